This is an optimization exercise on Yosys and OpenROAD, whose aim is small area, a short achievable clock period and few clock cycles, not a production implementation.
Where RTL was checked, it was by simulation tests only, not by an equivalence proof against the original.
Runs are listed by start time; runs that overlapped did not see each other's results, and the first one shown may already differ from the original design.
The series may have gaps, and a smaller design here may also do less where the tests do not look.
Function not checked in runs 2 to 8, 10, 12 to 17, 19 to 22 and 24 to 26: the RTL went through the layout flow alone.
No activity file was given, so power comes from the tool's default toggle rates.

===== flow/config.mk =====
export PLATFORM = sky130hd
export DESIGN_NAME = mesh_top
export DESIGN_NICKNAME = mesh_top
export VERILOG_FILES = /design/flow/design.v
export SDC_FILE = /design/flow/constraint.sdc
export NUM_CORES = 4
export LEC_CHECK = 0
export CAP_MARGIN = 20
export CORE_MARGIN = 2
export CORE_UTILIZATION = 40
export SLEW_MARGIN = 20

===== flow/constraint.sdc =====
create_clock -name core_clock -period 3.8 [get_ports {clock}]
set_input_delay 0.7600 -clock core_clock [delete_from_list [all_inputs] [get_ports {clock}]]
set_output_delay 0.7600 -clock core_clock [all_outputs]
set_load 0.01 [all_outputs]

===== flow/design.v =====
module burst_source #(
    parameter [1:0] node = 2'd0
) (
    input  logic        clock,
    input  logic        reset,
    input  logic        req_valid,
    output logic        req_ready,
    input  logic [17:0] req,
    output logic        path_req,
    output logic [1:0]  path_dst,
    input  logic        path_grant,
    output logic [11:0] flit_out
);
    localparam [1:0] st_idle = 2'd0;
    localparam [1:0] st_wait = 2'd1;
    localparam [1:0] st_send = 2'd2;
    logic [1:0] state;
    logic [1:0] dst;
    logic [7:0] remaining;
    logic [7:0] data;
    always_ff @(posedge clock)
    begin
        if (reset)
        begin
            state <= st_idle;
        end
        else
        begin
            case (state)
                st_idle:
                begin
                    if (req_valid)
                    begin
                        state <= st_wait;
                    end
                end
                st_wait:
                begin
                    if (path_grant)
                    begin
                        state <= st_send;
                    end
                end
                default:
                begin
                    if (remaining == 8'd1)
                    begin
                        state <= st_idle;
                    end
                end
            endcase
        end
    end
    always_ff @(posedge clock)
    begin
        if (state == st_idle && req_valid)
        begin
            dst       <= req[17:16];
            remaining <= req[15:8];
            data      <= req[7:0];
        end
        else if (state == st_send)
        begin
            remaining <= remaining - 8'd1;
            data      <= data + 8'd1;
        end
    end
    assign req_ready = (state == st_idle);
    assign path_req  = (state == st_wait);
    assign path_dst  = dst;
    assign flit_out = {state == st_send, (state == st_send) && (remaining == 8'd1), node, data};
endmodule
module mesh_router (
    input  logic        clock,
    input  logic        reset,
    input  logic [5:0]  sel,
    input  logic [11:0] in_local,
    input  logic [11:0] in_horiz,
    input  logic [11:0] in_vert,
    output logic [11:0] out_local,
    output logic [11:0] out_horiz,
    output logic [11:0] out_vert
);
    localparam [1:0] sel_local = 2'd1;
    localparam [1:0] sel_horiz = 2'd2;
    localparam [1:0] sel_vert  = 2'd3;
    function automatic [11:0] pick(input [1:0] s, input [11:0] loc, input [11:0] hor,
                                   input [11:0] ver);
        case (s)
            sel_local: pick = loc;
            sel_horiz: pick = hor;
            sel_vert:  pick = ver;
            default:    pick = 12'd0;
        endcase
    endfunction
    always_ff @(posedge clock)
    begin
        if (reset)
        begin
            out_local <= 12'd0;
            out_horiz <= 12'd0;
            out_vert  <= 12'd0;
        end
        else
        begin
            out_local <= pick(sel[1:0], in_local, in_horiz, in_vert);
            out_horiz <= pick(sel[5:4], in_local, in_horiz, in_vert);
            out_vert  <= pick(sel[3:2], in_local, in_horiz, in_vert);
        end
    end
endmodule
module path_allocator (
    input  logic        clock,
    input  logic        reset,
    input  logic        block_all_paths,
    input  logic [3:0]  path_req,
    input  logic [7:0]  path_dst,
    output logic [3:0]  path_grant,
    input  logic [3:0]  burst_done,
    input  logic [7:0]  done_src,
    output logic [23:0] route_sel
);
    localparam [1:0] sel_none  = 2'd0;
    localparam [1:0] sel_local = 2'd1;
    localparam [1:0] sel_horiz = 2'd2;
    localparam [1:0] sel_vert  = 2'd3;
    logic [7:0]       link_busy;
    logic [11:0]      out_busy;
    logic [3:0]       dst_busy;
    logic [3:0]       held_valid;
    logic [3:0][31:0] held;
    logic [3:0][1:0]  held_dst;
    logic             grant_any;
    logic [1:0]       grant_idx;
    logic [31:0]      grant_path;
    logic [7:0]       link_next;
    logic [11:0]      out_next;
    logic [3:0]       dst_next;
    logic [3:0]       held_next;
    logic [23:0]      sel_next;
    function automatic [1:0] dir_of(input [1:0] a, input [1:0] b);
        dir_of = ((a ^ b) == 2'd1) ? sel_horiz : sel_vert;
    endfunction
    function automatic [2:0] link_idx(input [1:0] a, input [1:0] b);
        if ((a ^ b) == 2'd1)
        begin
            link_idx = {1'b0, a};
        end
        else
        begin
            link_idx = {1'b1, a[0], a[1]};
        end
    endfunction
    function automatic [31:0] path_table(input [1:0] src, input [1:0] dst, input choice);
        logic [1:0]  h1;
        logic [1:0]  h2;
        logic [1:0]  side;
        logic [1:0]  cur;
        logic [1:0]  nxt;
        logic [1:0]  in_sel;
        logic [1:0]  hop_n;
        logic [31:0] p;
        p      = 32'd0;
        side   = ~(src ^ dst);
        in_sel = sel_local;
        if ((src ^ dst) == 2'd3)
        begin
            h1    = choice ? (src ^ 2'd2) : (src ^ 2'd1);
            h2    = dst;
            hop_n = 2'd2;
        end
        else if (!choice)
        begin
            h1    = dst;
            h2    = dst;
            hop_n = 2'd1;
        end
        else
        begin
            h1    = src ^ side;
            h2    = dst ^ side;
            hop_n = 2'd3;
        end
        for (int i = 0; i < 3; i++)
        begin
            if (i < hop_n)
            begin
                cur = (i == 0) ? src : (i == 1) ? h1 : h2;
                nxt = (i == 0) ? h1 : (i == 1) ? h2 : dst;
                for (int r = 0; r < 4; r++)
                begin
                    if (cur == r)
                    begin
                        if (dir_of(cur, nxt) == sel_horiz)
                        begin
                            p[6*r+4 +: 2] = in_sel;
                        end
                        else
                        begin
                            p[6*r+2 +: 2] = in_sel;
                        end
                    end
                end
                for (int l = 0; l < 8; l++)
                begin
                    if (link_idx(cur, nxt) == l)
                    begin
                        p[24+l] = 1'b1;
                    end
                end
                in_sel = dir_of(cur, nxt);
            end
        end
        for (int r = 0; r < 4; r++)
        begin
            if (dst == r)
            begin
                p[6*r +: 2] = in_sel;
            end
        end
        path_table = p;
    endfunction
    function automatic [11:0] out_use(input [31:0] p);
        logic [11:0] u;
        for (int r = 0; r < 4; r++)
        begin
            u[3*r+2] = p[6*r+4 +: 2] != sel_none;
            u[3*r+1] = p[6*r+2 +: 2] != sel_none;
            u[3*r]   = p[6*r +: 2] != sel_none;
        end
        out_use = u;
    endfunction
    function automatic [5:0] merge_sel(input [5:0] cur, input [5:0] p, input set);
        logic [5:0] m;
        m = cur;
        if (p[5:4] != sel_none) m[5:4] = set ? p[5:4] : sel_none;
        if (p[3:2] != sel_none) m[3:2] = set ? p[3:2] : sel_none;
        if (p[1:0] != sel_none) m[1:0] = set ? p[1:0] : sel_none;
        merge_sel = m;
    endfunction
    always_comb
    begin
        logic [31:0] cand;
        grant_any  = 1'b0;
        grant_idx  = 2'd0;
        grant_path = 32'd0;
        for (int i = 0; i < 4; i++)
        begin
            for (int c = 0; c < 2; c++)
            begin
                cand = path_table(i[1:0], path_dst[2*i +: 2], c[0]);
                if (!grant_any && !block_all_paths && path_req[i] && !held_valid[i]
                    && !dst_busy[path_dst[2*i +: 2]] && ~|(cand[31:24] & link_busy)
                    && ~|(out_use(cand) & out_busy))
                begin
                    grant_any  = 1'b1;
                    grant_idx  = i[1:0];
                    grant_path = cand;
                end
            end
        end
    end
    always_comb
    begin
        logic [31:0] fp;
        fp        = 32'd0;
        link_next = link_busy;
        out_next  = out_busy;
        dst_next  = dst_busy;
        held_next = held_valid;
        sel_next  = route_sel;
        for (int k = 0; k < 4; k++)
        begin
            if (burst_done[k])
            begin
                for (int j = 0; j < 4; j++)
                begin
                    if (done_src[2*k +: 2] == j)
                    begin
                        fp = held[j];
                        link_next &= ~fp[31:24];
                        out_next  &= ~out_use(fp);
                        for (int d = 0; d < 4; d++)
                        begin
                            if (held_dst[j] == d)
                            begin
                                dst_next[d] = 1'b0;
                            end
                        end
                        held_next[j] = 1'b0;
                        for (int r = 0; r < 4; r++)
                        begin
                            sel_next[6*r +: 6] = merge_sel(sel_next[6*r +: 6], fp[6*r +: 6], 1'b0);
                        end
                    end
                end
            end
        end
        if (grant_any)
        begin
            link_next |= grant_path[31:24];
            out_next  |= out_use(grant_path);
            for (int d = 0; d < 4; d++)
            begin
                for (int j = 0; j < 4; j++)
                begin
                    if (grant_idx == j && path_dst[2*j +: 2] == d)
                    begin
                        dst_next[d] = 1'b1;
                    end
                end
                if (grant_idx == d)
                begin
                    held_next[d] = 1'b1;
                end
            end
            for (int r = 0; r < 4; r++)
            begin
                sel_next[6*r +: 6] = merge_sel(sel_next[6*r +: 6], grant_path[6*r +: 6], 1'b1);
            end
        end
    end
    always_ff @(posedge clock)
    begin
        if (reset)
        begin
            link_busy  <= 8'd0;
            out_busy   <= 12'd0;
            dst_busy   <= 4'd0;
            held_valid <= 4'd0;
            route_sel  <= 24'd0;
            path_grant <= 4'd0;
        end
        else
        begin
            link_busy  <= link_next;
            out_busy   <= out_next;
            dst_busy   <= dst_next;
            held_valid <= held_next;
            route_sel  <= sel_next;
            path_grant <= grant_any ? (4'b0001 << grant_idx) : 4'b0000;
        end
    end
    always_ff @(posedge clock)
    begin
        for (int j = 0; j < 4; j++)
        begin
            if (grant_any && grant_idx == j)
            begin
                held[j]     <= grant_path;
                held_dst[j] <= path_dst[2*j +: 2];
            end
        end
    end
endmodule
module burst_sink (
    input  logic        clock,
    input  logic        reset,
    input  logic [11:0] flit_in,
    output logic        recv_valid,
    output logic        recv_last,
    output logic [1:0]  recv_src,
    output logic [7:0]  recv_data,
    output logic        burst_done,
    output logic [1:0]  done_src
);
    logic [11:0] word;
    always_ff @(posedge clock)
    begin
        if (reset)
        begin
            word <= 12'd0;
        end
        else
        begin
            word <= flit_in;
        end
    end
    assign recv_valid = word[11];
    assign recv_last  = word[11] && word[10];
    assign recv_src   = word[9:8];
    assign recv_data  = word[7:0];
    assign burst_done = word[11] && word[10];
    assign done_src   = word[9:8];
endmodule
module mesh_top (
    input  logic        clock,
    input  logic        reset,
    input  logic        block_all_paths,
    input  logic [3:0]  req_valid,
    input  logic [71:0] req,
    output logic [3:0]  req_ready,
    output logic [3:0]  recv_valid,
    output logic [3:0]  recv_last,
    output logic [7:0]  recv_src,
    output logic [31:0] recv_data
);
    logic [3:0]  path_req;
    logic [7:0]  path_dst;
    logic [3:0]  path_grant;
    logic [3:0]  burst_done;
    logic [7:0]  done_src;
    logic [23:0] route_sel;
    logic [3:0][11:0] src_flit  ;
    logic [3:0][11:0] horiz_link;
    logic [3:0][11:0] vert_link ;
    logic [3:0][11:0] sink_flit ;
    path_allocator u_alloc (
        .clock           (clock),
        .reset           (reset),
        .block_all_paths (block_all_paths),
        .path_req        (path_req),
        .path_dst        (path_dst),
        .path_grant      (path_grant),
        .burst_done      (burst_done),
        .done_src        (done_src),
        .route_sel       (route_sel)
    );
    for (genvar i = 0; i < 4; i++)
    begin : g_node
        burst_source #(
            .node (i)
        ) u_source (
            .clock      (clock),
            .reset      (reset),
            .req_valid  (req_valid[i]),
            .req_ready  (req_ready[i]),
            .req        (req[18*i +: 18]),
            .path_req   (path_req[i]),
            .path_dst   (path_dst[2*i +: 2]),
            .path_grant (path_grant[i]),
            .flit_out   (src_flit[i])
        );
        mesh_router u_router (
            .clock     (clock),
            .reset     (reset),
            .sel       (route_sel[6*i +: 6]),
            .in_local  (src_flit[i]),
            .in_horiz  (horiz_link[i ^ 1]),
            .in_vert   (vert_link[i ^ 2]),
            .out_local (sink_flit[i]),
            .out_horiz (horiz_link[i]),
            .out_vert  (vert_link[i])
        );
        burst_sink u_sink (
            .clock      (clock),
            .reset      (reset),
            .flit_in    (sink_flit[i]),
            .recv_valid (recv_valid[i]),
            .recv_last  (recv_last[i]),
            .recv_src   (recv_src[2*i +: 2]),
            .recv_data  (recv_data[8*i +: 8]),
            .burst_done (burst_done[i]),
            .done_src   (done_src[2*i +: 2])
        );
    end
endmodule

===== flow/run.sh =====
#!/bin/bash
# synth_recipe.tcl (not shown) runs the flow's synth.tcl, then flattens the netlist and writes it again
# the make line also repeats each setting of config.mk as NAME=value (left out here)
make -C /OpenROAD-flow-scripts/flow DESIGN_CONFIG=/design/flow/config.mk WORK_HOME=/design/flow/orfs CLKGATE_MAP_FILE= SYNTH_SCRIPT=/design/flow/synth_recipe.tcl finish

==> results of run 1 <==
==> placed cells by master (no fill, tap or decap), drive strengths merged, types with 27 or more instances in the layout <==
master	synthesis	final
a21oi	145	145
a22oi	49	49
buf	73	62
clkbuf	88	73
clkdlybuf4s50	0	129
dfxtp	256	256
edfxtp	208	208
inv	58	62
mux2	54	54
mux2i	91	91
nand2	171	171
nand3	49	49
nor2	303	303
nor2b	68	68
o21ai	136	136
xor2	27	27
==> logic make-up (layout without fill, tap and decap cells) <==
family,count (synthesis),in the layout,synth area share (%)
buffers and inverters,221,342,5.14
and+or+nand+nor,737,737,16.8
xor gates and xnor gates,48,48,2.03
muxes,152,152,8.10
adders and majority gates,12,12,0.725
AOI/OAI and AO/OA,420,420,12.3
DFF,464,464,54.9
==> area by class of cell <==
type	count	area, um2
fillers	4752	27000
flip-flops and latches	464	11400
multi-input cells	1369	8270
repair buffers	191	1800
clock buffers	73	1480
well taps	680	851
inverters	60	228
clock inverters	18	174
==> per-layer routing <==
layer  vias up  share of wire [%]  routed length, um
met3       112                7.8               4830
met2       620                 44              26900
li1       7385                  -                  -
met5         -              0.021                 13
met4         2                2.8               1700
met1      7545                 46              28300
==> worst max-delay path, delay by kind of cell, from the launching register on <==
kind                   cells  cell delay (ps)
buffers and inverters      2              350
DFF                        1              340
AOI/OAI and AO/OA          3             1140
and+or+nand+nor            4             1320
==> how the worst min path moves through the flow <==
| stage | end | from |
|---|---|---|
| 2_1_floorplan | g_node[0].u_sink.word[0] | g_node[0].u_router.out_local[0] |
| 3_3_place_gp | g_node[0].u_sink.word[5] | g_node[0].u_router.out_local[5] |
| 3_5_place_dp | g_node[0].u_sink.word[4] | g_node[0].u_router.out_local[4] |
| 4_1_cts | g_node[0].u_sink.word[4] | g_node[0].u_router.out_local[4] |
| 5_1_grt | g_node[0].u_sink.word[0] | g_node[0].u_router.out_local[0] |
| 6_report | g_node[2].u_sink.word[8] | g_node[2].u_router.out_local[8] |
==> registers in the layout, indices dropped and copies added (netlist names), 24 cells and up <==
name,cells
g_node.u_sink.word,48
g_node.u_source.data,32
g_node.u_source.remaining,32
g_node.u_router.out_local,48
u_alloc.held,128
g_node.u_router.out_horiz,48
g_node.u_router.out_vert,48
u_alloc.route_sel,24
==> power groups by stage <==
stage / sequential (W) / combinational [W] / clock [W]
global route: 0.00595 / 0.00152 / 0.00516
global placement: 0.00601 / 0.00136 / 0
detailed placement: 0.00601 / 0.00138 / 0
CTS: 0.00591 / 0.00138 / 0.00496
floorplan: 0.00582 / 0.000957 / 0
finish: 0.00592 / 0.00139 / 0.00487
==> stage by stage <==
step / utilization [%] / total power [W] / cells
2_1_floorplan: - / 0.00678 / 2054
3_3_place_gp: 44.0 / 0.00737 / 2764
3_5_place_dp: 44.0 / 0.00739 / 2764
4_1_cts: 47.2 / 0.0123 / 2855
5_1_grt: 47.2 / 0.0126 / 2855
6_report: 47.2 / 0.0122 / 2855
==> summary.txt, run 1 <==
Clocking:
- The H-tree generated during clock tree synthesis spans 2 levels.
- Clock-pin slew was measured on the worst setup and hold paths at 60 ps.
- The clock latency on the worst-skew pair is 600 ps.
- The number of clock sinks is 464.
- The number of buffers inserted by hold repair at cts is 0.
- TritonCTS built the clock tree.
- The number of buffers inserted by post-CTS setup repair is 0.
- The cell sitting at the root of the clock tree is a clkbuf_16.
- The CTS buffer count is 50.
- Counting along the longest clock path gives a buffer depth of 3.
- Post-CTS repair changed the size of 0 cells.

Synth:
- Sorting the synthesized cells by area gives the leading types as edfxtp_1, dfxtp_1, nor2_1.
- The synthesized design contains 208 enable-type register cells.
- The count of distinct cell types in the synthesized netlist is 77.
- Of all flip-flops after synthesis, the portion carrying an async set or reset was 0%.
- A synthesized cell averages 10.1 um2.
- The main flop type after synthesis is dfxtp_1.
- In this run the biggest area consumer among cell types represents 30.2% of the synthesized area.
- The cell taking the most area after synthesis is edfxtp_1.
- The post-synthesis instance area is 20700 um2.
- By count the netlist is led by nor2_1, dfxtp_1, edfxtp_1, nand2_1, a21oi_1.
- Sequential elements use 54.9% of the synthesized area.
- The number of synthesized register bits is 464.
- After technology mapping, the gate count stands at 2054.
- For this run, the number of Yosys warnings is 7.
- In the post-synthesis netlist, the cell with the most instances is nor2_1.
- The net count after synthesis is 2145.

Place:
- Before CTS, the worst setup slack after placement is 116 ps.
- The placed instances occupy a cell area of 22500 um2.
- The HPWL reported at the end of detailed placement is 44700 um.
- The count of input and output buffers is 130.
- The routability congestion estimate from global placement is 0.906.

Run:
- The count of maximum capacitance violations is 0.

Worst setup path:
- In this run the worst path has a maximum fanout of 6.
- The worst register-to-register path begins at u_alloc.link_busy[5].
- In this design, the stage delay of the slowest critical-path cell is 560 ps.
- The startpoint-to-endpoint class of the critical path is reg -> reg.
- The most frequent cell on the critical path is buf_4.
- The slowest stage of the critical path is the nor2_1 cell.
- Following the worst setup path forward leads to its endpoint at u_alloc.held[79].
- The register-to-register path setup slack is 360 ps.
- Data on the critical path is required at its endpoint by 4100 ps.
- The critical path arrival is 3740 ps.
- The most critical setup path has its startpoint at u_alloc.link_busy[5].
- The kind of capture point of the worst setup path is a flip-flop.
- The count of cells along the worst register-to-register path is 9.
- The sort of element at the start of the critical path is a flip-flop.
- In this run the critical register-to-register path is captured at u_alloc.held[79].
- The critical path goes through nor2_1 -> nor4_1 -> buf_4 -> o211a_1 -> buf_4 -> o21ai_1 -> nand4_2 -> or2_2 -> o21ai_0.

Drt:
- The violation count after the first detailed-route iteration is 1768.
- The post-detailed-routing wire length is 61800 um.
- In the routed design, unresolved DRC markers number 0.
- The number of vias per cell after detailed routing is 5.49.
- The average detailed-routed wire length per instance is 21.6 um.
- The first detailed-routing pass ran for 7 iterations.
- The via count is 15700.
- The count of nets left with antenna violations once routing finished came out at 0.

Floorplanning:
- Measured along the y axis, the die boundary spans 232 um.
- The core footprint is 51200 um2.
- The initial standard-cell utilization of the core is 40.4%.
- The die covers 53600 um2.
- The I/O pin count is 131.
- The die is 232 um wide.
- The number of standard-cell rows in the floorplan is 83.

Layout:
- The number of antenna cells inserted is 0.
- From synthesis to final layout, the design area changed by 16.8%.
- At the end of the flow, the number of nets in the layout was 2227.
- The share of cells above drive strength 1 is 10.3%.
- The final instance area is 24200 um2.

STA:
- The slew of the pin with the lowest slew margin is 1060 ps.
- The worst pin sits at a relative slew slack of 29.0%.
- The final worst-path cycle share is 90.5%.
- Setup repair after global routing left no endpoint under its margin.
- The upper clock frequency limit is 291 MHz.
- The number of pins exceeding their max-slew limit in the final report is 0.
- The number of hold violations in the final report came to 0.
- The worst path meets setup with 362 ps of slack.
- The clock arrives with 22.4 ps of skew.
- After layout, the minimum clock period comes to 3440 ps.
- Setup violations remaining at the end of the flow were counted as 0.
- The tightest hold margin is 433 ps.
- Setup total negative slack on the finished layout was measured at 0 ps.

Global routing:
- Entering global routing, the biggest net connects 131 pins.
- For this run the aggregate overflow at the end of global routing stands at 0.
- The global routing's busiest layer is met2.
- For this run, global-route usage on met2 was measured as 34.7%.
- In the global route stage, overall resource usage came out at 23.0%.
- The met3 track demand over resource in global routing is 5.01%.
- The first global-routing pass estimated 93900 um of wire.
- The number of global-route vias before repair came to 15300.
- Global routing used 32.7% of the available met1 tracks.
- The initial antenna violation count is 1.

Power:
- The switching power as a share of total power is 26.2%.
- The analysis attributes to cell leakage a power of 8.41 nW.
- In this run the power spent charging and discharging nets is 0.00319 W.
- Combinational cells account for 11.4% of the total power.
- The register share of total power is 48.6%.
- The internal power is 0.00899 W.
- Power spread over the standard cell area amounts to 504 nW/um2.
- The share of total power dissipated in the clock network is 40.0%.
- Across the VDD grid, the largest voltage drop is 382 uV.

Hold path:
- The path class of the tightest hold or removal check is reg -> reg.
- The worst hold path cell count is 1.

Status:
- The run finished with no timing, DRC or antenna violations.
Testbench counts, summed over its fixed seeds: cycles 15,311.
==> run 2: changes to the inputs <==
==> flow/design.v (replaced) <==
module mesh_top (
    input  logic        clock,
    input  logic        reset,
    input  logic        block_all_paths,
    input  logic [3:0]  req_valid,
    input  logic [71:0] req,
    output logic [3:0]  req_ready,
    output logic [3:0]  recv_valid,
    output logic [3:0]  recv_last,
    output logic [7:0]  recv_src,
    output logic [31:0] recv_data
);
    localparam int KEY_LSB = 3;
    logic [3:0]      held;
    logic [3:0][1:0] h_dst;
    logic [3:0][7:0] h_len;
    logic [3:0][7:0] h_first;
    logic [3:0]      s_vld;
    logic [3:0]      s_last;
    logic [3:0][1:0] s_src;
    logic [3:0][7:0] s_data;
    logic [3:0][7:0] s_left;
    logic [3:0]      sink_free;
    logic [3:0]      win;
    logic [3:0][3:0] beats;    
    always_comb
    begin
        for (int a = 0; a < 4; a++)
        begin
            for (int b = 0; b < 4; b++)
            begin
                if (a < b)
                    beats[a][b] = h_len[a][7:KEY_LSB] <= h_len[b][7:KEY_LSB];
                else if (a > b)
                    beats[a][b] = !(h_len[b][7:KEY_LSB] <= h_len[a][7:KEY_LSB]);
                else
                    beats[a][b] = 1'b0;
            end
        end
    end
    always_comb
    begin
        for (int d = 0; d < 4; d++)
        begin
            sink_free[d] = !s_vld[d] || s_last[d];
        end
        for (int s = 0; s < 4; s++)
        begin
            win[s] = held[s] && sink_free[h_dst[s]] && !block_all_paths;
            for (int o = 0; o < 4; o++)
            begin
                if (o != s && held[o] && h_dst[o] == h_dst[s] && beats[o][s])
                    win[s] = 1'b0;
            end
        end
    end
    always_ff @(posedge clock)
    begin
        for (int s = 0; s < 4; s++)
        begin
            if (reset)
                held[s] <= 1'b0;
            else if (!held[s])
                held[s] <= req_valid[s];
            else if (win[s])
                held[s] <= 1'b0;
            if (!held[s])
            begin
                h_dst[s]   <= req[18*s+16 +: 2];
                h_len[s]   <= req[18*s+8 +: 8];
                h_first[s] <= req[18*s +: 8];
            end
        end
    end
    always_ff @(posedge clock)
    begin
        for (int d = 0; d < 4; d++)
        begin
            logic       ld;
            logic [1:0] ls;
            logic [7:0] ll;
            logic [7:0] lf;
            ld = 1'b0;
            ls = 2'd0;
            ll = 8'd0;
            lf = 8'd0;
            for (int s = 0; s < 4; s++)
            begin
                if (win[s] && h_dst[s] == d)
                begin
                    ld = 1'b1;
                    ls |= s[1:0];
                    ll |= h_len[s];
                    lf |= h_first[s];
                end
            end
            if (reset)
            begin
                s_vld[d]  <= 1'b0;
                s_last[d] <= 1'b0;
            end
            else if (ld)
            begin
                s_vld[d]  <= 1'b1;
                s_last[d] <= ll == 8'd1;
            end
            else if (s_last[d])
            begin
                s_vld[d]  <= 1'b0;
                s_last[d] <= 1'b0;
            end
            else if (s_vld[d])
            begin
                s_last[d] <= s_left[d] == 8'd2;
            end
            if (ld)
            begin
                s_src[d]  <= ls;
                s_data[d] <= lf;
                s_left[d] <= ll;
            end
            else
            begin
                s_data[d] <= s_data[d] + 8'd1;
                s_left[d] <= s_left[d] - 8'd1;
            end
        end
    end
    assign req_ready  = ~held;
    assign recv_valid = s_vld;
    assign recv_last  = s_last;
    for (genvar d = 0; d < 4; d++)
    begin : g_out
        assign recv_src[2*d +: 2]  = s_src[d];
        assign recv_data[8*d +: 8] = s_data[d];
    end
endmodule
==> run 2 against run 1 <==
Compared with the run above: still clean; sequential power fell by 53%; non-clock buffer count fell by 17; sequential share of layout area fell by 11 points; clock skew fell by 15 ps; die area fell by 58%; register-to-register slack got worse by 96 ps; critical path type unchanged; largest cell class is now multi-input gates.
==> summary.txt, run 2 <==
Power:
- Sequential cells account for 42.1% of the total power.
- The internal portion of the total power is 0.00440 W.
- The clock power share is 26.5%.
- Combinational cells account for 31.5% of the total power.
- Across the VDD grid, the largest voltage drop is 311 uV.
- The leakage component of the power is 4.14 nW.
- The power per unit of standard cell area is 610 nW/um2.
- The analysis attributes to net switching a power of 0.00222 W.
- The design draws 0.00662 W.
- The switching power as a share of total power is 33.5%.

Worst setup path:
- The signal on the critical path passes through inv_1 -> ha_1 -> and4_1 -> nor2b_1 -> nor3_1 -> nor2_1 -> and3_1 -> or2_1 -> or3_1 -> buf_4.
- The largest driver fanout on the critical path is 17.
- The worst endpoint required time is 3930 ps.
- The critical path arrival is 3670 ps.
- The capture instance of the worst register-to-register path is s_src[0].
- Among cell families on the critical path, the largest total delay comes from simple AND/OR/NAND/NOR gates.
- The slowest stage of the critical path is the nor2_1 cell.
- The worst stage delay on the critical path is 670 ps.
- STA classifies the critical path startpoint as a flip-flop.
- The number of cells on the worst reg-to-reg path is 10.
- The worst register-to-register path begins at h_len[31].
- The worst setup path is captured at a flip-flop.
- The setup check on the worst reg-to-reg path leaves a slack of 270 ps.
- The worst path buffer plus inverter count is 2.
- The startpoint-to-endpoint class of the critical path is reg -> reg.

STA:
- The normalized max-slew margin is 42.5%.
- The total negative slack for setup checks is 0 ps.
- After layout, the minimum clock period comes to 3530 ps.
- Setup repair after global routing left no endpoint under its margin.
- The minimum setup slack in the final design is 266 ps.
- The number of pins exceeding their max-slew limit in the final report is 0.
- The slew of the pin with the lowest slew margin is 859 ps.
- Timing would allow up to 283 MHz.
- The final worst clock skew is 7.45 ps.
- The total of endpoints with negative setup slack in the final report is 0.
- Dividing the final minimum period by the clock period gives 93.0%.
- The number of hold violations in the final report was 0.

Hold path:
- The path class of the tightest hold or removal check is reg -> reg.
- Along the worst hold path, the cell count comes to 1.
- The worst hold path terminates at s_data[24].
- The start point of the worst hold path is s_data[24].

Synth:
- The portion of synthesized cell area occupied by the leading cell type is 28.1%.
- Averaged over all synthesized cells, the footprint is 10.3 um2.
- By count the netlist is led by edfxtp_1, dfxtp_1, nand2_1, nor2_1, ha_1.
- The number of flops mapped to enable cells by yosys is 80.
- The portion of the post-synthesis area used by sequential elements is 45.8%.
- Sorting the synthesized cells by area gives the leading types as edfxtp_1, dfxtp_1, ha_1.
- Counting flops and latches in the post-synthesis netlist gives 156.
- The synthesized instance count is 831.
- The net count after synthesis is 952.
- After synthesis, the share of flip-flops with an asynchronous set or reset is 0%.
- For this run, the number of Yosys warnings is 1.
- edfxtp_1 is the most common cell in the netlist.
- The post-synthesis instance area is 8560 um2.
- The netlist uses 71 different library cells.
- Of all cell types, the one taking the most synthesized area is edfxtp_1.
- The most used flip-flop cell after synthesis is edfxtp_1.

Clocking:
- The number of gates resized after CTS was 0.
- The number of buffers inserted by post-CTS setup repair is 0.
- At the later pin of the worst-skew pair, clock insertion delay measures 440 ps.
- The cell at the root of the clock tree is clkbuf_16.
- In this run the number of H-tree levels came out at 4.
- Hold repair after CTS inserted 0 buffers.
- After clock tree synthesis, the clock-pin slew on the worst setup and hold paths is 60 ps.
- The number of clock buffers added by TritonCTS is 17.
- The maximum buffer depth of the clock tree is 2.
- The CTS tree is built.
- The clock net in this run drives a total of 156 sinks.

Floorplanning:
- The I/O pin count is 131.
- The number of standard-cell rows in the floorplan is 53.
- The die boundary height is 150 um.
- Once the floorplan was initialized, standard cells occupied 40.7% of the core.
- Measured along the x axis, the die boundary spans 150 um.
- The die covers 22600 um2.
- The core footprint is 21000 um2.

Drt:
- Using the TritonRoute via totals, the vias-per-cell ratio works out to 6.01.
- In the routed design, unresolved DRC markers number 0.
- The post-detailed-routing wire length is 28000 um.
- The number of detailed-route iterations in the first pass is 6.
- After detailed routing, the average wire length per cell comes to 22.3 um.
- After the first detailed-routing iteration, the DRC count stood at 879.
- The detail route stage leaves a number of antenna-violating nets equal to 0.
- For this block, the via count after detailed routing is 7566.

Layout:
- The repair_antennas step left the layout with diodes totalling 0.
- In the layout the commonest cells are clkdlybuf4s50_1, edfxtp_1, dfxtp_1.
- The share of cells above drive strength 1 is 10.5%.
- The commonest non-fill, non-tap cell in the layout is clkdlybuf4s50_1.
- Compared with the post-synthesis result, the final layout area differs by 26.9%.
- After the last flow step, the layout net total stands at 1091.

Place:
- At the placement stage, the worst setup path has a slack of 417 ps.
- The routability congestion estimate from global placement is 0.992.
- Detailed placement finished with a half-perimeter wire length of 21100 um.
- The count of input and output buffers is 130.

Status:
- The run finished with no timing, DRC or antenna violations.

Global routing:
- The first global-routing pass estimated 42300 um of wire.
- The overall fraction of global-route tracks in use is 25.0%.
- The final global-route overflow total is 0.
- Entering global routing, the biggest net connects 20 pins.
- The number of global-route vias before repair is 7195.
- The initial antenna violation count is 0.

Run:
- The count of maximum capacitance violations is 0.
[run 2: cell types whose count changed after synthesis, moves of 55 or more]
cell / before / now
nor2_1: 303 / 45
dfxtp_1: 256 / 76
edfxtp_1: 208 / 80
a21oi_1: 144 / 26
o21ai_0: 130 / 12
nand2_1: 170 / 58
mux2i_1: 91 / 1
clkbuf_1: 88 / 24
nor2b_1: 68 / 13
[run 2: metal layers]
metal / GRT usage [%] / wire length, um / vias to the layer above
met4: 8.54 / 693 / 0
met5: 0 / 0 / -
li1: - / - / 3466
met2: 36.6 / 12000 / 457
met3: 4.36 / 2560 / 54
met1: 37.0 / 12700 / 3589
[run 2: worst reg2reg max path, stage by stage (launching register included)]
cell	delay, ps
edfxtp_1	530
inv_1	160
ha_1	340
and4_1	200
nor2b_1	210
nor3_1	70
nor2_1	670
and3_1	300
or2_1	130
or3_1	350
buf_4	290
[run 2: cell families after synthesis]
group	share of synthesized area (%)
flip-flops	45.8
multiplexers	1.48
buffers and inverters	5.23
adder cells (fa/ha/maj)	6.14
AND/OR/NAND/NOR	18.7
XOR/XNOR	6.04
AO/OA/AOI/OAI	16.5
[run 2: power by group through the flow]
stage	Combinational, W	Clock [W]	Sequential (W)
2_1_floorplan	0.00125	0	0.00272
3_3_place_gp	0.00206	0	0.00281
3_5_place_dp	0.00207	0	0.00281
4_1_cts	0.00209	0.00178	0.00278
5_1_grt	0.00231	0.00186	0.00285
6_report	0.00208	0.00175	0.00278
[run 2: stage by stage]
stage | utilization, % | cell area, um2 | std cells | hold slack [ps]
3_3_place_gp | 48.8 | 10300 | 1226 | 470
5_1_grt | 51.7 | 10900 | 1258 | 516
6_report | 51.7 | 10900 | 1258 | 485
2_1_floorplan | - | 8560 | 831 | 449
4_1_cts | 51.7 | 10900 | 1258 | 492
3_5_place_dp | 48.8 | 10300 | 1226 | 478
[run 2: final cells by class]
class / count / area, um2
Tap cell: 275 / 344
Clock inverter: 15 / 175
Fill cell: 1913 / 10200
Clock buffer: 17 / 425
Sequential cell: 156 / 3920
Multi-Input combinational cell: 588 / 4190
Timing Repair Buffer: 174 / 1680
Inverter: 33 / 124
[run 2: worst max-delay path by stage]
stage | start | to | slack [ps] | cells after the start
finish | h_len[31] | s_src[0] | 270 | 10
global placement | h_len[31] | s_left[20] | 370 | 13
floorplan | h_len[14] | s_left[3] | 910 | 11
global route | h_len[28] | s_data[4] | 70 | 12
detailed placement | h_len[31] | s_src[0] | 420 | 10
CTS | h_len[31] | s_src[0] | 400 | 10
==> run 3: changes to the inputs <==
==> flow/design.v (replaced) <==
module mesh_top (
    input  logic        clock,
    input  logic        reset,
    input  logic        block_all_paths,
    input  logic [3:0]  req_valid,
    input  logic [71:0] req,
    output logic [3:0]  req_ready,
    output logic [3:0]  recv_valid,
    output logic [3:0]  recv_last,
    output logic [7:0]  recv_src,
    output logic [31:0] recv_data
);
    logic [3:0]      s_vld;
    logic [3:0]      s_last;
    logic [3:0][1:0] s_src;
    logic [3:0][7:0] s_data;
    logic [3:0][7:0] s_left;
    logic [3:0]      sink_free;
    logic [3:0]      win;
    always_comb
    begin
        for (int d = 0; d < 4; d++)
        begin
            sink_free[d] = !s_vld[d] || s_last[d];
        end
        for (int s = 0; s < 4; s++)
        begin
            win[s] = req_valid[s] && sink_free[req[18*s+16 +: 2]] && !block_all_paths;
            for (int o = 0; o < s; o++)
            begin
                if (req_valid[o] && req[18*o+16 +: 2] == req[18*s+16 +: 2])
                    win[s] = 1'b0;
            end
        end
    end
    always_ff @(posedge clock)
    begin
        for (int d = 0; d < 4; d++)
        begin
            logic       ld;
            logic [1:0] ls;
            logic [7:0] ll;
            logic [7:0] lf;
            ld = 1'b0;
            ls = 2'd0;
            ll = 8'd0;
            lf = 8'd0;
            for (int s = 0; s < 4; s++)
            begin
                if (win[s] && req[18*s+16 +: 2] == d)
                begin
                    ld = 1'b1;
                    ls |= s[1:0];
                    ll |= req[18*s+8 +: 8];
                    lf |= req[18*s +: 8];
                end
            end
            if (reset)
            begin
                s_vld[d]  <= 1'b0;
                s_last[d] <= 1'b0;
            end
            else if (ld)
            begin
                s_vld[d]  <= 1'b1;
                s_last[d] <= ll == 8'd1;
            end
            else if (s_last[d])
            begin
                s_vld[d]  <= 1'b0;
                s_last[d] <= 1'b0;
            end
            else if (s_vld[d])
            begin
                s_last[d] <= s_left[d] == 8'd2;
            end
            if (ld)
            begin
                s_src[d]  <= ls;
                s_data[d] <= lf;
                s_left[d] <= ll;
            end
            else
            begin
                s_data[d] <= s_data[d] + 8'd1;
                s_left[d] <= s_left[d] - 8'd1;
            end
        end
    end
    assign req_ready  = win;
    assign recv_valid = s_vld;
    assign recv_last  = s_last;
    for (genvar d = 0; d < 4; d++)
    begin : g_out
        assign recv_src[2*d +: 2]  = s_src[d];
        assign recv_data[8*d +: 8] = s_data[d];
    end
endmodule
==> run 3 against run 2 <==
Compared with the run above: clock skew barely moved; still clean; highest routed layer unchanged; die area fell by 36%; cell area fell by 33%; sequential share of layout area fell by 13 points; non-clock buffer count fell by 7; global-route usage rose by 2.1 points.
==> summary.txt, run 3 <==
Floorplanning:
- The die covers 14500 um2.
- Pin placement for this block handled 131 I/O pins.
- The number of standard-cell rows in the floorplan is 42.
- The die boundary height is 121 um.
- The initial standard-cell utilization of the core is 41.0%.
- The region available for standard cell placement spans 13200 um2.
- The die width is 121 um.

STA:
- Adding up every negative setup slack in the final design gives 0 ps.
- After layout, the minimum clock period comes to 3570 ps.
- The number of hold violations in the final report is 0.
- Setup repair after global routing left no endpoint under its margin.
- The number of pins exceeding their max-slew limit in the final report came to 0.
- Setup violations remaining at the end of the flow were counted as 0.
- The final worst-path cycle share is 93.9%.
- The normalized max-slew margin is 39.8%.
- The final worst clock skew is 7.61 ps.
- Derived from the worst setup path, the maximum achievable clock frequency is 280 MHz.
- The slew of the pin with the lowest slew margin is 895 ps.

Global routing:
- Global routing used 27.1% of the available tracks.
- The initial antenna violation count is 0.
- Entering global routing, the biggest net connects 25 pins.
- The final global-route overflow total is 0.
- The first-pass GRT wire length is 30200 um.
- The number of global-route vias before repair is 5457.

Synth:
- Dividing the synthesized area by the synthesized cell count gives 8.89 um2.
- Counting flops with a built-in enable in the synthesized netlist gives 8.
- The net count after synthesis is 702.
- The fraction of registers with async set/reset is 0%.
- By area the synthesized netlist is led by dfxtp_1, a222oi_1, xnor2_1.
- Of all cell types, the one taking the most synthesized area is dfxtp_1.
- Among all flip-flop cells after synthesis, the most frequent one is dfxtp_1.
- Of the synthesized area, sequential elements account for 31.0%.
- The most used standard cell by instance count after synthesis is dfxtp_1.
- Synthesis produced 611 cells.
- The post-synthesis instance area is 5430 um2.
- Counting instances in the post-synthesis netlist gives the leading cell types as dfxtp_1, nor2_1, nand2_1, a222oi_1.
- The number of warnings printed during yosys synthesis is 1.
- The count of distinct cell types in the synthesized netlist is 70.
- The portion of synthesized cell area occupied by the leading cell type is 26.5%.
- Synthesis inferred 80 register bits.

Power:
- The power per unit of standard cell area is 578 nW/um2.
- The maximum vdd ir drop is 310 uV.
- The leakage component of the power is 2.66 nW.

Layout:
- The library cells used most frequently in the layout, excluding fill and tap cells, are clkdlybuf4s50_1, dfxtp_1, nor2_1.
- The combined flip-flop and latch cell area is 1680 um2.
- 0 antenna diodes ended up in the layout.
- The fill cell instance count of the final layout is 1239.
- The area used by multi-input combinational logic is 3380 um2.
- For this run, the post-layout net count is 840.
- The library cell used most frequently in the layout, excluding fill and tap cells, is clkdlybuf4s50_1.
- The post-route netlist has 11.1% of its cells at a drive strength greater than 1.
- The final core area utilization is 54.9%.
- The area growth from synthesis to layout is 33.9%.
- The largest registers in the layout are s_data (32), s_left (32), s_src (8).

Drt:
- The final antenna-violating net count is 0.
- For this run, design rule violations remaining after detail routing come to 0.
- For this block, the initial DRC count from the detailed router was 888.
- Dividing the detail-routed via count by the number of cells gives 6.21.
- The first TritonRoute pass finished after 8 iterations.
- Summing over every cut layer, the via total after detailed routing is 5774.
- The final layout contains routed wiring with a total length of 19900 um.
- Dividing the detail-routed wire length by the instance count gives 21.4 um.

Clocking:
- After clock tree synthesis, the clock-pin slew on the worst setup and hold paths is 70 ps.
- The clock tree synthesis step divided the H-tree into 3 levels.
- Clock tree synthesis found a total of 80 sinks.
- The tree is rooted in a clkbuf_16.
- The number of gates given a new drive strength after cts is 0.
- TritonCTS built the clock tree.
- The CTS buffer count is 9.
- The number of buffers inserted by post-CTS setup repair is 0.
- Clock latency on the worst-skew pair, taken at its later pin, is 350 ps.
- The maximum buffer depth of the clock tree is 2.
- After clock tree synthesis, the flow added hold-fix buffers numbering 0.

Worst setup path:
- The startpoint-to-endpoint class of the critical path is in -> out.
- The kind of capture point of the worst setup path is an output pin.
- The worst setup path is launched from an input pin.
- The largest driver fanout on the critical path is 8.
- The worst endpoint required time is 3040 ps.
- The critical path arrival is 2810 ps.

Place:
- The HPWL after detailed placement is 15400 um.
- The congestion estimate from routability-driven global placement came to 0.976.
- The count of input and output buffers is 130.

Run:
- Max-cap violations in this run came to 0.

Status:
- The run finished with no timing, DRC or antenna violations.

Hold path:
- The kind of path behind the tightest hold check is reg -> reg.
## run 3: path summary, 6_finish.rpt
kind | startpoint | end | slack, ps | cells past startpoint
setup / recovery | req[53] | req_ready[2] | 230 | 6
setup reg to reg | s_last[0] | s_src[1] | 1110 | 6
hold / removal | s_data[24] | s_data[24] | 500 | 1
hold reg to reg | s_data[24] | s_data[24] | 500 | 1
## run 3: logic make-up after synthesis
logic type / count (synthesis) / synth area share, %
simple gates: 225 / 22.6
compound gates: 172 / 25.2
flops: 80 / 31.0
xor+xnor: 60 / 9.68
buf+inv: 58 / 7.03
fa+ha+maj: 12 / 2.77
mux: 4 / 1.73
## run 3: cell type report
class	count	area share (%)
Multi-Input combinational cell	473	46.5
Sequential cell	80	23.1
Timing Repair Buffer	167	22.1
Clock buffer	9	3.10
Tap cell	176	3.03
Clock inverter	7	1.21
Inverter	18	0.930
## run 3: critical path: stages
cell	delay [ps]
clkdlybuf4s50_1	590
xnor2_1	210
and3_1	210
or2_1	240
nor3_1	220
clkdlybuf4s50_1	580
## run 3: report_power, final
part / total [W] / internal (W) / switching (W)
combinational: 0.00171 / 0.000927 / 0.000781
sequential: 0.00158 / 0.00122 / 0.000358
clock: 0.000914 / 0.000523 / 0.000391
total: 0.00420 / 0.00267 / 0.00153
## run 3: layer usage
metal	vias to the layer above	global-route usage [%]	wire length (um)	share of wire [%]
li1	2644	-	-	-
met1	2701	34.3	7990	40
met2	375	45.1	9390	47
met3	54	4.76	1760	8.8
met4	0	11.8	729	3.7
met5	-	0	0	0
## run 3: metrics by stage
step | std cells | instance area, um2 | setup slack [ps] | hold WS [ps] | power [W]
global placement | 914 | 6960 | 249 | 484 | 0.00324
floorplan | 611 | 5430 | 981 | 463 | 0.00254
global route | 930 | 7270 | 140 | 530 | 0.00447
detailed placement | 914 | 6960 | 218 | 488 | 0.00328
CTS | 930 | 7270 | 212 | 502 | 0.00421
finish | 930 | 7270 | 231 | 501 | 0.00420
==> run 4: changes to the inputs <==
--- a/flow/design.v
+++ b/flow/design.v
@@ -15,8 +15,9 @@
     logic [3:0][1:0] s_src;
     logic [3:0][7:0] s_data;
     logic [3:0][7:0] s_left;
+    logic [3:0][3:0] want;     
+    logic [3:0][3:0] grant;    
     logic [3:0]      sink_free;
-    logic [3:0]      win;
     always_comb
     begin
         for (int d = 0; d < 4; d++)
@@ -25,12 +26,26 @@
         end
         for (int s = 0; s < 4; s++)
         begin
-            win[s] = req_valid[s] && sink_free[req[18*s+16 +: 2]] && !block_all_paths;
-            for (int o = 0; o < s; o++)
+            for (int d = 0; d < 4; d++)
             begin
-                if (req_valid[o] && req[18*o+16 +: 2] == req[18*s+16 +: 2])
-                    win[s] = 1'b0;
+                want[s][d] = (s != d) && req_valid[s] && req[18*s+16 +: 2] == d;
             end
+        end
+        for (int s = 0; s < 4; s++)
+        begin
+            for (int d = 0; d < 4; d++)
+            begin
+                grant[s][d] = want[s][d] && sink_free[d] && !block_all_paths;
+                for (int o = 0; o < s; o++)
+                begin
+                    if (want[o][d])
+                        grant[s][d] = 1'b0;
+                end
+            end
+        end
+        for (int s = 0; s < 4; s++)
+        begin
+            req_ready[s] = |grant[s];
         end
     end
     always_ff @(posedge clock)
@@ -47,7 +62,7 @@
             lf = 8'd0;
             for (int s = 0; s < 4; s++)
             begin
-                if (win[s] && req[18*s+16 +: 2] == d)
+                if (grant[s][d])
                 begin
                     ld = 1'b1;
                     ls |= s[1:0];
@@ -87,7 +102,6 @@
             end
         end
     end
-    assign req_ready  = win;
     assign recv_valid = s_vld;
     assign recv_last  = s_last;
     for (genvar d = 0; d < 4; d++)
==> flow/flow/run.sh (new file) <==
#!/bin/bash
# Standard layout, with every port buffered by a plain buf_1 instead of the
# cell buffer_ports picks on its own (a slow clkdlybuf4s50_1).
set -euo pipefail
bash standard.sh "BUFFER_PORTS_ARGS=-buffer_cell sky130_fd_sc_hd__buf_1" finish > standard_flow.log 2>&1
==> flow/standard.sh (new file) <==
#!/bin/bash
# synth_recipe.tcl (not shown) runs the flow's synth.tcl, then flattens the netlist and writes it again
# the make line also repeats each setting of config.mk as NAME=value (left out here)
make -C /OpenROAD-flow-scripts/flow DESIGN_CONFIG=/design/flow/config.mk WORK_HOME=/design/flow/orfs CLKGATE_MAP_FILE= SYNTH_SCRIPT=/design/flow/synth_recipe.tcl "${@:-finish}"
removed: flow/run.sh
==> run 4 against run 3 <==
Compared with the run above: utilization fell by 6.0 points; clock-buffer cell count up 1; total power shrank 11%; clock skew rose by 3.1 ps; synthesized cell count decreased by 21%; clock power grew 11%; cell area fell by 24%; cell count is 19% lower; maximum frequency increased by 20%; area after synthesis down 16%; routed wire length down 20%; sequential power decreased by 3%.
==> summary.txt, run 4 <==
Worst setup path:
- The critical path starts at req[17].
- The sort of element at the start of the critical path is an input pin.
- The number of cells on the worst reg-to-reg path is 4.
- STA classifies the critical path endpoint as an output pin.
- The startpoint-to-endpoint class of the critical path is in -> out.
- In this run the worst setup path terminates at req_ready[3].
- The setup check on the worst reg-to-reg path leaves a slack of 1500 ps.
- The largest driver fanout on the critical path is 19.
- Data on the critical path arrives at its endpoint at 2210 ps.
- The beginning of the worst register-to-register path is s_last[2].
- For the worst setup path, the data required time is 3040 ps.
- The capture instance of the worst register-to-register path is s_src[4].

Layout:
- Once layout is complete, the utilization of the core stands at 48.9%.
- Leaving out fill and tap cells, the most frequent cell in the layout is buf_1.
- The largest registers in the layout are s_data (32), s_left (32), s_src (8).
- The net total in the final layout is 698.
- The number of antenna cells inserted is 0.
- The share of cells above drive strength 1 is 8.01%.
- The library cells used most frequently in the layout, excluding fill and tap cells, are buf_1, dfxtp_1, a222oi_1.
- The fill cell instance count of the final layout is 1095.
- The layout overhead on the synthesized area is 20.8%.

STA:
- The slew of the pin with the lowest slew margin is 858 ps.
- The smallest clock period supported by the final layout is computed as 2970 ps.
- After layout, the worst path uses 78.3% of the clock period.
- In the final timing run, aggregate negative setup slack is 0 ps.
- The tightest hold margin is 505 ps.
- The number of hold violations in the final report came to 0.
- Setup violations remaining at the end of the flow were counted as 0.
- Setup repair after global routing left no endpoint under its margin.
- The upper clock frequency limit is 336 MHz.
- The number of pins exceeding their max-slew limit in the final report is 0.
- For the final database, setup skew stands at 10.7 ps.
- In this run the tightest slew margin relative to its limit is 42.8%.

Clocking:
- The number of buffers inserted by hold repair at cts is 0.
- The maximum buffer depth of the clock tree is 2.
- The maximum level of the CTS H-tree is 3.
- The number of buffers inserted by post-CTS setup repair is 0.
- The cell at the root of the clock tree is clkbuf_16.
- Gates resized during post-CTS repair numbered 0.
- Clock-pin slew was measured on the worst setup and hold paths at 60 ps.
- Clock tree synthesis found a total of 80 sinks.
- The CTS buffer count is 9.
- Clock latency on the worst-skew pair, taken at its later pin, is 340 ps.
- The CTS tree is built.

Synth:
- The post-synthesis instance area is 4560 um2.
- In the post-synthesis netlist, the biggest area contributors are dfxtp_1, a222oi_1, edfxtp_1.
- The synthesized netlist contains 53 unique library cells.
- The net count after synthesis is 575.
- The portion of synthesized cell area occupied by the leading cell type is 31.6%.
- For this run, the number of Yosys warnings is 1.
- The synthesized area per cell is 9.43 um2.
- The main flop type after synthesis is dfxtp_1.
- Of all flip-flops after synthesis, the portion carrying an async set or reset was 0%.
- After synthesis, flip-flops and latches occupy 36.9% of the total area.
- The number of synthesized register bits is 80.
- The synthesized design contains 8 enable-type register cells.
- The cell taking the most area after synthesis is dfxtp_1.
- By instance count, the leading cell after synthesis is dfxtp_1.
- Synthesis handed over a netlist of 484 instances.
- Sorting the synthesized cells by how often they occur yields dfxtp_1, a222oi_1, nor2_1, o21ai_1, xnor2_1.

Floorplanning:
- The region available for standard cell placement spans 11300 um2.
- The die is 111 um wide.
- The floorplan step defined a die boundary enclosing 12300 um2.
- 131 I/O pins were placed.
- The die boundary height is 111 um.
- Row generation in the floorplan step produced 39 rows.
- The initial standard-cell utilization of the core is 40.5%.

Status:
- The run finished with no timing, DRC or antenna violations.

Global routing:
- The pin count of the biggest net entering global routing is 27.
- The overall fraction of global-route tracks in use is 26.0%.
- The number of global-route vias before repair came to 4679.
- The final global-route overflow total is 0.
- The first global-routing pass estimated 25100 um of wire.
- The initial antenna violation count is 0.

Power:
- The leakage component of the power is 1.97 nW.
- In this run the power density over the cells is 675 nW/um2.
- The maximum vdd ir drop is 449 uV.

Drt:
- The number of vias per cell after detailed routing is 6.30.
- The violation count after the first detailed-route iteration is 755.
- In the routed design, unresolved DRC markers number 0.
- In this run the remaining antenna-violating nets after routing total 0.
- The routed design has 16000 um of wire.
- The number of detailed-route iterations in the first pass is 10.
- The via count is 4755.
- Dividing the detail-routed wire length by the instance count gives 21.2 um.

Hold path:
- The tightest min-delay check is of the reg -> reg type.
- Counting instances, the worst hold path has a depth of 1.

Place:
- At the end of routability-driven placement, the weighted congestion stood at 0.921.
- The HPWL after detailed placement is 12000 um.
- The count of input and output buffers is 130.

Run:
- Max-cap violations in this run came to 0.
[run 4: changes by cell type after synthesis, sizes merged, moves of 8 or more]
cell / delta
nor3: -12
a221oi: -23
xor2: -10
clkbuf: -20
o21ai: +23
a32o: -12
nand2b: -8
a222oi: +21
a31oi: -25
a22o: -10
buf: +11
nor2: -20
nand2: -33
[run 4: worst min path at each step]
stage / to / start / slack (ps)
floorplan: s_left[24] / s_left[24] / 460
global placement: s_data[24] / s_data[24] / 490
detailed placement: s_data[24] / s_data[24] / 490
CTS: s_data[24] / s_data[24] / 510
global route: s_data[24] / s_data[24] / 530
finish: s_data[24] / s_data[24] / 500
[run 4: report_power, final]
part	internal, W	switching [W]
Clock	0.000646	0.000360
Sequential	0.00120	0.000342
Combinational	0.000550	0.000619
Total	0.00240	0.00132
[run 4: critical path: stages]
cell	delay [ps]
buf_1	120
and3b_1	230
nor3_1	260
nand2_1	160
inv_2	300
or3_1	220
buf_1	160
[run 4: cell families after synthesis]
logic type	share of synthesized area, %
AO/OA/AOI/OAI	24.3
XOR/XNOR	9.02
adder cells (fa/ha/maj)	3.29
buffers and inverters	5.51
flip-flops	36.9
multiplexers	1.54
AND/OR/NAND/NOR	19.5
[run 4: layout make-up]
class                      count  area [um2]  area share (%)
multi-input combinational    357        2660            48.3
sequential                    80        1680            30.5
timing repair buffer         143         586            10.6
clock buffer                  10         229            4.15
tap                          143         179            3.25
clock inverter                 6         115            2.09
inverter                      16        60.1            1.09
[run 4: metrics by stage]
step	setup slack (ps)	area, um2	total power [W]	std cells
after detailed placement	866	5170	0.00272	739
after CTS	792	5510	0.00374	755
final	826	5510	0.00372	755
after floorplan	1140	4560	0.00233	484
after global routing	652	5510	0.00397	755
after global placement	873	5170	0.00268	739
[run 4: per-layer routing]
metal | GRT usage (%) | vias up | share of wire [%]
met5 | 0 | - | 0
met3 | 6.51 | 41 | 11
li1 | - | 2164 | -
met2 | 42.1 | 300 | 46
met1 | 33.2 | 2250 | 40
met4 | 10.4 | 0 | 3.1
==> run 5: changes to the inputs <==
==> flow/run.sh (new file) <==
#!/bin/bash
# synth_recipe.tcl (not shown) runs the flow's synth.tcl, then flattens the netlist and writes it again
# the make line also repeats each setting of config.mk as NAME=value (left out here)
make -C /OpenROAD-flow-scripts/flow DESIGN_CONFIG=/design/flow/config.mk WORK_HOME=/design/flow/orfs CLKGATE_MAP_FILE= SYNTH_SCRIPT=/design/flow/synth_recipe.tcl finish
--- a/flow/config.mk
+++ b/flow/config.mk
@@ -8,4 +8,5 @@
 export CAP_MARGIN = 20
 export CORE_MARGIN = 2
 export CORE_UTILIZATION = 40
+export SETUP_SLACK_MARGIN = 1.5
 export SLEW_MARGIN = 20
removed: flow/flow/run.sh
removed: flow/standard.sh
==> run 5 against run 4 <==
Compared with the run above: global-route usage grew 1.0 points; routed wire length is 6.4% higher; clock-buffer cell count did not move; maximum frequency up 14%; utilization up 9.8 points; critical path depth did not move; synthesized cell count did not move; sequential power barely moved; non-clock buffer count increased by 24; critical endpoint is now req_ready[2].
==> summary.txt, run 5 <==
Synth:
- The post-synthesis instance area is 4560 um2.
- The number of warnings printed during yosys synthesis is 1.
- The fraction of registers with async set/reset is 0%.
- The most used standard cell by instance count after synthesis is dfxtp_1.
- The portion of the post-synthesis area used by sequential elements is 36.9%.
- The cell taking the most area after synthesis is dfxtp_1.
- The synthesized instance count is 484.
- Sorting the synthesized cells by area gives the leading types as dfxtp_1, a222oi_1, edfxtp_1.
- The synthesized area per cell is 9.43 um2.
- Counting flops with a built-in enable in the synthesized netlist gives 8.
- The portion of synthesized cell area occupied by the leading cell type is 31.6%.
- The count of distinct cell types in the synthesized netlist is 53.
- The number of synthesized register bits is 80.
- By count the netlist is led by dfxtp_1, a222oi_1, nor2_1, o21ai_1, xnor2_1.
- The net count after synthesis is 575.
- For this run, the leading register cell type out of synthesis is dfxtp_1.

Worst setup path:
- Along the worst path, the maximum fanout reaches 3.
- The register-to-register path setup slack is 1780 ps.
- The kind of capture point of the worst setup path is an output pin.
- The count of cells along the worst register-to-register path is 6.
- The most frequent cell on the critical path is buf_6.
- The signal on the critical path passes through buf_8 -> nor3b_4 -> buf_4 -> buf_6 -> nor4b_4 -> or3_4 -> buf_6.
- The setup path with the least slack is of type in -> out.
- The cell family contributing the most delay on the critical path is simple AND/OR/NAND/NOR gates.
- Together, buffers and inverters on the worst path number 4.
- Data on the critical path is required at its endpoint by 3040 ps.
- The beginning of the worst register-to-register path is s_last[2].
- The capture instance of the worst register-to-register path is s_src[5].
- The critical path crosses 7 cells after its start point.
- The cell with the largest stage delay on the worst path is or3_4.
- The largest single stage delay on the critical path is 360 ps.
- STA classifies the critical path startpoint as an input pin.
- STA puts the critical path data arrival time at 1850 ps.

Global routing:
- The total overflow left after global routing is 0.
- The pin count of the biggest net entering global routing is 27.
- The number of global-route vias before repair is 4685.
- The initial antenna violation count came to 0.
- Global routing used 27.0% of the available tracks.
- The first-pass GRT wire length is 26000 um.

Hold path:
- The start point of the worst hold path is s_data[24].
- Counting instances, the worst hold path has a depth of 1.
- The path class of the tightest hold or removal check is reg -> reg.
- The capture endpoint of the worst hold path is s_data[24].

STA:
- For the pin with the worst max-slew slack, the measured transition is 560 ps.
- The number of hold violations in the final report was 0.
- The normalized max-slew margin is 62.5%.
- The number of pins exceeding their max-slew limit in the final report is 0.
- The total of endpoints with negative setup slack in the final report is 0.
- Timing would allow up to 383 MHz.
- Setup repair after global routing could not meet its margin everywhere.
- On the final layout, the worst clock skew is 9.23 ps.
- The minimum setup slack in the final design is 1190 ps.
- The final critical path takes up 68.7% of the cycle.
- Counting I/O delays and the setup requirement, the final critical path takes 2610 ps.
- Summed over all failing endpoints, the final setup total negative slack is 0 ps.

Layout:
- From synthesis to final layout, the design area changed by 45.1%.
- The final instance area is 6620 um2.
- The repair_antennas step left the layout with diodes totalling 0.
- After the last flow step, the layout net total stands at 722.
- The largest registers in the layout are s_data (32), s_left (32), s_src (8).
- The library cells used most frequently in the layout, excluding fill and tap cells, are clkdlybuf4s50_1, dfxtp_1, a222oi_1.
- The library cell used most frequently in the layout, excluding fill and tap cells, is clkdlybuf4s50_1.
- The share of cells above drive strength 1 is 17.5%.

Floorplanning:
- The total area inside the core boundary comes to 11300 um2.
- The initial standard-cell utilization of the core is 40.5%.
- The I/O pin count is 131.
- The floorplan has 39 rows.
- The die boundary height is 111 um.
- The die width is 111 um.
- The floorplan die area is 12300 um2.

Place:
- Summing all placed instances gives a cell area of 6070 um2.
- The count of input and output buffers is 130.
- OpenSTA, run right after detailed placement, puts the worst setup slack at 353 ps.
- The congestion estimate from routability-driven global placement came to 0.981.
- Once detailed placement completed, the half-perimeter wirelength came to 11900 um.

Drt:
- The count of nets left with antenna violations once routing finished came out at 0.
- The number of detailed-route iterations in the first pass is 8.
- Dividing the detail-routed wire length by the instance count gives 21.8 um.
- The DRC violation count after routing is 0.
- The post-detailed-routing wire length is 17000 um.
- Dividing the detail-routed via count by the number of cells gives 6.20.
- The routed layout has 4830 vias.
- The first routing iteration left 687 violations.

Power:
- Overall power consumption after layout is estimated at 0.00394 W.
- The power per unit of standard cell area is 595 nW/um2.
- Summed over all cells, the static leakage comes to 2.49 nW.
- VDD sags by at most 369 uV.

Status:
- The run finished with no timing, DRC or antenna violations.

Clocking:
- Clock-pin slew was measured on the worst setup and hold paths at 70 ps.
- TritonCTS created 9 clock buffers.
- The cell at the root of the clock tree is clkbuf_16.
- TritonCTS built the clock tree.
- The clock latency on the worst-skew pair is 350 ps.
- The number of clock sinks is 80.
- The longest clock path from root to sink contains 2 buffers.
- After clock tree synthesis, the flow added hold-fix buffers numbering 0.
- The maximum level of the CTS H-tree is 3.

Run:
- Max-cap violations in this run came to 0.
-- run 5: cell counts after synthesis --
Identical to the previous run, type by type.
-- run 5: final cells by class --
type / instances / area, um2
repair buffers: 167 / 1590
fillers: 971 / 4650
flip-flops and latches: 80 / 1680
multi-input cells: 357 / 2800
clock inverters: 6 / 85.1
inverters: 16 / 60.1
clock buffers: 10 / 229
well taps: 143 / 179
-- run 5: worst max path at each step --
stage,slack (ps),from,endpoint
after floorplan,1180,req_valid[0],req_ready[2]
after global placement,360,block_all_paths,req_ready[3]
after detailed placement,350,req[53],req_ready[3]
after CTS,1170,req[17],req_ready[2]
after global routing,1150,req_valid[0],req_ready[3]
final,1190,req[35],req_ready[2]
-- run 5: power breakdown --
part	leakage, nW	switching (W)	total [W]	internal [W]
Clock	0.148	0.000354	0.000927	0.000573
Combinational	1.66	0.000638	0.00146	0.000827
Sequential	0.686	0.000347	0.00155	0.00120
Total	2.49	0.00134	0.00394	0.00260
-- run 5: worst reg2reg max path: cells and delay by family (launching register included) --
family / cells / cell delay [ps]
buf+inv: 2 / 480
flops: 1 / 320
simple gates: 4 / 920
-- run 5: cell families (layout without fill, tap and decap cells) --
family | Yosys count | count (layout) | synth area share [%]
simple gates | 148 | 148 | 19.5
fa+ha+maj | 12 | 12 | 3.29
buf+inv | 47 | 199 | 5.51
flops | 80 | 80 | 36.9
compound gates | 143 | 143 | 24.3
xor+xnor | 47 | 47 | 9.02
mux | 7 | 7 | 1.54
-- run 5: through the flow --
stage	util (%)	std cells	hold WS, ps
3_5_place_dp	53.9	746	491
2_1_floorplan	-	484	463
4_1_cts	57.9	773	506
6_report	58.7	779	498
3_3_place_gp	53.9	746	480
5_1_grt	58.7	779	521
-- run 5: timing repair --
| action | in CTS | in global routing |
|---|---|---|
| cloned | 0 | 0 |
| pin swaps | 15 | 11 |
| setup buffers | 11 | 6 |
| gates resized for setup | 98 | 16 |
| endpoints found under the setup margin | 83 | 17 |
-- run 5: metal layers --
layer / global-route usage (%) / vias to the layer above / share of wire (%)
met4: 11.4 / 0 / 3.2
met1: 35.0 / 2250 / 40
met5: 0 / - / 0
li1: - / 2206 / -
met3: 5.41 / 43 / 11
met2: 43.8 / 331 / 46
==> run 6: changes to the inputs <==
==> flow/flow/run.sh (new file) <==
#!/bin/bash
# Standard layout, with every port buffered by a plain buf_1 instead of the
# cell buffer_ports picks on its own (a slow clkdlybuf4s50_1).
set -euo pipefail
bash standard.sh "BUFFER_PORTS_ARGS=-buffer_cell sky130_fd_sc_hd__buf_1" finish > standard_flow.log 2>&1
==> flow/standard.sh (new file) <==
#!/bin/bash
# synth_recipe.tcl (not shown) runs the flow's synth.tcl, then flattens the netlist and writes it again
# the make line also repeats each setting of config.mk as NAME=value (left out here)
make -C /OpenROAD-flow-scripts/flow DESIGN_CONFIG=/design/flow/config.mk WORK_HOME=/design/flow/orfs CLKGATE_MAP_FILE= SYNTH_SCRIPT=/design/flow/synth_recipe.tcl "${@:-finish}"
--- a/flow/config.mk
+++ b/flow/config.mk
@@ -8,5 +8,5 @@
 export CAP_MARGIN = 20
 export CORE_MARGIN = 2
 export CORE_UTILIZATION = 40
-export SETUP_SLACK_MARGIN = 1.5
+export SETUP_SLACK_MARGIN = 1.0
 export SLEW_MARGIN = 20
removed: flow/run.sh
==> run 6 against run 5 <==
Compared with the run above: still clean; area after synthesis unchanged; critical path depth unchanged; die area unchanged; worst hold slack improved by 6.0 ps; worst setup slack worse by 170 ps; routed wire length is 5.8% lower; cell area down 16%; sequential power about the same; first-iteration DRC count up 9.9%; cell count fell by 2.8%; largest cell class unchanged.
==> summary.txt, run 6 <==
Synth:
- The post-synthesis xor/xnor area fraction is 9.02%.
- The cell count after synthesis came out at 484.
- In this run the biggest area consumer among cell types represents 31.6% of the synthesized area.
- In this run, synthesis produced a sequential element count of 80.
- The count of distinct cell types in the synthesized netlist is 53.
- The commonest cells after synthesis are dfxtp_1, a222oi_1, nor2_1, o21ai_1, xnor2_1.
- By area, the combinational part of the netlist is dominated by compound AO/OA/AOI/OAI gates.
- The share of synthesized cell area in full adder, half adder and majority cells is 3.29%.
- Summing the areas of all and, or, nand and nor instances in the mapped netlist gives 19.5% of the synthesized area.
- The compound-gate portion of the synthesized area is 24.3%.
- The fraction of registers with async set/reset is 0%.
- For this run, the number of Yosys warnings is 1.
- The synthesized netlist occupies a cell area of 4560 um2.
- Synthesis produced a netlist with a net count of 575.
- The main flop type after synthesis is dfxtp_1.
- Measured against the total synthesized area, the mux share comes to 1.54%.
- The synthesized area per cell is 9.43 um2.
- The portion of the post-synthesis area used by sequential elements is 36.9%.
- By area the synthesized netlist is led by dfxtp_1, a222oi_1, edfxtp_1.
- Yosys mapped a number of flops with a built-in enable equal to 8.
- The cell taking the most area after synthesis is dfxtp_1.
- Yosys instantiated no cell more often than dfxtp_1.

Floorplanning:
- Once the floorplan was initialized, standard cells occupied 40.5% of the core.
- The number of standard-cell rows in the floorplan is 39.
- The die width is 111 um.
- The die boundary height is 111 um.
- The I/O pin count is 131.
- The floorplan die area is 12300 um2.
- The core region is 11300 um2.

Run:
- The count of maximum capacitance violations is 0.

Worst setup path:
- The kind of capture point of the worst setup path is an output pin.
- By startpoint and endpoint, the worst setup path is classified as in -> out.
- The worst endpoint required time is 3040 ps.
- The signal on the critical path passes through buf_1 -> nand3b_1 -> and3_4 -> nand2_2 -> inv_4 -> or3_4 -> buf_1.
- The most frequent cell on the critical path is buf_1.
- The critical path arrival is 2030 ps.
- The cell with the largest stage delay on the worst path is or3_4.
- For this run, the slowest stage of the critical path takes 410 ps.
- The sort of element at the start of the critical path is an input pin.
- The largest driver fanout on the critical path is 19.

Clocking:
- The CTS buffer count is 9.
- The H-tree was split into 3 levels.
- The maximum buffer depth of the clock tree is 2.
- The later pin in the worst-skew pair is clocked with a latency of 340 ps.
- The tree is rooted in a clkbuf_16.
- After clock tree synthesis, the clock-pin slew on the worst setup and hold paths is 60 ps.
- The number of clock sinks is 80.
- The number of buffers inserted by hold repair at cts is 0.
- TritonCTS built the clock tree.

Power:
- The internal power is 0.00240 W.
- The power after layout is 0.00373 W.
- The register share of total power is 41.4%.
- VDD sags by at most 448 uV.
- The fraction of power consumed by combinational cells is 31.6%.
- For this design the static power due to leakage is 1.99 nW.
- The power per unit of standard cell area is 666 nW/um2.
- Net switching is 35.5% of the power.
- Summed over all nets, the switching power comes to 0.00132 W.
- Of the total power, the clock network draws 27.0%.

Global routing:
- The pin count of the biggest net entering global routing is 27.
- The first-pass GRT wire length is 25100 um.
- The final global-route overflow total is 0.
- The number of global-route vias before repair is 4692.
- The initial antenna violation count is 0.
- The overall fraction of global-route tracks in use is 26.0%.

Layout:
- Cells with a size suffix above 1 make up 10.4% of the layout.
- The library cells used most frequently in the layout, excluding fill and tap cells, are buf_1, dfxtp_1, a222oi_1.
- The commonest non-fill, non-tap cell in the layout is buf_1.
- The net total in the final layout is 700.
- 0 antenna diodes ended up in the layout.
- In the final layout, the registers with the most flip-flops are s_data (32), s_left (32), s_src (8).
- The layout overhead on the synthesized area is 22.5%.
- The final instance area is 5590 um2.

Status:
- The run finished with no timing, DRC or antenna violations.

Place:
- The routability congestion estimate from global placement is 0.921.
- The count of buffers added on input and output ports is 130.
- The HPWL reported at the end of detailed placement is 12000 um.
- The placed cell area is 5170 um2.

STA:
- The shortest clock period the worst path allows after layout is 2790 ps.
- The total of endpoints with negative setup slack in the final report is 0.
- Based on the critical path, the design can be clocked at up to 359 MHz.
- The number of hold violations in the final report was 0.
- Setup repair after global routing could not meet its margin everywhere.
- Between clock sinks in the finished design, the worst skew comes to 11.2 ps.
- After routing, the total negative slack on setup checks comes to 0 ps.
- The number of pins exceeding their max-slew limit in the final report is 0.
- For the pin with the worst max-slew slack, the measured transition is 859 ps.
- The worst path uses 73.3% of the clock period.
- The normalized max-slew margin is 42.7%.

Hold path:
- In this run the worst hold path is classified as reg -> reg.

Drt:
- After detailed routing, the number of remaining DRC violations is 0.
- The final antenna-violating net count is 0.
- The via count is 4783.
- Summed over all layers, the routed wires come to 16000 um.
- The first detailed-routing pass took 7 iterations.
- The violation count after the first detailed-route iteration is 755.
- Dividing the detail-routed wire length by the instance count gives 21.2 um.
- In the routed layout, each cell is associated on average with a via count of 6.32.
-- run 6: cell count changes in the layout (fill, tap and decap cells not counted), moves of 4 or more --
cell,change
buf_1,+128
clkdlybuf4s50_1,-112
buf_4,-21
buf_6,-9
buf_2,-4
-- run 6: through the flow --
stage / worst slack (ps) / instances / hold WS (ps) / utilization [%]
after floorplan: 1140 / 484 / 463 / -
after global placement: 873 / 739 / 490 / 45.8
after detailed placement: 866 / 739 / 490 / 45.8
after CTS: 986 / 755 / 509 / 49.1
after global routing: 970 / 757 / 534 / 49.6
final: 1010 / 757 / 504 / 49.6
-- run 6: cell type report --
cell class | count | area [um2]
clock buffer | 10 | 229
clock inverter | 6 | 115
fill | 1103 | 5680
inverter | 16 | 62.6
multi-input combinational | 357 | 2710
sequential | 80 | 1680
tap | 143 | 179
timing repair buffer | 145 | 613
-- run 6: layer usage --
layer / global-route usage, % / vias to the layer above / wire, um / part of all wire (%)
met5: 0 / - / 0 / 0
met4: 10.1 / 0 / 506 / 3.2
met3: 6.51 / 38 / 1820 / 11
met2: 42.5 / 314 / 7450 / 47
met1: 33.1 / 2263 / 6250 / 39
li1: - / 2168 / - / -
-- run 6: critical path, delay by kind of cell --
family | cells | cell delay [ps]
buffers and inverters | 3 | 350
and+or+nand+nor | 4 | 900
-- run 6: power by group through the flow --
stage	clock network, W	registers [W]	logic, W
floorplan	0	0.00156	0.000773
global placement	0	0.00153	0.00115
detailed placement	0	0.00155	0.00116
CTS	0.00102	0.00154	0.00118
global route	0.00105	0.00159	0.00134
finish	0.00100	0.00154	0.00118
-- run 6: worst paths after layout --
check	from	slack (ps)	end	cells past startpoint
setup reg to reg	s_last[2]	1530	s_src[4]	4
hold / removal	s_data[24]	500	s_data[24]	1
setup / recovery	req[53]	1010	req_ready[3]	7
hold reg to reg	s_data[24]	500	s_data[24]	1
-- run 6: kinds of logic (layout without fill, tap and decap cells) --
group	count (synthesis)	count (layout)
adders and majority gates	12	12
AOI/OAI and AO/OA	143	143
muxes	7	7
DFF	80	80
and+or+nand+nor	148	148
xor gates and xnor gates	47	47
buffers and inverters	47	177
-- run 6: timing repair --
item,CTS,global route
setup buffers,0,2
hold endpoints to repair,0,0
endpoints found under the setup margin,4,4
cloned,0,0
resized for setup,10,10
==> run 7: changes to the inputs <==
--- a/flow/config.mk
+++ b/flow/config.mk
@@ -8,5 +8,5 @@
 export CAP_MARGIN = 20
 export CORE_MARGIN = 2
 export CORE_UTILIZATION = 40
-export SETUP_SLACK_MARGIN = 1.0
+export SETUP_SLACK_MARGIN = 1.6
 export SLEW_MARGIN = 20
==> run 7 against run 6 <==
Compared with the run above: still clean; clock power is 7% lower; critical path depth stayed put; cell count is 2.6% higher; sequential power hardly changed; first-iteration DRC count is 17% higher; maximum frequency is 2.8% higher; clock-buffer cell count stayed put; synthesized cell count stayed put; critical endpoint unchanged.
==> summary.txt, run 7 <==
Place:
- The HPWL reported at the end of detailed placement is 11400 um.
- The routability congestion estimate from global placement is 0.900.
- In this run, placement finished with an instance count of 737.
- Port buffering added 130 buffers.

Clocking:
- The maximum level of the CTS H-tree is 3.
- The maximum buffer depth of the clock tree is 2.
- At the later pin of the worst-skew pair, clock insertion delay measures 340 ps.
- The cell at the root of the clock tree is clkbuf_16.
- In this run, post-CTS hold repair placed 0 buffers.
- Counting the buffers created by CTS gives 9.
- The CTS tree is built.
- Clock-pin slew was measured on the worst setup and hold paths at 60 ps.
- Clock tree synthesis found a total of 80 sinks.

Power:
- Sequential cells burn 41.7% of the power.
- The power per unit of standard cell area is 624 nW/um2.
- The share of total power dissipated in the clock network is 25.3%.
- The analysis attributes to cell leakage a power of 2.16 nW.
- The switching power as a share of total power is 36.1%.
- The worst-case IR drop observed on VDD is 311 uV.
- For this design the total switching power over the nets is 0.00133 W.
- Combinational logic burns 33.1% of the power.
- The internal power of the cells totals 0.00236 W.

Synth:
- The synthesized netlist devotes 19.5% of its cell area to simple gates.
- The top cell type by area accounts for 31.6% of the synthesized area.
- The synthesized netlist devotes 3.29% of its cell area to adder and majority cells.
- After technology mapping, the gate count stands at 484.
- The compound-gate portion of the synthesized area is 24.3%.
- Yosys mapped the design onto 53 distinct sky130hd cell types.
- Counting every net in the synthesized netlist gives 575.
- After Yosys synthesis, XOR and XNOR cells account for 9.02% of the synthesized area.
- The most used standard cell by instance count after synthesis is dfxtp_1.
- The main flop type after synthesis is dfxtp_1.
- The number of flops mapped to enable cells by yosys is 8.
- The portion of synthesized area spent on multiplexers is 1.54%.
- For this run, the register share of the synthesized area comes to 36.9%.
- The number of warnings printed during yosys synthesis is 1.
- The cell area that synthesis handed to floorplanning was 4560 um2.
- The cell taking the most area after synthesis is dfxtp_1.
- A synthesized cell averages 9.43 um2.
- Counting flops with an async set or reset pin after synthesis yields a share of 0%.
- The main combinational cell family by area after synthesis is compound AO/OA/AOI/OAI gates.
- Counting flops and latches in the post-synthesis netlist gives 80.
- In the synthesized netlist, the cells that appear most often are dfxtp_1, a222oi_1, nor2_1, o21ai_1, xnor2_1.
- By area the synthesized netlist is led by dfxtp_1, a222oi_1, edfxtp_1.

Layout:
- 0 antenna diodes ended up in the layout.
- The post-route netlist has 16.6% of its cells at a drive strength greater than 1.
- In the final layout, the registers with the most flip-flops are s_data (32), s_left (32), s_src (8).
- The fill cell instance count of the final layout is 1063.
- The area growth from synthesis to layout is 29.8%.
- The net count of the finished layout is 720.
- In the layout the commonest cells are buf_1, dfxtp_1, a222oi_1.
- The final core area utilization is 52.6%.
- Leaving out fill and tap cells, the most frequent cell in the layout is buf_1.
- Once layout is complete, the cells apart from fillers number 777.

Floorplanning:
- The initial standard-cell utilization of the core is 40.5%.
- The die covers 12300 um2.
- The die boundary height is 111 um.
- The core region is 11300 um2.
- The die is 111 um wide.
- In this run the core area contains 39 standard-cell rows.
- The I/O pin count is 131.

Drt:
- The routed layout has 4974 vias.
- For this block, the routed nets add up to 16700 um of wire.
- The average detailed-routed wire length per instance is 21.5 um.
- The first detailed-routing pass ran for 13 iterations.
- For this block, the initial DRC count from the detailed router was 885.
- The number of vias per cell after detailed routing is 6.40.
- In the routed design, unresolved DRC markers number 0.
- The final antenna-violating net count is 0.

Worst setup path:
- The sort of element at the start of the critical path is an input pin.
- The start point of the critical path is req[17].
- The critical path is of the in -> out type.
- STA puts the critical path data arrival time at 1950 ps.
- Data on the critical path is required at its endpoint by 3040 ps.
- The largest driver fanout on the critical path is 4.
- The kind of capture point of the worst setup path is an output pin.
- The beginning of the worst register-to-register path is s_last[2].

STA:
- The shortest clock period the worst path allows after layout is 2710 ps.
- The final critical path takes up 71.4% of the cycle.
- Setup repair after global routing could not meet its margin everywhere.
- The number of pins exceeding their max-slew limit in the final report is 0.
- The normalized max-slew margin is 57.1%.
- At the pin with the least slew margin, the transition time is 644 ps.
- For this run, the top clock speed supported by timing is 369 MHz.
- The total of endpoints with negative setup slack in the final report is 0.
- For the final routed database, the setup TNS stands at 0 ps.
- For the final database, setup skew stands at 4.19 ps.
- The number of hold violations in the final report is 0.

Global routing:
- The number of global-route vias before repair came to 4750.
- Summed over all layers, the global routing overflow is 0.
- Global routing consumed, over all layers together, 25.7% of the routing resources.
- The first-pass GRT wire length is 25000 um.
- The pin count of the biggest net entering global routing is 27.
- The initial antenna violation count is 0.

Run:
- The count of maximum capacitance violations is 0.

Hold path:
- The worst hold path begins at s_data[24].
- The path class of the tightest hold or removal check is reg -> reg.

Status:
- The flow ran to the end and the layout has no timing, DRC or antenna violations.
-- run 7: cell counts after synthesis --
Identical to the previous run, type by type.
-- run 7: per-stage QoR --
stage | setup slack (ps) | hold slack, ps | area, um2 | power [W]
2_1_floorplan | 1180 | 463 | 4620 | 0.00233
3_3_place_gp | 795 | 478 | 5190 | 0.00268
3_5_place_dp | 778 | 488 | 5190 | 0.00271
4_1_cts | 1080 | 502 | 5760 | 0.00369
5_1_grt | 1070 | 548 | 5920 | 0.00395
6_report | 1090 | 493 | 5920 | 0.00370
-- run 7: logic make-up after synthesis --
kind of cell               count (synthesis)
DFF                                       80
adders and majority gates                 12
AOI/OAI and AO/OA                        143
muxes                                      7
buffers and inverters                     47
xor gates and xnor gates                  47
and+or+nand+nor                          148
-- run 7: repair_timing --
item / CTS / global route
pin swaps: 7 / 12
setup buffers: 9 / 9
gates resized for setup: 46 / 23
cloned: 4 / 2
endpoints found under the setup margin: 80 / 26
-- run 7: area by class of cell --
| class | instances | area, um2 | area share [%] |
|---|---|---|---|
| repair buffers | 163 | 842 | 14.2 |
| clock inverters | 6 | 92.6 | 1.56 |
| well taps | 143 | 179 | 3.02 |
| multi-input cells | 359 | 2830 | 47.7 |
| clock buffers | 10 | 229 | 3.86 |
| inverters | 16 | 72.6 | 1.22 |
| flip-flops and latches | 80 | 1680 | 28.4 |
-- run 7: final timing paths --
kind / to / slack, ps / cells after the start
setup reg to reg: s_data[21] / 1720 / 6
setup / recovery: req_ready[3] / 1090 / 7
hold reg to reg: s_data[24] / 490 / 1
hold / removal: s_data[24] / 490 / 1
-- run 7: power by group through the flow --
stage	sequential (W)	combinational, W	clock (W)
finish	0.00154	0.00122	0.000934
CTS	0.00153	0.00121	0.000954
global placement	0.00153	0.00115	0
floorplan	0.00156	0.000778	0
global route	0.00159	0.00138	0.000987
detailed placement	0.00154	0.00117	0
-- run 7: per-layer routing --
| metal | GRT usage [%] | wire length, um |
|---|---|---|
| met5 | 0 | 0 |
| met4 | 12.3 | 646 |
| met3 | 7.27 | 1970 |
| met2 | 39.6 | 7380 |
| met1 | 33.3 | 6730 |
-- run 7: critical path: stages --
cell and delay [ps]:
buf_6 90, and3b_2 300, nor3_4 80, nand2_4 120, clkinv_8 60, or3_4 400, buf_6 130
==> run 8: changes to the inputs <==
--- a/flow/design.v
+++ b/flow/design.v
@@ -15,27 +15,34 @@
     logic [3:0][1:0] s_src;
     logic [3:0][7:0] s_data;
     logic [3:0][7:0] s_left;
+    logic [3:0]      ready;
+    logic [3:0][3:0] aim;      
+    logic [3:0][3:0] take;     
     logic [3:0][3:0] want;     
     logic [3:0][3:0] grant;    
-    logic [3:0]      sink_free;
+    logic [3:0]      load;
+    logic [3:0]      free_next;
     always_comb
     begin
+        for (int s = 0; s < 4; s++)
+        begin
+            for (int d = 0; d < 4; d++)
+            begin
+                aim[s][d]  = (s != d) && req_valid[s] && req[18*s+16 +: 2] == d;
+                take[s][d] = aim[s][d] && ready[s];
+                want[s][d] = aim[s][d] && !ready[s];
+            end
+        end
         for (int d = 0; d < 4; d++)
         begin
-            sink_free[d] = !s_vld[d] || s_last[d];
+            load[d] = take[0][d] || take[1][d] || take[2][d] || take[3][d];
+            free_next[d] = !load[d] && (!s_vld[d] || s_last[d] || s_left[d] == 8'd2);
         end
         for (int s = 0; s < 4; s++)
         begin
             for (int d = 0; d < 4; d++)
             begin
-                want[s][d] = (s != d) && req_valid[s] && req[18*s+16 +: 2] == d;
-            end
-        end
-        for (int s = 0; s < 4; s++)
-        begin
-            for (int d = 0; d < 4; d++)
-            begin
-                grant[s][d] = want[s][d] && sink_free[d] && !block_all_paths;
+                grant[s][d] = want[s][d] && free_next[d] && !block_all_paths;
                 for (int o = 0; o < s; o++)
                 begin
                     if (want[o][d])
@@ -43,28 +50,31 @@
                 end
             end
         end
+    end
+    always_ff @(posedge clock)
+    begin
         for (int s = 0; s < 4; s++)
         begin
-            req_ready[s] = |grant[s];
+            if (reset)
+                ready[s] <= 1'b0;
+            else
+                ready[s] <= |grant[s];
         end
     end
     always_ff @(posedge clock)
     begin
         for (int d = 0; d < 4; d++)
         begin
-            logic       ld;
             logic [1:0] ls;
             logic [7:0] ll;
             logic [7:0] lf;
-            ld = 1'b0;
             ls = 2'd0;
             ll = 8'd0;
             lf = 8'd0;
             for (int s = 0; s < 4; s++)
             begin
-                if (grant[s][d])
+                if (take[s][d])
                 begin
-                    ld = 1'b1;
                     ls |= s[1:0];
                     ll |= req[18*s+8 +: 8];
                     lf |= req[18*s +: 8];
@@ -75,7 +85,7 @@
                 s_vld[d]  <= 1'b0;
                 s_last[d] <= 1'b0;
             end
-            else if (ld)
+            else if (load[d])
             begin
                 s_vld[d]  <= 1'b1;
                 s_last[d] <= ll == 8'd1;
@@ -89,7 +99,7 @@
             begin
                 s_last[d] <= s_left[d] == 8'd2;
             end
-            if (ld)
+            if (load[d])
             begin
                 s_src[d]  <= ls;
                 s_data[d] <= lf;
@@ -102,6 +112,7 @@
             end
         end
     end
+    assign req_ready  = ready;
     assign recv_valid = s_vld;
     assign recv_last  = s_last;
     for (genvar d = 0; d < 4; d++)
==> flow/flow/run.sh (replaced) <==
#!/bin/bash
# Standard layout with two changes: every port is buffered by a plain buf_1
# (buffer_ports otherwise picks a slow clkdlybuf4s50_1), and clock tree
# synthesis adds no dummy load cells.
set -euo pipefail
bash standard.sh \
    "BUFFER_PORTS_ARGS=-buffer_cell sky130_fd_sc_hd__buf_1" \
    "CTS_ARGS=-sink_clustering_enable -repair_clock_nets -dont_use_dummy_load" \
    finish > standard_flow.log 2>&1
--- a/flow/config.mk
+++ b/flow/config.mk
@@ -8,5 +8,5 @@
 export CAP_MARGIN = 20
 export CORE_MARGIN = 2
 export CORE_UTILIZATION = 40
-export SETUP_SLACK_MARGIN = 1.6
+export SETUP_SLACK_MARGIN = 2.0
 export SLEW_MARGIN = 20
==> run 8 against run 7 <==
Compared with the run above: die area increased by 1.4%; non-clock buffer count increased by 47; cell count increased by 12%; synthesized cell count increased by 10%; area after synthesis increased by 1.5%; critical endpoint is now s_data[14]; largest cell class unchanged; largest power group unchanged; highest routed layer unchanged.
==> summary.txt, run 8 <==
Synth:
- The main flop type after synthesis is dfxtp_1.
- The mapped netlist covers 4630 um2.
- By count the netlist is led by dfxtp_1, nand2_1, a21oi_1, a222oi_1, o21ai_0.
- The post-synthesis xor/xnor area fraction is 8.70%.
- The compound-gate portion of the synthesized area is 25.0%.
- The number of flops mapped to enable cells by yosys is 8.
- By area, the combinational part of the netlist is dominated by compound AO/OA/AOI/OAI gates.
- The share of synthesized cell area in full adder, half adder and majority cells is 3.24%.
- Multiplexer cells account for 0.216% of the synthesized area.
- In this run, distinct cell masters in the synthesized netlist total 51.
- In the post-synthesis netlist, the cell with the most instances is dfxtp_1.
- For this run, the number of Yosys warnings is 1.
- Sequential cells were found to cover 38.0% of the synthesized design area.
- The synthesized area per cell is 8.67 um2.
- The net count after synthesis is 625.
- The number of synthesized register bits is 84.
- The cell count after synthesis came out at 534.
- The synthesized netlist devotes 20.6% of its cell area to simple gates.
- Yosys attributes the largest share of cell area to dfxtp_1, a222oi_1, edfxtp_1.
- The cell taking the most area after synthesis is dfxtp_1.
- The portion of synthesized cell area occupied by the leading cell type is 32.9%.
- The fraction of registers with async set/reset is 0%.

Clocking:
- The number of clock sinks is 84.
- The clock passes through at most 2 buffers.
- The post-CTS clock slew at the launch and capture registers of the worst setup and hold paths is 70 ps.
- For the worst-skew pair, the clock arrives at the later sink with an insertion delay of 340 ps.
- TritonCTS built the clock tree.
- The clock tree synthesis step divided the H-tree into 3 levels.
- The root buffer cell chosen for the clock tree is clkbuf_16.
- The CTS buffer count is 9.

STA:
- The number of hold violations in the final report is 0.
- At the pin with the least slew margin, the transition time is 677 ps.
- After layout, the worst path uses 50.1% of the clock period.
- The final worst clock skew is 13.6 ps.
- Based on the critical path, the design can be clocked at up to 525 MHz.
- In this run the tightest slew margin relative to its limit is 54.2%.
- Setup repair after global routing could not meet its margin everywhere.
- The shortest clock period the worst path allows after layout is 1900 ps.
- Setup violations remaining at the end of the flow were counted as 0.
- The total negative slack for setup checks is 0 ps.
- The number of pins exceeding their max-slew limit in the final report is 0.

Global routing:
- The number of global-route vias before repair came to 5102.
- The first-pass GRT wire length is 26400 um.
- Summed over all layers, the global routing overflow is 0.
- The initial antenna violation count is 0.
- Entering global routing, the biggest net connects 26 pins.
- Global routing used 27.0% of the available tracks.

Layout:
- Of the cells placed in the final design, the portion with a size suffix greater than 1 is 23.9%.
- The largest registers in the layout are s_data (32), s_left (32), s_src (8).
- The layout overhead on the synthesized area is 45.2%.
- In the final design database the tool counted 817 nets.
- The library cell used most frequently in the layout, excluding fill and tap cells, is buf_1.
- The final instance area is 6730 um2.
- The number of antenna cells inserted is 0.
- In the layout the commonest cells are buf_1, dfxtp_1, buf_4.

Drt:
- The pre-antenna-repair detailed-routing pass consisted of 8 iterations.
- The via count is 5435.
- After detailed routing, the number of vias per cell comes to 6.27.
- For this block, the initial DRC count from the detailed router was 922.
- After detailed routing, the average wire length per cell comes to 21.1 um.
- The routed design has 18300 um of wire.
- After detailed routing, the number of remaining DRC violations is 0.
- The count of nets left with antenna violations once routing finished came out at 0.

Status:
- The flow ran to the end and the layout has no timing, DRC or antenna violations.

Power:
- For this design the static power due to leakage is 2.57 nW.
- IR analysis of the VDD net gives a maximum drop of 317 uV.
- The power per unit of standard cell area is 553 nW/um2.

Place:
- In this run the cell area measured after placement is 5340 um2.
- The count of buffers added on input and output ports is 130.
- Summed over all nets, the half-perimeter wirelength after detailed placement is 12400 um.
- The routability congestion estimate from global placement is 0.978.

Worst setup path:
- Walking the worst path, the cells encountered are buf_8 -> and4b_1 -> buf_12 -> buf_16 -> buf_4 -> buf_12 -> a222oi_1 -> o21ai_1.
- The critical path arrival is 2110 ps.
- STA classifies the critical path startpoint as an input pin.
- The worst endpoint required time is 4010 ps.
- The kind of capture point of the worst setup path is a flip-flop.
- The number of buffers and inverters on the critical path is 5.
- The startpoint-to-endpoint class of the critical path is in -> reg.
- The most frequent cell on the critical path is buf_12.
- In this design, the stage delay of the slowest critical-path cell is 350 ps.
- The kind of cell adding the most delay to the critical path is buffers and inverters.
- Of all nets on the critical path, the largest fanout is 5.
- The cell with the largest stage delay on the worst path is a222oi_1.

Floorplanning:
- Pin placement for this block handled 131 I/O pins.
- The floorplan die area is 12500 um2.
- The core footprint is 11400 um2.
- The floorplan step set the die width to 112 um.
- The floorplan has 39 rows.
- From bottom edge to top edge, the die measures 112 um.
- The initial utilization of the core area, before any placement, comes to 40.7%.

Run:
- Max-cap violations in this run came to 0.

Hold path:
- The path class of the tightest hold or removal check is reg -> reg.
run 8: path summary, 6_finish.rpt:
kind           endpoint  slack, ps  cells past startpoint    startpoint
min reg2reg  s_left[24]        480                      1    s_left[24]
min          s_left[24]        480                      1    s_left[24]
max reg2reg   s_last[0]       1950                      7      ready[3]
max          s_data[14]       1900                      8  req_valid[2]
run 8: per-stage QoR:
stage / utilization, % / total power, W / setup slack (ps) / hold slack (ps) / instances
finish: 59.2 / 0.00372 / 1900 / 484 / 867
global route: 59.2 / 0.00396 / 1840 / 500 / 867
CTS: 54.9 / 0.00364 / 1920 / 485 / 843
detailed placement: 47.0 / 0.00286 / 1050 / 481 / 786
global placement: 47.0 / 0.00283 / 1120 / 465 / 786
floorplan: - / 0.00246 / 1700 / 435 / 534
run 8: timing repair:
action | in CTS | in global routing
pin swaps | 31 | 33
gates resized for setup | 82 | 70
setup buffers | 45 | 18
endpoints found under the hold margin | 0 | 0
gates cloned | 3 | 6
hold buffers | 0 | 0
setup endpoints to repair | 79 | 35
run 8: metal layers:
layer / track usage, % / up-vias / part of all wire (%)
met2: 43.9 / 391 / 45
li1: - / 2433 / -
met3: 6.42 / 82 / 11
met1: 34.4 / 2529 / 40
met5: 0 / - / 0
met4: 11.6 / 0 / 4.4
run 8: final cells by class:
cell class              count  area, um2
clock buffers               9        225
well taps                 143        179
repair buffers            210       1460
fillers                  1010       4640
inverters                  16       72.6
flip-flops and latches     84       1760
multi-input cells         405       3030
run 8: cells by family (layout without fill, tap and decap cells):
logic type / Yosys count / in the layout
AO/OA/AOI/OAI: 164 / 164
XOR/XNOR: 46 / 46
adder cells (fa/ha/maj): 12 / 12
buffers and inverters: 48 / 235
flip-flops: 84 / 84
multiplexers: 1 / 1
AND/OR/NAND/NOR: 179 / 182
run 8: power by group:
part,leakage (nW),switching [W],internal (W),total [W]
logic,1.75,0.000688,0.000651,0.00134
clock network,0.111,0.000329,0.000417,0.000746
registers,0.708,0.000366,0.00127,0.00163
total,2.57,0.00138,0.00234,0.00372
==> run 9: changes to the inputs <==
--- a/flow/design.v
+++ b/flow/design.v
@@ -15,9 +15,7 @@
     logic [3:0][1:0] s_src;
     logic [3:0][7:0] s_data;
     logic [3:0][7:0] s_left;
-    logic [3:0]      ready;
-    logic [3:0][3:0] aim;      
-    logic [3:0][3:0] take;     
+    logic [3:0][3:0] take;
     logic [3:0][3:0] want;     
     logic [3:0][3:0] grant;    
     logic [3:0]      load;
@@ -26,11 +24,11 @@
     begin
         for (int s = 0; s < 4; s++)
         begin
+            req_ready[s] = |take[s];
             for (int d = 0; d < 4; d++)
             begin
-                aim[s][d]  = (s != d) && req_valid[s] && req[18*s+16 +: 2] == d;
-                take[s][d] = aim[s][d] && ready[s];
-                want[s][d] = aim[s][d] && !ready[s];
+                want[s][d] = (s != d) && req_valid[s] && !req_ready[s]
+                             && req[18*s+16 +: 2] == d;
             end
         end
         for (int d = 0; d < 4; d++)
@@ -55,19 +53,24 @@
     begin
         for (int s = 0; s < 4; s++)
         begin
-            if (reset)
-                ready[s] <= 1'b0;
-            else
-                ready[s] <= |grant[s];
+            for (int d = 0; d < 4; d++)
+            begin
+                if (s == d || reset)
+                    take[s][d] <= 1'b0;
+                else
+                    take[s][d] <= grant[s][d];
+            end
         end
     end
     always_ff @(posedge clock)
     begin
         for (int d = 0; d < 4; d++)
         begin
+            logic       lv;
             logic [1:0] ls;
             logic [7:0] ll;
             logic [7:0] lf;
+            lv = 1'b0;
             ls = 2'd0;
             ll = 8'd0;
             lf = 8'd0;
@@ -75,6 +78,7 @@
             begin
                 if (take[s][d])
                 begin
+                    lv |= req_valid[s];
                     ls |= s[1:0];
                     ll |= req[18*s+8 +: 8];
                     lf |= req[18*s +: 8];
@@ -87,8 +91,8 @@
             end
             else if (load[d])
             begin
-                s_vld[d]  <= 1'b1;
-                s_last[d] <= ll == 8'd1;
+                s_vld[d]  <= lv;
+                s_last[d] <= lv && ll == 8'd1;
             end
             else if (s_last[d])
             begin
@@ -112,7 +116,6 @@
             end
         end
     end
-    assign req_ready  = ready;
     assign recv_valid = s_vld;
     assign recv_last  = s_last;
     for (genvar d = 0; d < 4; d++)
==> run 9 against run 8 <==
Compared with the run above: still clean on timing, DRC and antenna; maximum frequency up 1.7%; combinational power is 11% lower; global-route usage down 0.65 points; via count shrank 6.9%; cell area down 9.2%; sequential share of layout area increased by 6.0 points.
==> summary.txt, run 9 <==
Status:
- The flow ran to the end and the layout has no timing, DRC or antenna violations.

Power:
- The maximum vdd ir drop is 333 uV.
- The internal power is 0.00231 W.
- The switching power as a share of total power is 36.6%.
- The share of total power dissipated in the clock network is 20.4%.
- The fraction of power consumed by combinational cells is 32.8%.
- In this run, flip-flops and latches consume 46.8% of the power.
- For this design the total switching power over the nets is 0.00133 W.
- The power per unit of standard cell area is 595 nW/um2.
- For this design the static power due to leakage is 2.29 nW.

Worst setup path:
- The critical path arrival is 1110 ps.
- In this run the critical register-to-register path is captured at s_last[3].
- For flop-to-flop paths, the worst setup slack is 1990 ps.
- In this run the worst path has a maximum fanout of 3.
- The sort of element at the start of the critical path is a flip-flop.
- The kind of capture point of the worst setup path is an output pin.
- The worst setup path is of the reg -> out kind.
- For the worst flop-to-flop path, the logic depth is 6.
- The beginning of the worst register-to-register path is take[11].
- For the worst setup path, the data required time is 3040 ps.

Hold path:
- The path class of the tightest hold or removal check is reg -> reg.
- Counting instances, the worst hold path has a depth of 1.
- The capture endpoint of the worst hold path is s_left[24].
- The startpoint identified for the worst hold timing path is s_left[24].

Synth:
- The post-synthesis xor/xnor area fraction is 8.69%.
- The number of flops mapped to enable cells by yosys is 8.
- For this run, the number of Yosys warnings is 1.
- The portion of the post-synthesis area used by sequential elements is 40.6%.
- After synthesis, the most frequently instantiated cells are dfxtp_1, a222oi_1, o21ai_0, nor2_1, xor2_1.
- The main flop type after synthesis is dfxtp_1.
- The most used standard cell by instance count after synthesis is dfxtp_1.
- The netlist uses 50 different library cells.
- The number of synthesized register bits is 92.
- The net count after synthesis is 589.
- The cell taking the most area after synthesis is dfxtp_1.
- The compound-gate portion of the synthesized area is 22.8%.
- After Yosys synthesis, and, or, nand and nor cells account for 17.3% of the synthesized area.
- The post-synthesis instance area is 4740 um2.
- Summing the areas of all fa, ha and maj instances in the mapped netlist gives 3.17% of the synthesized area.
- In the synthesized netlist, the number of instances is 498.
- Of all flip-flops after synthesis, the portion carrying an async set or reset was 0%.
- Ranked by total cell area, the synthesized netlist is headed by dfxtp_1, a222oi_1, xor2_1.
- The multiplexer area fraction after synthesis is 1.69%.
- Each instance of the synthesized netlist takes up on average 9.51 um2.
- The main combinational cell family by area after synthesis is compound AO/OA/AOI/OAI gates.
- The portion of synthesized cell area occupied by the leading cell type is 35.5%.

Clocking:
- The maximum buffer depth of the clock tree is 2.
- The clock latency on the worst-skew pair is 340 ps.
- After clock tree synthesis, the clock-pin slew on the worst setup and hold paths is 60 ps.
- The clock drives 92 sinks.
- The CTS buffer count is 9.
- The CTS tree is built.
- The tree is rooted in a clkbuf_16.
- The H-tree generated during clock tree synthesis spans 3 levels.

Drt:
- The detailed router finished its first iteration with 959 violations.
- The via count is 5061.
- After detailed routing, the average wire length per cell comes to 21.5 um.
- The first TritonRoute pass finished after 9 iterations.
- The DRC violation count after routing is 0.
- The number of vias per cell after detailed routing is 6.26.
- The post-detailed-routing wire length is 17300 um.
- The final antenna-violating net count is 0.

Layout:
- The number of antenna diodes in the final layout is 0.
- The area growth from synthesis to layout is 29.0%.
- In the layout the commonest cells are buf_1, dfxtp_1, a222oi_1.
- The net total in the final layout is 758.
- In the final layout, the share of cells above drive strength 1 is 18.3%.
- The commonest non-fill, non-tap cell in the layout is buf_1.
- The largest registers in the layout are s_data (32), s_left (32), take (12).
- Cells fill 53.3% of the core in the end.
- Once layout is done, the placed cells without fillers occupy 6110 um2.

Global routing:
- The overall fraction of global-route tracks in use is 26.4%.
- The routing usage on met1 is 32.2%.
- The pin count of the biggest net entering global routing is 25.
- The final global-route overflow total is 0.
- The number of global-route vias before repair is 4665.
- For this run, global-route usage on met2 was measured as 44.7%.
- The global routing's busiest layer is met2.
- The initial antenna violation count is 0.
- For this run, global-route usage on met3 was measured as 6.86%.
- The first global-routing pass estimated 25700 um of wire.

STA:
- The final worst-path cycle share is 49.3%.
- Setup repair after global routing could not meet its margin everywhere.
- Setup total negative slack on the finished layout was measured at 0 ps.
- Setup violations remaining at the end of the flow were counted as 0.
- The slew of the pin with the lowest slew margin is 660 ps.
- The smallest clock period supported by the final layout is computed as 1870 ps.
- The normalized max-slew margin is 56.0%.
- For this run, the top clock speed supported by timing is 534 MHz.
- The number of hold violations in the final report is 0.
- The tightest hold margin is 504 ps.
- The number of pins exceeding their max-slew limit in the final report is 0.
- Clock skew on the completed layout was measured at 6.31 ps.

Floorplanning:
- The core footprint is 11500 um2.
- Row generation in the floorplan step produced 39 rows.
- The initial standard-cell utilization of the core is 41.3%.
- The floorplan die area is 12700 um2.
- 131 I/O pins were placed.
- The die width is 113 um.
- The die boundary height is 113 um.

Place:
- The count of input and output buffers is 130.
- The placed cell area is 5190 um2.
- Detailed placement ended at an HPWL of 11800 um.
- The routability congestion estimate from global placement is 0.887.

Run:
- The tool flagged a number of max-cap violations equal to 0.
==> run 9: changes by cell type after synthesis, sizes merged, moves of 8 or more <==
cell / before / now
a21oi: 37 / 16
a222oi: 37 / 67
a22o: 10 / 1
a22oi: 17 / 0
dfxtp: 76 / 84
nand2: 49 / 13
o21ai: 32 / 44
xnor2: 24 / 15
xor2: 22 / 32
==> run 9: area by class of cell <==
cell class              count  area [um2]
inverters                  16        63.8
well taps                 143         179
flip-flops and latches     92        1970
multi-input cells         355        2650
fillers                  1108        5360
repair inverters            1        5.00
clock buffers               9         225
repair buffers            192        1020
==> run 9: logic make-up after synthesis <==
family / after synthesis
buf+inv: 52
mux: 8
simple gates: 147
compound gates: 140
fa+ha+maj: 12
xor+xnor: 47
flops: 92
==> run 9: layer usage <==
layer,routed length (um),part of all wire [%]
met4,616,3.6
met1,6590,38
met5,0,0
met2,8410,49
met3,1710,9.9
==> run 9: worst max-delay path: stages (launching register included) <==
cell and delay (ps):
dfxtp_4 360, nor3_4 220, inv_1 70, buf_1 130
==> run 9: worst max path at each step <==
stage	start	to	slack [ps]	cells past startpoint
after floorplan	req[46]	s_last[3]	1950	4
after global placement	reset	take[9]	1590	4
after detailed placement	reset	take[9]	1550	4
after CTS	take[14]	req_ready[3]	1890	3
after global routing	take[13]	req_ready[3]	1890	3
final	take[13]	req_ready[3]	1930	3
==> run 9: per-stage QoR <==
step	cells	setup WS (ps)	total power, W
3_5_place_dp	735	1550	0.00285
6_report	808	1930	0.00363
3_3_place_gp	735	1590	0.00282
4_1_cts	784	1890	0.00361
2_1_floorplan	498	1950	0.00245
5_1_grt	808	1890	0.00390
==> run 9: power by group through the flow <==
stage / clock network [W] / registers (W) / logic, W
after detailed placement: 0 / 0.00172 / 0.00114
after global routing: 0.000798 / 0.00175 / 0.00135
after global placement: 0 / 0.00170 / 0.00112
final: 0.000740 / 0.00170 / 0.00119
after floorplan: 0 / 0.00172 / 0.000733
after CTS: 0.000754 / 0.00169 / 0.00117
==> run 9: what timing repair did <==
action	CTS	global route
resized for setup	39	38
gates cloned	1	1
hold buffers	0	0
setup endpoints to repair	92	12
setup buffers	39	23
pin swaps	11	25
Testbench counts for the RTL of run 9, summed over its fixed seeds: cycles 11,356.
==> run 10: changes to the inputs <==
--- a/flow/design.v
+++ b/flow/design.v
@@ -16,6 +16,7 @@
     logic [3:0][7:0] s_data;
     logic [3:0][7:0] s_left;
     logic [3:0][3:0] take;
+    logic [3:0]      ready;    
     logic [3:0][3:0] want;     
     logic [3:0][3:0] grant;    
     logic [3:0]      load;
@@ -24,10 +25,9 @@
     begin
         for (int s = 0; s < 4; s++)
         begin
-            req_ready[s] = |take[s];
             for (int d = 0; d < 4; d++)
             begin
-                want[s][d] = (s != d) && req_valid[s] && !req_ready[s]
+                want[s][d] = (s != d) && req_valid[s] && !ready[s]
                              && req[18*s+16 +: 2] == d;
             end
         end
@@ -53,6 +53,7 @@
     begin
         for (int s = 0; s < 4; s++)
         begin
+            ready[s] <= !reset && |grant[s];
             for (int d = 0; d < 4; d++)
             begin
                 if (s == d || reset)
@@ -116,6 +117,7 @@
             end
         end
     end
+    assign req_ready  = ready;
     assign recv_valid = s_vld;
     assign recv_last  = s_last;
     for (genvar d = 0; d < 4; d++)
--- a/flow/flow/run.sh
+++ b/flow/flow/run.sh
@@ -5,5 +5,5 @@
 set -euo pipefail
 bash standard.sh \
     "BUFFER_PORTS_ARGS=-buffer_cell sky130_fd_sc_hd__buf_1" \
-    "CTS_ARGS=-sink_clustering_enable -repair_clock_nets -dont_use_dummy_load" \
+    "CTS_ARGS=-sink_clustering_enable -repair_clock_nets -dont_use_dummy_load -buf_list sky130_fd_sc_hd__clkbuf_8" \
     finish > standard_flow.log 2>&1
--- a/flow/config.mk
+++ b/flow/config.mk
@@ -8,5 +8,5 @@
 export CAP_MARGIN = 20
 export CORE_MARGIN = 2
 export CORE_UTILIZATION = 40
-export SETUP_SLACK_MARGIN = 2.0
+export SETUP_SLACK_MARGIN = 2.2
 export SLEW_MARGIN = 20
==> run 10 against run 9 <==
Compared with the run above: still clean on timing, DRC and antenna; sequential power up 5%; worst hold slack worse by 28 ps; die area up 2.3%; flip-flop and latch count up 4; area after synthesis up 2.4%; utilization up 5.0 points; clock skew up 7.8 ps; via count up 6.0%; non-clock buffer count up 30; maximum frequency up 2.8%; critical endpoint is now s_last[2]; largest power group is now combinational cells; highest routed layer unchanged.
==> summary.txt, run 10 <==
Worst setup path:
- The signal on the critical path passes through buf_6 -> a222oi_1 -> buf_4 -> nand4b_1 -> or4_4 -> o31ai_2.
- The critical path is of the in -> reg type.
- At the worst endpoint, the arrival time is 2080 ps.
- The sort of element at the start of the critical path is an input pin.
- The worst setup path is captured at a flip-flop.
- The kind of cell with the highest combined delay along the critical path is simple AND/OR/NAND/NOR gates.
- In this run the worst path has a maximum fanout of 3.
- The worst path buffer plus inverter count is 2.
- The cell with the largest stage delay on the worst path is or4_4.
- For this run, the slowest stage of the critical path takes 500 ps.
- The worst endpoint required time is 4060 ps.

Layout:
- Cells with a size suffix above 1 make up 39.6% of the layout.
- The layout overhead on the synthesized area is 43.2%.
- The multi-input combinational cells in the finished layout cover a total of 2830 um2.
- Leaving out fill and tap cells, the most frequent cell in the layout is buf_4.
- The library cells used most frequently in the layout, excluding fill and tap cells, are buf_4, a222oi_1, buf_1.
- After the last flow step, the layout net total stands at 788.
- Fill cells in the final layout number 1068.
- The final instance count without filler cells is 842.
- The sequential cells in the finished layout cover a total of 2120 um2.
- 0 antenna diodes ended up in the layout.
- In the final layout, the registers with the most flip-flops are s_data (32), s_left (32), take (12).

Synth:
- The synthesized design contains 96 register bits.
- Counting instances in the post-synthesis netlist gives the leading cell types as dfxtp_1, a222oi_1, xor2_1, nor2_1, o21ai_0.
- The main flop type after synthesis is dfxtp_1.
- The post-synthesis instance area is 4850 um2.
- The number of flops mapped to enable cells by yosys is 8.
- The synthesized instance count is 497.
- The most common cell in the synthesized netlist is dfxtp_1.
- Of the post-synthesis cell area, the dominant cell type holds 36.3%.
- A synthesized cell averages 9.76 um2.
- Summed over all instances, the cell type with the most area after synthesis is dfxtp_1.
- The net count after synthesis is 588.
- After synthesis, the cell types taking the most area are dfxtp_1, a222oi_1, xor2_1.
- For this run, the number of Yosys warnings is 1.
- The fraction of registers with async set/reset is 0%.
- The portion of the post-synthesis area used by sequential elements is 41.3%.
- Synthesis instantiated 55 different standard cells from the library.

Global routing:
- For this run the aggregate overflow at the end of global routing stands at 0.
- In this run the most used layer during global routing was met2.
- The initial antenna violation count is 0.
- Global routing consumed, on the met1 layer, 36.9% of the routing resources.
- The number of global-route vias before repair was 5097.
- The pin count of the biggest net entering global routing is 28.
- For this run, the total global-route usage over all layers was measured as 27.3%.
- The first global-routing pass estimated 27400 um of wire.
- Global routing consumed, on the met2 layer, 43.7% of the routing resources.
- The met3 track demand over resource in global routing is 3.97%.

Hold path:
- The min-delay analysis places its worst path in the category reg -> reg.

STA:
- In this run the tightest slew margin relative to its limit is 59.8%.
- The tightest hold margin is 476 ps.
- Across the routed clock network, the largest skew measured is 14.1 ps.
- Setup total negative slack on the finished layout was measured at 0 ps.
- For this run, the top clock speed supported by timing is 549 MHz.
- The final worst-path cycle share is 47.9%.
- At the pin with the least slew margin, the transition time is 603 ps.
- Setup violations remaining at the end of the flow were counted as 0.
- The number of hold violations in the final report is 0.
- Setup repair after global routing could not meet its margin everywhere.
- The number of pins exceeding their max-slew limit in the final report is 0.
- The shortest clock period the worst path allows after layout is 1820 ps.

Run:
- The count of maximum capacitance violations is 0.

Clocking:
- The CTS buffer count is 9.
- The maximum buffer depth of the clock tree is 2.
- The post-CTS clock slew at the launch and capture registers of the worst setup and hold paths is 80 ps.
- The tree built by TritonCTS fans out to 96 sinks.
- TritonCTS built the clock tree.
- The clock tree synthesis step divided the H-tree into 3 levels.
- The clock reaches the later pin of the worst-skew pair after 360 ps.
- The cell at the root of the clock tree is clkbuf_8.

Floorplanning:
- The die boundary height is 114 um.
- The die covers 13000 um2.
- The die width is 114 um.
- The number of standard-cell rows in the floorplan is 40.
- The core region is 11900 um2.
- In this run the count of I/O pins placed on the die edge is 131.
- The initial standard-cell utilization of the core is 40.7%.

Drt:
- The final route contains 5367 vias.
- The DRC violation count after routing is 0.
- The violation count after the first detailed-route iteration is 865.
- The post-detailed-routing wire length is 18500 um.
- The number of vias per cell after detailed routing is 6.37.
- The final antenna-violating net count is 0.
- The average detailed-routed wire length per instance is 22.0 um.
- Before antenna repair, the detailed router went through 14 iterations.

Place:
- In this run, placement finished with an instance count of 741.
- Routability-driven placement finished with a final weighted congestion of 0.874.
- The wire-length estimate of the detail-placed layout is 11900 um.
- The count of input and output buffers is 130.

Power:
- Summed over all cells, the static leakage comes to 2.70 nW.
- The power per unit of standard cell area is 598 nW/um2.
- VDD sags by at most 375 uV.

Status:
- The run finished with no timing, DRC or antenna violations.
[run 10: report_power, final]
group	switching (W)	internal [W]	total [W]
Sequential	0.000360	0.00143	0.00179
Combinational	0.000815	0.00101	0.00182
Clock	0.000324	0.000213	0.000538
Total	0.00150	0.00265	0.00415
[run 10: routing by layer]
metal  vias up  share of wire [%]
met4         0                3.4
met1      2546                 39
met2       400                 45
met3        63                 12
li1       2358                  -
met5         -                  0
[run 10: worst reg2reg max path: stages, from the launching register on]
cell and delay [ps]:
dfxtp_4 440, a222oi_1 370, buf_4 190, nand4b_1 110, or4_4 500, o31ai_2 70
[run 10: kinds of logic (layout without fill, tap and decap cells)]
kind of cell | count (synthesis) | in the layout | share of synthesized area [%]
adder cells (fa/ha/maj) | 12 | 12 | 3.10
multiplexers | 10 | 10 | 2.06
flip-flops | 96 | 96 | 41.3
XOR/XNOR | 48 | 48 | 8.67
buffers and inverters | 47 | 244 | 4.23
AND/OR/NAND/NOR | 147 | 148 | 18.7
AO/OA/AOI/OAI | 137 | 137 | 21.9
[run 10: repair_timing]
action | in CTS | in global routing
pin swaps | 35 | 24
setup buffers | 68 | 22
hold endpoints to repair | 0 | 0
cloned | 1 | 1
hold buffers | 0 | 0
endpoints found under the setup margin | 147 | 60
gates resized for setup | 160 | 96
[run 10: final timing paths]
kind	cells past startpoint	startpoint	slack, ps	end
setup reg to reg	5	take[6]	2020	s_last[2]
setup / recovery	6	req[28]	1980	s_last[2]
hold reg to reg	1	s_data[16]	480	s_data[16]
hold / removal	1	s_data[16]	480	s_data[16]
[run 10: area by class of cell]
| cell class | count | share of cell area [%] |
|---|---|---|
| multi-input combinational | 355 | 40.7 |
| sequential | 96 | 30.5 |
| timing repair buffer | 222 | 23.5 |
| tap | 147 | 2.65 |
| clock buffer | 9 | 1.78 |
| inverter | 12 | 0.739 |
| timing repair inverter | 1 | 0.108 |
[run 10: metrics by stage]
step / power (W) / worst slack (ps) / utilization (%) / area, um2
6_report: 0.00415 / 1980 / 58.3 / 6940
5_1_grt: 0.00442 / 1950 / 58.3 / 6940
4_1_cts: 0.00386 / 2050 / 53.9 / 6410
2_1_floorplan: 0.00253 / 1950 / - / 4880
3_3_place_gp: 0.00289 / 1090 / 45.4 / 5400
3_5_place_dp: 0.00293 / 1170 / 45.4 / 5400
==> run 11: changes to the inputs <==
--- a/flow/design.v
+++ b/flow/design.v
@@ -16,7 +16,6 @@
     logic [3:0][7:0] s_data;
     logic [3:0][7:0] s_left;
     logic [3:0][3:0] take;
-    logic [3:0]      ready;    
     logic [3:0][3:0] want;     
     logic [3:0][3:0] grant;    
     logic [3:0]      load;
@@ -25,9 +24,10 @@
     begin
         for (int s = 0; s < 4; s++)
         begin
+            req_ready[s] = |take[s];
             for (int d = 0; d < 4; d++)
             begin
-                want[s][d] = (s != d) && req_valid[s] && !ready[s]
+                want[s][d] = (s != d) && req_valid[s] && !req_ready[s]
                              && req[18*s+16 +: 2] == d;
             end
         end
@@ -53,7 +53,6 @@
     begin
         for (int s = 0; s < 4; s++)
         begin
-            ready[s] <= !reset && |grant[s];
             for (int d = 0; d < 4; d++)
             begin
                 if (s == d || reset)
@@ -117,7 +116,6 @@
             end
         end
     end
-    assign req_ready  = ready;
     assign recv_valid = s_vld;
     assign recv_last  = s_last;
     for (genvar d = 0; d < 4; d++)
--- a/flow/config.mk
+++ b/flow/config.mk
@@ -8,5 +8,5 @@
 export CAP_MARGIN = 20
 export CORE_MARGIN = 2
 export CORE_UTILIZATION = 40
-export SETUP_SLACK_MARGIN = 2.2
+export SETUP_SLACK_MARGIN = 2.0
 export SLEW_MARGIN = 20
==> run 11 against run 10 <==
Compared with the run above: still clean; via count decreased by 5.9%; cell count decreased by 4.6%; critical path depth decreased by 3; combinational power decreased by 35%; maximum frequency decreased by 5.7%; sequential power decreased by 5%; worst setup slack got worse by 110 ps; total power decreased by 18%; clock power decreased by 4.6%; clock skew decreased by 3.0 ps; routed wire length decreased by 6.4%; critical endpoint is now req_ready[3]; largest cell class unchanged; largest power group is now registers.
==> summary.txt, run 11 <==
Worst setup path:
- On the critical path, the stage with the largest delay is an instance of dfxtp_4.
- Tracing the worst setup path back leads to its startpoint at take[14].
- The startpoint-to-endpoint class of the critical path is reg -> out.
- The most critical setup path has its endpoint at req_ready[3].
- The worst endpoint required time is 3040 ps.
- The register-to-register path setup slack is 1930 ps.
- The critical path runs through a total of 3 cells.
- Among cell families on the critical path, the largest total delay comes from flip-flops.
- The worst stage delay on the critical path is 380 ps.
- The worst register-to-register path has a depth of 3.
- Together, buffers and inverters on the worst path number 2.
- The signal on the critical path passes through nor3_4 -> inv_1 -> buf_1.
- For the worst setup path, the data arrival time is 1170 ps.
- Of all nets on the critical path, the largest fanout is 4.
- STA classifies the critical path startpoint as a flip-flop.
- The capture instance of the worst register-to-register path is take[14].
- The worst register-to-register path begins at take[14].
- The worst setup path is captured at an output pin.

Drt:
- The average detailed-routed wire length per instance is 21.6 um.
- The number of detailed-route iterations in the first pass is 9.
- The routed layout has 5048 vias.
- The final layout contains routed wiring with a total length of 17300 um.
- The number of vias per cell after detailed routing is 6.29.
- The DRC violation count after routing is 0.
- The detailed router finished its first iteration with 983 violations.
- The final antenna-violating net count is 0.

STA:
- Dividing the final minimum period by the clock period gives 50.8%.
- The upper clock frequency limit is 518 MHz.
- The final worst clock skew is 11.1 ps.
- The slew of the pin with the lowest slew margin is 699 ps.
- The number of pins exceeding their max-slew limit in the final report is 0.
- The total negative slack for setup checks is 0 ps.
- Headroom to the max-slew limit came out at 53.4%.
- The number of hold violations in the final report is 0.
- The shortest clock period the worst path allows after layout is 1930 ps.
- The tightest hold margin is 499 ps.
- Setup repair after global routing could not meet its margin everywhere.
- Setup violations remaining at the end of the flow were counted as 0.

Synth:
- Dividing the synthesized area by the synthesized cell count gives 9.51 um2.
- The portion of the post-synthesis area used by sequential elements is 40.6%.
- Yosys mapped a number of flops with a built-in enable equal to 8.
- Summed over all instances, the cell type with the most area after synthesis is dfxtp_1.
- In this run the cell area of the synthesized design comes to 4740 um2.
- In this run the biggest area consumer among cell types represents 35.5% of the synthesized area.
- The fraction of registers with async set/reset is 0%.
- By area the synthesized netlist is led by dfxtp_1, a222oi_1, xor2_1.
- By count the netlist is led by dfxtp_1, a222oi_1, o21ai_0, nor2_1, xor2_1.
- The synthesized instance count is 498.
- The main flop type after synthesis is dfxtp_1.
- The count of distinct cell types in the synthesized netlist is 50.
- After synthesis the netlist holds a flip-flop and latch count of 92.
- The most used standard cell by instance count after synthesis is dfxtp_1.
- The number of warnings printed during yosys synthesis is 1.
- The net count after synthesis is 589.

Clocking:
- The clock tree synthesis step divided the H-tree into 3 levels.
- The cell at the root of the clock tree is clkbuf_8.
- TritonCTS built the clock tree.
- Clock tree synthesis inserted a total of 9 buffers.
- The maximum buffer depth of the clock tree is 2.
- The number of buffers inserted by hold repair at cts is 0.
- The clock reaches the later pin of the worst-skew pair after 360 ps.
- The number of clock sinks is 92.
- Clock-pin slew was measured on the worst setup and hold paths at 80 ps.

Power:
- The worst-case IR drop observed on VDD is 311 uV.
- The analysis attributes to cell leakage a power of 2.17 nW.
- Dividing total power by cell area gives a power density of 576 nW/um2.

Layout:
- The net count of the finished layout is 753.
- The layout has 1146 filler cells.
- The finished layout holds 803 standard cells, fillers aside.
- Relative to the synthesized area, the layout overhead comes to 24.4%.
- Summing all multi-input logic gate instances after layout gives 2630 um2.
- Of the cells placed in the final design, the portion with a size suffix greater than 1 is 16.2%.
- The library cells used most frequently in the layout, excluding fill and tap cells, are buf_1, dfxtp_1, a222oi_1.
- The number of antenna cells inserted is 0.
- Leaving out fill and tap cells, the most frequent cell in the layout is buf_1.
- The largest registers in the layout are s_data (32), s_left (32), take (12).
- The combined flip-flop and latch cell area is 1970 um2.

Floorplanning:
- The region available for standard cell placement spans 11500 um2.
- The die boundary height is 113 um.
- The initialized floorplan defines 39 standard-cell rows.
- From left edge to right edge, the die measures 113 um.
- The initial standard-cell utilization of the core is 41.3%.
- The I/O pin count is 131.
- The floorplan die area is 12700 um2.

Global routing:
- Across every metal layer, demand over resource in global routing totals 26.7%.
- The first-pass GRT wire length is 26000 um.
- The number of global-route vias before repair is 4651.
- The initial antenna violation count is 0.
- The final global-route overflow total is 0.
- Entering global routing, the biggest net connects 25 pins.

Run:
- The count of maximum capacitance violations is 0.

Place:
- At the end of routability-driven placement, the weighted congestion stood at 0.887.
- Once placement completed, the tool counted placed cells totaling 735.
- Port buffering added 130 buffers.
- The HPWL reported at the end of detailed placement is 11800 um.

Hold path:
- The kind of path behind the tightest hold check is reg -> reg.
- The worst hold path cell count is 1.
- The start point of the worst hold path is s_data[8].

Status:
- The run finished with no timing, DRC or antenna violations.
[run 11: changes by cell type after synthesis, sizes merged, moves of 4 or more]
cell	before	now
buf	18	8
clkbuf	17	28
dfxtp	88	84
inv	12	16
nor2	28	34
nor3	11	15
nor3b	4	0
or4	6	2
[run 11: how the worst min path moves through the flow]
stage | end | slack [ps]
6_report | s_data[8] | 500
4_1_cts | s_data[8] | 510
2_1_floorplan | s_src[5] | 420
3_5_place_dp | s_data[8] | 490
3_3_place_gp | s_data[8] | 470
5_1_grt | s_data[24] | 530
[run 11: cells by family after synthesis]
| kind of cell | after synthesis | synth area share [%] |
|---|---|---|
| xor gates and xnor gates | 47 | 8.69 |
| and+or+nand+nor | 147 | 17.3 |
| buffers and inverters | 52 | 5.73 |
| AOI/OAI and AO/OA | 140 | 22.8 |
| adders and majority gates | 12 | 3.17 |
| DFF | 92 | 40.6 |
| muxes | 8 | 1.69 |
[run 11: power by group]
part           internal [W]  switching [W]
combinational      0.000542       0.000639
sequential          0.00134       0.000360
clock              0.000212       0.000301
[run 11: final cells by class]
cell class	instances	share of cell area, %
timing repair inverter	1	0.0850
clock buffer	9	2.10
inverter	16	1.08
sequential	92	33.4
timing repair buffer	187	15.7
tap	143	3.04
multi-input combinational	355	44.6
[run 11: repair_timing]
item | 4_1_cts | 5_1_grt
gates cloned | 2 | 0
endpoints found under the hold margin | 0 | 0
setup endpoints to repair | 93 | 14
gates resized for setup | 39 | 9
setup buffers | 44 | 13
pin swaps | 14 | 15
[run 11: metrics by stage]
step	setup WS (ps)	total power, W	util (%)	cell area (um2)
2_1_floorplan	1950	0.00245	-	4740
3_3_place_gp	1590	0.00282	45.3	5190
3_5_place_dp	1550	0.00285	45.3	5190
4_1_cts	1850	0.00339	50.3	5760
5_1_grt	1840	0.00365	51.4	5890
6_report	1870	0.00339	51.4	5890
[run 11: worst register-to-register path, cell delays in order, from the launching register on]
cell,delay [ps]
dfxtp_4,380
or3_2,720
a2111o_1,490
nor3_1,190
[run 11: layer usage]
layer | wire, um | GRT usage (%) | share of wire, %
met4 | 649 | 10.7 | 3.7
met3 | 1780 | 6.00 | 10
met1 | 6580 | 33.7 | 38
met5 | 0 | 0 | 0
met2 | 8320 | 44.4 | 48
Testbench counts for the RTL of run 11, summed over its fixed seeds: cycles 11,356.
==> run 12: changes to the inputs <==
--- a/flow/design.v
+++ b/flow/design.v
@@ -16,6 +16,7 @@
     logic [3:0][7:0] s_data;
     logic [3:0][7:0] s_left;
     logic [3:0][3:0] take;
+    logic [3:0]      ready;    
     logic [3:0][3:0] want;     
     logic [3:0][3:0] grant;    
     logic [3:0]      load;
@@ -24,10 +25,9 @@
     begin
         for (int s = 0; s < 4; s++)
         begin
-            req_ready[s] = |take[s];
             for (int d = 0; d < 4; d++)
             begin
-                want[s][d] = (s != d) && req_valid[s] && !req_ready[s]
+                want[s][d] = (s != d) && req_valid[s] && !ready[s]
                              && req[18*s+16 +: 2] == d;
             end
         end
@@ -53,6 +53,7 @@
     begin
         for (int s = 0; s < 4; s++)
         begin
+            ready[s] <= !reset && |grant[s];
             for (int d = 0; d < 4; d++)
             begin
                 if (s == d || reset)
@@ -67,10 +68,12 @@
         for (int d = 0; d < 4; d++)
         begin
             logic       lv;
+            logic       l1;
             logic [1:0] ls;
             logic [7:0] ll;
             logic [7:0] lf;
             lv = 1'b0;
+            l1 = 1'b0;
             ls = 2'd0;
             ll = 8'd0;
             lf = 8'd0;
@@ -79,6 +82,7 @@
                 if (take[s][d])
                 begin
                     lv |= req_valid[s];
+                    l1 |= req[18*s+8 +: 8] == 8'd1;
                     ls |= s[1:0];
                     ll |= req[18*s+8 +: 8];
                     lf |= req[18*s +: 8];
@@ -92,7 +96,7 @@
             else if (load[d])
             begin
                 s_vld[d]  <= lv;
-                s_last[d] <= lv && ll == 8'd1;
+                s_last[d] <= lv && l1;
             end
             else if (s_last[d])
             begin
@@ -116,6 +120,7 @@
             end
         end
     end
+    assign req_ready  = ready;
     assign recv_valid = s_vld;
     assign recv_last  = s_last;
     for (genvar d = 0; d < 4; d++)
--- a/flow/config.mk
+++ b/flow/config.mk
@@ -8,5 +8,5 @@
 export CAP_MARGIN = 20
 export CORE_MARGIN = 2
 export CORE_UTILIZATION = 40
-export SETUP_SLACK_MARGIN = 2.0
+export SETUP_SLACK_MARGIN = 2.2
 export SLEW_MARGIN = 20
==> run 12 against run 11 <==
Compared with the run above: via count is 6.0% higher; combinational power is 63% higher; routed wire length is 10% higher; synthesized cell count is 2.8% higher; maximum frequency is 12% higher; critical path type unchanged; critical endpoint is now recv_src[1]; largest cell class unchanged.
==> summary.txt, run 12 <==
Power:
- The clock power share is 12.9%.
- For this design the total switching power over the nets is 0.00158 W.
- The fraction of power consumed by combinational cells is 45.0%.
- Of the total power, the share spent switching nets is 37.1%.
- Internal power comes to 0.00269 W.
- The leakage component of the power is 2.65 nW.
- The maximum vdd ir drop is 412 uV.
- Sequential cells burn 42.1% of the power.
- Dividing total power by cell area gives a power density of 606 nW/um2.

Synth:
- For this run, the number of Yosys warnings is 1.
- Synthesis instantiated 48 different standard cells from the library.
- The top cell type by area accounts for 35.6% of the synthesized area.
- dfxtp_1 is the most common cell in the netlist.
- The cell taking the most area after synthesis is dfxtp_1.
- Sorting the synthesized cells by how often they occur yields dfxtp_1, a222oi_1, nand3_1, nor2_1, xor2_1.
- The post-synthesis instance area is 4950 um2.
- By area the synthesized netlist is led by dfxtp_1, a222oi_1, xor2_1.
- The number of synthesized register bits is 96.
- After synthesis, flip-flops and latches occupy 40.4% of the total area.
- The fraction of registers with async set/reset is 0%.
- The average instance in the mapped netlist occupies 9.67 um2.
- The net count after synthesis is 603.
- Among all flip-flop cells after synthesis, the most frequent one is dfxtp_1.
- The number of flops mapped to enable cells by yosys is 8.
- Counting every instance in the synthesized netlist gives 512.

Place:
- Once detailed placement completed, the half-perimeter wirelength came to 13000 um.
- At the end of routability-driven placement, the weighted congestion stood at 0.898.
- After detailed placement, the design holds a cell count of 782.
- The count of buffers added on input and output ports is 130.

Layout:
- The commonest non-fill, non-tap cell in the layout is a222oi_1.
- The final instance count without filler cells is 858.
- The layout overhead on the synthesized area is 42.4%.
- The share of cells above drive strength 1 is 37.2%.
- The fill cell instance count of the final layout is 1093.
- In the layout the commonest cells are a222oi_1, buf_1, buf_4.
- The net total in the final layout is 783.
- The largest registers in the layout are s_data (32), s_left (32), take (12).
- Cells fill 58.5% of the core in the end.
- The number of antenna cells inserted is 0.

Clocking:
- Counting every sink on the clock net gives 96.
- The clock reaches the later pin of the worst-skew pair after 380 ps.
- The maximum level of the CTS H-tree is 3.
- The cell at the root of the clock tree is clkbuf_8.
- The CTS tree is built.
- The CTS buffer count is 9.
- The post-CTS clock slew at the launch and capture registers of the worst setup and hold paths is 80 ps.
- The number of buffers inserted by hold repair at cts is 0.
- The maximum buffer depth of the clock tree is 2.

STA:
- The upper clock frequency limit is 580 MHz.
- The normalized max-slew margin is 61.8%.
- The slew of the pin with the lowest slew margin is 573 ps.
- The final worst clock skew is 20.9 ps.
- The number of pins exceeding their max-slew limit in the final report is 0.
- Setup repair after global routing could not meet its margin everywhere.
- After layout, the minimum clock period comes to 1720 ps.
- Summed over all failing endpoints, the final setup total negative slack is 0 ps.
- The final worst-path cycle share is 45.4%.
- The number of hold violations in the final report was 0.
- Setup violations remaining at the end of the flow were counted as 0.

Drt:
- Dividing the detail-routed wire length by the instance count gives 22.3 um.
- The final antenna-violating net count is 0.
- The number of vias per cell after detailed routing is 6.24.
- The number of detailed-route iterations in the first pass is 11.
- In the routed design, unresolved DRC markers number 0.
- The first routing iteration left 731 violations.
- The via count is 5350.
- After detailed routing, the total wire length is 19100 um.

Worst setup path:
- Walking the worst path, the cells encountered are clkbuf_2.
- The worst path buffer plus inverter count is 1.
- The kind of cell adding the most delay to the critical path is flip-flops.
- The worst endpoint required time is 3040 ps.
- The critical path in this run is classified as reg -> out.
- The sort of element at the start of the critical path is a flip-flop.
- The largest driver fanout on the critical path is 1.
- The kind of capture point of the worst setup path is an output pin.
- Data arrives at the worst endpoint at 960 ps.
- The cell with the largest stage delay on the worst path is edfxtp_1.
- The worst stage delay on the critical path is 430 ps.

Global routing:
- The final global-route overflow total is 0.
- For this run, the total global-route usage over all layers was measured as 28.5%.
- The number of global-route vias before repair is 5278.
- The first-pass GRT wire length is 28700 um.
- The pin count of the biggest net entering global routing is 24.
- The initial antenna violation count is 0.

Status:
- The run finished with no timing, DRC or antenna violations.

Floorplanning:
- For this design the top-level I/O count stands at 131.
- The die boundary height is 115 um.
- After floorplanning, the core was sized to cover 12100 um2.
- The die width is 115 um.
- The floorplan die area is 13300 um2.
- The number of standard-cell rows in the floorplan is 40.
- The initial standard-cell utilization of the core is 41.1%.

Hold path:
- The tightest min-delay check is of the reg -> reg type.

Run:
- The count of maximum capacitance violations is 0.
==> run 12: cell type report <==
cell class              count  area [um2]  area share [%]
inverters                  19        85.1            1.21
repair buffers            200        1410            20.0
multi-input cells         365        3100            44.0
clock buffers               9         124            1.76
repair inverters            1        7.51           0.106
well taps                 168         210            2.98
flip-flops and latches     96        2110            30.0
==> run 12: metrics by stage <==
step	setup WS (ps)	hold WS [ps]	power, W	instance area [um2]
3_3_place_gp	1490	476	0.00294	5700
2_1_floorplan	2100	403	0.00255	5100
3_5_place_dp	1400	471	0.00298	5700
6_report	2080	505	0.00428	7050
5_1_grt	2050	536	0.00455	7050
4_1_cts	2070	495	0.00407	6660
==> run 12: power groups by stage <==
stage	clock, W	sequential [W]	combinational, W
final	0.000552	0.00180	0.00192
after global routing	0.000604	0.00184	0.00211
after CTS	0.000561	0.00177	0.00174
after detailed placement	0	0.00177	0.00121
after global placement	0	0.00176	0.00118
after floorplan	0	0.00177	0.000778
==> run 12: logic make-up (layout without fill, tap and decap cells) <==
| group | after synthesis | count (layout) | synth area share, % |
|---|---|---|---|
| mux | 21 | 21 | 4.24 |
| fa+ha+maj | 12 | 12 | 3.03 |
| buf+inv | 52 | 229 | 4.19 |
| flops | 96 | 96 | 40.4 |
| simple gates | 153 | 154 | 18.1 |
| compound gates | 131 | 131 | 21.7 |
| xor+xnor | 47 | 47 | 8.31 |
==> run 12: repair_timing <==
item,CTS,global route
gates resized for setup,167,75
pin swaps,10,25
gates cloned,2,1
setup endpoints to repair,135,81
setup buffers,46,18
==> run 12: path summary, 6_finish.rpt <==
| check | cells past startpoint | startpoint | slack (ps) | endpoint |
|---|---|---|---|---|
| worst max-delay path | 1 | s_src[1] | 2080 | recv_src[1] |
| worst min-delay path | 1 | s_left[16] | 500 | s_left[16] |
| worst max register to register | 5 | s_left[20] | 2120 | ready[1] |
| worst min register to register | 1 | s_left[16] | 500 | s_left[16] |
==> run 12: layer usage <==
metal / vias up / routed length [um] / GRT usage [%]
li1: 2386 / - / -
met1: 2540 / 7510 / 36.0
met2: 356 / 8850 / 46.6
met3: 68 / 1780 / 5.06
met4: 0 / 945 / 14.7
met5: - / 0 / 0
==> run 13: changes to the inputs <==
--- a/flow/config.mk
+++ b/flow/config.mk
@@ -8,5 +8,5 @@
 export CAP_MARGIN = 20
 export CORE_MARGIN = 2
 export CORE_UTILIZATION = 40
-export SETUP_SLACK_MARGIN = 2.2
+export SETUP_SLACK_MARGIN = 2.0
 export SLEW_MARGIN = 20
==> run 13 against run 12 <==
Compared with the run above: clock skew up 0.85 ps; routed wire length down 12%; combinational power down 36%; largest power group is now registers; sequential power down 2%; critical path depth up 4; cell count down 6.6%; critical path type is now in -> reg; worst setup slack worse by 97 ps; die area unchanged; cell area down 17%.
==> summary.txt, run 13 <==
Status:
- The flow ran to the end and the layout has no timing, DRC or antenna violations.

Place:
- The congestion estimate from routability-driven global placement came to 0.899.
- The HPWL reported at the end of detailed placement is 12500 um.
- Buffers placed on the I/O ports in this run total 130.

Synth:
- The synthesized netlist contains 48 unique library cells.
- The synthesized design devotes to its leading area cell type 35.6% of total area.
- In this run the cell area of the synthesized design comes to 4950 um2.
- After synthesis the netlist holds a flip-flop and latch count of 96.
- The main flop type after synthesis is dfxtp_1.
- The synthesized instance count is 512.
- The number of flops mapped to enable cells by yosys is 8.
- The most used standard cell by instance count after synthesis is dfxtp_1.
- dfxtp_1 takes more of the synthesized area than any other cell.
- The net count after synthesis is 603.
- After synthesis, the mean cell area works out to 9.67 um2.
- Counting flops with an async set or reset pin after synthesis yields a share of 0%.
- Counting instances in the post-synthesis netlist gives the leading cell types as dfxtp_1, a222oi_1, nand3_1, nor2_1, xor2_1.
- By area the synthesized netlist is led by dfxtp_1, a222oi_1, xor2_1.
- Sequential elements use 40.4% of the synthesized area.
- For this run, the number of Yosys warnings is 1.

Floorplanning:
- Row generation in the floorplan step produced 40 rows.
- The core region is 12100 um2.
- The floorplan step defined a die boundary enclosing 13300 um2.
- The initial standard-cell utilization of the core is 41.1%.
- The die boundary height is 115 um.
- The die width is 115 um.
- The I/O pin count is 131.

Hold path:
- The capture endpoint of the worst hold path is s_left[0].
- The kind of path behind the tightest hold check is reg -> reg.
- Along the worst hold path, the cell count comes to 1.
- The start point of the worst hold path is s_left[0].

Layout:
- The layout overhead on the synthesized area is 18.5%.
- The share of cells above drive strength 1 is 9.32%.
- The number of antenna cells inserted is 0.
- At the end of the flow the core is filled with cells to 48.7%.
- After the last flow step, the layout net total stands at 726.
- The library cell used most frequently in the layout, excluding fill and tap cells, is buf_1.
- The largest registers in the layout are s_data (32), s_left (32), take (12).
- The library cells used most frequently in the layout, excluding fill and tap cells, are buf_1, dfxtp_1, a222oi_1.

Worst setup path:
- STA classifies the critical path startpoint as an input pin.
- The count of cells along the worst register-to-register path is 4.
- The worst endpoint required time is 4090 ps.
- The critical path is of the in -> reg type.
- The largest driver fanout on the critical path is 4.
- In this run the worst setup path begins at req[45].
- The worst register-to-register path has a setup slack of 2040 ps.
- The capture instance of the worst register-to-register path is ready[3].
- The worst setup path is captured at a flip-flop.
- The critical path arrival is 2110 ps.
- The beginning of the worst register-to-register path is s_left[20].

Global routing:
- The pin count of the biggest net entering global routing is 24.
- In the global route stage, met1 resource usage came out at 33.8%.
- The number of global-route vias before repair is 4793.
- The met2 capacity usage during global routing is 40.6%.
- The overall fraction of global-route tracks in use is 25.5%.
- The total overflow left after global routing is 0.
- The initial antenna violation count is 0.
- The first global-routing pass estimated 25800 um of wire.
- Global routing consumed, on the met3 layer, 5.22% of the routing resources.
- The global routing's busiest layer is met2.

STA:
- Setup repair after global routing could not meet its margin everywhere.
- The final worst clock skew is 21.8 ps.
- Derived from the worst setup path, the maximum achievable clock frequency is 549 MHz.
- The total of endpoints with negative setup slack in the final report is 0.
- The slew of the pin with the lowest slew margin is 627 ps.
- The normalized max-slew margin is 57.7%.
- After layout, the worst path uses 47.9% of the clock period.
- The number of pins exceeding their max-slew limit in the final report is 0.
- After routing, the total negative slack on setup checks comes to 0 ps.
- The number of hold violations in the final report is 0.
- The shortest clock period the worst path allows after layout is 1820 ps.

Drt:
- For this block, the initial DRC count from the detailed router was 844.
- The detail route stage leaves a number of antenna-violating nets equal to 0.
- The number of detailed-route iterations in the first pass is 11.
- The post-detailed-routing wire length is 16800 um.
- The average detailed-routed wire length per instance is 21.0 um.
- The detailed router placed 5013 vias in this run.
- For this run, design rule violations remaining after detail routing come to 0.
- The number of vias per cell after detailed routing is 6.26.

Clocking:
- Hold repair after CTS inserted 0 buffers.
- The cell at the root of the clock tree is clkbuf_8.
- TritonCTS built the clock tree.
- The CTS buffer count is 9.
- Clock-pin slew was measured on the worst setup and hold paths at 90 ps.
- In this run the number of H-tree levels came out at 3.
- The number of clock sinks is 96.
- The clock latency on the worst-skew pair is 370 ps.
- The maximum buffer depth of the clock tree is 2.

Run:
- Across the run, the number of max-cap violations was 0.

Power:
- The fraction of power consumed by combinational cells is 34.7%.
- The analysis attributes to net switching a power of 0.00137 W.
- The power per unit of standard cell area is 600 nW/um2.
- The internal power is 0.00215 W.
- The clock power share is 15.4%.
- VDD sags by at most 267 uV.
- The switching power as a share of total power is 39.0%.
- The design draws 0.00352 W.
- The register share of total power is 50.0%.
- In this run the static leakage power is 2.01 nW.
[run 13: cell counts after synthesis]
No cell type changed its count.
[run 13: power by group through the flow]
stage	combinational [W]	clock [W]	sequential (W)
after detailed placement	0.00120	0	0.00177
after global routing	0.00139	0.000598	0.00182
after floorplan	0.000772	0	0.00177
after CTS	0.00121	0.000552	0.00175
final	0.00122	0.000541	0.00176
after global placement	0.00118	0	0.00176
[run 13: final cells by class]
cell class,instances,area (um2)
inverters,19,80.1
repair inverters,1,7.51
multi-input cells,364,2830
well taps,168,210
fillers,1193,6190
clock buffers,9,124
flip-flops and latches,96,2020
repair buffers,144,602
[run 13: worst max path at each step]
stage	endpoint	slack [ps]	depth (start not counted)
6_report	s_last[1]	1980	5
5_1_grt	s_last[1]	1940	5
4_1_cts	ready[2]	1940	6
3_5_place_dp	ready[2]	1530	6
3_3_place_gp	ready[2]	1540	6
2_1_floorplan	s_last[0]	2000	4
[run 13: timing repair]
item | in CTS | in global routing
pin swaps | 1 | 1
hold endpoints to repair | 0 | 0
setup buffers | 3 | 4
setup endpoints to repair | 50 | 19
resized for setup | 13 | 19
cloned | 1 | 0
[run 13: per-stage QoR]
step / cell area (um2) / instances / hold WS [ps] / setup WS, ps
3_5_place_dp: 5570 / 784 / 486 / 1530
5_1_grt: 5870 / 801 / 539 / 1940
2_1_floorplan: 4960 / 512 / 403 / 2000
4_1_cts: 5750 / 797 / 513 / 1940
3_3_place_gp: 5570 / 784 / 476 / 1540
6_report: 5870 / 801 / 504 / 1980
[run 13: routing by layer]
layer  up-vias  part of all wire, %
met3        41                  9.7
met5         -                    0
met4         0                  3.2
li1       2264                    -
met2       356                   46
met1      2352                   42
[run 13: kinds of logic after synthesis]
group                    Yosys count  share of synthesized area, %
AO/OA/AOI/OAI                    131                          21.7
XOR/XNOR                          47                          8.31
adder cells (fa/ha/maj)           12                          3.03
buffers and inverters             52                          4.19
flip-flops                        96                          40.4
multiplexers                      21                          4.24
AND/OR/NAND/NOR                  153                          18.1
[run 13: critical path, stage by stage]
cell and delay [ps]:
buf_1 160, nor4b_1 590, nand3_1 180, a311o_1 360, o31ai_1 70
==> run 14: changes to the inputs <==
--- a/flow/config.mk
+++ b/flow/config.mk
@@ -8,5 +8,6 @@
 export CAP_MARGIN = 20
 export CORE_MARGIN = 2
 export CORE_UTILIZATION = 40
-export SETUP_SLACK_MARGIN = 2.0
+export SETUP_SLACK_MARGIN = 2.2
 export SLEW_MARGIN = 20
+export TNS_END_PERCENT = 0
==> run 14 against run 13 <==
Compared with the run above: still clean on timing, DRC and antenna; maximum frequency increased by 7.6%; routed wire length grew 1.7%; cell count unchanged; cell area grew 1.4%; synthesized cell count did not move; clock skew increased by 3.0 ps; combinational power hardly changed; die area did not move; sequential power is essentially flat; area after synthesis unchanged; clock-buffer cell count did not move; global-route usage up 0.17 points; critical endpoint is now s_last[2].
==> summary.txt, run 14 <==
Status:
- The flow ran to the end and the layout has no timing, DRC or antenna violations.

STA:
- Setup violations remaining at the end of the flow were counted as 0.
- The upper clock frequency limit is 591 MHz.
- The number of pins exceeding their max-slew limit in the final report is 0.
- The final worst clock skew is 24.8 ps.
- For the pin with the worst max-slew slack, the measured transition is 546 ps.
- The number of hold violations in the final report was 0.
- Setup repair after global routing could not meet its margin everywhere.
- The normalized max-slew margin is 63.3%.
- The total negative slack for setup checks is 0 ps.
- Counting I/O delays and the setup requirement, the final critical path takes 1690 ps.
- Of the available clock period, the critical path in the final layout requires 44.5%.

Place:
- The placed cell area is 5630 um2.
- During placement, the flow inserted port buffers numbering 130.
- The routability congestion estimate from global placement is 0.974.
- The wire-length estimate of the detail-placed layout is 12600 um.

Worst setup path:
- At the worst endpoint, the arrival time is 1970 ps.
- The worst setup path is launched from an input pin.
- The total number of cells along the worst setup path is 5.
- Among cell families on the critical path, the largest total delay comes from simple AND/OR/NAND/NOR gates.
- Traced cell by cell, the critical path runs through buf_1 -> nor4_2 -> nand3_1 -> a311o_1 -> o31ai_2.
- The worst stage delay on the critical path is 450 ps.
- The count of cells along the worst register-to-register path is 4.
- The worst setup path is captured at a flip-flop.
- The cell with the largest stage delay on the worst path is nor4_2.
- The register-to-register path setup slack is 2110 ps.
- The critical path starts at req[68].
- The beginning of the worst register-to-register path is s_left[20].
- The number of buffers and inverters on the critical path is 1.
- Of all nets on the critical path, the largest fanout is 4.
- The startpoint-to-endpoint class of the critical path is in -> reg.
- STA puts the critical path data required time at 4070 ps.

Floorplanning:
- 131 I/O pins were placed.
- The core footprint is 12100 um2.
- The floorplan die area is 13300 um2.
- The initial standard-cell utilization of the core is 41.1%.
- The die width is 115 um.
- The die is 115 um tall.
- The floorplan has 40 rows.

Global routing:
- The first-pass GRT wire length is 25800 um.
- The initial antenna violation count is 0.
- The number of global-route vias before repair is 4768.
- The overall fraction of global-route tracks in use is 25.6%.
- The pin count of the biggest net entering global routing is 24.
- The final global-route overflow total is 0.

Hold path:
- The worst hold path cell count is 1.
- The start point of the worst hold path is s_data[8].
- The kind of path behind the tightest hold check is reg -> reg.

Synth:
- The number of different library cells used by synthesis comes to 48.
- The synthesized instance count is 512.
- The portion of the post-synthesis area used by sequential elements is 40.4%.
- The number of warnings printed during yosys synthesis is 1.
- The post-synthesis instance area is 4950 um2.
- Yosys attributes the largest share of cell area to dfxtp_1, a222oi_1, xor2_1.
- Counting flops with an async set or reset pin after synthesis yields a share of 0%.
- After synthesis, the most frequently instantiated cells are dfxtp_1, a222oi_1, nand3_1, nor2_1, xor2_1.
- The portion of synthesized cell area occupied by the leading cell type is 35.6%.
- Yosys mapped a number of flops with a built-in enable equal to 8.
- The number of synthesized register bits is 96.
- Each instance of the synthesized netlist takes up on average 9.67 um2.
- When the netlist entered floorplanning its net count stood at 603.
- By instance count, the leading cell after synthesis is dfxtp_1.
- The cell taking the most area after synthesis is dfxtp_1.
- Among all flip-flop cells after synthesis, the most frequent one is dfxtp_1.

Run:
- The count of maximum capacitance violations is 0.

Layout:
- The area used by multi-input combinational logic is 2880 um2.
- In the layout the commonest cells are buf_1, a222oi_1, dfxtp_1.
- In the final layout, the share of cells above drive strength 1 is 15.3%.
- The final instance area is 5950 um2.
- At the end of the flow the core is filled with cells to 49.3%.
- The commonest non-fill, non-tap cell in the layout is buf_1.
- The fill cell instance count of the final layout is 1158.
- The largest registers in the layout are s_data (32), s_left (32), take (12).
- The combined flip-flop and latch cell area is 2040 um2.
- From synthesis to final layout, the design area changed by 20.2%.
- The number of antenna cells inserted is 0.
- In the final design database the tool counted 726 nets.

Clocking:
- The cell at the root of the clock tree is clkbuf_8.
- The longest clock path from root to sink contains 2 buffers.
- CTS built an H-tree with a depth of 3.
- TritonCTS built the clock tree.
- The clock net in this run drives a total of 96 sinks.
- The CTS buffer count is 9.
- The clock latency on the worst-skew pair is 370 ps.
- The post-CTS clock slew at the launch and capture registers of the worst setup and hold paths is 80 ps.

Drt:
- The final antenna-violating net count is 0.
- The via count is 5020.
- For this block, the initial DRC count from the detailed router was 834.
- The DRC violation count after routing is 0.
- The number of detailed-route iterations in the first pass is 10.
- The average detailed-routed wire length per instance is 21.4 um.
- The post-detailed-routing wire length is 17100 um.
- The number of vias per cell after detailed routing is 6.27.

Power:
- The power per unit of standard cell area is 597 nW/um2.
- Power comes to 0.00355 W.
- Summed over all cells, the static leakage comes to 2.07 nW.
- The maximum vdd ir drop is 297 uV.
==> run 14: cell families (layout without fill, tap and decap cells) <==
kind of cell	Yosys count	in the layout	share of synthesized area, %
AO/OA/AOI/OAI	131	131	21.7
XOR/XNOR	47	47	8.31
adder cells (fa/ha/maj)	12	12	3.03
buffers and inverters	52	172	4.19
flip-flops	96	96	40.4
multiplexers	21	21	4.24
AND/OR/NAND/NOR	153	154	18.1
==> run 14: worst paths after layout <==
kind | to
setup reg to reg | ready[3]
hold / removal | s_data[8]
hold reg to reg | s_data[8]
setup / recovery | s_last[2]
==> run 14: layer usage <==
| metal | GRT usage [%] | part of all wire [%] | up-vias |
|---|---|---|---|
| met5 | 0 | 0 | - |
| met4 | 11.8 | 3.2 | 0 |
| met3 | 3.85 | 9.0 | 43 |
| met2 | 41.6 | 46 | 321 |
| met1 | 33.6 | 42 | 2385 |
| li1 | - | - | 2271 |
==> run 14: through the flow <==
stage	worst slack, ps	hold WS [ps]	std cells
4_1_cts	2120	474	798
6_report	2110	472	801
3_5_place_dp	1430	479	782
3_3_place_gp	1460	476	782
2_1_floorplan	2100	403	512
5_1_grt	2030	501	801
==> run 14: cell type report <==
| cell class | instances | area share (%) |
|---|---|---|
| Timing Repair inverter | 1 | 0.126 |
| Multi-Input combinational cell | 365 | 48.4 |
| Tap cell | 168 | 3.53 |
| Timing Repair Buffer | 143 | 10.2 |
| Sequential cell | 96 | 34.3 |
| Clock buffer | 9 | 2.08 |
| Inverter | 19 | 1.35 |
==> run 14: power by group <==
group / switching (W) / internal, W / leakage, nW
Sequential: 0.000377 / 0.00140 / 0.806
Clock: 0.000322 / 0.000213 / 0.0647
Combinational: 0.000667 / 0.000571 / 1.20
Total: 0.00137 / 0.00219 / 2.07
==> run 14: what timing repair did <==
| item | 4_1_cts | 5_1_grt |
|---|---|---|
| setup endpoints to repair | 134 | 84 |
| resized for setup | 58 | 0 |
| pin swaps | 5 | 1 |
| hold buffers | 0 | 0 |
| setup buffers | 5 | 3 |
| gates cloned | 2 | 0 |
==> run 15: changes to the inputs <==
--- a/flow/config.mk
+++ b/flow/config.mk
@@ -7,7 +7,7 @@
 export LEC_CHECK = 0
 export CAP_MARGIN = 20
 export CORE_MARGIN = 2
-export CORE_UTILIZATION = 40
-export SETUP_SLACK_MARGIN = 2.2
+export CORE_UTILIZATION = 55
+export SETUP_SLACK_MARGIN = 2.1
 export SLEW_MARGIN = 20
 export TNS_END_PERCENT = 0
==> run 15 against run 14 <==
Compared with the run above: routed wire length fell by 0.32%; total power fell by 0.93%; worst hold slack improved by 31 ps; register-to-register slack got worse by 98 ps; clock-buffer cell count did not move; cell area fell by 2.9%; clock skew rose by 10 ps; critical path type is now reg -> reg; largest power group unchanged; highest routed layer unchanged.
==> summary.txt, run 15 <==
Status:
- The run finished with no timing, DRC or antenna violations.

Floorplanning:
- After floorplanning, the core was sized to cover 8720 um2.
- The floorplan step defined a die boundary enclosing 9780 um2.
- In this run the count of I/O pins placed on the die edge is 131.
- The die is 98.9 um tall.
- The initialized floorplan defines 34 standard-cell rows.
- From left edge to right edge, the die measures 98.9 um.
- Once the floorplan was initialized, standard cells occupied 56.8% of the core.

Clocking:
- Counting along the longest clock path gives a buffer depth of 2.
- The cell at the root of the clock tree is clkbuf_8.
- The number of clock sinks is 96.
- The post-CTS clock slew at the launch and capture registers of the worst setup and hold paths is 110 ps.
- The CTS tree is built.
- The later pin in the worst-skew pair is clocked with a latency of 370 ps.
- The maximum level of the CTS H-tree is 3.
- Clock tree synthesis inserted a total of 9 buffers.

Hold path:
- The kind of path behind the tightest hold check is reg -> reg.
- The worst hold path begins at s_left[0].

Synth:
- The main flop type after synthesis is dfxtp_1.
- After synthesis, the mean cell area works out to 9.67 um2.
- The net count after synthesis is 603.
- The number of warnings printed during yosys synthesis is 1.
- The portion of the post-synthesis area used by sequential elements is 40.4%.
- Yosys instantiated no cell more often than dfxtp_1.
- By area the synthesized netlist is led by dfxtp_1, a222oi_1, xor2_1.
- The number of flops mapped to enable cells by yosys is 8.
- The top cell type by area accounts for 35.6% of the synthesized area.
- The fraction of registers with async set/reset is 0%.
- The number of synthesized register bits is 96.
- The synthesized instance count is 512.
- The post-synthesis instance area is 4950 um2.
- The count of distinct cell types in the synthesized netlist is 48.
- The largest total area in the synthesized netlist belongs to dfxtp_1.
- In the synthesized netlist, the cells that appear most often are dfxtp_1, a222oi_1, nand3_1, nor2_1, xor2_1.

STA:
- After layout, the worst path uses 47.1% of the clock period.
- Counting I/O delays and the setup requirement, the final critical path takes 1790 ps.
- Summed over all failing endpoints, the final setup total negative slack is 0 ps.
- The number of pins exceeding their max-slew limit in the final report came to 0.
- The number of hold violations in the final report is 0.
- Setup violations remaining at the end of the flow were counted as 0.
- The final worst clock skew is 35.2 ps.
- Setup repair after global routing could not meet its margin everywhere.
- Static timing analysis puts the maximum clock frequency at 559 MHz.
- The normalized max-slew margin is 50.3%.
- At the pin with the least slew margin, the transition time is 745 ps.
- On the final layout, the worst hold slack is 502 ps.

Worst setup path:
- Data on the critical path arrives at its endpoint at 2040 ps.
- The start point of the critical path is take[12].
- In this run the worst path has a maximum fanout of 20.
- The critical path goes through buf_4 -> or2_4 -> nor2_8 -> inv_4 -> nor3_1 -> and3_1 -> or3_1.
- The kind of capture point of the worst setup path is a flip-flop.
- The cell with the largest stage delay on the worst path is dfxtp_1.
- The worst register-to-register path begins at take[12].
- The worst setup path is launched from a flip-flop.
- The worst endpoint required time is 4050 ps.
- The cell family contributing the most delay on the critical path is simple AND/OR/NAND/NOR gates.
- The startpoint-to-endpoint class of the critical path is reg -> reg.
- The worst path buffer plus inverter count is 2.
- The worst stage delay on the critical path is 320 ps.

Global routing:
- The initial antenna violation count came to 0.
- Entering global routing, the biggest net connects 25 pins.
- The number of global-route vias before repair is 4677.
- The overall fraction of global-route tracks in use is 34.3%.
- The total overflow left after global routing is 0.
- The first-pass GRT wire length is 26100 um.

Drt:
- The violation count after the first detailed-route iteration is 934.
- The first detailed-routing pass took 11 iterations.
- The number of vias per cell after detailed routing is 6.80.
- For this run, design rule violations remaining after detail routing come to 0.
- The via count is 5023.
- The average detailed-routed wire length per instance is 23.1 um.
- The post-detailed-routing wire length is 17000 um.
- The final antenna-violating net count is 0.

Run:
- The count of maximum capacitance violations is 0.

Layout:
- The number of antenna cells inserted is 0.
- The layout overhead on the synthesized area is 16.7%.
- Fill cells in the final layout number 749.
- In the layout the commonest cells are buf_1, dfxtp_1, a222oi_1.
- In the final layout, the registers with the most flip-flops are s_data (32), s_left (32), take (12).
- The share of cells above drive strength 1 is 9.19%.
- Once layout is complete, the utilization of the core stands at 66.3%.
- The commonest non-fill, non-tap cell in the layout is buf_1.
- The net count of the finished layout is 724.

Place:
- Detailed placement ended at an HPWL of 12500 um.
- The count of input and output buffers is 130.
- The routability congestion estimate from global placement is 0.937.

Power:
- The maximum vdd ir drop is 406 uV.
- Summed over all cells, the static leakage comes to 2.00 nW.
- The power per unit of standard cell area is 609 nW/um2.
==> run 15: cell counts after synthesis <==
Identical to the previous run, type by type.
==> run 15: worst reg2reg max path: stages (launching register included) <==
cell and delay, ps:
dfxtp_1 320, buf_4 260, or2_4 210, nor2_8 60, inv_4 200, nor3_1 110, and3_1 200, or3_1 300
==> run 15: final cells by class <==
type                    count  area, um2  area share, %
clock buffers               9        124           2.14
inverters                  19       80.1           1.39
multi-input cells         364       2840           49.1
flip-flops and latches     96       2020           34.9
well taps                 108        135           2.34
repair buffers            142        579           10.0
repair inverters            1       7.51          0.130
==> run 15: repair_timing <==
action | 4_1_cts | 5_1_grt
endpoints found under the setup margin | 91 | 52
setup buffers | 4 | 2
cloned | 1 | 0
hold buffers | 0 | 0
pin swaps | 2 | 1
gates resized for setup | 19 | 0
==> run 15: per-layer routing <==
layer	share of wire, %	wire (um)	track usage (%)	up-vias
li1	-	-	-	2265
met1	40	6780	48.8	2316
met2	43	7400	51.1	398
met3	13	2260	6.52	44
met4	3.6	620	14.6	0
met5	0	0	0	-
==> run 15: final timing paths <==
check | end | slack, ps | depth (start not counted)
max reg2reg | ready[2] | 2010 | 7
min reg2reg | s_left[0] | 500 | 1
min | s_left[0] | 500 | 1
max | ready[2] | 2010 | 7
==> run 15: cells by family (layout without fill, tap and decap cells) <==
family / Yosys count / count (layout) / synth area share (%)
AOI/OAI and AO/OA: 131 / 131 / 21.7
adders and majority gates: 12 / 12 / 3.03
buffers and inverters: 52 / 171 / 4.19
muxes: 21 / 21 / 4.24
DFF: 96 / 96 / 40.4
xor gates and xnor gates: 47 / 47 / 8.31
and+or+nand+nor: 153 / 153 / 18.1
==> run 15: power by group <==
group          switching, W  leakage, nW  total [W]  internal (W)
Sequential         0.000380        0.803    0.00176       0.00138
Clock              0.000327       0.0647   0.000541      0.000213
Combinational      0.000666         1.13    0.00122      0.000552
==> run 15: metrics by stage <==
| step | cells | total power (W) | instance area, um2 | setup WS [ps] |
|---|---|---|---|---|
| after global routing | 739 | 0.00376 | 5780 | 1930 |
| final | 739 | 0.00352 | 5780 | 2010 |
| after floorplan | 512 | 0.00255 | 5020 | 2080 |
| after global placement | 723 | 0.00291 | 5550 | 1490 |
| after CTS | 737 | 0.00352 | 5760 | 2040 |
| after detailed placement | 723 | 0.00296 | 5550 | 1440 |
==> run 16: changes to the inputs <==
--- a/flow/config.mk
+++ b/flow/config.mk
@@ -7,7 +7,7 @@
 export LEC_CHECK = 0
 export CAP_MARGIN = 20
 export CORE_MARGIN = 2
-export CORE_UTILIZATION = 55
-export SETUP_SLACK_MARGIN = 2.1
+export CORE_UTILIZATION = 40
+export SETUP_SLACK_MARGIN = 2.5
 export SLEW_MARGIN = 20
 export TNS_END_PERCENT = 0
==> run 16 against run 15 <==
Compared with the run above: sequential share of layout area fell by 0.56 points; non-clock buffer count up 1; total power up 0.94%; synthesized cell count stayed put; global-route usage decreased by 8.7 points; maximum frequency increased by 5.8%; flip-flop and latch count stayed put; critical path type is now in -> reg.
==> summary.txt, run 16 <==
Status:
- The run finished with no timing, DRC or antenna violations.

Worst setup path:
- The sort of element at the start of the critical path is an input pin.
- The largest driver fanout on the critical path is 4.
- Data on the critical path arrives at its endpoint at 1970 ps.
- STA classifies the critical path endpoint as a flip-flop.
- The capture instance of the worst register-to-register path is ready[3].
- Walking the worst path, the cells encountered are buf_1 -> nor4_2 -> nand3_1 -> a311o_1 -> o31ai_2.
- The largest single stage delay on the critical path is 450 ps.
- The largest individual stage delay along the critical path comes from the cell nor4_2.
- The count of cells along the worst register-to-register path is 4.
- The register-to-register path setup slack is 2110 ps.
- For the worst setup path, the data required time is 4070 ps.
- The worst path buffer plus inverter count is 1.
- The critical path is of the in -> reg type.
- The startpoint identified for the worst register-to-register timing path is s_left[20].
- The kind of cell adding the most delay to the critical path is simple AND/OR/NAND/NOR gates.

STA:
- The slew of the pin with the lowest slew margin is 546 ps.
- The worst path needs 1690 ps of the cycle, external delays included.
- Setup total negative slack on the finished layout was measured at 0 ps.
- The number of hold violations in the final report came to 0.
- The final worst-path cycle share is 44.5%.
- The number of pins exceeding their max-slew limit in the final report is 0.
- The total of endpoints with negative setup slack in the final report is 0.
- Setup repair after global routing could not meet its margin everywhere.
- In this run the tightest slew margin relative to its limit is 63.3%.
- The final worst clock skew is 24.8 ps.
- Static timing analysis puts the maximum clock frequency at 591 MHz.

Global routing:
- Entering global routing, the biggest net connects 24 pins.
- The global routing's busiest layer is met2.
- The initial antenna violation count is 0.
- The final global-route overflow total is 0.
- The first-pass GRT wire length is 25800 um.
- For this run, global-route usage on met3 was measured as 3.85%.
- The met2 capacity usage during global routing is 41.6%.
- Global routing consumed, over all layers together, 25.6% of the routing resources.
- The number of global-route vias before repair is 4768.
- Global routing consumed, on the met1 layer, 33.6% of the routing resources.

Place:
- After legalization and detailed placement, the total HPWL measured 12600 um.
- Routability-driven placement finished with a final weighted congestion of 0.974.
- The count of input and output buffers is 130.

Layout:
- Leaving out fill and tap cells, the most frequent cell in the layout is buf_1.
- The number of antenna cells inserted is 0.
- The area growth from synthesis to layout is 20.2%.
- The largest registers in the layout are s_data (32), s_left (32), take (12).
- Cells with a size suffix above 1 make up 15.3% of the layout.
- The net total in the final layout is 726.
- The library cells used most frequently in the layout, excluding fill and tap cells, are buf_1, a222oi_1, dfxtp_1.

Synth:
- Counting every instance in the synthesized netlist gives 512.
- The synthesized area per cell is 9.67 um2.
- The share of the Yosys chip area taken by registers is 40.4%.
- The most used standard cell by instance count after synthesis is dfxtp_1.
- The synthesized design contains 8 enable-type register cells.
- For this run, the number of Yosys warnings is 1.
- The count of distinct cell types in the synthesized netlist is 48.
- The number of nets handed over by synthesis was 603.
- The commonest cells after synthesis are dfxtp_1, a222oi_1, nand3_1, nor2_1, xor2_1.
- In the synthesized netlist the async set-or-reset flop fraction comes to 0%.
- In this run, synthesis produced a sequential element count of 96.
- The synthesized netlist occupies a cell area of 4950 um2.
- The main flop type after synthesis is dfxtp_1.
- Ranked by total cell area, the synthesized netlist is headed by dfxtp_1, a222oi_1, xor2_1.
- The portion of synthesized cell area occupied by the leading cell type is 35.6%.
- The cell taking the most area after synthesis is dfxtp_1.

Power:
- Dividing total power by cell area gives a power density of 597 nW/um2.
- Summed over all nets, the switching power comes to 0.00137 W.
- The maximum vdd ir drop is 297 uV.
- The switching power as a share of total power is 38.5%.
- Overall power consumption after layout is estimated at 0.00355 W.
- The register share of total power is 50.1%.
- The leakage component of the power is 2.07 nW.
- Cell internal power was estimated by the tool at 0.00219 W.
- The share of total power dissipated in the clock network is 15.1%.
- The fraction of power consumed by combinational cells is 34.9%.

Drt:
- The detail route stage leaves a number of antenna-violating nets equal to 0.
- The detailed router finished its first iteration with 834 violations.
- The average detailed-routed wire length per instance is 21.4 um.
- The post-detailed-routing wire length is 17100 um.
- The number of vias per cell after detailed routing is 6.27.
- The DRC violation count after routing is 0.
- The number of detailed-route iterations in the first pass is 10.
- The via count is 5020.

Floorplanning:
- The number of standard-cell rows in the floorplan is 40.
- The core footprint is 12100 um2.
- Pin placement for this block handled 131 I/O pins.
- The initial utilization of the core area, before any placement, comes to 41.1%.
- The die boundary height is 115 um.
- The die width is 115 um.
- The floorplan step defined a die boundary enclosing 13300 um2.

Clocking:
- After clock tree synthesis, the clock-pin slew on the worst setup and hold paths is 80 ps.
- The cell at the root of the clock tree is clkbuf_8.
- TritonCTS built the clock tree.
- The number of clock sinks is 96.
- The clock latency on the worst-skew pair is 370 ps.
- The clock passes through at most 2 buffers.
- Counting the buffers created by CTS gives 9.
- In this run the number of H-tree levels came out at 3.

Run:
- The count of maximum capacitance violations is 0.

Hold path:
- The worst hold path cell count is 1.
- The start point of the worst hold path is s_data[8].
- The capture endpoint of the worst hold path is s_data[8].
- The tightest min-delay check is of the reg -> reg type.
==> run 16: how the worst max path moves through the flow <==
stage / from / endpoint / slack [ps] / cells past startpoint
floorplan: req[34] / ready[2] / 2100 / 4
global placement: take[7] / ready[2] / 1460 / 4
detailed placement: take[7] / ready[2] / 1430 / 4
CTS: s_src[4] / recv_src[4] / 2120 / 1
global route: s_left[20] / ready[3] / 2030 / 4
finish: req[68] / s_last[2] / 2110 / 5
==> run 16: cell type report <==
| cell class | instances | area (um2) |
|---|---|---|
| tap | 168 | 210 |
| timing repair inverter | 1 | 7.51 |
| fill | 1158 | 6110 |
| multi-input combinational | 365 | 2880 |
| clock buffer | 9 | 124 |
| inverter | 19 | 80.1 |
| sequential | 96 | 2040 |
| timing repair buffer | 143 | 607 |
==> run 16: stage by stage <==
step | cell area (um2) | hold WS [ps] | cells | setup slack, ps | utilization, %
5_1_grt | 5950 | 501 | 801 | 2030 | 49.3
6_report | 5950 | 472 | 801 | 2110 | 49.3
3_3_place_gp | 5630 | 476 | 782 | 1460 | 46.7
3_5_place_dp | 5630 | 479 | 782 | 1430 | 46.7
2_1_floorplan | 5030 | 403 | 512 | 2100 | -
4_1_cts | 5930 | 474 | 798 | 2120 | 49.2
==> run 16: cells by family (layout without fill, tap and decap cells) <==
group                    count (synthesis)  in the layout  synth area share, %
flip-flops                              96             96                 40.4
buffers and inverters                   52            172                 4.19
AO/OA/AOI/OAI                          131            131                 21.7
adder cells (fa/ha/maj)                 12             12                 3.03
XOR/XNOR                                47             47                 8.31
multiplexers                            21             21                 4.24
AND/OR/NAND/NOR                        153            154                 18.1
==> run 16: timing repair <==
action | 4_1_cts | 5_1_grt
pin swaps | 5 | 1
cloned | 2 | 0
setup buffers | 5 | 3
hold buffers | 0 | 0
setup endpoints to repair | 148 | 145
resized for setup | 58 | 0
==> run 16: metal layers <==
metal | vias up | part of all wire, % | wire [um]
met5 | - | 0 | 0
met4 | 0 | 3.2 | 550
met3 | 43 | 9.0 | 1530
met2 | 321 | 46 | 7910
met1 | 2385 | 42 | 7110
li1 | 2271 | - | -
==> run 16: power by group through the flow <==
stage	Sequential (W)	Combinational (W)	Clock [W]
floorplan	0.00177	0.000775	0
global placement	0.00175	0.00117	0
detailed placement	0.00177	0.00119	0
CTS	0.00177	0.00124	0.000548
global route	0.00183	0.00140	0.000590
finish	0.00178	0.00124	0.000535
==> run 17: changes to the inputs <==
--- a/flow/design.v
+++ b/flow/design.v
@@ -41,7 +41,7 @@
             for (int d = 0; d < 4; d++)
             begin
                 grant[s][d] = want[s][d] && free_next[d] && !block_all_paths;
-                for (int o = 0; o < s; o++)
+                for (int o = s + 1; o < 4; o++)
                 begin
                     if (want[o][d])
                         grant[s][d] = 1'b0;
--- a/flow/config.mk
+++ b/flow/config.mk
@@ -8,6 +8,6 @@
 export CAP_MARGIN = 20
 export CORE_MARGIN = 2
 export CORE_UTILIZATION = 40
-export SETUP_SLACK_MARGIN = 2.5
+export SETUP_SLACK_MARGIN = 2.2
 export SLEW_MARGIN = 20
 export TNS_END_PERCENT = 0
==> run 17 against run 16 <==
Compared with the run above: still clean on timing, DRC and antenna; worst hold slack improved by 5.0 ps; combinational power about the same; die area decreased by 1.4%; maximum frequency decreased by 8.3%; total power increased by 1.5%; non-clock buffer count increased by 3; worst setup slack got worse by 150 ps; area after synthesis decreased by 1.4%; clock skew decreased by 3.3 ps; global-route usage increased by 0.28 points; critical path type unchanged; highest routed layer unchanged.
==> summary.txt, run 17 <==
Layout:
- The layout overhead on the synthesized area is 19.9%.
- The commonest non-fill, non-tap cell in the layout is buf_1.
- The repair_antennas step left the layout with diodes totalling 0.
- The layout has 1146 filler cells.
- The multi-input combinational cells in the finished layout cover a total of 2830 um2.
- The final instance area is 5850 um2.
- In the final layout, the registers with the most flip-flops are s_data (32), s_left (32), take (12).
- The share of cells above drive strength 1 is 14.0%.
- Registers take 2060 um2.
- The library cells used most frequently in the layout, excluding fill and tap cells, are buf_1, a222oi_1, dfxtp_1.
- The net total in the final layout is 729.

Power:
- IR analysis of the VDD net gives a maximum drop of 434 uV.
- Internal power comes to 0.00221 W.
- Registers are responsible for 50.1% of the overall power.
- Net switching is 38.8% of the power.
- The fraction of power consumed by combinational cells is 35.0%.
- In this run the power density over the cells is 616 nW/um2.
- The switching power of the nets is 0.00140 W.
- The clock power share is 14.9%.
- Summed over all cells, the static leakage comes to 2.03 nW.

Place:
- The HPWL reported at the end of detailed placement is 12200 um.
- The placed cell area is 5420 um2.
- The worst slack after detailed placement is 1400 ps.
- The count of buffers added on input and output ports is 130.
- Routability-driven placement finished with a final weighted congestion of 0.968.

STA:
- The number of pins exceeding their max-slew limit in the final report came to 0.
- Setup repair after global routing could not meet its margin everywhere.
- For this run, the top clock speed supported by timing is 542 MHz.
- The final worst-path cycle share is 48.6%.
- The shortest clock period the worst path allows after layout is 1850 ps.
- The normalized max-slew margin is 59.3%.
- Once routing completed, OpenROAD measured the worst setup slack at 1950 ps.
- The number of hold violations in the final report is 0.
- The final worst clock skew is 21.5 ps.
- After routing, the total negative slack on setup checks comes to 0 ps.
- The total of endpoints with negative setup slack in the final report is 0.
- At the pin with the least slew margin, the transition time is 611 ps.

Clocking:
- The CTS buffer count is 9.
- The maximum level of the CTS H-tree is 3.
- The maximum buffer depth of the clock tree is 2.
- The root buffer cell chosen for the clock tree is clkbuf_8.
- TritonCTS built the clock tree.
- Clock-pin slew was measured on the worst setup and hold paths at 70 ps.
- For this design, the sink count on the clock tree is 96.
- The clock latency on the worst-skew pair is 380 ps.

Global routing:
- The overall fraction of global-route tracks in use is 25.9%.
- For this run the aggregate overflow at the end of global routing stands at 0.
- The number of global-route vias before repair is 4630.
- The first-pass GRT wire length is 26000 um.
- The initial antenna violation count came to 0.
- Entering global routing, the biggest net connects 30 pins.

Synth:
- The synthesized area per cell is 9.43 um2.
- In this run, synthesis produced a sequential element count of 96.
- The post-synthesis instance area is 4880 um2.
- The main flop type after synthesis is dfxtp_1.
- Sorting the synthesized cells by how often they occur yields dfxtp_1, a222oi_1, nor2_1, a21oi_1, xor2_1.
- The portion of the post-synthesis area used by sequential elements is 41.0%.
- The synthesized instance count is 518.
- By area the synthesized netlist is led by dfxtp_1, a222oi_1, xor2_1.
- The net count after synthesis is 609.
- Summed over its instances, the top area cell type makes up 36.1% of the synthesized netlist area.
- Synthesis instantiated 46 different standard cells from the library.
- In the post-synthesis netlist, the cell with the most instances is dfxtp_1.
- For this run, the number of Yosys warnings is 1.
- The cell taking the most area after synthesis is dfxtp_1.
- The number of flops mapped to enable cells by yosys is 8.
- After synthesis, the share of flip-flops with an asynchronous set or reset is 0%.

Worst setup path:
- The register-to-register path setup slack is 2070 ps.
- The critical path in this run is classified as in -> reg.
- The largest driver fanout on the critical path is 4.
- The sort of element at the start of the critical path is an input pin.
- The kind of capture point of the worst setup path is a flip-flop.
- STA puts the critical path data required time at 4060 ps.
- Data on the critical path arrives at its endpoint at 2110 ps.

Drt:
- For this run, the detailed router's first-pass iteration total came to 12.
- Dividing the detail-routed wire length by the instance count gives 21.4 um.
- The via count is 4889.
- The final antenna-violating net count is 0.
- After detailed routing, the number of remaining DRC violations is 0.
- The post-detailed-routing wire length is 16800 um.
- In the routed layout, each cell is associated on average with a via count of 6.24.
- The violation count after the first detailed-route iteration is 1098.

Floorplanning:
- The initial standard-cell utilization of the core is 40.8%.
- The I/O pin count is 131.
- The die width is 114 um.
- The die boundary height is 114 um.
- The core footprint is 12000 um2.
- The number of standard-cell rows in the floorplan is 40.
- The die covers 13100 um2.

Run:
- Across the run, the number of max-cap violations was 0.

Hold path:
- In this run the worst hold path is classified as reg -> reg.

Status:
- The run finished with no timing, DRC or antenna violations.
==> run 17: changes by cell type after synthesis, moves of 5 or more <==
cell | before | now
nor4b_1 | 9 | 4
mux2i_1 | 21 | 10
a311o_1 | 5 | 0
inv_1 | 17 | 8
o21ai_0 | 18 | 4
nor2_1 | 32 | 49
a21oi_1 | 23 | 33
o21ai_1 | 7 | 22
nand2b_1 | 3 | 8
buf_2 | 10 | 3
clkbuf_1 | 20 | 30
nand3_1 | 35 | 17
nand2_1 | 10 | 17
nor3b_1 | 1 | 6
==> run 17: layout make-up <==
type	instances	share of cell area [%]
Timing Repair Buffer	146	10.7
Multi-Input combinational cell	377	48.3
Inverter	8	0.513
Sequential cell	96	35.3
Tap cell	147	3.14
Clock buffer	9	2.12
==> run 17: logic make-up after synthesis <==
group | synth area share [%]
mux | 2.05
fa+ha+maj | 3.08
buf+inv | 3.77
flops | 41.0
xor+xnor | 8.61
simple gates | 18.8
compound gates | 22.7
==> run 17: what timing repair did <==
action                     in CTS  in global routing
cloned                          1                  0
setup endpoints to repair     133                 72
hold buffers                    0                  0
pin swaps                      12                  0
gates resized for setup        67                  2
setup buffers                  13                  0
==> run 17: final timing paths <==
check / to / start / cells past startpoint
setup reg to reg: ready[1] / s_left[3] / 5
setup / recovery: s_last[2] / req[13] / 6
hold reg to reg: s_left[0] / s_left[0] / 1
hold / removal: s_left[0] / s_left[0] / 1
==> run 17: metrics by stage <==
stage | cells | utilization, % | hold WS (ps) | total power, W
after floorplan | 518 | - | 406 | 0.00257
after global placement | 760 | 45.3 | 454 | 0.00294
after detailed placement | 760 | 45.3 | 462 | 0.00298
after CTS | 783 | 48.8 | 484 | 0.00362
after global routing | 783 | 48.9 | 495 | 0.00390
final | 783 | 48.9 | 477 | 0.00361
==> run 17: routing by layer <==
metal | track usage (%) | vias to the layer above | part of all wire [%]
li1 | - | 2262 | -
met1 | 35.9 | 2298 | 43
met2 | 39.2 | 282 | 45
met3 | 6.56 | 47 | 8.9
met4 | 8.70 | 0 | 3.2
met5 | 0 | - | 0
==> run 17: power by group through the flow <==
| stage | logic [W] | clock network (W) | registers [W] |
|---|---|---|---|
| floorplan | 0.000787 | 0 | 0.00178 |
| CTS | 0.00127 | 0.000553 | 0.00180 |
| global route | 0.00145 | 0.000588 | 0.00186 |
| global placement | 0.00117 | 0 | 0.00176 |
| finish | 0.00126 | 0.000536 | 0.00181 |
| detailed placement | 0.00120 | 0 | 0.00178 |
==> run 17: critical path, stage by stage <==
cell and delay (ps):
buf_1 230, nor4_1 110, and4b_1 230, a222oi_1 510, o22a_1 220, nor2_1 40
==> run 18: changes to the inputs <==
--- a/flow/design.v
+++ b/flow/design.v
@@ -17,6 +17,7 @@
     logic [3:0][7:0] s_left;
     logic [3:0][3:0] take;
     logic [3:0]      ready;    
+    logic [3:0]      one;
     logic [3:0][3:0] want;     
     logic [3:0][3:0] grant;    
     logic [3:0]      load;
@@ -54,6 +55,7 @@
         for (int s = 0; s < 4; s++)
         begin
             ready[s] <= !reset && |grant[s];
+            one[s]   <= req[18*s+8 +: 8] == 8'd1;
             for (int d = 0; d < 4; d++)
             begin
                 if (s == d || reset)
@@ -82,7 +84,7 @@
                 if (take[s][d])
                 begin
                     lv |= req_valid[s];
-                    l1 |= req[18*s+8 +: 8] == 8'd1;
+                    l1 |= one[s];
                     ls |= s[1:0];
                     ll |= req[18*s+8 +: 8];
                     lf |= req[18*s +: 8];
==> run 18 against run 17 <==
Compared with the run above: worst setup slack improved by 170 ps; still clean; largest cell class unchanged; highest routed layer unchanged; die area rose by 3.6%; non-clock buffer count fell by 3.
==> summary.txt, run 18 <==
Status:
- The run finished with no timing, DRC or antenna violations.

Worst setup path:
- Broken down by cell family, the worst path's largest delay share belongs to flip-flops.
- By startpoint and endpoint, the worst setup path is classified as reg -> out.
- Together, buffers and inverters on the worst path number 1.
- The capture instance of the worst register-to-register path is ready[3].
- The count of cells along the worst register-to-register path is 4.
- The worst endpoint required time is 3040 ps.
- The setup check on the worst reg-to-reg path leaves a slack of 2150 ps.
- The beginning of the worst register-to-register path is s_left[12].
- The worst stage delay on the critical path is 380 ps.
- Walking the worst path, the cells encountered are buf_1.
- Of all nets on the critical path, the largest fanout is 3.
- STA classifies the critical path startpoint as a flip-flop.
- STA puts the critical path data arrival time at 920 ps.
- The cell with the largest stage delay on the worst path is dfxtp_1.
- The worst setup path is captured at an output pin.

Synth:
- Synthesis instantiated 51 different standard cells from the library.
- The multiplexer area fraction after synthesis is 4.74%.
- The largest total area in the synthesized netlist belongs to dfxtp_1.
- In the post-synthesis netlist, the biggest area contributors are dfxtp_1, a222oi_1, xor2_1.
- When the netlist entered floorplanning its net count stood at 602.
- The number of flops mapped to enable cells by yosys is 8.
- In this run, synthesis produced a sequential element count of 100.
- The basic-gate share of the synthesized area counting and, or, nand and nor cells is 18.7%.
- The post-synthesis xor/xnor area fraction is 8.13%.
- The portion of synthesized cell area occupied by the leading cell type is 36.4%.
- The fraction of registers with async set/reset is 0%.
- In this run the mean area of a mapped cell was 9.91 um2.
- The most common cell in the synthesized netlist is dfxtp_1.
- The share of synthesized cell area in full adder, half adder and majority cells is 2.96%.
- For this run, the number of Yosys warnings is 1.
- The commonest cells after synthesis are dfxtp_1, a222oi_1, nor2_1, xor2_1, a21oi_1.
- Sequential cells were found to cover 41.1% of the synthesized design area.
- The cell area that synthesis handed to floorplanning was 5060 um2.
- After synthesis, the largest family of logic cells by area is compound AO/OA/AOI/OAI gates.
- The synthesized instance count is 511.
- The compound-gate portion of the synthesized area is 20.4%.
- The main flop type after synthesis is dfxtp_1.

Drt:
- The DRC violation count after routing is 0.
- Dividing the detail-routed via count by the number of cells gives 6.22.
- The violation count after the first detailed-route iteration is 848.
- The average detailed-routed wire length per instance is 20.9 um.
- The post-detailed-routing wire length is 16800 um.
- The number of detailed-route iterations in the first pass is 10.
- The final route contains 4994 vias.
- The detail route stage leaves a number of antenna-violating nets equal to 0.

Floorplanning:
- The core footprint is 12500 um2.
- The die boundary height is 117 um.
- In this run the count of I/O pins placed on the die edge is 131.
- The die is 117 um wide.
- The initial standard-cell utilization of the core is 40.6%.
- The number of standard-cell rows in the floorplan is 41.
- The floorplan die area is 13600 um2.

Layout:
- The finished layout holds 803 standard cells, fillers aside.
- Fill cells in the final layout number 1233.
- From synthesis to final layout, the design area changed by 18.9%.
- The combined flip-flop and latch cell area is 2140 um2.
- At the end of the flow, the number of nets in the layout was 724.
- In the layout the commonest cells are buf_1, a222oi_1, dfxtp_1.
- The multi-input combinational cells in the finished layout cover a total of 2880 um2.
- Cells with a size suffix above 1 make up 14.7% of the layout.
- The largest registers in the layout are s_data (32), s_left (32), take (12).
- Leaving out fill and tap cells, the most frequent cell in the layout is buf_1.
- The number of antenna cells inserted is 0.

STA:
- Dividing the final minimum period by the clock period gives 44.1%.
- The number of pins exceeding their max-slew limit in the final report is 0.
- The total of endpoints with negative setup slack in the final report is 0.
- In this run the tightest slew margin relative to its limit is 66.2%.
- The slew of the pin with the lowest slew margin is 507 ps.
- Setup repair after global routing could not meet its margin everywhere.
- In the final timing run, aggregate negative setup slack is 0 ps.
- The number of hold violations in the final report is 0.
- The final worst clock skew is 18.7 ps.
- The upper clock frequency limit is 596 MHz.
- After layout, the minimum clock period comes to 1680 ps.

Hold path:
- The start point of the worst hold path is s_data[24].
- The capture endpoint of the worst hold path is s_data[24].
- Counting instances, the worst hold path has a depth of 1.
- In this run the worst hold path is classified as reg -> reg.

Clocking:
- The CTS tree is built.
- The longest clock path from root to sink contains 2 buffers.
- CTS placed an instance of clkbuf_8 at the clock tree root.
- The post-CTS clock slew at the launch and capture registers of the worst setup and hold paths is 90 ps.
- The H-tree was split into 3 levels.
- The clock latency on the worst-skew pair is 370 ps.
- The number of buffers inserted by hold repair at cts is 0.
- TritonCTS created 9 clock buffers.
- Counting every sink on the clock net gives 100.

Place:
- The placed instance count is 783.
- Summed over all nets, the half-perimeter wirelength after detailed placement is 12600 um.
- Routability-driven placement finished with a final weighted congestion of 0.969.
- Buffers placed on the I/O ports in this run total 130.

Global routing:
- The first global-routing pass estimated 25100 um of wire.
- In the global route stage, overall resource usage came out at 24.4%.
- The number of global-route vias before repair is 4612.
- The final global-route overflow total is 0.
- Entering global routing, the biggest net connects 25 pins.
- The initial antenna violation count was 0.

Power:
- The power per unit of standard cell area is 592 nW/um2.
- IR analysis of the VDD net gives a maximum drop of 343 uV.
- The leakage component of the power is 2.16 nW.

Run:
- The tool flagged a number of max-cap violations equal to 0.
## run 18: cells by family after synthesis
| group | count (synthesis) |
|---|---|
| muxes | 24 |
| DFF | 100 |
| xor gates and xnor gates | 47 |
| buffers and inverters | 47 |
| and+or+nand+nor | 155 |
| adders and majority gates | 12 |
| AOI/OAI and AO/OA | 126 |
## run 18: area by class of cell
| type | instances | share of cell area [%] |
|---|---|---|
| multi-input combinational | 364 | 47.8 |
| sequential | 100 | 35.5 |
| timing repair buffer | 143 | 9.97 |
| timing repair inverter | 1 | 0.125 |
| inverter | 14 | 0.976 |
| clock buffer | 9 | 2.06 |
| tap | 172 | 3.57 |
## run 18: metal layers
| metal | global-route usage (%) | vias up | share of wire, % |
|---|---|---|---|
| li1 | - | 2273 | - |
| met1 | 31.5 | 2346 | 40 |
| met2 | 39.4 | 340 | 46 |
| met3 | 7.01 | 35 | 12 |
| met4 | 7.78 | 0 | 2.1 |
| met5 | 0 | - | 0 |
## run 18: power breakdown
part           total (W)  internal [W]  switching (W)
Combinational    0.00122      0.000553       0.000669
Clock           0.000540      0.000213       0.000327
Sequential       0.00180       0.00143       0.000371
Total            0.00357       0.00220        0.00137
## run 18: stage by stage
stage | utilization, % | total power, W | setup WS [ps] | area (um2) | hold slack, ps
floorplan | - | 0.00258 | 2100 | 5120 | 403
global placement | 45.7 | 0.00295 | 1700 | 5690 | 481
detailed placement | 45.7 | 0.00298 | 1620 | 5690 | 492
CTS | 47.4 | 0.00355 | 2080 | 5910 | 503
global route | 48.3 | 0.00384 | 2060 | 6020 | 496
finish | 48.3 | 0.00357 | 2120 | 6020 | 469
## run 18: how the worst max path moves through the flow
stage               cells after the start  slack [ps]    startpoint             to
global route                            4        2060    s_left[12]       ready[3]
global placement                        5        1700  req_valid[2]       ready[1]
finish                                  1        2120    s_data[20]  recv_data[20]
CTS                                     5        2080      take[14]      s_last[2]
detailed placement                      4        1620       take[6]       ready[3]
floorplan                               4        2100  req_valid[3]       ready[2]
## run 18: what timing repair did
item,CTS,global route
setup buffers,5,5
pin swaps,2,0
gates resized for setup,28,28
hold endpoints to repair,0,0
setup endpoints to repair,125,69
cloned,1,0
Testbench counts for the RTL of run 18, summed over its fixed seeds: cycles 11,138.
==> run 19: changes to the inputs <==
--- a/flow/design.v
+++ b/flow/design.v
@@ -22,6 +22,13 @@
     logic [3:0][3:0] grant;    
     logic [3:0]      load;
     logic [3:0]      free_next;
+    function automatic [1:0] rank(input int s, input int d);
+        case ((s - d) & 3)
+            1:       rank = 2'd0;
+            3:       rank = 2'd1;
+            default: rank = 2'd2;
+        endcase
+    endfunction
     always_comb
     begin
         for (int s = 0; s < 4; s++)
@@ -42,9 +49,9 @@
             for (int d = 0; d < 4; d++)
             begin
                 grant[s][d] = want[s][d] && free_next[d] && !block_all_paths;
-                for (int o = s + 1; o < 4; o++)
+                for (int o = 0; o < 4; o++)
                 begin
-                    if (want[o][d])
+                    if (rank(o, d) < rank(s, d) && want[o][d])
                         grant[s][d] = 1'b0;
                 end
             end
==> run 19 against run 18 <==
Compared with the run above: critical endpoint is now s_last[0]; clock power is 0.7% higher; flip-flop and latch count stayed put; utilization is 0.82 points lower; die area is 1.8% lower; maximum frequency is 12% lower; cell count stayed put; global-route usage is 0.078 points higher; largest cell class unchanged; combinational power hardly changed; clock-buffer cell count stayed put; synthesized cell count is 3.3% higher; routed wire length is 2.7% lower.
==> summary.txt, run 19 <==
Status:
- The flow ran to the end and the layout has no timing, DRC or antenna violations.

Synth:
- Yosys mapped a number of flops with a built-in enable equal to 8.
- The synthesized netlist occupies a cell area of 4970 um2.
- The multiplexer area fraction after synthesis is 2.62%.
- The number of synthesized register bits is 100.
- The count of distinct cell types in the synthesized netlist is 49.
- The cell taking the most area after synthesis is dfxtp_1.
- The compound-gate portion of the synthesized area is 22.3%.
- The main combinational cell family by area after synthesis is compound AO/OA/AOI/OAI gates.
- In the synthesized netlist the async set-or-reset flop fraction comes to 0%.
- The portion of synthesized cell area occupied by the leading cell type is 37.1%.
- The average instance in the mapped netlist occupies 9.41 um2.
- The commonest cells after synthesis are dfxtp_1, a222oi_1, nor2_1, a21oi_1, xor2_1.
- The main flop type after synthesis is dfxtp_1.
- Summing the areas of all and, or, nand and nor instances in the mapped netlist gives 17.7% of the synthesized area.
- After Yosys synthesis, XOR and XNOR cells account for 8.11% of the synthesized area.
- By area the synthesized netlist is led by dfxtp_1, a222oi_1, xor2_1.
- The number of warnings printed during yosys synthesis is 1.
- Sequential cells were found to cover 41.9% of the synthesized design area.
- The net count after synthesis is 619.
- dfxtp_1 is the most common cell in the netlist.
- After Yosys synthesis, full adders, half adders and majority gates account for 3.02% of the synthesized area.
- The synthesized instance count is 528.

Global routing:
- The first-pass GRT wire length is 24800 um.
- Global routing consumed, over all layers together, 24.4% of the routing resources.
- For this run the aggregate overflow at the end of global routing stands at 0.
- The initial antenna violation count was 1.
- The pin count of the biggest net entering global routing is 30.
- The number of global-route vias before repair came to 4472.

Place:
- At the end of routability-driven placement, the weighted congestion stood at 1.04.
- Summing all placed instances gives a cell area of 5550 um2.
- During placement, the flow inserted port buffers numbering 130.
- The placed instance count is 793.
- Timing analysis after detailed placement gives a worst setup slack of 1410 ps.
- Detailed placement finished with a half-perimeter wire length of 12500 um.

Run:
- The count of maximum capacitance violations is 0.

Clocking:
- Buffers inserted to repair hold after CTS numbered 0.
- Clock-pin slew was measured on the worst setup and hold paths at 90 ps.
- The later pin in the worst-skew pair is clocked with a latency of 390 ps.
- The CTS tree is built.
- In this run the number of H-tree levels came out at 3.
- Clock tree synthesis selected as its root buffer the cell clkbuf_8.
- In this run the deepest clock path goes through 2 buffers.
- The number of buffers inserted by post-CTS setup repair is 0.
- In this run, CTS created clock tree buffers numbering 9.
- The clock drives 100 sinks.

Layout:
- Relative to the synthesized area, the layout overhead comes to 15.3%.
- The share of cells above drive strength 1 is 6.14%.
- In the layout the commonest cells are buf_1, dfxtp_1, a222oi_1.
- The final instance area is 5730 um2.
- The final instance count without filler cells is 803.
- The repair_antennas step left the layout with diodes totalling 0.
- Fill cells in the final layout number 1193.
- The largest registers in the layout are s_data (32), s_left (32), take (12).
- The net total in the final layout is 728.
- The commonest non-fill, non-tap cell in the layout is buf_1.

STA:
- The total of endpoints with negative setup slack in the final report is 0.
- At the pin with the least slew margin, the transition time is 787 ps.
- The minimum setup slack in the final design is 1900 ps.
- The number of hold violations in the final report is 0.
- The routed design could run at a clock period as short as 1900 ps.
- The final worst clock skew is 25.8 ps.
- In this run the tightest slew margin relative to its limit is 47.4%.
- The tightest hold path in the finished design has a slack of 464 ps.
- The number of pins exceeding their max-slew limit in the final report is 0.
- After layout, the worst path uses 50.1% of the clock period.
- Static timing analysis puts the maximum clock frequency at 525 MHz.
- The total negative slack for setup checks is 0 ps.
- Setup repair after global routing could not meet its margin everywhere.

Worst setup path:
- The worst endpoint required time is 4110 ps.
- The startpoint identified for the worst register-to-register timing path is take[12].
- The kind of capture point of the worst setup path is a flip-flop.
- In this run the worst setup path begins at take[12].
- The startpoint-to-endpoint class of the critical path is reg -> reg.
- The worst setup path is launched from a flip-flop.
- The critical path arrival is 2210 ps.
- Along the worst path, the maximum fanout reaches 22.

Power:
- The internal power is 0.00218 W.
- In this run, the clock network consumes 15.4% of the power.
- Of the total power, registers draw 50.7%.
- The maximum vdd ir drop is 418 uV.
- The leakage component of the power is 2.02 nW.
- The power per unit of standard cell area is 616 nW/um2.
- The switching power as a share of total power is 38.3%.
- Summed over all nets, the switching power comes to 0.00135 W.
- The fraction of power consumed by combinational cells is 33.8%.

Drt:
- The routed layout has 4830 vias.
- The number of vias per cell after detailed routing is 6.01.
- The first detailed-routing pass took 14 iterations.
- The final antenna-violating net count is 0.
- The violation count after the first detailed-route iteration is 770.
- The post-detailed-routing wire length is 16300 um.
- After detailed routing, the number of remaining DRC violations is 0.
- The average detailed-routed wire length per instance is 20.3 um.

Hold path:
- The min-delay analysis places its worst path in the category reg -> reg.
- In this run the most critical hold path is launched from s_left[16].

Floorplanning:
- The number of standard-cell rows in the floorplan is 40.
- The die boundary height is 115 um.
- The floorplan step defined a die boundary enclosing 13300 um2.
- The initial standard-cell utilization of the core is 41.2%.
- The die width is 115 um.
- 131 I/O pins were placed.
- The core region is 12100 um2.
==> run 19: cell types whose count changed after synthesis, moves of 3 or more <==
cell and change:
nor2_1 +19, a21oi_1 +12, mux2i_1 -11, clkbuf_1 +8, nand2_1 +7, xor2_1 -5, and3_1 -4, buf_2 -4
xnor2_1 +4, inv_1 +3, nor3_2 -3
==> run 19: layout make-up <==
cell class	instances	area (um2)	area share (%)
multi-input combinational	377	2720	47.5
sequential	100	2100	36.6
timing repair buffer	133	514	8.98
tap	168	210	3.67
clock buffer	9	124	2.16
inverter	16	61.3	1.07
==> run 19: path summary, 6_finish.rpt <==
| path | slack [ps] | cells past startpoint | to |
|---|---|---|---|
| worst max register to register | 1900 | 4 | s_last[0] |
| worst min register to register | 460 | 1 | s_left[16] |
| worst min-delay path | 460 | 1 | s_left[16] |
| worst max-delay path | 1900 | 4 | s_last[0] |
==> run 19: cells by family (layout without fill, tap and decap cells) <==
logic type	after synthesis	in the layout
and+or+nand+nor	165	166
AOI/OAI and AO/OA	140	140
DFF	100	100
buffers and inverters	52	158
xor gates and xnor gates	46	46
muxes	13	13
adders and majority gates	12	12
==> run 19: timing repair <==
| action | CTS | global route |
|---|---|---|
| gates cloned | 1 | 0 |
| pin swaps | 3 | 0 |
| resized for setup | 16 | 0 |
| setup endpoints to repair | 117 | 123 |
==> run 19: metrics by stage <==
stage,utilization [%],total power (W)
after detailed placement,46.0,0.00299
after global placement,46.0,0.00295
after CTS,47.5,0.00355
final,47.5,0.00353
after global routing,47.5,0.00382
after floorplan,-,0.00259
==> run 19: critical path, stage by stage (launching register included) <==
cell	delay, ps
dfxtp_1	550
or3_4	600
or3b_1	400
o22a_1	210
nor2_1	80
==> run 19: power groups by stage <==
stage	clock network (W)	registers, W	logic, W
finish	0.000544	0.00179	0.00119
detailed placement	0	0.00181	0.00119
CTS	0.000562	0.00179	0.00120
floorplan	0	0.00181	0.000776
global placement	0	0.00179	0.00116
global route	0.000608	0.00184	0.00137
==> run 19: layer usage <==
metal  track usage [%]  vias up  share of wire (%)
met4              7.31        2                1.9
met3              6.07       24                8.9
met2              38.1      255                 46
met5                 0        -              0.080
met1              33.6     2287                 43
li1                  -     2262                  -
==> run 20: changes to the inputs <==
--- a/flow/config.mk
+++ b/flow/config.mk
@@ -10,4 +10,4 @@
 export CORE_UTILIZATION = 40
 export SETUP_SLACK_MARGIN = 2.2
 export SLEW_MARGIN = 20
-export TNS_END_PERCENT = 0
+export TNS_END_PERCENT = 30
==> run 20 against run 19 <==
Compared with the run above: sequential share of layout area decreased by 2.2 points; area after synthesis unchanged; non-clock buffer count up 36; cell area is 9.6% higher; worst hold slack hardly changed; clock-buffer cell count stayed put; critical path depth is 1 higher; flip-flop and latch count did not move; critical path type unchanged.
==> summary.txt, run 20 <==
Synth:
- The number of synthesized register bits is 100.
- Counting flops with a built-in enable in the synthesized netlist gives 8.
- The portion of synthesized cell area occupied by the leading cell type is 37.1%.
- The synthesized netlist contains 49 unique library cells.
- The cell taking the most area after synthesis is dfxtp_1.
- Among all cell types in the netlist, the one instantiated most often is dfxtp_1.
- For this run, the leading register cell type out of synthesis is dfxtp_1.
- The synthesized area per cell is 9.41 um2.
- The portion of the post-synthesis area used by sequential elements is 41.9%.
- In the synthesized netlist, the number of instances is 528.
- Synthesis produced a netlist with a net count of 619.
- In this run the cell area of the synthesized design comes to 4970 um2.
- By count the netlist is led by dfxtp_1, a222oi_1, nor2_1, a21oi_1, xor2_1.
- For this run, asynchronously set or reset flops after synthesis account for 0%.
- After synthesis, the cell types taking the most area are dfxtp_1, a222oi_1, xor2_1.
- For this run, the number of Yosys warnings is 1.

Drt:
- After detailed routing, the number of remaining DRC violations is 0.
- The post-detailed-routing wire length is 17100 um.
- The number of vias per cell after detailed routing is 6.03.
- The via count is 5060.
- The pre-antenna-repair detailed-routing pass consisted of 13 iterations.
- After detailed routing, the average wire length per cell comes to 20.4 um.
- The violation count after the first detailed-route iteration is 902.
- The detail route stage leaves a number of antenna-violating nets equal to 0.

STA:
- The shortest clock period the worst path allows after layout is 1850 ps.
- The slew of the pin with the lowest slew margin is 742 ps.
- The final worst-path cycle share is 48.7%.
- The total negative slack for setup checks is 0 ps.
- Setup repair after global routing could not meet its margin everywhere.
- Timing would allow up to 540 MHz.
- Setup slack closes at 1950 ps.
- Setup violations remaining at the end of the flow were counted as 0.
- The final worst clock skew is 16.3 ps.
- The number of hold violations in the final report is 0.
- The normalized max-slew margin is 50.5%.
- The tightest hold margin is 464 ps.
- The number of pins exceeding their max-slew limit in the final report came to 0.

Place:
- Timing analysis after detailed placement gives a worst setup slack of 1460 ps.
- In this run the cell area measured after placement is 5570 um2.
- The congestion estimate from routability-driven global placement came to 1.02.
- The count of input and output buffers is 130.
- The HPWL reported at the end of detailed placement is 12300 um.

Layout:
- The library cells used most frequently in the layout, excluding fill and tap cells, are buf_1, a222oi_1, dfxtp_1.
- The layout overhead on the synthesized area is 26.4%.
- Leaving out fill and tap cells, the most frequent cell in the layout is buf_1.
- The repair_antennas step left the layout with diodes totalling 0.
- The net total in the final layout is 764.
- The share of cells above drive strength 1 is 18.5%.
- The largest registers in the layout are s_data (32), s_left (32), take (12).
- Fill cells in the final layout number 1175.
- With fillers left out, the area of the finished cells amounts to 6280 um2.

Worst setup path:
- The worst setup path is captured at a flip-flop.
- At the worst endpoint, the required time is 4090 ps.
- On the critical path, the stage with the largest delay is an instance of or4_4.
- The critical path goes through or4_4 -> o41ai_4 -> nand4_1 -> or3_4 -> o211ai_2.
- The sort of element at the start of the critical path is a flip-flop.
- For this run, the slowest stage of the critical path takes 560 ps.
- The largest driver fanout on the critical path is 2.
- By startpoint and endpoint, the worst setup path is classified as reg -> reg.
- The critical path arrival is 2140 ps.
- The worst register-to-register path has a setup slack of 1950 ps.

Status:
- The flow ran to the end and the layout has no timing, DRC or antenna violations.

Global routing:
- For this run, the total global-route usage over all layers was measured as 25.0%.
- Entering global routing, the biggest net connects 30 pins.
- Summed over all layers, the global routing overflow is 0.
- The initial antenna violation count was 0.
- The first global-routing pass estimated 25300 um of wire.
- The number of global-route vias before repair is 4504.

Clocking:
- No sink is reached through more buffers than the 2 on the longest clock path.
- The maximum level of the CTS H-tree is 3.
- TritonCTS built the clock tree.
- The clock latency on the worst-skew pair is 360 ps.
- Counting every sink on the clock net gives 100.
- The post-CTS clock slew at the launch and capture registers of the worst setup and hold paths is 90 ps.
- The number of buffers inserted by hold repair at cts is 0.
- The CTS buffer count is 9.
- The cell at the root of the clock tree is clkbuf_8.

Floorplanning:
- The die covers 13300 um2.
- Pin placement for this block handled 131 I/O pins.
- The die width is 115 um.
- The die boundary height is 115 um.
- In this run the standard cell core region covers 12100 um2.
- The initial standard-cell utilization of the core is 41.2%.
- The floorplan has 40 rows.

Run:
- The count of maximum capacitance violations is 0.

Power:
- The analysis attributes to cell leakage a power of 2.31 nW.
- IR analysis of the VDD net gives a maximum drop of 378 uV.
- The power after layout is 0.00390 W.
- The power per unit of standard cell area is 621 nW/um2.

Hold path:
- The path class of the tightest hold or removal check is reg -> reg.
run 20: per-layer routing:
layer | global-route usage [%] | wire length, um | up-vias
met2 | 37.6 | 7750 | 305
met1 | 35.7 | 7190 | 2377
met3 | 4.55 | 1600 | 48
met4 | 9.64 | 583 | 0
met5 | 0 | 0 | -
li1 | - | - | 2330
run 20: path summary, 6_finish.rpt:
kind         startpoint    endpoint  cells past startpoint
min reg2reg  s_left[16]  s_left[16]                      1
min          s_left[16]  s_left[16]                      1
max reg2reg  s_left[20]    ready[1]                      5
max          s_left[20]    ready[1]                      5
run 20: logic make-up (layout without fill, tap and decap cells):
logic type	after synthesis	in the layout	synth area share, %
flip-flops	100	100	41.9
XOR/XNOR	46	46	8.11
buffers and inverters	52	194	4.28
AND/OR/NAND/NOR	165	166	17.7
AO/OA/AOI/OAI	140	140	22.3
adder cells (fa/ha/maj)	12	12	3.02
multiplexers	13	13	2.62
run 20: worst max-delay path: cells and delay by family, from the launching register on:
kind	cells	cell delay, ps
flops	1	320
compound gates	2	320
simple gates	3	1150
run 20: area by class of cell:
class	instances	area, um2	area share, %
well taps	168	210	3.35
clock buffers	9	124	1.97
flip-flops and latches	100	2160	34.4
multi-input cells	377	2780	44.3
inverters	16	65.1	1.04
repair buffers	169	938	14.9
run 20: stage by stage:
stage / util [%] / cells
floorplan: - / 528
global placement: 46.2 / 794
detailed placement: 46.2 / 794
CTS: 49.3 / 820
global route: 52.1 / 839
finish: 52.1 / 839
run 20: timing repair:
action,in CTS,in global routing
cloned,3,0
setup buffers,14,19
endpoints found under the setup margin,108,83
gates resized for setup,34,81
pin swaps,11,4
run 20: power breakdown:
part           switching (W)  leakage [nW]  total (W)  internal [W]
logic               0.000737          1.39    0.00151      0.000771
registers           0.000373         0.858    0.00185       0.00147
clock network       0.000331        0.0647   0.000544      0.000213
==> run 21: changes to the inputs <==
--- a/flow/config.mk
+++ b/flow/config.mk
@@ -10,4 +10,4 @@
 export CORE_UTILIZATION = 40
 export SETUP_SLACK_MARGIN = 2.2
 export SLEW_MARGIN = 20
-export TNS_END_PERCENT = 30
+export TNS_END_PERCENT = 10
==> run 21 against run 20 <==
Compared with the run above: still clean; flip-flop and latch count unchanged; sequential share of layout area grew 0.24 points; synthesized cell count unchanged; area after synthesis is the same; largest power group unchanged.
==> summary.txt, run 21 <==
Floorplanning:
- The number of standard-cell rows in the floorplan is 40.
- The initial utilization of the core area, before any placement, comes to 41.2%.
- The die boundary height is 115 um.
- The die is 115 um wide.
- 131 I/O pins were placed.
- In this run the standard cell core region covers 12100 um2.
- The die covers 13300 um2.

Layout:
- The net total in the final layout is 757.
- The commonest non-fill, non-tap cell in the layout is buf_1.
- The largest registers in the layout are s_data (32), s_left (32), take (12).
- In the layout the commonest cells are buf_1, dfxtp_1, a222oi_1.
- The multi-input combinational cells in the finished layout cover a total of 2800 um2.
- Counting the fill cells in the layout gives 1182.
- The number of antenna cells inserted is 0.
- After routing the design area is 6080 um2.
- Registers take 2110 um2.
- Of the cells placed in the final design, the portion with a size suffix greater than 1 is 12.8%.
- The layout overhead on the synthesized area is 22.4%.

Drt:
- In the final routing, the length of wire on met1 measures 7360 um.
- The number of vias per cell after detailed routing is 6.01.
- The final antenna-violating net count is 0.
- Dividing the detail-routed wire length by the instance count gives 20.7 um.
- Summed over all nets, wire length on met2 after detailed routing comes to 8050 um.
- In the detailed route, the total length drawn on met3 is 1440 um.
- The first TritonRoute pass finished after 15 iterations.
- For this run, design rule violations remaining after detail routing come to 0.
- Routed signal wires occupy layers up through met5.
- The violation count after the first detailed-route iteration is 910.
- The via count is 5002.
- The post-detailed-routing wire length is 17300 um.

Clocking:
- The cell sitting at the root of the clock tree is a clkbuf_8.
- TritonCTS built the clock tree.
- The post-CTS clock slew at the launch and capture registers of the worst setup and hold paths is 90 ps.
- The tree built by TritonCTS fans out to 100 sinks.
- The clock passes through at most 2 buffers.
- The H-tree was split into 3 levels.
- The number of clock buffers added by TritonCTS is 9.
- For the worst-skew pair, the clock arrives at the later sink with an insertion delay of 390 ps.

Synth:
- The synthesized design spends more area on one cell type than any other, namely dfxtp_1.
- The count of distinct cell types in the synthesized netlist is 49.
- The main flop type after synthesis is dfxtp_1.
- By count the netlist is led by dfxtp_1, a222oi_1, nor2_1, a21oi_1, xor2_1.
- The number of flops mapped to enable cells by yosys is 8.
- The number of synthesized register bits is 100.
- The net count after synthesis is 619.
- The fraction of registers with async set/reset is 0%.
- The number of warnings printed during yosys synthesis is 1.
- The most used standard cell by instance count after synthesis is dfxtp_1.
- Yosys attributes the largest share of cell area to dfxtp_1, a222oi_1, xor2_1.
- The mapped netlist covers 4970 um2.
- After technology mapping, the gate count stands at 528.
- Of the post-synthesis cell area, the dominant cell type holds 37.1%.
- The portion of the post-synthesis area used by sequential elements is 41.9%.
- Each instance of the synthesized netlist takes up on average 9.41 um2.

STA:
- At the pin with the least slew margin, the transition time is 809 ps.
- Timing would allow up to 525 MHz.
- Adding up every negative setup slack in the final design gives 0 ps.
- Setup violations remaining at the end of the flow were counted as 0.
- The number of hold violations in the final report is 0.
- The final worst clock skew is 25.7 ps.
- The worst pin sits at a relative slew slack of 46.0%.
- The number of pins exceeding their max-slew limit in the final report is 0.
- The worst path uses 50.1% of the clock period.
- Setup repair after global routing could not meet its margin everywhere.
- The worst path in the final design needs a cycle of 1900 ps, including I/O delays and setup.
- Across all hold checks on the routed design, the worst slack comes to 465 ps.

Status:
- The run finished with no timing, DRC or antenna violations.

Global routing:
- The overall fraction of global-route tracks in use is 24.5%.
- The first global-routing pass estimated 24900 um of wire.
- The final global-route overflow total is 0.
- The pin count of the biggest net entering global routing is 30.
- The number of global-route vias before repair is 4484.
- The initial antenna violation count came to 1.

Worst setup path:
- The worst stage delay on the critical path is 560 ps.
- The startpoint-to-endpoint class of the critical path is reg -> reg.
- STA puts the critical path data arrival time at 2220 ps.
- Walking the worst path, the cells encountered are or4_4 -> o41ai_4 -> nand4_1 -> or3_4 -> o211ai_2.
- In this run the worst path has a maximum fanout of 3.
- The sort of element at the start of the critical path is a flip-flop.
- The cell with the largest stage delay on the worst path is or4_4.
- STA classifies the critical path endpoint as a flip-flop.
- The worst endpoint required time is 4120 ps.

Run:
- The count of maximum capacitance violations is 0.

Place:
- The routability congestion estimate from global placement is 1.04.
- The placed cell area is 5550 um2.
- The HPWL reported at the end of detailed placement is 12500 um.
- The count of input and output buffers is 130.

Power:
- The maximum vdd ir drop is 419 uV.
- The power per unit of standard cell area is 593 nW/um2.
- The power after layout is 0.00361 W.
- For this design the static power due to leakage is 2.20 nW.

Hold path:
- In this run the worst hold path is classified as reg -> reg.
run 21: where the power goes:
part           internal, W  switching, W  leakage [nW]
Sequential         0.00143      0.000389         0.853
Combinational     0.000570      0.000671          1.28
Clock             0.000213      0.000336        0.0647
run 21: through the flow:
step	utilization, %	instances	setup WS [ps]
after global routing	50.4	832	1800
after floorplan	-	528	1900
after detailed placement	46.0	793	1410
after global placement	46.0	793	1500
after CTS	47.9	805	1910
final	50.4	832	1900
run 21: critical path: cells and delay by family (launching register included):
kind	cells	cell delay (ps)
AOI/OAI and AO/OA	2	320
DFF	1	340
and+or+nand+nor	3	1180
run 21: timing repair:
item                       CTS  global route
hold buffers                 0             0
pin swaps                    4             7
resized for setup           24            21
setup endpoints to repair  117           104
cloned                       1             2
setup buffers                2            25
run 21: area by class of cell:
type                    count  area share (%)
inverters                  16            1.07
clock buffers               9            2.04
repair buffers            162            12.7
flip-flops and latches    100            34.7
multi-input cells         377            46.0
well taps                 168            3.46
run 21: path summary, 6_finish.rpt:
check	from	to	slack [ps]	cells past startpoint
hold / removal	s_left[16]	s_left[16]	470	1
hold reg to reg	s_left[16]	s_left[16]	470	1
setup reg to reg	s_left[20]	ready[1]	1900	5
setup / recovery	s_left[20]	ready[1]	1900	5
run 21: cells by family after synthesis:
family                   Yosys count  synth area share (%)
XOR/XNOR                          46                  8.11
multiplexers                      13                  2.62
AO/OA/AOI/OAI                    140                  22.3
buffers and inverters             52                  4.28
AND/OR/NAND/NOR                  165                  17.7
flip-flops                       100                  41.9
adder cells (fa/ha/maj)           12                  3.02
run 21: routing by layer:
layer	up-vias	global-route usage, %
li1	2313	-
met1	2387	33.7
met2	256	38.2
met3	44	6.07
met4	2	7.31
met5	-	0
==> run 22: changes to the inputs <==
--- a/flow/design.v
+++ b/flow/design.v
@@ -12,12 +12,14 @@
 );
     logic [3:0]      s_vld;
     logic [3:0]      s_last;
+    logic [3:0]      s_pen;    
     logic [3:0][1:0] s_src;
     logic [3:0][7:0] s_data;
     logic [3:0][7:0] s_left;
     logic [3:0][3:0] take;
     logic [3:0]      ready;    
     logic [3:0]      one;
+    logic [3:0]      two;      
     logic [3:0][3:0] want;     
     logic [3:0][3:0] grant;    
     logic [3:0]      load;
@@ -42,7 +44,7 @@
         for (int d = 0; d < 4; d++)
         begin
             load[d] = take[0][d] || take[1][d] || take[2][d] || take[3][d];
-            free_next[d] = !load[d] && (!s_vld[d] || s_last[d] || s_left[d] == 8'd2);
+            free_next[d] = !load[d] && (!s_vld[d] || s_last[d] || s_pen[d]);
         end
         for (int s = 0; s < 4; s++)
         begin
@@ -63,6 +65,7 @@
         begin
             ready[s] <= !reset && |grant[s];
             one[s]   <= req[18*s+8 +: 8] == 8'd1;
+            two[s]   <= req[18*s+8 +: 8] == 8'd2;
             for (int d = 0; d < 4; d++)
             begin
                 if (s == d || reset)
@@ -78,11 +81,13 @@
         begin
             logic       lv;
             logic       l1;
+            logic       l2;
             logic [1:0] ls;
             logic [7:0] ll;
             logic [7:0] lf;
             lv = 1'b0;
             l1 = 1'b0;
+            l2 = 1'b0;
             ls = 2'd0;
             ll = 8'd0;
             lf = 8'd0;
@@ -92,6 +97,7 @@
                 begin
                     lv |= req_valid[s];
                     l1 |= one[s];
+                    l2 |= two[s];
                     ls |= s[1:0];
                     ll |= req[18*s+8 +: 8];
                     lf |= req[18*s +: 8];
@@ -101,20 +107,24 @@
             begin
                 s_vld[d]  <= 1'b0;
                 s_last[d] <= 1'b0;
+                s_pen[d]  <= 1'b0;
             end
             else if (load[d])
             begin
                 s_vld[d]  <= lv;
                 s_last[d] <= lv && l1;
+                s_pen[d]  <= lv && l2;
             end
             else if (s_last[d])
             begin
                 s_vld[d]  <= 1'b0;
                 s_last[d] <= 1'b0;
+                s_pen[d]  <= 1'b0;
             end
             else if (s_vld[d])
             begin
-                s_last[d] <= s_left[d] == 8'd2;
+                s_last[d] <= s_pen[d];
+                s_pen[d]  <= s_left[d] == 8'd3;
             end
             if (load[d])
             begin
--- a/flow/config.mk
+++ b/flow/config.mk
@@ -10,4 +10,4 @@
 export CORE_UTILIZATION = 40
 export SETUP_SLACK_MARGIN = 2.2
 export SLEW_MARGIN = 20
-export TNS_END_PERCENT = 10
+export TNS_END_PERCENT = 0
==> run 22 against run 21 <==
Compared with the run above: non-clock buffer count is 21 lower; sequential power increased by 2%; die area grew 8.0%; combinational power is essentially flat; critical path depth unchanged; largest power group unchanged; highest routed layer is now met4.
==> summary.txt, run 22 <==
Hold path:
- The worst hold path cell count is 2.
- The start point of the worst hold path is s_vld[3].
- The kind of path behind the tightest hold check is reg -> reg.
- The capture endpoint of the worst hold path is s_vld[3].

Place:
- At the end of routability-driven placement, the weighted congestion stood at 0.986.
- After detailed placement, the design holds a cell count of 849.
- Summed over all nets, the half-perimeter wirelength after detailed placement is 13800 um.
- The count of input and output buffers is 130.
- The worst slack after detailed placement is 1370 ps.

Synth:
- The fraction of registers with async set/reset is 0%.
- After synthesis, the netlist uses 52 different library cells.
- In the synthesized netlist, the number of instances is 571.
- Dividing the synthesized area by the synthesized cell count gives 9.43 um2.
- The number of warnings printed during yosys synthesis is 1.
- After synthesis, the cell types taking the most area are dfxtp_1, a222oi_1, xor2_1.
- The most used standard cell by instance count after synthesis is dfxtp_1.
- The synthesized design contains 8 enable-type register cells.
- The cell taking the most area after synthesis is dfxtp_1.
- Counting instances in the post-synthesis netlist gives the leading cell types as dfxtp_1, a222oi_1, nor2_1, xor2_1.
- The net count after synthesis is 662.
- The main flop type after synthesis is dfxtp_1.
- The number of synthesized register bits is 108.
- The synthesized netlist occupies a cell area of 5380 um2.
- The portion of the post-synthesis area used by sequential elements is 41.7%.
- Of the post-synthesis cell area, the dominant cell type holds 37.2%.

Floorplanning:
- The die is 120 um tall.
- The floorplan has 42 rows.
- The floorplan step defined a die boundary enclosing 14400 um2.
- The core footprint is 13200 um2.
- During I/O placement, the number of pins put on the boundary was 131.
- The initial standard-cell utilization of the core is 40.8%.
- The die width is 120 um.

Worst setup path:
- Of all nets on the critical path, the largest fanout is 14.
- In this run the critical register-to-register path is launched from take[13].
- The worst setup path is captured at a flip-flop.
- For the worst setup path, the data required time is 4080 ps.
- The startpoint-to-endpoint class of the critical path is in -> reg.
- The endpoint identified for the worst register-to-register timing path is ready[0].
- STA puts the critical path data arrival time at 2020 ps.
- Across all register-to-register paths, the minimum setup slack is 2130 ps.
- The worst register-to-register path has a depth of 7.
- STA classifies the critical path startpoint as an input pin.

Global routing:
- The first global-routing pass estimated 27400 um of wire.
- The overall fraction of global-route tracks in use is 24.7%.
- The initial antenna violation count is 1.
- The routing usage on met1 is 33.6%.
- The met2 capacity usage during global routing is 39.0%.
- met2 is the most crowded layer.
- Entering global routing, the biggest net connects 27 pins.
- The met3 track demand over resource in global routing is 6.32%.
- The final global-route overflow total is 0.
- The number of global-route vias before repair is 4849.

Clocking:
- The CTS tree is built.
- In this run the number of H-tree levels came out at 3.
- Clock-pin slew was measured on the worst setup and hold paths at 100 ps.
- The number of buffers inserted by hold repair at cts is 0.
- The maximum buffer depth of the clock tree is 2.
- The clock drives 108 sinks.
- The clock latency on the worst-skew pair is 390 ps.
- The CTS buffer count is 9.
- The cell sitting at the root of the clock tree is a clkbuf_8.

STA:
- Dividing the final minimum period by the clock period gives 45.7%.
- The clock arrives with 20.7 ps of skew.
- The total negative slack for setup checks is 0 ps.
- The routed design could run at a clock period as short as 1740 ps.
- The number of pins exceeding their max-slew limit in the final report is 0.
- The slew of the pin with the lowest slew margin is 635 ps.
- Based on the critical path, the design can be clocked at up to 575 MHz.
- Headroom to the max-slew limit came out at 57.5%.
- Setup repair after global routing could not meet its margin everywhere.
- The number of hold violations in the final report is 0.
- Setup violations remaining at the end of the flow were counted as 0.
- The minimum setup slack in the final design is 2060 ps.

Drt:
- The average detailed-routed wire length per instance is 21.1 um.
- The number of vias per cell after detailed routing is 6.15.
- The number of detailed-route iterations in the first pass is 12.
- In this run the remaining antenna-violating nets after routing total 0.
- The post-detailed-routing wire length is 18200 um.
- After detailed routing, the number of remaining DRC violations is 0.
- After the first detailed-routing iteration, the DRC count stood at 1111.
- The via count is 5315.

Power:
- For this design the static power due to leakage is 2.24 nW.
- The power after layout is 0.00364 W.
- Across the VDD grid, the largest voltage drop is 311 uV.
- The power per unit of standard cell area is 580 nW/um2.

Layout:
- After the last flow step, the layout net total stands at 781.
- Leaving out fill and tap cells, the most frequent cells in the layout are buf_1, dfxtp_1, a222oi_1.
- Across the whole layout, storage elements account for 2280 um2.
- The largest registers in the layout are s_data (32), s_left (32), take (12).
- The finished layout holds 864 standard cells, fillers aside.
- The share of cells above drive strength 1 is 9.74%.
- After filler insertion, the fill cell instance count of the layout stands at 1295.
- The commonest non-fill, non-tap cell in the layout is buf_1.
- The repair_antennas step left the layout with diodes totalling 0.
- In the final layout, the multi-input gates occupy 2980 um2.
- The layout overhead on the synthesized area is 16.5%.

Status:
- The flow ran to the end and the layout has no timing, DRC or antenna violations.

Run:
- Across the run, the number of max-cap violations was 0.
-- run 22: changes by cell type in the layout (fill, tap and decap cells not counted), sizes merged, moves of 4 or more --
cell / before / now
dfxtp: 92 / 100
nor3b: 2 / 10
nor3: 7 / 14
buf: 160 / 138
o21ai: 18 / 30
a31oi: 2 / 7
nor2: 62 / 57
or3: 9 / 4
a21oi: 39 / 27
a22o: 0 / 4
mux2i: 13 / 20
and3: 6 / 10
nand2: 15 / 24
inv: 15 / 20
-- run 22: area by class of cell --
class,count,share of cell area (%)
clock buffer,9,1.97
inverter,20,1.44
multi-input combinational,410,47.5
sequential,108,36.4
tap,176,3.51
timing repair buffer,141,9.20
-- run 22: repair_timing --
action                                 CTS  global route
setup buffers                            2             4
gates resized for setup                 26            15
endpoints found under the hold margin    0             0
pin swaps                                2             3
setup endpoints to repair              129            87
-- run 22: worst max-delay path by stage --
stage | endpoint | cells after the start | slack [ps] | from
after floorplan | ready[0] | 4 | 1930 | req_valid[3]
after global placement | s_last[0] | 6 | 1450 | take[12]
after detailed placement | s_last[0] | 6 | 1370 | take[8]
after CTS | recv_src[1] | 1 | 2050 | s_src[1]
after global routing | recv_data[26] | 1 | 2030 | s_data[26]
final | ready[1] | 5 | 2060 | reset
-- run 22: per-stage QoR --
step | area, um2 | hold slack (ps) | utilization, %
6_report | 6270 | 489 | 47.6
5_1_grt | 6270 | 511 | 47.6
4_1_cts | 6200 | 499 | 47.0
3_5_place_dp | 6010 | 476 | 45.6
3_3_place_gp | 6010 | 468 | 45.6
2_1_floorplan | 5390 | 442 | -
-- run 22: layer usage --
layer  vias to the layer above  part of all wire [%]  routed length (um)
li1                       2440                     -                   -
met1                      2552                    42                7600
met2                       289                    47                8530
met3                        34                   9.5                1730
met4                         0                   2.0                 369
met5                         -                     0                   0
-- run 22: logic make-up (layout without fill, tap and decap cells) --
group | Yosys count | after routing | share of synthesized area (%)
multiplexers | 20 | 20 | 3.72
XOR/XNOR | 46 | 46 | 7.48
buffers and inverters | 53 | 170 | 3.77
adder cells (fa/ha/maj) | 12 | 12 | 2.79
AO/OA/AOI/OAI | 148 | 148 | 21.3
flip-flops | 108 | 108 | 41.7
AND/OR/NAND/NOR | 184 | 184 | 19.2
-- run 22: worst max-delay path, cell delays in order --
cell and delay [ps]:
buf_2 270, or2_1 320, nor2_1 120, and3_1 190, or3_1 360
-- run 22: power by group --
part           leakage (nW)  switching [W]  internal (W)  total (W)
combinational          1.27       0.000669      0.000543    0.00121
sequential            0.911       0.000351       0.00151    0.00186
clock                0.0647       0.000352      0.000214   0.000565
total                  2.24        0.00137       0.00227    0.00364
==> run 23: changes to the inputs <==
==> flow/design.v: back to that of run 18 <==
--- a/flow/config.mk
+++ b/flow/config.mk
@@ -7,7 +7,7 @@
 export LEC_CHECK = 0
 export CAP_MARGIN = 20
 export CORE_MARGIN = 2
-export CORE_UTILIZATION = 40
+export CORE_UTILIZATION = 50
 export SETUP_SLACK_MARGIN = 2.2
 export SLEW_MARGIN = 20
 export TNS_END_PERCENT = 0
==> run 23 against run 22 <==
Compared with the run above: register-to-register slack got worse by 50 ps; clock skew fell by 4.4 ps; critical path depth stayed put; worst hold slack better by 18 ps; routed wire length shrank 8.1%; clock power shrank 4.1%; worst setup slack worse by 21 ps; sequential share of layout area fell by 0.46 points; utilization rose by 12 points; total power fell by 3.1%; first-iteration DRC count fell by 19%; critical endpoint is now ready[2].
==> summary.txt, run 23 <==
Place:
- During placement, the flow inserted port buffers numbering 130.
- The placed instances occupy a cell area of 5640 um2.
- OpenSTA, run right after detailed placement, puts the worst setup slack at 1610 ps.
- The routability congestion estimate from global placement is 0.980.
- The HPWL reported at the end of detailed placement is 12300 um.

STA:
- The slew of the pin with the lowest slew margin is 630 ps.
- The total of endpoints with negative setup slack in the final report is 0.
- The final worst clock skew is 16.2 ps.
- The shortest clock period the worst path allows after layout is 1760 ps.
- Dividing the final minimum period by the clock period gives 46.3%.
- The number of pins exceeding their max-slew limit in the final report is 0.
- The number of hold violations in the final report is 0.
- The normalized max-slew margin is 58.0%.
- Setup repair after global routing could not meet its margin everywhere.
- The minimum setup slack in the final design is 2040 ps.
- Static timing analysis puts the maximum clock frequency at 569 MHz.
- Adding up every negative setup slack in the final design gives 0 ps.

Worst setup path:
- The worst setup path is captured at a flip-flop.
- The worst endpoint required time is 4040 ps.
- Along the worst path, the maximum fanout reaches 10.
- For this design, the slowest cell found on the critical path is buf_1.
- The critical path starts at reset.
- The startpoint-to-endpoint class of the critical path is in -> reg.
- The critical path arrival is 2000 ps.
- The sort of element at the start of the critical path is an input pin.
- The number of cells on the worst reg-to-reg path is 5.
- The largest single stage delay on the critical path is 400 ps.
- The capture instance of the worst register-to-register path is ready[2].
- The end point of the critical path is ready[2].
- The critical path goes through buf_1 -> or2_4 -> nor3_1 -> and3_1 -> or3_1.
- The setup check on the worst reg-to-reg path leaves a slack of 2080 ps.
- The worst register-to-register path begins at s_left[24].

Clocking:
- Clock-pin slew was measured on the worst setup and hold paths at 80 ps.
- The clock drives 100 sinks.
- For this design, the CTS-stage hold fixing added 0 buffers.
- The CTS tree is built.
- The CTS buffer count is 9.
- The maximum level of the CTS H-tree is 3.
- The clock passes through at most 2 buffers.
- At the later pin of the worst-skew pair, clock insertion delay measures 360 ps.
- The cell at the root of the clock tree is clkbuf_8.

Hold path:
- Counting instances, the worst hold path has a depth of 1.
- The kind of path behind the tightest hold check is reg -> reg.

Drt:
- The DRC violation count after routing is 0.
- The pre-antenna-repair detailed-routing pass consisted of 13 iterations.
- The routed design has 16800 um of wire.
- The detailed router finished its first iteration with 898 violations.
- The via count is 4923.
- Dividing the detail-routed via count by the number of cells gives 6.48.
- The average detailed-routed wire length per instance is 22.0 um.
- The final antenna-violating net count is 0.

Synth:
- After synthesis, flip-flops and latches occupy 41.1% of the total area.
- Of the total synthesized cell area, the portion taken by AND, OR, NAND and NOR gates is 18.7%.
- The compound-gate portion of the synthesized area is 20.4%.
- In the synthesized netlist the dominant register cell turns out to be dfxtp_1.
- dfxtp_1 takes more of the synthesized area than any other cell.
- After synthesis the cells add up to 5060 um2.
- The portion of synthesized area spent on multiplexers is 4.74%.
- The count of distinct cell types in the synthesized netlist is 51.
- Synthesis handed over a netlist of 511 instances.
- The most used standard cell by instance count after synthesis is dfxtp_1.
- The main combinational cell family by area after synthesis is compound AO/OA/AOI/OAI gates.
- Synthesis inferred 100 register bits.
- The share of synthesized cell area in full adder, half adder and majority cells is 2.96%.
- The number of flops mapped to enable cells by yosys is 8.
- By area the synthesized netlist is led by dfxtp_1, a222oi_1, xor2_1.
- For this run, the number of Yosys warnings is 1.
- The portion of synthesized cell area occupied by the leading cell type is 36.4%.
- Sorting the synthesized cells by how often they occur yields dfxtp_1, a222oi_1, nor2_1, xor2_1, a21oi_1.
- The post-synthesis xor/xnor area fraction is 8.13%.
- Counting every net in the synthesized netlist gives 602.
- The synthesized area per cell is 9.91 um2.
- The fraction of registers with async set/reset is 0%.

Power:
- Per report_power, the clock group accounts for 15.4% of the total.
- The switching power as a share of total power is 38.5%.
- The register share of total power is 50.5%.
- The internal power is 0.00217 W.
- The maximum vdd ir drop is 429 uV.
- For this design the static power due to leakage is 2.11 nW.
- The fraction of power consumed by combinational cells is 34.1%.
- The analysis attributes to net switching a power of 0.00136 W.
- Dividing total power by cell area gives a power density of 599 nW/um2.

Global routing:
- The pin count of the biggest net entering global routing is 27.
- The overall fraction of global-route tracks in use is 30.0%.
- The final global-route overflow total is 0.
- The initial antenna violation count is 0.
- The first global-routing pass estimated 25600 um of wire.
- The number of global-route vias before repair came to 4668.

Floorplanning:
- For this configuration, the core starts out at a cell density of 51.6%.
- The die boundary height is 105 um.
- From left edge to right edge, the die measures 105 um.
- The number of standard-cell rows in the floorplan is 36.
- 131 I/O pins were placed.
- The core footprint is 9820 um2.
- The floorplan die area is 11000 um2.

Layout:
- The number of antenna cells inserted is 0.
- The layout overhead on the synthesized area is 16.2%.
- With fillers left out, the area of the finished cells amounts to 5890 um2.
- The share of cells above drive strength 1 is 10.5%.
- Measured on the finished design, the core utilization comes to 59.9%.
- The largest registers in the layout are s_data (32), s_left (32), take (12).
- In the layout the commonest cells are buf_1, dfxtp_1, a222oi_1.
- The net total in the final layout is 720.
- The commonest non-fill, non-tap cell in the layout is buf_1.

Run:
- The count of maximum capacitance violations is 0.

Status:
- The run finished with no timing, DRC or antenna violations.
==> run 23: cell types whose count changed after synthesis, moves of 4 or more <==
cell      change
a22o_1        -4
buf_2         +5
clkbuf_1      -7
dfxtp_1       -8
inv_1         -4
mux2i_1       +4
nand2_1      -16
nor2_1       -12
nor3_1        -7
nor3b_1       -7
o21ai_0      -12
==> run 23: worst max-delay path, delay by kind of cell <==
| kind | cells | cell delay (ps) |
|---|---|---|
| and+or+nand+nor | 4 | 830 |
| buffers and inverters | 1 | 400 |
==> run 23: area by class of cell <==
class                           count  area (um2)
Multi-Input combinational cell    364        2860
Timing Repair inverter              1        7.51
Sequential cell                   100        2120
Timing Repair Buffer              139         557
Inverter                           14        58.8
Fill cell                         967        3930
Clock buffer                        9         124
Tap cell                          133         166
==> run 23: per-layer routing <==
metal	GRT usage [%]	wire [um]	vias up
li1	-	-	2255
met1	38.8	6840	2305
met2	49.3	7720	323
met3	5.36	1710	40
met4	13.1	488	0
met5	0	0	-
==> run 23: how the worst min path moves through the flow <==
stage                     slack (ps)         end        from
after floorplan                  400    s_src[2]    take[13]
after global placement           480   s_data[0]   s_data[0]
after detailed placement         490   s_data[0]   s_data[0]
after CTS                        510  s_data[16]  s_data[16]
after global routing             540  s_data[16]  s_data[16]
final                            510  s_data[16]  s_data[16]
==> run 23: what timing repair did <==
action,4_1_cts,5_1_grt
pin swaps,2,0
endpoints found under the setup margin,117,83
resized for setup,25,4
gates cloned,1,0
setup buffers,5,1
==> run 23: cell families after synthesis <==
| kind of cell | count (synthesis) |
|---|---|
| AND/OR/NAND/NOR | 155 |
| AO/OA/AOI/OAI | 126 |
| flip-flops | 100 |
| XOR/XNOR | 47 |
| buffers and inverters | 47 |
| multiplexers | 24 |
| adder cells (fa/ha/maj) | 12 |
==> run 23: stage by stage <==
stage	total power, W	hold WS [ps]	instances
6_report	0.00353	508	760
5_1_grt	0.00379	537	760
4_1_cts	0.00354	505	759
3_5_place_dp	0.00298	492	744
3_3_place_gp	0.00293	478	744
2_1_floorplan	0.00258	403	511
==> run 23: power groups by stage <==
stage	sequential (W)	combinational, W	clock (W)
3_5_place_dp	0.00179	0.00119	0
4_1_cts	0.00178	0.00121	0.000551
5_1_grt	0.00183	0.00137	0.000586
2_1_floorplan	0.00180	0.000780	0
6_report	0.00178	0.00120	0.000542
3_3_place_gp	0.00178	0.00116	0
Testbench counts for the RTL of run 23, summed over its fixed seeds: cycles 11,138.
==> run 24: changes to the inputs <==
--- a/flow/design.v
+++ b/flow/design.v
@@ -22,6 +22,13 @@
     logic [3:0][3:0] grant;    
     logic [3:0]      load;
     logic [3:0]      free_next;
+    function automatic [1:0] rank(input int s, input int d);
+        case ((s - d) & 3)
+            1:       rank = 2'd0;
+            3:       rank = 2'd1;
+            default: rank = 2'd2;
+        endcase
+    endfunction
     always_comb
     begin
         for (int s = 0; s < 4; s++)
@@ -42,9 +49,9 @@
             for (int d = 0; d < 4; d++)
             begin
                 grant[s][d] = want[s][d] && free_next[d] && !block_all_paths;
-                for (int o = s + 1; o < 4; o++)
+                for (int o = 0; o < 4; o++)
                 begin
-                    if (want[o][d])
+                    if (rank(o, d) < rank(s, d) && want[o][d])
                         grant[s][d] = 1'b0;
                 end
             end
==> run 24 against run 23 <==
Compared with the run above: die area down 1.8%; sequential share of layout area up 1.1 points; worst hold slack worse by 42 ps; critical endpoint is now ready[1]; still clean.
==> summary.txt, run 24 <==
Place:
- The count of buffers added on input and output ports is 130.
- The HPWL reported at the end of detailed placement is 11600 um.
- The routability congestion estimate from global placement is 1.05.

Worst setup path:
- For the worst flop-to-flop path, the logic depth is 5.
- The register-to-register path setup slack is 1910 ps.
- The largest driver fanout on the critical path is 3.
- The critical path arrival is 2190 ps.
- In this run the worst setup path begins at s_left[20].
- The capture instance of the worst register-to-register path is ready[1].
- The kind of capture point of the worst setup path is a flip-flop.
- The startpoint-to-endpoint class of the critical path is reg -> reg.
- Data on the critical path is required at its endpoint by 4090 ps.
- The beginning of the worst register-to-register path is s_left[20].
- The worst setup path is launched from a flip-flop.

STA:
- The normalized max-slew margin is 51.3%.
- Setup violations remaining at the end of the flow were counted as 0.
- Setup repair after global routing could not meet its margin everywhere.
- The total negative slack for setup checks is 0 ps.
- The upper clock frequency limit is 528 MHz.
- The slew of the pin with the lowest slew margin is 729 ps.
- The final worst-path cycle share is 49.8%.
- The final worst clock skew is 27.4 ps.
- The number of pins exceeding their max-slew limit in the final report is 0.
- The shortest clock period the worst path allows after layout is 1890 ps.
- The number of hold violations in the final report is 0.

Global routing:
- The initial antenna violation count is 0.
- In the global route stage, overall resource usage came out at 28.0%.
- The pin count of the biggest net entering global routing is 30.
- The first global-routing pass estimated 23800 um of wire.
- Summed over all layers, the global routing overflow is 0.
- The number of global-route vias before repair is 4308.

Drt:
- The number of vias per cell after detailed routing is 6.24.
- The first detailed-routing pass took 13 iterations.
- Dividing the detail-routed wire length by the instance count gives 20.0 um.
- The violation count after the first detailed-route iteration is 915.
- The via count is 4788.
- The post-detailed-routing wire length is 15400 um.
- Once detail routing completed, the nets flagged for antenna violations numbered 0.
- In the routed design, unresolved DRC markers number 0.

Synth:
- The synthesized design contains 8 enable-type register cells.
- The portion of the post-synthesis area used by sequential elements is 41.9%.
- The synthesized area per cell is 9.41 um2.
- Among all cell types in the netlist, the one instantiated most often is dfxtp_1.
- The number of warnings printed during yosys synthesis is 1.
- Summed over all instances, the cell type with the most area after synthesis is dfxtp_1.
- The fraction of registers with async set/reset is 0%.
- The post-synthesis instance area is 4970 um2.
- The number of nets handed over by synthesis was 619.
- By count the netlist is led by dfxtp_1, a222oi_1, nor2_1, a21oi_1, xor2_1.
- Synthesis handed over a netlist of 528 instances.
- The portion of synthesized cell area occupied by the leading cell type is 37.1%.
- The most used flip-flop cell after synthesis is dfxtp_1.
- The count of distinct cell types in the synthesized netlist is 49.
- Ranked by total cell area, the synthesized netlist is headed by dfxtp_1, a222oi_1, xor2_1.
- After synthesis the netlist holds a flip-flop and latch count of 100.

Power:
- The internal power is 0.00218 W.
- The maximum vdd ir drop is 373 uV.
- The clock power share is 15.1%.
- The switching power as a share of total power is 37.7%.
- In this run the static leakage power is 2.02 nW.
- Overall power consumption after layout is estimated at 0.00350 W.
- The register share of total power is 50.8%.
- The fraction of power consumed by combinational cells is 34.1%.
- Dividing total power by cell area gives a power density of 614 nW/um2.
- For this design the total switching power over the nets is 0.00132 W.

Clocking:
- Clock-pin slew was measured on the worst setup and hold paths at 90 ps.
- The maximum buffer depth of the clock tree is 2.
- The CTS tree is built.
- The maximum level of the CTS H-tree is 3.
- The clock latency on the worst-skew pair is 360 ps.
- The cell at the root of the clock tree is clkbuf_8.
- The number of buffers inserted by post-CTS setup repair is 0.
- For this design, the sink count on the clock tree is 100.
- The CTS buffer count is 9.

Hold path:
- The start point of the worst hold path is s_left[16].
- In this run the worst hold path is classified as reg -> reg.
- Along the worst hold path, the cell count comes to 1.
- For hold timing, the worst endpoint is s_left[16].

Layout:
- After the last flow step, the layout net total stands at 727.
- The top cell types in the final layout, fill and taps aside, are buf_1, dfxtp_1, a222oi_1.
- After filler insertion, the fill cell instance count of the layout stands at 948.
- The commonest non-fill, non-tap cell in the layout is buf_1.
- Relative to the synthesized area, the layout overhead comes to 14.6%.
- The number of antenna diodes in the final layout is 0.
- In the final layout, the registers with the most flip-flops are s_data (32), s_left (32), take (12).
- The share of cells above drive strength 1 is 6.94%.

Floorplanning:
- For this configuration, the core starts out at a cell density of 51.1%.
- The die width is 104 um.
- During I/O placement, the number of pins put on the boundary was 131.
- After floorplanning, the core was divided into 36 placement rows.
- The floorplan die area is 10800 um2.
- The core footprint is 9730 um2.
- Measured along the y axis, the die boundary spans 104 um.

Run:
- The count of maximum capacitance violations is 0.

Status:
- The flow ran to the end and the layout has no timing, DRC or antenna violations.
run 24: changes by cell type after synthesis, sizes merged, moves of 7 or more:
cell,delta
clkbuf,+8
a21oi,+12
nand2,+7
mux2i,-11
nor2,+19
run 24: worst max path at each step:
| stage | end | slack [ps] | cells past startpoint |
|---|---|---|---|
| detailed placement | ready[2] | 1430 | 4 |
| CTS | ready[1] | 1920 | 5 |
| finish | ready[1] | 1910 | 5 |
| global placement | ready[2] | 1490 | 4 |
| floorplan | ready[2] | 1900 | 5 |
| global route | ready[2] | 1850 | 5 |
run 24: metrics by stage:
stage / setup WS, ps / utilization [%] / cells / area (um2) / hold WS, ps
2_1_floorplan: 1900 / - / 528 / 4980 / 406
3_3_place_gp: 1490 / 56.5 / 757 / 5500 / 450
3_5_place_dp: 1430 / 56.5 / 757 / 5500 / 457
4_1_cts: 1920 / 58.4 / 767 / 5680 / 472
5_1_grt: 1850 / 58.5 / 767 / 5690 / 482
6_report: 1910 / 58.5 / 767 / 5690 / 466
run 24: cell families after synthesis:
| logic type | count (synthesis) | synth area share, % |
|---|---|---|
| mux | 13 | 2.62 |
| buf+inv | 52 | 4.28 |
| flops | 100 | 41.9 |
| simple gates | 165 | 17.7 |
| xor+xnor | 46 | 8.11 |
| compound gates | 140 | 22.3 |
| fa+ha+maj | 12 | 3.02 |
run 24: worst max-delay path, cell delays in order, from the launching register on:
cell      delay (ps)
dfxtp_1          330
or4_4            580
o41ai_4          270
nand4_1          210
or3_4            390
o211ai_2          70
run 24: final cells by class:
class / count / area [um2] / share of cell area, %
tap: 133 / 166 / 2.92
clock buffer: 9 / 124 / 2.18
timing repair buffer: 132 / 508 / 8.92
inverter: 16 / 65.1 / 1.14
multi-input combinational: 377 / 2720 / 47.8
sequential: 100 / 2110 / 37.0
run 24: metal layers:
| layer | vias to the layer above | routed length, um | global-route usage (%) |
|---|---|---|---|
| met5 | - | 0 | 0 |
| met3 | 24 | 1510 | 4.59 |
| met1 | 2254 | 6670 | 40.5 |
| met4 | 0 | 286 | 9.46 |
| li1 | 2250 | - | - |
| met2 | 260 | 6900 | 42.6 |
run 24: repair_timing:
action,in CTS,in global routing
hold buffers,0,0
setup endpoints to repair,141,104
pin swaps,3,0
resized for setup,21,4
gates cloned,1,0
run 24: power by group through the flow:
| stage | Sequential [W] | Clock [W] | Combinational, W |
|---|---|---|---|
| after floorplan | 0.00181 | 0 | 0.000776 |
| after global placement | 0.00178 | 0 | 0.00116 |
| after detailed placement | 0.00180 | 0 | 0.00118 |
| after CTS | 0.00178 | 0.000544 | 0.00120 |
| after global routing | 0.00183 | 0.000594 | 0.00137 |
| final | 0.00178 | 0.000528 | 0.00119 |
==> run 25: changes to the inputs <==
--- a/flow/design.v
+++ b/flow/design.v
@@ -12,6 +12,7 @@
 );
     logic [3:0]      s_vld;
     logic [3:0]      s_last;
+    logic [3:0]      s_pen;    
     logic [3:0][1:0] s_src;
     logic [3:0][7:0] s_data;
     logic [3:0][7:0] s_left;
@@ -42,7 +43,7 @@
         for (int d = 0; d < 4; d++)
         begin
             load[d] = take[0][d] || take[1][d] || take[2][d] || take[3][d];
-            free_next[d] = !load[d] && (!s_vld[d] || s_last[d] || s_left[d] == 8'd2);
+            free_next[d] = !load[d] && (!s_vld[d] || s_last[d] || s_pen[d]);
         end
         for (int s = 0; s < 4; s++)
         begin
@@ -101,20 +102,24 @@
             begin
                 s_vld[d]  <= 1'b0;
                 s_last[d] <= 1'b0;
+                s_pen[d]  <= 1'b0;
             end
             else if (load[d])
             begin
                 s_vld[d]  <= lv;
                 s_last[d] <= lv && l1;
+                s_pen[d]  <= lv && ll == 8'd2;
             end
             else if (s_last[d])
             begin
                 s_vld[d]  <= 1'b0;
                 s_last[d] <= 1'b0;
+                s_pen[d]  <= 1'b0;
             end
             else if (s_vld[d])
             begin
-                s_last[d] <= s_left[d] == 8'd2;
+                s_last[d] <= s_pen[d];
+                s_pen[d]  <= s_left[d] == 8'd3;
             end
             if (load[d])
             begin
==> run 25 against run 24 <==
Compared with the run above: still clean on timing, DRC and antenna; synthesized cell count grew 2.8%; global-route usage grew 2.0 points; combinational power is essentially flat; critical path depth grew 1; cell count grew 7.6%; sequential share of layout area shrank 2.5 points; routed wire length grew 13%; area after synthesis grew 3.5%; via count grew 11%; flip-flop and latch count grew 4.
==> summary.txt, run 25 <==
Clocking:
- The cell sitting at the root of the clock tree is a clkbuf_8.
- The post-CTS clock slew at the launch and capture registers of the worst setup and hold paths is 80 ps.
- The maximum level of the CTS H-tree is 3.
- The clock latency on the worst-skew pair is 370 ps.
- The number of clock sinks is 104.
- The maximum buffer depth of the clock tree is 2.
- The CTS tree is built.
- The CTS buffer count is 9.
- The number of hold buffers added after CTS was 0.

Worst setup path:
- The critical path goes through buf_1 -> a222oi_1 -> buf_4 -> nand4b_1 -> or4_4 -> o41ai_2.
- In this design, the largest share of critical-path delay is due to simple AND/OR/NAND/NOR gates.
- The critical path contains buffers and inverters numbering 2 combined.
- The worst stage delay on the critical path is 450 ps.
- In this run the worst path has a maximum fanout of 4.
- The startpoint-to-endpoint class of the critical path is in -> reg.
- The critical path arrival is 2080 ps.
- The sort of element at the start of the critical path is an input pin.
- The worst endpoint required time is 4060 ps.
- The cell with the largest stage delay on the worst path is or4_4.
- The worst setup path is captured at a flip-flop.

Drt:
- Signal routing reaches up to met4.
- The final antenna-violating net count is 0.
- The routed layout has 5338 vias.
- The violation count after the first detailed-route iteration is 1185.
- After detailed routing, the number of remaining DRC violations is 0.
- The number of detailed-route iterations in the first pass is 13.
- The met1 routed wirelength after detailed routing is 7320 um.
- In the detailed route, the total length drawn on met3 is 1740 um.
- Dividing the detail-routed wire length by the instance count gives 21.0 um.
- Wire segments on met2 add up to 7830 um in the final route.
- In the routed layout, each cell is associated on average with a via count of 6.47.
- Summed over all layers, the routed wires come to 17300 um.

STA:
- Based on the critical path, the design can be clocked at up to 549 MHz.
- The number of hold violations in the final report is 0.
- The final worst clock skew is 32.4 ps.
- The shortest clock period the worst path allows after layout is 1820 ps.
- In the finished design, the share of the clock period the worst path needs comes to 48.0%.
- The number of pins exceeding their max-slew limit in the final report was 0.
- The normalized max-slew margin is 55.6%.
- The slew of the pin with the lowest slew margin is 666 ps.
- The total of endpoints with negative setup slack in the final report is 0.
- In the final timing run, aggregate negative setup slack is 0 ps.
- Setup repair after global routing could not meet its margin everywhere.

Layout:
- Leaving out fill and tap cells, the most frequent cell in the layout is buf_1.
- The top cell types in the final layout, fill and taps aside, are buf_1, dfxtp_1, a222oi_1.
- The repair_antennas step left the layout with diodes totalling 0.
- For this run, the number of standard cells in the final layout without fillers is 825.
- The post-route netlist has 15.5% of its cells at a drive strength greater than 1.
- The net count of the finished layout is 782.
- The largest registers in the layout are s_data (32), s_left (32), take (12).
- Compared with the post-synthesis result, the final layout area differs by 23.4%.

Power:
- The switching power of the nets is 0.00130 W.
- The power per unit of standard cell area is 552 nW/um2.
- Of the total power, the share spent switching nets is 37.0%.
- Combinational logic is responsible for 33.3% of the overall power.
- Per report_power, the clock group accounts for 15.4% of the total.
- Across the VDD grid, the largest voltage drop is 336 uV.
- The internal power is 0.00221 W.
- The register share of total power is 51.3%.
- The leakage component of the power is 2.34 nW.

Place:
- Port buffering added 130 buffers.
- The placed instance count is 776.
- After legalization and detailed placement, the total HPWL measured 12500 um.
- The congestion estimate from routability-driven global placement came to 0.993.

Synth:
- The portion of synthesized cell area occupied by the leading cell type is 37.4%.
- The synthesized instance count is 543.
- The net count after synthesis is 634.
- The cell area that synthesis handed to floorplanning was 5140 um2.
- The number of synthesized register bits is 104.
- The synthesized area per cell is 9.47 um2.
- The most used standard cell by instance count after synthesis is dfxtp_1.
- For this run, the register share of the synthesized area comes to 42.0%.
- Counting flops with an async set or reset pin after synthesis yields a share of 0%.
- Among all flip-flop cells after synthesis, the most frequent one is dfxtp_1.
- By area the synthesized netlist is led by dfxtp_1, a222oi_1, xor2_1.
- Counting flops with a built-in enable in the synthesized netlist gives 8.
- After synthesis, the most frequently instantiated cells are dfxtp_1, a222oi_1, nor2_1, o21ai_0, xor2_1.
- dfxtp_1 takes more of the synthesized area than any other cell.
- After synthesis, the netlist uses 47 different library cells.
- For this run, the number of Yosys warnings is 1.

Floorplanning:
- In this run the count of I/O pins placed on the die edge is 131.
- In this run the vertical extent of the chip is 105 um.
- The floorplan has 37 rows.
- The initial standard-cell utilization of the core is 50.7%.
- From left edge to right edge, the die measures 105 um.
- The region available for standard cell placement spans 10100 um2.
- The floorplan step defined a die boundary enclosing 11100 um2.

Global routing:
- The number of global-route vias before repair was 4816.
- Global routing used 30.0% of the available tracks across all layers.
- The pin count of the biggest net entering global routing is 27.
- After global routing the overflow that remains totals 0.
- The initial antenna violation count was 0.
- The first global-routing pass estimated 26300 um of wire.

Status:
- The flow ran to the end and the layout has no timing, DRC or antenna violations.

Hold path:
- The kind of path behind the tightest hold check is reg -> reg.

Run:
- The count of maximum capacitance violations is 0.
==> run 25: changes by cell type after synthesis, sizes merged, moves of 7 or more <==
cell / change
o21ai: +21
nor2: -21
buf: +7
a21oi: -16
==> run 25: power by group through the flow <==
stage	clock network, W	registers [W]	logic [W]
floorplan	0	0.00183	0.000717
finish	0.000540	0.00180	0.00117
CTS	0.000550	0.00180	0.00116
detailed placement	0	0.00182	0.00112
global route	0.000594	0.00185	0.00132
global placement	0	0.00181	0.00111
==> run 25: final timing paths <==
path	slack, ps	cells after the start	start	endpoint
hold / removal	490	1	s_data[16]	s_data[16]
setup reg to reg	2010	4	take[2]	s_pen[2]
setup / recovery	1980	6	req[26]	s_pen[2]
hold reg to reg	490	1	s_data[16]	s_data[16]
==> run 25: layer usage <==
layer  vias up  track usage (%)
met2       333             45.5
met1      2525             43.1
met3        53             6.06
li1       2427                -
met4         0             8.86
met5         -                0
==> run 25: cells by family (layout without fill, tap and decap cells) <==
family / Yosys count / count (layout) / share of synthesized area, %
buf+inv: 57 / 202 / 4.55
flops: 104 / 104 / 42.0
simple gates: 163 / 164 / 17.9
fa+ha+maj: 12 / 12 / 2.92
compound gates: 152 / 152 / 23.0
xor+xnor: 44 / 44 / 7.49
mux: 11 / 11 / 2.14
==> run 25: what timing repair did <==
action | in CTS | in global routing
pin swaps | 25 | 14
setup buffers | 30 | 8
gates resized for setup | 67 | 23
gates cloned | 2 | 0
endpoints found under the setup margin | 148 | 91
==> run 25: stage by stage <==
stage	area, um2	utilization, %	power (W)	setup WS (ps)	hold WS (ps)
after floorplan	5140	-	0.00255	1940	403
after global placement	5670	56.0	0.00291	1440	465
after detailed placement	5670	56.0	0.00294	1440	475
after CTS	6210	61.2	0.00350	2040	498
after global routing	6340	62.6	0.00377	1940	533
final	6340	62.6	0.00351	1980	492
==> run 25: cell type report <==
| type | instances | area, um2 |
|---|---|---|
| multi-input cells | 383 | 2830 |
| repair inverters | 1 | 7.51 |
| inverters | 20 | 78.8 |
| clock buffers | 9 | 124 |
| flip-flops and latches | 104 | 2190 |
| repair buffers | 172 | 945 |
| well taps | 136 | 170 |
| fillers | 899 | 3790 |
==> run 25: worst register-to-register path, stage by stage (launching register included) <==
cell and delay, ps:
dfxtp_2 470, a222oi_1 500, nand4_1 150, or4_4 510
o41ai_2 60
==> run 26: changes to the inputs <==
--- a/flow/config.mk
+++ b/flow/config.mk
@@ -7,7 +7,7 @@
 export LEC_CHECK = 0
 export CAP_MARGIN = 20
 export CORE_MARGIN = 2
-export CORE_UTILIZATION = 50
+export CORE_UTILIZATION = 40
 export SETUP_SLACK_MARGIN = 2.2
 export SLEW_MARGIN = 20
 export TNS_END_PERCENT = 0
==> run 26 against run 25 <==
Compared with the run above: area after synthesis is the same; clock skew shrank 15 ps; die area grew 24%; largest cell class unchanged; routed wire length up 3.9%; critical path type unchanged; maximum frequency down 2.9%; total power is 0.41% higher; first-iteration DRC count grew 2.5%; cell area about the same; clock-buffer cell count did not move; combinational power about the same; largest power group unchanged; via count up 0.77%.
==> summary.txt, run 26 <==
Status:
- The flow ran to the end and the layout has no timing, DRC or antenna violations.

STA:
- The number of pins exceeding their max-slew limit in the final report came to 0.
- The number of hold violations in the final report is 0.
- For this run, the top clock speed supported by timing is 533 MHz.
- The final worst-path cycle share is 49.4%.
- At the pin with the least slew margin, the transition time is 593 ps.
- Headroom to the max-slew limit came out at 60.5%.
- Setup violations remaining at the end of the flow were counted as 0.
- Setup repair after global routing could not meet its margin everywhere.
- Between clock sinks in the finished design, the worst skew comes to 17.1 ps.
- After layout, the minimum clock period comes to 1880 ps.
- Setup slack on the critical path of the routed design comes to 1920 ps.
- The total negative slack for setup checks is 0 ps.

Synth:
- The commonest cells after synthesis are dfxtp_1, a222oi_1, nor2_1, o21ai_0, xor2_1.
- The compound-gate portion of the synthesized area is 23.0%.
- The number of nets in the synthesized netlist is 634.
- The most used standard cell by instance count after synthesis is dfxtp_1.
- The synthesized area per cell is 9.47 um2.
- In the synthesized netlist, the number of instances is 543.
- The number of synthesized register bits is 104.
- By area the synthesized netlist is led by dfxtp_1, a222oi_1, xor2_1.
- For this run, the number of Yosys warnings is 1.
- The portion of the post-synthesis area used by sequential elements is 42.0%.
- For this run, asynchronously set or reset flops after synthesis account for 0%.
- The post-synthesis xor/xnor area fraction is 7.49%.
- Yosys mapped a number of flops with a built-in enable equal to 8.
- The basic-gate share of the synthesized area counting and, or, nand and nor cells is 17.9%.
- The most used flip-flop cell after synthesis is dfxtp_1.
- The multiplexer area fraction after synthesis is 2.14%.
- After synthesis, the netlist uses 47 different library cells.
- The share of synthesized cell area in full adder, half adder and majority cells is 2.92%.
- The cell taking the most area after synthesis is dfxtp_1.
- The portion of synthesized cell area occupied by the leading cell type is 37.4%.
- The post-synthesis instance area is 5140 um2.
- After synthesis, the largest family of logic cells by area is compound AO/OA/AOI/OAI gates.

Layout:
- After the last flow step, the layout net total stands at 791.
- Once layout is complete, the utilization of the core stands at 50.5%.
- In the final layout, the share of cells above drive strength 1 is 16.5%.
- In the layout the commonest cells are buf_1, dfxtp_1, a222oi_1.
- Relative to the synthesized area, the layout overhead comes to 23.4%.
- In the final layout, the registers with the most flip-flops are s_data (32), s_left (32), take (12).
- Leaving out fill and tap cells, the most frequent cell in the layout is buf_1.
- The number of antenna cells inserted is 0.
- The final instance count without filler cells is 870.

Power:
- Cell internal power was estimated by the tool at 0.00221 W.
- The clock network is responsible for 15.7% of the overall power.
- The switching power of the nets is 0.00131 W.
- IR analysis of the VDD net gives a maximum drop of 243 uV.
- The leakage component of the power is 2.32 nW.
- The register share of total power is 51.5%.
- Total power for the finished layout comes to 0.00352 W.
- Of the total power, combinational logic draws 32.8%.
- The power per unit of standard cell area is 554 nW/um2.
- Net switching is 37.2% of the power.

Hold path:
- The start point of the worst hold path is s_data[24].
- The kind of path behind the tightest hold check is reg -> reg.

Global routing:
- After global routing, the most crowded layer is met2.
- The met3 track demand over resource in global routing is 5.79%.
- The initial antenna violation count is 0.
- The routing usage on met1 is 34.7%.
- The number of global-route vias before repair is 4964.
- The first-pass GRT wire length is 27600 um.
- The pin count of the biggest net entering global routing is 27.
- In the global route stage, overall resource usage came out at 25.3%.
- For met2 alone, demand over resource in global routing was 39.7%.
- Global routing finished with a remaining overflow of 0.

Drt:
- After detailed routing, the average wire length per cell comes to 20.7 um.
- The DRC violation count after routing is 0.
- The post-detailed-routing wire length is 18000 um.
- The number of vias per cell after detailed routing is 6.18.
- The violation count after the first detailed-route iteration is 1215.
- The via count is 5379.
- The first TritonRoute pass finished after 12 iterations.
- The count of nets left with antenna violations once routing finished came out at 0.

Floorplanning:
- The floorplan die area is 13800 um2.
- The die width is 117 um.
- The I/O pin count is 131.
- The die is 117 um tall.
- For this configuration, the core starts out at a cell density of 40.9%.
- The initialized floorplan defines 41 standard-cell rows.
- The core footprint is 12600 um2.

Place:
- Detailed placement finished with a half-perimeter wire length of 13000 um.
- The count of input and output buffers is 130.
- Before CTS, the worst setup slack after placement is 1380 ps.
- Routability-driven placement finished with a final weighted congestion of 1.03.
- Once placement completed, the tool counted placed cells totaling 812.

Worst setup path:
- The beginning of the worst register-to-register path is take[1].
- The start point of the critical path is req[69].
- At the worst endpoint, the arrival time is 2160 ps.
- The cell with the largest stage delay on the worst path is or4_4.
- STA classifies the critical path startpoint as an input pin.
- Walking the worst path, the cells encountered are buf_1 -> a222oi_1 -> nand4b_1 -> or4_4 -> o41ai_2.
- Data on the critical path is required at its endpoint by 4090 ps.
- The startpoint-to-endpoint class of the critical path is in -> reg.
- The kind of capture point of the worst setup path is a flip-flop.
- Of all nets on the critical path, the largest fanout is 4.
- The worst stage delay on the critical path is 550 ps.

Clocking:
- TritonCTS built the clock tree.
- The H-tree was split into 3 levels.
- Clock-pin slew was measured on the worst setup and hold paths at 80 ps.
- The CTS buffer count is 9.
- The clock latency on the worst-skew pair is 380 ps.
- The clock passes through at most 2 buffers.
- For this design, the sink count on the clock tree is 104.
- The cell sitting at the root of the clock tree is a clkbuf_8.

Run:
- The count of maximum capacitance violations is 0.
[run 26: cell counts after synthesis]
No cell type changed its count.
[run 26: metal layers]
layer | wire, um | vias up
met5 | 0 | -
met4 | 490 | 0
met3 | 1620 | 43
met2 | 8150 | 333
met1 | 7740 | 2558
li1 | - | 2445
[run 26: timing repair]
item / in CTS / in global routing
pin swaps: 21 / 22
hold buffers: 0 / 0
setup buffers: 35 / 12
resized for setup: 43 / 20
endpoints found under the setup margin: 149 / 93
gates cloned: 2 / 0
endpoints found under the hold margin: 0 / 0
[run 26: kinds of logic after synthesis]
| kind of cell | count (synthesis) |
|---|---|
| and+or+nand+nor | 163 |
| AOI/OAI and AO/OA | 152 |
| DFF | 104 |
| buffers and inverters | 57 |
| xor gates and xnor gates | 44 |
| adders and majority gates | 12 |
| muxes | 11 |
[run 26: final timing paths]
| path | end | slack [ps] | cells after the start |
|---|---|---|---|
| worst min-delay path | s_data[24] | 480 | 1 |
| worst max register to register | s_pen[1] | 1960 | 4 |
| worst max-delay path | s_pen[1] | 1920 | 5 |
| worst min register to register | s_data[24] | 480 | 1 |
[run 26: worst max-delay path, delay by kind of cell]
family                 cells  cell delay [ps]
AO/OA/AOI/OAI              2              530
buffers and inverters      1              140
AND/OR/NAND/NOR            2              730
[run 26: power groups by stage]
stage | clock network (W) | logic [W] | registers, W
after global routing | 0.000616 | 0.00132 | 0.00187
final | 0.000553 | 0.00115 | 0.00181
after floorplan | 0 | 0.000717 | 0.00183
after global placement | 0 | 0.00110 | 0.00181
after detailed placement | 0 | 0.00111 | 0.00182
after CTS | 0.000573 | 0.00115 | 0.00181
[run 26: final cells by class]
class,count,area [um2]
multi-input combinational,383,2810
tap,172,215
sequential,104,2200
inverter,20,78.8
clock buffer,9,124
fill,1205,6220
timing repair buffer,181,912
timing repair inverter,1,7.51
[run 26: metrics by stage]
stage                     hold slack (ps)  cell area [um2]
after CTS                             492             6210
final                                 485             6350
after global routing                  542             6350
after floorplan                       403             5140
after detailed placement              474             5720
after global placement                462             5720

-- what the ideal ports hide --
In the flow no input, the clock included, has a driving cell. The finished layouts below were timed again as built, in two steps. Step 1: set_driving_cell puts a clkbuf_16 on clock and a buf_2 on each other input, an assumption about the parent block. Step 2, shift: input delay + t, output delay - t, t = (earliest + latest rising clock arrival at the registers) / 2. This alone moves slack from input paths to output paths. Three values: ideal, step 1, step 2; two values: the first two.
run	shift t [ns]	slack for setup (ns)	worst hold slack (ns)	slew at the worst register clock pin (ns)
run 1	0.652	0.362 / 0.362 / 0.049	0.433 / 0.433 / 0.433	0.07 / 0.07
run 2	0.474	0.266 / 0.266 / 0.266	0.485 / 0.485 / 0.485	0.07 / 0.07
run 3	0.384	0.231 / 0.209 / 0.175	0.501 / 0.501 / 0.501	0.07 / 0.07
run 4	0.373	0.826 / 0.803 / 0.803	0.505 / 0.505 / 0.505	0.06 / 0.06
run 5	0.382	1.188 / 1.142 / 1.142	0.498 / 0.498 / 0.498	0.07 / 0.07
run 6	0.374	1.014 / 0.990 / 0.953	0.504 / 0.504 / 0.504	0.06 / 0.06
run 7	0.379	1.088 / 1.056 / 1.056	0.493 / 0.493 / 0.493	0.06 / 0.06
run 8	0.381	1.897 / 1.892 / 1.511	0.484 / 0.484 / 0.484	0.07 / 0.07
run 9	0.380	1.928 / 1.885 / 1.602	0.504 / 0.504 / 0.504	0.06 / 0.06
run 10	0.390	1.978 / 1.974 / 1.584	0.476 / 0.476 / 0.476	0.09 / 0.09
run 11	0.394	1.869 / 1.837 / 1.591	0.499 / 0.499 / 0.499	0.08 / 0.08
run 12	0.403	2.076 / 2.043 / 1.717	0.505 / 0.505 / 0.505	0.10 / 0.10
run 13	0.392	1.979 / 1.986 / 1.594	0.504 / 0.504 / 0.504	0.09 / 0.09
run 14	0.394	2.108 / 2.090 / 1.725	0.472 / 0.472 / 0.472	0.10 / 0.10
run 15	0.391	2.010 / 2.010 / 1.679	0.502 / 0.502 / 0.502	0.11 / 0.11
run 16	0.394	2.108 / 2.090 / 1.725	0.472 / 0.472 / 0.472	0.10 / 0.10
run 17	0.404	1.954 / 1.967 / 1.563	0.477 / 0.477 / 0.477	0.09 / 0.09
run 18	0.395	2.122 / 2.087 / 1.751	0.469 / 0.469 / 0.469	0.09 / 0.09
run 19	0.408	1.897 / 1.897 / 1.613	0.464 / 0.464 / 0.464	0.10 / 0.10
run 20	0.388	1.949 / 1.949 / 1.580	0.464 / 0.464 / 0.464	0.09 / 0.09
run 21	0.412	1.895 / 1.895 / 1.689	0.465 / 0.465 / 0.465	0.10 / 0.10
run 22	0.411	2.062 / 2.033 / 1.668	0.489 / 0.489 / 0.489	0.10 / 0.10
run 23	0.391	2.041 / 2.051 / 1.662	0.508 / 0.508 / 0.508	0.09 / 0.09
run 24	0.382	1.907 / 1.907 / 1.617	0.466 / 0.466 / 0.466	0.09 / 0.09
run 25	0.383	1.978 / 1.980 / 1.598	0.492 / 0.492 / 0.492	0.11 / 0.11
run 26	0.410	1.924 / 1.935 / 1.524	0.485 / 0.485 / 0.485	0.09 / 0.09
After both steps every run listed still meets setup and hold. The setup slack of run 26, which loses most, moves by +0.011 ns with the drivers and by -0.400 ns with both steps.
